Background: an optimization exercise with open tools, aiming at small area, a short achievable clock period and few clock cycles per item. Do not read the settings as production practice. RTL that was checked went through simulation tests only; none was proved equivalent to the original. The runs stand in the order in which they began. Some may have run side by side, so a run need not build on the results above it, and the first need not be the original design. Not every run is shown, and edits may drop behaviour that the tests do not exercise. Function not checked in runs 2 to 11: the RTL went through the layout flow alone. No activity file was given, so power comes from the tool's default toggle rates.

<file path="flow/run.sh">
#!/bin/bash
# synth_recipe.tcl (not shown) runs the flow's synth.tcl, then flattens the netlist and writes it again
# the make line also repeats each setting of config.mk as NAME=value (left out here)
make -C /OpenROAD-flow-scripts/flow DESIGN_CONFIG=/design/flow/config.mk WORK_HOME=/design/flow/orfs CLKGATE_MAP_FILE= SYNTH_SCRIPT=/design/flow/synth_recipe.tcl finish
</file>
<file path="flow/config.mk">
export PLATFORM = sky130hd
export DESIGN_NAME = battery_soc_power_mode_controller
export DESIGN_NICKNAME = battery_soc_power_mode_controller
export VERILOG_FILES = /design/flow/design.v
export SDC_FILE = /design/flow/constraint.sdc
export NUM_CORES = 4
export LEC_CHECK = 0
export CAP_MARGIN = 20
export CORE_MARGIN = 2
export CORE_UTILIZATION = 40
export PLACE_DENSITY = 0.6
export SLEW_MARGIN = 20
</file>
<file path="flow/constraint.sdc">
create_clock -name core_clock -period 5.0 [get_ports {clk}]
set_input_delay 1.0000 -clock core_clock [delete_from_list [all_inputs] [get_ports {clk}]]
set_output_delay 1.0000 -clock core_clock [all_outputs]
set_load 0.01 [all_outputs]
</file>
<file path="flow/design.v">
package bspmc_pkg;
  localparam int SocW    = 24;
  localparam int CountW  = 18;
  localparam int VoltW   = 13;
  localparam int SStepW  = 16;
  localparam int CStepW  = 10;
  localparam int ModeW   = 8;
  localparam int SwW     = 7;
  localparam int OpW     = 3;
  localparam int CfgIdxW = 3;
  localparam int CfgDatW = 24;
  localparam int InDatW  = 80;
  localparam int OutDatW = 64;
  localparam logic [SocW-1:0] SOC_ONE = 24'd8388608;
  localparam logic [OpW-1:0] OP_PULSE    = 3'd0;
  localparam logic [OpW-1:0] OP_TICK     = 3'd1;
  localparam logic [OpW-1:0] OP_SET_MODE = 3'd2;
  localparam logic [OpW-1:0] OP_RESTORE  = 3'd3;
  localparam logic [OpW-1:0] OP_INIT_SOC = 3'd4;
  localparam logic [OpW-1:0] OP_ACK      = 3'd5;
  localparam logic [ModeW-1:0] MODE_DETUMBLE  = 8'd0;
  localparam logic [ModeW-1:0] MODE_CRITICAL  = 8'd1;
  localparam logic [ModeW-1:0] MODE_SURVIVAL  = 8'd2;
  localparam logic [ModeW-1:0] MODE_LOW_POWER = 8'd3;
  localparam logic [ModeW-1:0] MODE_IDLE      = 8'd4;
  localparam logic [ModeW-1:0] MODE_NORMAL    = 8'd5;
  localparam logic [ModeW-1:0] MODE_NONE      = 8'd255;
  localparam logic [CfgIdxW-1:0] REG_CRIT_TH     = 3'd0;
  localparam logic [CfgIdxW-1:0] REG_SURV_TH     = 3'd1;
  localparam logic [CfgIdxW-1:0] REG_LOWPWR_TH   = 3'd2;
  localparam logic [CfgIdxW-1:0] REG_CHARGED_MV  = 3'd3;
  localparam logic [CfgIdxW-1:0] REG_SOC_STEP    = 3'd4;
  localparam logic [CfgIdxW-1:0] REG_CHARGE_STEP = 3'd5;
  localparam logic [CfgIdxW-1:0] REG_CAPACITY    = 3'd6;
  localparam logic [SocW-1:0]   RST_CRIT_TH     = 24'd2097152;
  localparam logic [SocW-1:0]   RST_SURV_TH     = 24'd2516582;
  localparam logic [SocW-1:0]   RST_LOWPWR_TH   = 24'd3355443;
  localparam logic [VoltW-1:0]  RST_CHARGED_MV  = 13'd7100;
  localparam logic [SStepW-1:0] RST_SOC_STEP    = 16'd1526;
  localparam logic [CStepW-1:0] RST_CHARGE_STEP = 10'd25;
  localparam logic [CountW-1:0] RST_CAPACITY    = 18'd129600;
  typedef struct packed {
    logic [VoltW-1:0]  voltage_mv;
    logic              charge_dir;
    logic [ModeW-1:0]  mode_value;
    logic [15:0]       mode_primary;
    logic [15:0]       mode_redundant;
    logic [SocW-1:0]   soc_init;
    logic [OpW-1:0]    opcode;
  } in_item_t;
  function automatic logic [SwW-1:0] load_pattern(input logic [ModeW-1:0] m);
    logic [SwW-1:0] p;
    unique case (m)
      MODE_DETUMBLE:  p = 7'h03;
      MODE_CRITICAL:  p = 7'h00;
      MODE_SURVIVAL:  p = 7'h05;
      MODE_LOW_POWER: p = 7'h0F;
      MODE_IDLE:      p = 7'h0D;
      MODE_NORMAL:    p = 7'h1F;
      default:        p = 7'h00;
    endcase
    load_pattern = p;
  endfunction
endpackage
module battery_soc_power_mode_controller
(
  input  logic                clk,
  input  logic                rst,
  input  logic                s_tvalid,
  output logic                s_tready,
  input  logic [bspmc_pkg::OpW-1:0]      s_tuser,    
  input  logic [bspmc_pkg::InDatW-1:0]   s_tdata,
  output logic                m_tvalid,
  input  logic                m_tready,
  output logic [bspmc_pkg::OutDatW-1:0]  m_tdata,
  input  logic                cfg_valid,
  output logic                cfg_ready,
  input  logic [bspmc_pkg::CfgIdxW-1:0]  cfg_index,
  input  logic [bspmc_pkg::CfgDatW-1:0]  cfg_data
);
  logic [bspmc_pkg::SocW-1:0]   crit_th;
  logic [bspmc_pkg::SocW-1:0]   surv_th;
  logic [bspmc_pkg::SocW-1:0]   lowpwr_th;
  logic [bspmc_pkg::VoltW-1:0]  charged_mv;
  logic [bspmc_pkg::SStepW-1:0] soc_step;
  logic [bspmc_pkg::CStepW-1:0] charge_step;
  logic [bspmc_pkg::CountW-1:0] capacity;
  logic [bspmc_pkg::ModeW-1:0]  current_mode, current_mode_next;
  logic [bspmc_pkg::ModeW-1:0]  applied_mode, applied_mode_next;
  logic [bspmc_pkg::SwW-1:0]    switch_pattern, switch_pattern_next;
  logic [bspmc_pkg::SocW-1:0]   soc_est, soc_est_next;
  logic [bspmc_pkg::CountW-1:0] charge_total, charge_total_next;
  logic              updated;
  logic              in_valid;
  bspmc_pkg::in_item_t          in_item;
  logic              advance;
  logic [bspmc_pkg::CountW:0]   count_sum;
  logic [bspmc_pkg::SocW:0]     soc_sum;
  logic [bspmc_pkg::ModeW-1:0]  tick_mode;
  assign cfg_ready = 1'b1;
  assign advance  = in_valid && (!m_tvalid || m_tready);
  assign s_tready = !in_valid || advance;
  always_ff @(posedge clk) begin
    if (rst) begin
      crit_th     <= bspmc_pkg::RST_CRIT_TH;
      surv_th     <= bspmc_pkg::RST_SURV_TH;
      lowpwr_th   <= bspmc_pkg::RST_LOWPWR_TH;
      charged_mv  <= bspmc_pkg::RST_CHARGED_MV;
      soc_step    <= bspmc_pkg::RST_SOC_STEP;
      charge_step <= bspmc_pkg::RST_CHARGE_STEP;
      capacity    <= bspmc_pkg::RST_CAPACITY;
    end else if (cfg_valid && cfg_ready) begin
      unique case (cfg_index)
        bspmc_pkg::REG_CRIT_TH:     crit_th     <= cfg_data;
        bspmc_pkg::REG_SURV_TH:     surv_th     <= cfg_data;
        bspmc_pkg::REG_LOWPWR_TH:   lowpwr_th   <= cfg_data;
        bspmc_pkg::REG_CHARGED_MV:  charged_mv  <= cfg_data[bspmc_pkg::VoltW-1:0];
        bspmc_pkg::REG_SOC_STEP:    soc_step    <= cfg_data[bspmc_pkg::SStepW-1:0];
        bspmc_pkg::REG_CHARGE_STEP: charge_step <= cfg_data[bspmc_pkg::CStepW-1:0];
        bspmc_pkg::REG_CAPACITY:    capacity    <= cfg_data[bspmc_pkg::CountW-1:0];
        default: ;   
      endcase
    end
  end
  always_ff @(posedge clk) begin
    if (rst) begin
      in_valid <= 1'b0;
    end else if (s_tready) begin
      in_valid <= s_tvalid;
    end
  end
  always_ff @(posedge clk) begin
    if (s_tvalid && s_tready) begin
      in_item.opcode         <= s_tuser;
      in_item.charge_dir     <= s_tdata[0];
      in_item.voltage_mv     <= s_tdata[13:1];
      in_item.mode_value     <= s_tdata[21:14];
      in_item.mode_primary   <= s_tdata[37:22];
      in_item.mode_redundant <= s_tdata[53:38];
      in_item.soc_init       <= s_tdata[77:54];
    end
  end
  assign count_sum = {1'b0, charge_total} + {{(bspmc_pkg::CountW+1-bspmc_pkg::CStepW){1'b0}}, charge_step};
  assign soc_sum   = {1'b0, soc_est} + {{(bspmc_pkg::SocW+1-bspmc_pkg::SStepW){1'b0}}, soc_step};
  always_comb begin
    priority if (soc_est < crit_th) begin
      tick_mode = bspmc_pkg::MODE_CRITICAL;
    end else if (soc_est < surv_th) begin
      tick_mode = bspmc_pkg::MODE_SURVIVAL;
    end else if (soc_est < lowpwr_th) begin
      tick_mode = bspmc_pkg::MODE_LOW_POWER;
    end else begin
      tick_mode = current_mode;
    end
  end
  always_comb begin
    current_mode_next   = current_mode;
    applied_mode_next   = applied_mode;
    switch_pattern_next = switch_pattern;
    soc_est_next        = soc_est;
    charge_total_next   = charge_total;
    updated             = 1'b0;
    unique case (in_item.opcode)
      bspmc_pkg::OP_PULSE: begin
        if (in_item.charge_dir) begin
          charge_total_next = (count_sum > {1'b0, capacity}) ? capacity
                                                             : count_sum[bspmc_pkg::CountW-1:0];
          soc_est_next = (soc_sum > {1'b0, bspmc_pkg::SOC_ONE}) ? bspmc_pkg::SOC_ONE : soc_sum[bspmc_pkg::SocW-1:0];
        end else begin
          charge_total_next = (charge_total > {{(bspmc_pkg::CountW-bspmc_pkg::CStepW){1'b0}}, charge_step})
                            ? charge_total - {{(bspmc_pkg::CountW-bspmc_pkg::CStepW){1'b0}}, charge_step}
                            : '0;
          if (in_item.voltage_mv > charged_mv) begin
            soc_est_next = bspmc_pkg::SOC_ONE;
          end else begin
            soc_est_next = (soc_est > {{(bspmc_pkg::SocW-bspmc_pkg::SStepW){1'b0}}, soc_step})
                         ? soc_est - {{(bspmc_pkg::SocW-bspmc_pkg::SStepW){1'b0}}, soc_step}
                         : '0;
          end
        end
      end
      bspmc_pkg::OP_TICK: begin
        current_mode_next = tick_mode;
        if (tick_mode != applied_mode) begin
          if (tick_mode <= bspmc_pkg::MODE_NORMAL) begin
            switch_pattern_next = bspmc_pkg::load_pattern(tick_mode);
            updated             = 1'b1;
          end
          applied_mode_next = tick_mode;
        end
      end
      bspmc_pkg::OP_SET_MODE: current_mode_next = in_item.mode_value;
      bspmc_pkg::OP_RESTORE: begin
        current_mode_next = (in_item.mode_primary == in_item.mode_redundant)
                          ? in_item.mode_primary[bspmc_pkg::ModeW-1:0] : bspmc_pkg::MODE_IDLE;
      end
      bspmc_pkg::OP_INIT_SOC: soc_est_next = (in_item.soc_init > bspmc_pkg::SOC_ONE) ? bspmc_pkg::SOC_ONE : in_item.soc_init;
      bspmc_pkg::OP_ACK:      applied_mode_next = current_mode;
      default: ;   
    endcase
  end
  always_ff @(posedge clk) begin
    if (rst) begin
      current_mode   <= bspmc_pkg::MODE_LOW_POWER;
      applied_mode   <= bspmc_pkg::MODE_NONE;
      switch_pattern <= '0;
      soc_est        <= '0;
      charge_total   <= bspmc_pkg::RST_CAPACITY;
      m_tvalid       <= 1'b0;
    end else begin
      if (advance) begin
        current_mode   <= current_mode_next;
        applied_mode   <= applied_mode_next;
        switch_pattern <= switch_pattern_next;
        soc_est        <= soc_est_next;
        charge_total   <= charge_total_next;
        m_tvalid       <= 1'b1;
      end else if (m_tready) begin
        m_tvalid <= 1'b0;
      end
    end
  end
  always_ff @(posedge clk) begin
    if (advance) begin
      m_tdata <= {{(bspmc_pkg::OutDatW-59){1'b0}},
                  charge_total_next,
                  soc_est_next,
                  updated,
                  switch_pattern_next,
                  (current_mode_next != applied_mode_next),
                  current_mode_next};
    end
  end
endmodule
</file>
==> results of run 1 <==
area by class of cell:
| class | count | share of cell area |
|---|---|---|
| Multi-Input combinational cell | 1607 | 0.442 |
| Timing Repair Buffer | 235 | 0.0936 |
| Inverter | 184 | 0.0295 |
| Clock inverter | 15 | 0.00617 |
| Clock buffer | 59 | 0.0495 |
| Tap cell | 622 | 0.0331 |
| Sequential cell | 336 | 0.346 |
cells in the mapped netlist, types with 11 or more instances:
library cell	n	area [um2]
a211o_1	36	315
a211oi_1	19	143
a21o_1	35	263
a21oi_1	188	941
a22oi_1	20	150
a31oi_1	22	138
and3_1	19	119
clkbuf_1	101	379
dfxtp_1	196	3920
edfxtp_1	140	4200
ha_1	152	1900
inv_1	180	676
mux2i_1	20	200
nand2_1	338	1270
nand2b_1	18	113
nand3_1	35	175
nand3b_1	25	188
nand4_1	28	175
nor2_1	182	683
nor2b_1	18	113
nor3_1	41	205
nor4_1	12	75.1
o211ai_1	13	97.6
o21a_1	26	195
o21ai_0	88	440
o21ai_1	11	55.1
o31ai_1	12	90.1
or3_1	13	81.3
xnor2_1	54	473
xor2_1	20	175
kinds of logic after synthesis:
family	count (synthesis)
buffers and inverters	309
muxes	29
other	2
DFF	336
xor gates and xnor gates	74
adders and majority gates	156
AOI/OAI and AO/OA	573
and+or+nand+nor	768
worst register-to-register path: stages, from the launching register on:
cell	delay, ns
dfxtp_1	0.33
ha_2	0.18
inv_1	0.05
fa_2	0.34
o21ba_2	0.23
o21ai_2	0.16
a21oi_2	0.09
o21ai_2	0.16
a31oi_1	0.12
o21ai_2	0.18
nand3_2	0.11
xnor2_2	0.17
ha_1	0.32
a21o_1	0.18
a21o_1	0.17
a21o_1	0.16
a21o_1	0.18
a221oi_2	0.27
o21ai_2	0.15
a31oi_4	0.22
buf_6	0.17
mux2i_1	0.21
o32a_1	0.22
o21ai_0	0.09
worst min-delay path by stage:
| stage | startpoint | end | slack, ns |
|---|---|---|---|
| global placement | surv_th[0] | surv_th[0] | 0.44 |
| CTS | surv_th[0] | surv_th[0] | 0.45 |
| global route | crit_th[15] | crit_th[15] | 0.47 |
| floorplan | crit_th[0] | crit_th[0] | 0.43 |
| detailed placement | surv_th[0] | surv_th[0] | 0.45 |
| finish | lowpwr_th[10] | lowpwr_th[10] | 0.45 |
power by group through the flow:
stage / clock [W] / sequential [W] / combinational, W
5_1_grt: 0.00308 / 0.00310 / 0.00128
3_5_place_dp: 0 / 0.00314 / 0.00112
4_1_cts: 0.00299 / 0.00309 / 0.00114
2_1_floorplan: 0 / 0.00311 / 0.000712
6_report: 0.00291 / 0.00309 / 0.00117
3_3_place_gp: 0 / 0.00314 / 0.00111
state kept, by name, summed over array words and instances, names as in the netlist, 8 cells and up:
signal and flops:
in_item 81, m_tdata 59, crit_th 24, lowpwr_th 24, soc_est 24, surv_th 24, capacity 18, charge_total 18
soc_step 16, charged_mv 13, charge_step 10, applied_mode 8, current_mode 8
what timing repair did:
item	in CTS	in global routing
hold buffers	0	0
pin swaps	5	11
cloned	0	1
setup buffers	1	2
resized for setup	10	17
endpoints found under the setup margin	36	36
through the flow:
stage / worst slack, ns / area [um2] / std cells / utilization
5_1_grt: -0.0103 / 23500 / 3058 / 0.483
3_3_place_gp: -0.185 / 22100 / 2980 / 0.454
2_1_floorplan: 0.0401 / 19600 / 2251 / -
3_5_place_dp: -0.246 / 22100 / 2980 / 0.454
4_1_cts: 0.0116 / 23400 / 3055 / 0.482
6_report: 0.265 / 23500 / 3058 / 0.483
layer usage:
layer,global-route usage,vias up,routed length (um)
met1,0.313,8032,27000
met5,0,-,0
li1,-,8246,-
met3,0.0295,106,2570
met4,0.0782,0,2140
met2,0.391,440,28200
==> flow_summary.ini, run 1 <==
[grt]
antenna_found_initial = 0
grt_max_degree = 125
grt_first_pass_wirelength_mm = 92.4
grt_util_all_layers = 0.234
grt_overflow = 0
grt_pass1_vias = 16200

[critical_path]
cpPeakStageDelay_ns = 0.34
cp.depth = 23
crit_slowest_cell = fa_2
cp-end-kind = register
r2r_end = m_tdata[50]
path_buf_inv = 2
critPathMaxFanout = 5
crit_path_end = m_tdata[50]
crit_start = charge_step[0]
cp.required_ns = 5.31
worst-endpoint-arrival_ns = 5.04
critical_path.top_delay_family = compound AO/OA/AOI/OAI gates
crit_chain = ha_2, inv_1, fa_2, o21ba_2, o21ai_2, a21oi_2, o21ai_2, a31oi_1, o21ai_2, nand3_2, xnor2_2, ha_1, a21o_1, a21o_1, a21o_1, a21o_1, a221oi_2, o21ai_2, a31oi_4, buf_6, mux2i_1, o32a_1, o21ai_0
criticalPathCategory = reg -> reg
ff2ff_path_depth = 23
r2r-start = charge_step[0]
rrSetupSlack_ns = 0.27
cp-start-kind = register

[cells_and_area]
seqCellArea_mm2 = 0.00813
final_cell_mix = nand2_1, dfxtp_1, a21oi_1
layout-drive-gt1-share = 0.0800
area_growth_pct = 20.0
fillers = 4678
multi_input_area_mm2 = 0.0104
final_common_cell = nand2_1
nNetsFinal = 2675
diodes = 0

[timing]
relSlewSlack = 0.309
slew_viol_final = 0
setup_violations = 0
timing.setup.tns_ns = 0
finClkSkew_ns = 0.0210
finalHoldViolations = 0
worstMarginPinSlew_ns = 1.04
holdWs_ns = 0.453
finalCriticalPeriod_ns = 4.73
fmax_ghz = 0.211
post-route-period-util = 0.947

[pwr]
powerDensity_mw_per_mm2 = 305
p_seq_frac = 0.431
power_frac_clock = 0.406
power_leakage_nw = 9.34
ir_drop_v = 0.000228
comb_power_share = 0.163
switching_power_w = 0.00196
power_w = 0.00716
swShare = 0.274
internal_power_w = 0.00520

[detailed_routing]
post-route-drc-count = 0
antenna_left = 0
drt_iter0_drc = 1281
totalWireLength_mm = 59.9
num_vias = 16800
firstDrtPassIters = 5
wire_per_inst_um = 19.6
vias_per_cell = 5.50

[floorplan]
die_w_um = 225
num_rows = 81
ioPinCount = 182
initial_core_util = 0.403
die_y_um = 225
core_mm2 = 0.0486
die-area_mm2 = 0.0508

[cts]
tritoncts = done
clk_pin_slew_worst_paths_ns = 0.06
clock_path_buffers = 3
clk_latency_ns = 0.57
htree_levels = 2
cts_buffers = 40
cts_root_buffer = clkbuf_16
cts_sinks = 336

[synth]
syn_inst = 2247
synth_xor_area_frac = 0.0331
syn_area_mm2 = 0.0196
synth_fa_ha_area_frac = 0.101
synth_comb_area_leader = compound AO/OA/AOI/OAI gates
ys_warn_count = 1
synth_seq_area_share = 0.415
synth-edff-count = 140
synth_area_per_cell_um2 = 8.72
ys_types = 88
synth_async_sr_flop_share = 0
synth_ff_type = dfxtp_1
synthSimpleGateAreaFrac = 0.179
synth_compound_area_frac = 0.194
ys_ff_latch = 336
synth.area.mux_share = 0.0154

[flow_run]
maxCapViolCount = 0

[min_path]
worstHoldPathCells = 2
hp-class = reg -> reg

[placed_design]
post-dp-hpwl_mm = 44.5
globalplace.congestion = 0.932
portBuffers = 173

[run_status]
outcome = finished clean
Testbench counts, summed over its fixed seeds: cycles 12,016, items 12,000.
==> run 2: changes to the inputs <==
==> flow/design.v (replaced) <==
package bspmc_pkg;
  localparam int SocW    = 24;
  localparam int CountW  = 18;
  localparam int VoltW   = 13;
  localparam int SStepW  = 16;
  localparam int CStepW  = 10;
  localparam int ModeW   = 8;
  localparam int SwW     = 7;
  localparam int OpW     = 3;
  localparam int CfgIdxW = 3;
  localparam int CfgDatW = 24;
  localparam int InDatW  = 80;
  localparam int OutDatW = 64;
  localparam logic [SocW-1:0] SOC_ONE = 24'd8388608;
  localparam logic [OpW-1:0] OP_PULSE    = 3'd0;
  localparam logic [OpW-1:0] OP_TICK     = 3'd1;
  localparam logic [OpW-1:0] OP_SET_MODE = 3'd2;
  localparam logic [OpW-1:0] OP_RESTORE  = 3'd3;
  localparam logic [OpW-1:0] OP_INIT_SOC = 3'd4;
  localparam logic [OpW-1:0] OP_ACK      = 3'd5;
  localparam logic [ModeW-1:0] MODE_DETUMBLE  = 8'd0;
  localparam logic [ModeW-1:0] MODE_CRITICAL  = 8'd1;
  localparam logic [ModeW-1:0] MODE_SURVIVAL  = 8'd2;
  localparam logic [ModeW-1:0] MODE_LOW_POWER = 8'd3;
  localparam logic [ModeW-1:0] MODE_IDLE      = 8'd4;
  localparam logic [ModeW-1:0] MODE_NORMAL    = 8'd5;
  localparam logic [ModeW-1:0] MODE_NONE      = 8'd255;
  localparam logic [CfgIdxW-1:0] REG_CRIT_TH     = 3'd0;
  localparam logic [CfgIdxW-1:0] REG_SURV_TH     = 3'd1;
  localparam logic [CfgIdxW-1:0] REG_LOWPWR_TH   = 3'd2;
  localparam logic [CfgIdxW-1:0] REG_CHARGED_MV  = 3'd3;
  localparam logic [CfgIdxW-1:0] REG_SOC_STEP    = 3'd4;
  localparam logic [CfgIdxW-1:0] REG_CHARGE_STEP = 3'd5;
  localparam logic [CfgIdxW-1:0] REG_CAPACITY    = 3'd6;
  localparam logic [SocW-1:0]   RST_CRIT_TH     = 24'd2097152;
  localparam logic [SocW-1:0]   RST_SURV_TH     = 24'd2516582;
  localparam logic [SocW-1:0]   RST_LOWPWR_TH   = 24'd3355443;
  localparam logic [VoltW-1:0]  RST_CHARGED_MV  = 13'd7100;
  localparam logic [SStepW-1:0] RST_SOC_STEP    = 16'd1526;
  localparam logic [CStepW-1:0] RST_CHARGE_STEP = 10'd25;
  localparam logic [CountW-1:0] RST_CAPACITY    = 18'd129600;
  typedef struct packed {
    logic [VoltW-1:0]  voltage_mv;
    logic              charge_dir;
    logic [ModeW-1:0]  mode_value;
    logic [15:0]       mode_primary;
    logic [15:0]       mode_redundant;
    logic [SocW-1:0]   soc_init;
    logic [OpW-1:0]    opcode;
  } in_item_t;
  function automatic logic [SwW-1:0] load_pattern(input logic [ModeW-1:0] m);
    logic [SwW-1:0] p;
    unique case (m)
      MODE_DETUMBLE:  p = 7'h03;
      MODE_CRITICAL:  p = 7'h00;
      MODE_SURVIVAL:  p = 7'h05;
      MODE_LOW_POWER: p = 7'h0F;
      MODE_IDLE:      p = 7'h0D;
      MODE_NORMAL:    p = 7'h1F;
      default:        p = 7'h00;
    endcase
    load_pattern = p;
  endfunction
endpackage
module battery_soc_power_mode_controller
(
  input  logic                clk,
  input  logic                rst,
  input  logic                s_tvalid,
  output logic                s_tready,
  input  logic [bspmc_pkg::OpW-1:0]      s_tuser,
  input  logic [bspmc_pkg::InDatW-1:0]   s_tdata,
  output logic                m_tvalid,
  input  logic                m_tready,
  output logic [bspmc_pkg::OutDatW-1:0]  m_tdata,
  input  logic                cfg_valid,
  output logic                cfg_ready,
  input  logic [bspmc_pkg::CfgIdxW-1:0]  cfg_index,
  input  logic [bspmc_pkg::CfgDatW-1:0]  cfg_data
);
  localparam int SocW   = bspmc_pkg::SocW;
  localparam int CountW = bspmc_pkg::CountW;
  localparam int ModeW  = bspmc_pkg::ModeW;
  localparam int SwW    = bspmc_pkg::SwW;
  logic [SocW-1:0]              crit_th;
  logic [SocW-1:0]              surv_th;
  logic [SocW-1:0]              lowpwr_th;
  logic [bspmc_pkg::VoltW-1:0]  charged_mv;
  logic [bspmc_pkg::SStepW-1:0] soc_step;
  logic [bspmc_pkg::CStepW-1:0] charge_step;
  logic [CountW-1:0]            capacity;
  logic [ModeW-1:0]  current_mode, current_mode_next;
  logic [ModeW-1:0]  applied_mode, applied_mode_next;
  logic [SwW-1:0]    switch_pattern, switch_pattern_next;
  logic [SocW-1:0]   soc_est, soc_est_next;
  logic [CountW-1:0] charge_total, charge_total_next;
  logic              updated, updated_next;
  logic              accept;
  logic [2:0]                  op;
  logic                        dir;
  logic [bspmc_pkg::VoltW-1:0] volt;
  logic [ModeW-1:0]            mval;
  logic [15:0]                 prim, redu;
  logic [SocW-1:0]             sinit;
  assign op    = s_tuser;
  assign dir   = s_tdata[0];
  assign volt  = s_tdata[13:1];
  assign mval  = s_tdata[21:14];
  assign prim  = s_tdata[37:22];
  assign redu  = s_tdata[53:38];
  assign sinit = s_tdata[77:54];
  assign cfg_ready = 1'b1;
  assign s_tready  = !m_tvalid || m_tready;
  assign accept    = s_tvalid && s_tready;
  always_ff @(posedge clk) begin
    if (rst) begin
      crit_th     <= bspmc_pkg::RST_CRIT_TH;
      surv_th     <= bspmc_pkg::RST_SURV_TH;
      lowpwr_th   <= bspmc_pkg::RST_LOWPWR_TH;
      charged_mv  <= bspmc_pkg::RST_CHARGED_MV;
      soc_step    <= bspmc_pkg::RST_SOC_STEP;
      charge_step <= bspmc_pkg::RST_CHARGE_STEP;
      capacity    <= bspmc_pkg::RST_CAPACITY;
    end else if (cfg_valid) begin
      case (cfg_index)
        3'd0: crit_th     <= cfg_data;
        3'd1: surv_th     <= cfg_data;
        3'd2: lowpwr_th   <= cfg_data;
        3'd3: charged_mv  <= cfg_data[bspmc_pkg::VoltW-1:0];
        3'd4: soc_step    <= cfg_data[bspmc_pkg::SStepW-1:0];
        3'd5: charge_step <= cfg_data[bspmc_pkg::CStepW-1:0];
        3'd6: capacity    <= cfg_data[CountW-1:0];
        default: ;
      endcase
    end
  end
  logic [CountW:0]   count_sum;
  logic [CountW:0]   count_dif;
  logic [SocW:0]     soc_sum;
  logic [SocW:0]     soc_dif;
  logic [CountW-1:0] count_up, count_dn;
  logic [SocW-1:0]   soc_up, soc_dn;
  assign count_sum = {1'b0, charge_total} + {{(CountW+1-bspmc_pkg::CStepW){1'b0}}, charge_step};
  assign count_dif = {1'b0, charge_total} - {{(CountW+1-bspmc_pkg::CStepW){1'b0}}, charge_step};
  assign soc_sum   = {1'b0, soc_est} + {{(SocW+1-bspmc_pkg::SStepW){1'b0}}, soc_step};
  assign soc_dif   = {1'b0, soc_est} - {{(SocW+1-bspmc_pkg::SStepW){1'b0}}, soc_step};
  assign count_up = (count_sum > {1'b0, capacity}) ? capacity : count_sum[CountW-1:0];
  assign count_dn = count_dif[CountW] ? '0 : count_dif[CountW-1:0];
  assign soc_up   = (soc_sum > {1'b0, bspmc_pkg::SOC_ONE}) ? bspmc_pkg::SOC_ONE : soc_sum[SocW-1:0];
  assign soc_dn   = soc_dif[SocW] ? '0 : soc_dif[SocW-1:0];
  logic [ModeW-1:0] tick_mode;
  logic             tick_change;
  always_comb begin
    if (soc_est < crit_th)        tick_mode = bspmc_pkg::MODE_CRITICAL;
    else if (soc_est < surv_th)   tick_mode = bspmc_pkg::MODE_SURVIVAL;
    else if (soc_est < lowpwr_th) tick_mode = bspmc_pkg::MODE_LOW_POWER;
    else                          tick_mode = current_mode;
  end
  assign tick_change = (tick_mode != applied_mode);
  always_comb begin
    current_mode_next   = current_mode;
    applied_mode_next   = applied_mode;
    switch_pattern_next = switch_pattern;
    soc_est_next        = soc_est;
    charge_total_next   = charge_total;
    updated_next        = 1'b0;
    case (op)
      3'd0: begin
        if (dir) begin
          charge_total_next = count_up;
          soc_est_next      = soc_up;
        end else begin
          charge_total_next = count_dn;
          soc_est_next      = (volt > charged_mv) ? bspmc_pkg::SOC_ONE : soc_dn;
        end
      end
      3'd1: begin
        current_mode_next = tick_mode;
        if (tick_change) begin
          if (tick_mode <= bspmc_pkg::MODE_NORMAL) begin
            switch_pattern_next = bspmc_pkg::load_pattern(tick_mode);
            updated_next        = 1'b1;
          end
          applied_mode_next = tick_mode;
        end
      end
      3'd2: current_mode_next = mval;
      3'd3: current_mode_next = (prim == redu) ? prim[ModeW-1:0] : bspmc_pkg::MODE_IDLE;
      3'd4: soc_est_next = (sinit > bspmc_pkg::SOC_ONE) ? bspmc_pkg::SOC_ONE : sinit;
      3'd5: applied_mode_next = current_mode;
      default: ;
    endcase
  end
  always_ff @(posedge clk) begin
    if (rst) begin
      current_mode   <= bspmc_pkg::MODE_LOW_POWER;
      applied_mode   <= bspmc_pkg::MODE_NONE;
      switch_pattern <= '0;
      soc_est        <= '0;
      charge_total   <= bspmc_pkg::RST_CAPACITY;
      updated        <= 1'b0;
      m_tvalid       <= 1'b0;
    end else if (accept) begin
      current_mode   <= current_mode_next;
      applied_mode   <= applied_mode_next;
      switch_pattern <= switch_pattern_next;
      soc_est        <= soc_est_next;
      charge_total   <= charge_total_next;
      updated        <= updated_next;
      m_tvalid       <= 1'b1;
    end else if (m_tready) begin
      m_tvalid       <= 1'b0;
    end
  end
  assign m_tdata = {{(bspmc_pkg::OutDatW-59){1'b0}},
                    charge_total,
                    soc_est,
                    updated,
                    switch_pattern,
                    (current_mode != applied_mode),
                    current_mode};
endmodule
==> flow_summary.ini, run 2 <==
[detailed_routing]
vias_per_cell = 5.68
wire_per_inst_um = 19.2
antenna_left = 0
totalWireLength_mm = 49.4
drt_iter0_drc = 1200
post-route-drc-count = 0
num_vias = 14600
firstDrtPassIters = 8

[critical_path]
crit_start = charge_total[1]
cp.required_ns = 5.35
cp-start-kind = register
cp-end-kind = register
rrSetupSlack_ns = 0.43
r2r-start = charge_total[1]
worst-endpoint-arrival_ns = 4.92
crit_path_end = charge_total[2]
critPathMaxFanout = 17
criticalPathCategory = reg -> reg
r2r_end = charge_total[2]
ff2ff_path_depth = 19

[pwr]
power_w = 0.00390
internal_power_w = 0.00270
comb_power_share = 0.202
p_seq_frac = 0.417
powerDensity_mw_per_mm2 = 223
ir_drop_v = 0.000249
swShare = 0.308
power_frac_clock = 0.380
power_leakage_nw = 7.06
switching_power_w = 0.00120

[timing]
timing.setup.tns_ns = 0
finalHoldViolations = 0
worstMarginPinSlew_ns = 1.06
setup_violations = 0
post-route-period-util = 0.914
relSlewSlack = 0.291
slew_viol_final = 0
rsz0062_at_grt = false
finClkSkew_ns = 0.0168
finalCriticalPeriod_ns = 4.57
fmax_ghz = 0.219

[cts]
htree_levels = 4
cts_sinks = 194
tritoncts = done
clk_latency_ns = 0.46
cts_root_buffer = clkbuf_16
cts_setup_buffers = 0
clk_pin_slew_worst_paths_ns = 0.08
clock_path_buffers = 2
cts_buffers = 17
ctsHoldBuffers = 0

[floorplan]
core_mm2 = 0.0357
num_rows = 69
die-area_mm2 = 0.0379
die_w_um = 195
initial_core_util = 0.408
ioPinCount = 182
die_y_um = 195

[cells_and_area]
layout-drive-gt1-share = 0.0594
final_common_cell = nand2_1
area_growth_pct = 20.1
fillers = 3569
diodes = 0
nNetsFinal = 2362
final_cell_mix = nand2_1, a21oi_1, dfxtp_1

[synth]
synth_seq_area_share = 0.267
synth.top_cell.area_share = 0.267
ys_warn_count = 1
syn_area_mm2 = 0.0145
synth-edff-count = 0
synth_most_common_cell = nand2_1
synth_ff_type = dfxtp_1
syn_inst = 1949
ys_types = 82
yosys-top-cells-area = dfxtp_1, ha_1, nand2_1, a21oi_1, inv_1
synth_area_per_cell_um2 = 7.46
ys_top_cells_by_count = nand2_1, a21oi_1, dfxtp_1
ys_ff_latch = 194
synth_area_leader_cell = dfxtp_1
synth_async_sr_flop_share = 0

[run_status]
outcome = finished clean

[grt]
antenna_found_initial = 0
grt_util_all_layers = 0.257
grt_first_pass_wirelength_mm = 77.1
grt_overflow = 0
grt_max_degree = 65
grt_pass1_vias = 13800

[placed_design]
post-dp-hpwl_mm = 37.6
globalplace.congestion = 0.978
portBuffers = 171

[flow_run]
maxCapViolCount = 0

[min_path]
hp-class = reg -> reg
[run 2: cell count changes after synthesis, moves of 28 or more]
cell / delta
a211o_1: -28
o211ai_1: +53
a21oi_1: +31
edfxtp_1: -140
nor2_1: -77
nand2_1: -28
[run 2: critical path, stage by stage (launching register included)]
cell and delay, ns:
dfxtp_1 0.45, inv_1 0.11, fa_1 0.46, o21ba_2 0.23, o21ai_1 0.19, a21oi_1 0.14
o21bai_1 0.23, a31o_2 0.21, a21oi_1 0.17, nand3b_1 0.22, xnor2_1 0.20, ha_1 0.28
nand4_1 0.15, nor4_1 0.06, a21oi_1 0.24, o2bb2ai_4 0.25, buf_4 0.27, mux2_2 0.35
a21oi_1 0.18, nor2_1 0.07
[run 2: how the worst min path moves through the flow]
stage / startpoint / to / slack [ns] / cells after the start
after detailed placement: lowpwr_th[15] / lowpwr_th[15] / 0.45 / 2
after global routing: lowpwr_th[2] / lowpwr_th[2] / 0.47 / 2
after global placement: surv_th[0] / surv_th[0] / 0.44 / 2
after floorplan: surv_th[0] / surv_th[0] / 0.43 / 2
after CTS: lowpwr_th[15] / lowpwr_th[15] / 0.46 / 2
final: lowpwr_th[2] / lowpwr_th[2] / 0.46 / 2
[run 2: power by group through the flow]
stage / Combinational (W) / Clock (W) / Sequential, W
2_1_floorplan: 0.000460 / 0 / 0.00166
3_3_place_gp: 0.000763 / 0 / 0.00166
3_5_place_dp: 0.000772 / 0 / 0.00166
4_1_cts: 0.000778 / 0.00151 / 0.00163
5_1_grt: 0.000864 / 0.00157 / 0.00163
6_report: 0.000788 / 0.00148 / 0.00163
[run 2: metal layers]
layer,vias up,wire (um),global-route usage,share of wire
met1,6860,22900,0.351,0.46
met2,460,22200,0.416,0.45
li1,7162,-,-,-
met3,78,2910,0.0396,0.059
met4,0,1340,0.0812,0.027
met5,-,0,0,0
[run 2: final cells by class]
type	instances	area, um2	share of cell area
Tap cell	461	577	0.0331
Timing Repair Buffer	223	2100	0.120
Inverter	184	691	0.0396
Sequential cell	194	3880	0.223
Clock inverter	13	168	0.00961
Multi-Input combinational cell	1471	9590	0.549
Clock buffer	19	443	0.0254
[run 2: logic make-up (layout without fill, tap and decap cells)]
| group | after synthesis | after routing | synth area share |
|---|---|---|---|
| and+or+nand+nor | 625 | 625 | 0.196 |
| muxes | 22 | 22 | 0.0164 |
| DFF | 194 | 194 | 0.267 |
| other | 2 | 8 | 0.000517 |
| xor gates and xnor gates | 69 | 69 | 0.0416 |
| buffers and inverters | 290 | 439 | 0.0782 |
| adders and majority gates | 156 | 156 | 0.136 |
| AOI/OAI and AO/OA | 591 | 591 | 0.263 |
[run 2: timing repair]
item	CTS	global route
endpoints found under the setup margin	0	11
gates resized for setup	0	2
hold endpoints to repair	0	0
[run 2: stage by stage]
step / area (um2) / instances / worst slack [ns] / hold WS [ns] / utilization
5_1_grt: 17400 / 2565 / 0.0292 / 0.471 / 0.489
6_report: 17400 / 2565 / 0.430 / 0.456 / 0.489
2_1_floorplan: 14600 / 1955 / 0.806 / 0.432 / -
3_5_place_dp: 16800 / 2533 / 0.420 / 0.447 / 0.472
4_1_cts: 17400 / 2565 / 0.321 / 0.458 / 0.489
3_3_place_gp: 16800 / 2533 / 0.435 / 0.438 / 0.472
==> run 3: changes to the inputs <==
--- a/flow/config.mk
+++ b/flow/config.mk
@@ -11,2 +11,4 @@
 export PLACE_DENSITY = 0.6
+export SETUP_SLACK_MARGIN = 2.5
 export SLEW_MARGIN = 20
+export TNS_END_PERCENT = 100
==> flow_summary.ini, run 3 <==
[detailed_routing]
post-route-drc-count = 0
firstDrtPassIters = 6
wire_per_inst_um = 20.4
totalWireLength_mm = 54.6
num_vias = 15500
antenna_left = 0
vias_per_cell = 5.81
drt_iter0_drc = 1136

[critical_path]
r2r-start = charge_step[0]
cp-start-kind = register
ff2ff_path_depth = 21
rrSetupSlack_ns = 0.85
critPathMaxFanout = 9
cpPeakStageDelay_ns = 0.37
cp.required_ns = 5.36
criticalPathCategory = reg -> reg
crit_slowest_cell = dfxtp_4
crit_chain = ha_4, inv_2, fa_2, o21ba_4, o21ai_4, a21oi_2, o21bai_1, a31o_2, a21oi_4, nor2_2, xor2_1, ha_1, a21o_1, a21o_1, nor2_1, o211ai_1, o2bb2ai_4, buf_12, mux2_2, a21oi_2, nor2_1
cp-end-kind = register
r2r_end = charge_total[3]
worst-endpoint-arrival_ns = 4.50

[timing]
worstMarginPinSlew_ns = 0.959
slew_viol_final = 0
post-route-period-util = 0.829
fmax_ghz = 0.241
rsz0062_at_grt = true
timing.setup.tns_ns = 0
relSlewSlack = 0.356
finClkSkew_ns = 0.0129
finalCriticalPeriod_ns = 4.15
finalHoldViolations = 0
setup_violations = 0

[cts]
tritoncts = done
cts_buffers = 17
clk_pin_slew_worst_paths_ns = 0.08
clk_latency_ns = 0.46
clock_path_buffers = 2
cts_sinks = 194
cts_root_buffer = clkbuf_16
htree_levels = 4

[grt]
use_met3 = 0.0439
grt_max_degree = 60
grt_first_pass_wirelength_mm = 83.6
grt_busiest_layer = met2
grt_util_all_layers = 0.281
gr-usage-met1 = 0.377
grt_overflow = 0
grt_pass1_vias = 14700
antenna_found_initial = 1
grt_util_met2 = 0.464

[run_status]
outcome = finished clean

[synth]
yosys-top-cells-area = dfxtp_1, ha_1, nand2_1, a21oi_1, inv_1
synth_most_common_cell = nand2_1
synth-edff-count = 0
ys_types = 82
syn_inst = 1949
syn_area_mm2 = 0.0145
synth_area_per_cell_um2 = 7.46
ys_warn_count = 1
ys_ff_latch = 194
synth_async_sr_flop_share = 0
synth_seq_area_share = 0.267
ys_top_cells_by_count = nand2_1, a21oi_1, dfxtp_1
synth_area_leader_cell = dfxtp_1
synth.top_cell.area_share = 0.267
synth_ff_type = dfxtp_1

[floorplan]
die-area_mm2 = 0.0379
num_rows = 69
die_y_um = 195
initial_core_util = 0.408
die_w_um = 195
core_mm2 = 0.0357
ioPinCount = 182

[pwr]
power_w = 0.00408
power_leakage_nw = 8.05
powerDensity_mw_per_mm2 = 205
ir_drop_v = 0.000245

[cells_and_area]
final_common_cell = nand2_1
final_cell_mix = nand2_1, a21oi_1, inv_1
area_growth_pct = 36.8
nNetsFinal = 2474
diodes = 0
layout-drive-gt1-share = 0.211
final_cell_area_mm2 = 0.0199

[placed_design]
post-dp-hpwl_mm = 37.7
placed_cell_area_mm2 = 0.0170
portBuffers = 171
globalplace.congestion = 0.925

[min_path]
hp-start = surv_th[23]
hp-class = reg -> reg
worstHoldPathCells = 2
holdPathEnd = surv_th[23]

[flow_run]
maxCapViolCount = 0
[run 3: cell counts after synthesis]
Identical to the previous run, type by type.
[run 3: timing repair]
item	CTS	global route
gates cloned	2	0
endpoints found under the setup margin	149	100
hold buffers	0	0
pin swaps	82	67
gates resized for setup	259	87
setup buffers	95	38
hold endpoints to repair	0	0
[run 3: cell families (layout without fill, tap and decap cells)]
family                   Yosys count  in the layout  share of synthesized area
AND/OR/NAND/NOR                  625            625                      0.196
AO/OA/AOI/OAI                    591            593                      0.263
buffers and inverters            290            549                     0.0782
flip-flops                       194            194                      0.267
adder cells (fa/ha/maj)          156            156                      0.136
XOR/XNOR                          69             69                     0.0416
multiplexers                      22             22                     0.0164
other                              2              8                   0.000517
[run 3: worst max-delay path: cells and delay by family (launching register included)]
family | cells | cell delay, ns
AO/OA/AOI/OAI | 11 | 1.86
XOR/XNOR | 1 | 0.23
adder cells (fa/ha/maj) | 3 | 0.76
buffers and inverters | 2 | 0.19
flip-flops | 1 | 0.37
multiplexers | 1 | 0.28
AND/OR/NAND/NOR | 3 | 0.32
[run 3: worst max-delay path by stage]
stage	cells past startpoint	startpoint	endpoint	slack, ns
finish	21	charge_step[0]	charge_total[3]	0.85
global route	21	charge_step[0]	charge_total[6]	0.63
CTS	21	charge_step[0]	charge_total[6]	1.03
detailed placement	19	charge_step[1]	charge_total[9]	0.56
global placement	19	charge_step[0]	charge_total[9]	0.63
floorplan	21	charge_total[0]	charge_total[5]	1.31
[run 3: metrics by stage]
step	hold slack (ns)	setup slack, ns	std cells	utilization
2_1_floorplan	0.432	1.31	1955	-
3_3_place_gp	0.438	0.634	2510	0.477
3_5_place_dp	0.446	0.563	2510	0.477
4_1_cts	0.458	1.03	2639	0.539
5_1_grt	0.476	0.630	2677	0.558
6_report	0.457	0.854	2677	0.558
[run 3: area by class of cell]
class / count / area, um2
inverter: 184 / 708
clock buffer: 17 / 425
multi-input combinational: 1473 / 10800
sequential: 194 / 4020
tap: 461 / 577
timing repair buffer: 333 / 3150
clock inverter: 15 / 165
fill: 3338 / 15800
[run 3: per-layer routing]
layer	vias up	wire, um
li1	7384	-
met3	102	3410
met4	2	1350
met1	7448	24300
met2	609	25500
met5	-	11
[run 3: report_power, final]
group / internal, W / switching, W / leakage, nW / total (W)
clock: 0.000711 / 0.000725 / 0.282 / 0.00144
combinational: 0.000469 / 0.000554 / 6.17 / 0.00102
sequential: 0.00158 / 0.0000402 / 1.60 / 0.00162
total: 0.00276 / 0.00132 / 8.05 / 0.00408
==> run 4: changes to the inputs <==
--- a/flow/config.mk
+++ b/flow/config.mk
@@ -11,3 +11,3 @@
 export PLACE_DENSITY = 0.6
-export SETUP_SLACK_MARGIN = 2.5
+export SETUP_SLACK_MARGIN = 2.0
 export SLEW_MARGIN = 20
==> flow_summary.ini, run 4 <==
[timing]
finalCriticalPeriod_ns = 4.08
relSlewSlack = 0.317
setup_violations = 0
timing.setup.tns_ns = 0
slew_viol_final = 0
finClkSkew_ns = 0.0107
fmax_ghz = 0.245
post-route-period-util = 0.815
worstMarginPinSlew_ns = 1.02
finalHoldViolations = 0
rsz0062_at_grt = true

[run_status]
outcome = finished clean

[critical_path]
cp.required_ns = 5.37
criticalPathCategory = reg -> reg
cp-start-kind = register
critPathMaxFanout = 6
worst-endpoint-arrival_ns = 4.45
cp-end-kind = register

[cells_and_area]
nNetsFinal = 2462
diodes = 0
layout-drive-gt1-share = 0.201
area_growth_pct = 35.7
final_cell_mix = nand2_1, a21oi_1, inv_1
fillers = 3333
final_common_cell = nand2_1

[synth]
ys_ff_latch = 194
synth.top_cell.area_share = 0.267
synth_ff_type = dfxtp_1
synth-edff-count = 0
synth_seq_area_share = 0.267
ys_warn_count = 1
ys_types = 82
syn_inst = 1949
syn_area_mm2 = 0.0145
synth_area_leader_cell = dfxtp_1
ys_top_cells_by_count = nand2_1, a21oi_1, dfxtp_1
synth_most_common_cell = nand2_1
synth_area_per_cell_um2 = 7.46
synth_async_sr_flop_share = 0
yosys-top-cells-area = dfxtp_1, ha_1, nand2_1, a21oi_1, inv_1

[detailed_routing]
firstDrtPassIters = 6
wire_per_inst_um = 19.6
vias_per_cell = 5.74
post-route-drc-count = 0
num_vias = 15300
antenna_left = 0
totalWireLength_mm = 52.3
drt_iter0_drc = 1236

[cts]
clk_latency_ns = 0.45
cts_buffers = 17
ctsHoldBuffers = 0
cts_root_buffer = clkbuf_16
cts_sinks = 194
clk_pin_slew_worst_paths_ns = 0.08
htree_levels = 4
clock_path_buffers = 2
tritoncts = done

[grt]
antenna_found_initial = 0
grt_max_degree = 66
grt_pass1_vias = 14400
grt_util_all_layers = 0.267
grt_first_pass_wirelength_mm = 80.0
grt_overflow = 0

[floorplan]
die_y_um = 195
initial_core_util = 0.408
die_w_um = 195
num_rows = 69
ioPinCount = 182
core_mm2 = 0.0357
die-area_mm2 = 0.0379

[pwr]
power_leakage_nw = 7.84
power_w = 0.00412
powerDensity_mw_per_mm2 = 209
ir_drop_v = 0.000237

[placed_design]
portBuffers = 171
globalplace.congestion = 0.904
post-dp-hpwl_mm = 36.9

[flow_run]
maxCapViolCount = 0

[min_path]
hp-class = reg -> reg
[run 4: timing repair]
item	CTS	global route
setup buffers	81	33
gates cloned	4	0
resized for setup	200	109
pin swaps	103	81
endpoints found under the setup margin	66	65
[run 4: area by class of cell]
type / instances / area, um2 / area share
clock buffer: 19 / 453 / 0.0230
clock inverter: 13 / 139 / 0.00704
inverter: 184 / 706 / 0.0358
multi-input combinational: 1472 / 10800 / 0.549
sequential: 194 / 3970 / 0.201
tap: 461 / 577 / 0.0293
timing repair buffer: 322 / 3040 / 0.154
[run 4: report_power, final]
group	switching [W]	internal, W	total [W]
logic	0.000556	0.000490	0.00105
clock network	0.000710	0.000737	0.00145
registers	0.0000428	0.00158	0.00163
total	0.00131	0.00281	0.00412
[run 4: stage by stage]
stage / util / cells / worst slack [ns] / instance area, um2 / hold WS, ns
final: 0.553 / 2665 / 0.924 / 19700 / 0.455
after CTS: 0.532 / 2632 / 1.00 / 19000 / 0.457
after floorplan: - / 1955 / 1.31 / 14800 / 0.432
after global placement: 0.474 / 2515 / 0.751 / 16900 / 0.440
after detailed placement: 0.474 / 2515 / 0.681 / 16900 / 0.447
after global routing: 0.553 / 2665 / 0.679 / 19700 / 0.471
[run 4: critical path, cell delays in order, from the launching register on]
cell and delay (ns):
dfxtp_2 0.36, ha_4 0.14, inv_2 0.03, fa_2 0.35, o21ba_4 0.24, o21ai_4 0.14, a21oi_2 0.08, o21bai_1 0.21
a31o_2 0.23, a21oi_4 0.10, nand3b_1 0.22, xnor2_2 0.18, ha_1 0.30, nand4_1 0.11, o211ai_1 0.31, o2bb2ai_4 0.22
buf_6 0.16, buf_8 0.13, nor2_1 0.04, a211o_1 0.28, a31oi_1 0.15
[run 4: worst paths after layout]
| path | from | end | slack (ns) | cells after the start |
|---|---|---|---|---|
| hold reg to reg | crit_th[3] | crit_th[3] | 0.46 | 2 |
| hold / removal | crit_th[3] | crit_th[3] | 0.46 | 2 |
| setup reg to reg | charge_step[0] | charge_total[17] | 0.92 | 20 |
| setup / recovery | charge_step[0] | charge_total[17] | 0.92 | 20 |
[run 4: per-layer routing]
layer  global-route usage  part of all wire
met4               0.0880             0.027
met5                    0                 0
met1                0.357              0.46
met3               0.0404             0.052
met2                0.439              0.46
[run 4: cells by family after synthesis]
| logic type | Yosys count | share of synthesized area |
|---|---|---|
| flip-flops | 194 | 0.267 |
| multiplexers | 22 | 0.0164 |
| XOR/XNOR | 69 | 0.0416 |
| AO/OA/AOI/OAI | 591 | 0.263 |
| other | 2 | 0.000517 |
| AND/OR/NAND/NOR | 625 | 0.196 |
| adder cells (fa/ha/maj) | 156 | 0.136 |
| buffers and inverters | 290 | 0.0782 |
==> run 5: changes to the inputs <==
--- a/flow/design.v
+++ b/flow/design.v
@@ -146,5 +146,12 @@
   assign soc_dif   = {1'b0, soc_est} - {{(SocW+1-bspmc_pkg::SStepW){1'b0}}, soc_step};
-  assign count_up = (count_sum > {1'b0, capacity}) ? capacity : count_sum[CountW-1:0];
+  logic [CountW+1:0] count_ovf;
+  assign count_ovf = {2'b0, charge_total}
+                   + {{(CountW+2-bspmc_pkg::CStepW){1'b0}}, charge_step}
+                   + {2'b0, ~capacity} + {1'b0, 1'b1, {CountW{1'b0}}};
+  assign count_up = count_ovf[CountW+1] ? capacity : count_sum[CountW-1:0];
   assign count_dn = count_dif[CountW] ? '0 : count_dif[CountW-1:0];
-  assign soc_up   = (soc_sum > {1'b0, bspmc_pkg::SOC_ONE}) ? bspmc_pkg::SOC_ONE : soc_sum[SocW-1:0];
+  logic [SocW+1:0] soc_ovf;
+  assign soc_ovf = {2'b0, soc_est} + {{(SocW+2-bspmc_pkg::SStepW){1'b0}}, soc_step}
+                 + 26'h17FFFFF;
+  assign soc_up   = soc_ovf[SocW+1] ? bspmc_pkg::SOC_ONE : soc_sum[SocW-1:0];
   assign soc_dn   = soc_dif[SocW] ? '0 : soc_dif[SocW-1:0];
--- a/flow/config.mk
+++ b/flow/config.mk
@@ -11,3 +11,3 @@
 export PLACE_DENSITY = 0.6
-export SETUP_SLACK_MARGIN = 2.0
+export SETUP_SLACK_MARGIN = 0
 export SLEW_MARGIN = 20
==> flow_summary.ini, run 5 <==
[detailed_routing]
post-route-drc-count = 0
num_vias = 14500
vias_per_cell = 5.44
totalWireLength_mm = 47.0
antenna_left = 0
firstDrtPassIters = 6
drt_iter0_drc = 1221
wire_per_inst_um = 17.7

[cts]
tritoncts = done
cts_root_buffer = clkbuf_16
cts_buffers = 17
cts_sinks = 194
ctsHoldBuffers = 0
clk_pin_slew_worst_paths_ns = 0.08
post_cts_resized = 0
clk_latency_ns = 0.47
clock_path_buffers = 2
cts_setup_buffers = 0
htree_levels = 4

[grt]
grt_util_all_layers = 0.237
grt_pass1_vias = 13600
grt_overflow = 0
antenna_found_initial = 0
grt_max_degree = 120
grt_first_pass_wirelength_mm = 73.4

[cells_and_area]
instances_no_fill = 2661
multi_input_area_mm2 = 0.0101
final_cell_area_mm2 = 0.0181
final_common_cell = nand2_1
nNetsFinal = 2475
layout-drive-gt1-share = 0.0460
fillers = 3729
final_cell_mix = nand2_1, inv_1, a21oi_1
area_growth_pct = 19.1
diodes = 0
seqCellArea_mm2 = 0.00388

[timing]
timing.setup.tns_ns = 0
fmax_ghz = 0.243
finClkSkew_ns = 0.0205
worstMarginPinSlew_ns = 1.19
post-route-period-util = 0.823
rsz0062_at_grt = false
finalCriticalPeriod_ns = 4.11
relSlewSlack = 0.209
setup_violations = 0
finalHoldViolations = 0
slew_viol_final = 0

[pwr]
powerDensity_mw_per_mm2 = 222
power_w = 0.00400
ir_drop_v = 0.000243
power_leakage_nw = 7.71

[critical_path]
r2r_end = charge_total[17]
crit_start = charge_total[0]
worst-endpoint-arrival_ns = 4.43
cp-start-kind = register
criticalPathCategory = reg -> reg
r2r-start = charge_total[0]
cp-end-kind = register
ff2ff_path_depth = 15
crit_path_end = charge_total[17]
rrSetupSlack_ns = 0.89
cp.required_ns = 5.32
critPathMaxFanout = 11

[placed_design]
placed_cell_area_mm2 = 0.0175
globalplace.congestion = 0.945
placed_cells = 2628
post-dp-hpwl_mm = 35.8
portBuffers = 171

[floorplan]
num_rows = 71
die_y_um = 199
core_mm2 = 0.0375
die_w_um = 199
initial_core_util = 0.405
ioPinCount = 182
die-area_mm2 = 0.0395

[synth]
synth_most_common_cell = nand2_1
synth_seq_area_share = 0.256
synth_area_leader_cell = dfxtp_1
syn_area_mm2 = 0.0152
ys_warn_count = 1
ys_types = 83
yosys-top-cells-area = dfxtp_1, ha_1, a21oi_1, nand2_1, inv_1
synth.top_cell.area_share = 0.256
synth_area_per_cell_um2 = 7.59
ys_ff_latch = 194
ys_top_cells_by_count = nand2_1, inv_1, a21oi_1
synth_ff_type = dfxtp_1
syn_inst = 1998
synth-edff-count = 0
synth_async_sr_flop_share = 0

[min_path]
hp-class = reg -> reg

[run_status]
outcome = finished clean

[flow_run]
maxCapViolCount = 0
-- run 5: cell types whose count changed after synthesis, sizes merged, moves of 15 or more --
cell and change:
o211ai -46, ha +57, nand3b +15, nand2 -25
o21ai -31, xor2 -23, inv +56, a211o +33
nor2 +31
-- run 5: report_power, final --
| part | total (W) | internal [W] | switching, W |
|---|---|---|---|
| sequential | 0.00164 | 0.00159 | 0.0000509 |
| combinational | 0.000931 | 0.000396 | 0.000535 |
| clock | 0.00143 | 0.000684 | 0.000748 |
| total | 0.00400 | 0.00267 | 0.00133 |
-- run 5: final cells by class --
| class | count | area share |
|---|---|---|
| clock buffer | 17 | 0.0235 |
| clock inverter | 15 | 0.0101 |
| inverter | 239 | 0.0496 |
| multi-input combinational | 1478 | 0.557 |
| sequential | 194 | 0.215 |
| tap | 511 | 0.0354 |
| timing repair buffer | 207 | 0.110 |
-- run 5: routing by layer --
metal / vias to the layer above / part of all wire / track usage
li1: 7194 / - / -
met1: 6813 / 0.47 / 0.326
met5: - / 0 / 0
met2: 432 / 0.46 / 0.384
met4: 0 / 0.017 / 0.0630
met3: 46 / 0.058 / 0.0397
-- run 5: logic make-up (layout without fill, tap and decap cells) --
logic type | Yosys count | in the layout | synth area share
AOI/OAI and AO/OA | 560 | 560 | 0.243
xor gates and xnor gates | 57 | 57 | 0.0329
adders and majority gates | 223 | 223 | 0.191
buffers and inverters | 332 | 478 | 0.0848
DFF | 194 | 194 | 0.256
muxes | 6 | 6 | 0.00421
other | 2 | 8 | 0.000495
and+or+nand+nor | 624 | 624 | 0.187
-- run 5: stage by stage --
step | util | hold WS, ns | setup slack, ns
2_1_floorplan | - | 0.432 | 1.38
3_3_place_gp | 0.465 | 0.442 | 0.868
3_5_place_dp | 0.466 | 0.447 | 0.926
4_1_cts | 0.482 | 0.458 | 0.892
5_1_grt | 0.482 | 0.471 | 0.616
6_report | 0.482 | 0.457 | 0.886
-- run 5: worst min-delay path by stage --
| stage | startpoint | endpoint | slack (ns) | depth (start not counted) |
|---|---|---|---|---|
| after global routing | surv_th[20] | surv_th[20] | 0.47 | 2 |
| after floorplan | crit_th[0] | crit_th[0] | 0.43 | 2 |
| after CTS | crit_th[8] | crit_th[8] | 0.46 | 2 |
| after global placement | crit_th[6] | crit_th[6] | 0.44 | 2 |
| after detailed placement | crit_th[12] | crit_th[12] | 0.45 | 2 |
| final | crit_th[23] | crit_th[23] | 0.46 | 2 |
-- run 5: critical path, stage by stage, from the launching register on --
cell	delay, ns
dfxtp_1	0.36
inv_1	0.09
ha_1	0.21
inv_1	0.07
fa_1	0.42
a21o_1	0.20
a21oi_1	0.22
o21bai_1	0.12
a21oi_1	0.26
o21bai_1	0.15
a211oi_1	0.72
a21oi_1	0.58
o21ai_0	0.21
a21oi_1	0.09
a31oi_1	0.17
a21oi_1	0.08
==> run 6: changes to the inputs <==
--- a/flow/config.mk
+++ b/flow/config.mk
@@ -11,3 +11,3 @@
 export PLACE_DENSITY = 0.6
-export SETUP_SLACK_MARGIN = 0
+export SETUP_SLACK_MARGIN = 2.0
 export SLEW_MARGIN = 20
==> flow_summary.ini, run 6 <==
[synth]
synth_seq_area_share = 0.256
ys_top_cells_by_count = nand2_1, inv_1, a21oi_1
synth_area_per_cell_um2 = 7.59
synth.top_cell.area_share = 0.256
syn_area_mm2 = 0.0152
syn_inst = 1998
synth_area_leader_cell = dfxtp_1
synth-edff-count = 0
ys_warn_count = 1
synth_async_sr_flop_share = 0
yosys-top-cells-area = dfxtp_1, ha_1, a21oi_1, nand2_1, inv_1
ys_ff_latch = 194
ys_types = 83
synth_most_common_cell = nand2_1
synth_ff_type = dfxtp_1

[cells_and_area]
fillers = 3542
final_cell_mix = nand2_1, inv_1, a21oi_1
nNetsFinal = 2581
final_common_cell = nand2_1
layout-drive-gt1-share = 0.185
diodes = 0
instances_no_fill = 2767
area_growth_pct = 34.6

[critical_path]
crit_chain = ha_4, a21o_1, a221o_1, a221oi_2, o21ai_2, or2_4, o21ai_4, nor3_2, o21a_1, o211ai_1, o21ai_4, a221o_1
critPathMaxFanout = 8
criticalPathCategory = reg -> reg
path_buf_inv = 0
worst-endpoint-arrival_ns = 3.78
cp-start-kind = register
critical_path.top_delay_family = compound AO/OA/AOI/OAI gates
r2r-start = soc_est[14]
rrSetupSlack_ns = 1.57
r2r_end = applied_mode[5]
crit_slowest_cell = dfxtp_4
cpPeakStageDelay_ns = 0.44
cp-end-kind = register
cp.required_ns = 5.35
ff2ff_path_depth = 12

[grt]
grt_max_degree = 112
grt_util_all_layers = 0.258
grt_first_pass_wirelength_mm = 79.4
grt_pass1_vias = 14500
antenna_found_initial = 0
grt_overflow = 0

[flow_run]
maxCapViolCount = 0

[timing]
setup_violations = 0
finalCriticalPeriod_ns = 3.43
post-route-period-util = 0.687
fmax_ghz = 0.291
relSlewSlack = 0.345
finalHoldViolations = 0
setup_slack_ns = 1.57
timing.setup.tns_ns = 0
finClkSkew_ns = 0.0185
rsz0062_at_grt = true
worstMarginPinSlew_ns = 0.979
slew_viol_final = 0

[floorplan]
die_w_um = 199
ioPinCount = 182
die-area_mm2 = 0.0395
num_rows = 71
die_y_um = 199
initial_core_util = 0.405
core_mm2 = 0.0375

[min_path]
worstHoldPathCells = 2
hp-start = lowpwr_th[6]
holdPathEnd = lowpwr_th[6]
hp-class = reg -> reg

[detailed_routing]
num_vias = 15300
routed.top_layer = met4
drt_iter0_drc = 1187
vias_per_cell = 5.54
post-route-drc-count = 0
firstDrtPassIters = 5
wire_per_inst_um = 18.7
met1_length_mm = 23.4
totalWireLength_mm = 51.9
wl_met3_mm = 2.88
wl_met2_mm = 24.7
antenna_left = 0

[cts]
cts_sinks = 194
tritoncts = done
clk_pin_slew_worst_paths_ns = 0.08
cts_buffers = 17
clk_latency_ns = 0.47
ctsHoldBuffers = 0
htree_levels = 4
clock_path_buffers = 2
cts_root_buffer = clkbuf_16

[placed_design]
pre_cts_ws_ns = 0.710
globalplace.congestion = 0.889
post-dp-hpwl_mm = 36.0
portBuffers = 171
placed_cells = 2615

[pwr]
ir_drop_v = 0.000261
powerDensity_mw_per_mm2 = 220
power_leakage_nw = 8.50
power_w = 0.00450

[run_status]
outcome = finished clean
-- run 6: cell counts after synthesis --
No cell type changed its count.
-- run 6: stage by stage --
stage          instance area (um2)  utilization  hold WS [ns]
6_report                     20400        0.545         0.457
5_1_grt                      20400        0.545         0.471
4_1_cts                      19700        0.525         0.458
3_5_place_dp                 17600        0.469         0.447
3_3_place_gp                 17600        0.469         0.441
2_1_floorplan                15500            -         0.432
-- run 6: cell families (layout without fill, tap and decap cells) --
logic type / after synthesis / after routing / synth area share
AOI/OAI and AO/OA: 560 / 565 / 0.243
xor gates and xnor gates: 57 / 57 / 0.0329
adders and majority gates: 223 / 223 / 0.191
buffers and inverters: 332 / 579 / 0.0848
DFF: 194 / 194 / 0.256
muxes: 6 / 6 / 0.00421
other: 2 / 8 / 0.000495
and+or+nand+nor: 624 / 624 / 0.187
-- run 6: routing by layer --
metal / global-route usage / up-vias
met2: 0.433 / 448
li1: - / 7441
met1: 0.341 / 7357
met5: 0 / -
met4: 0.0650 / 0
met3: 0.0459 / 73
-- run 6: worst max-delay path by stage --
| stage | end | slack, ns | start | depth (start not counted) |
|---|---|---|---|---|
| finish | applied_mode[5] | 1.57 | soc_est[14] | 12 |
| global route | applied_mode[0] | 1.43 | soc_est[18] | 13 |
| CTS | applied_mode[0] | 1.60 | soc_est[18] | 13 |
| detailed placement | soc_est[10] | 0.71 | s_tdata[11] | 12 |
| global placement | soc_est[7] | 0.72 | s_tdata[2] | 13 |
| floorplan | soc_est[5] | 1.97 | s_tdata[11] | 10 |
-- run 6: report_power, final --
group | switching, W | internal (W)
clock network | 0.000746 | 0.000671
logic | 0.000733 | 0.000709
registers | 0.0000552 | 0.00158
-- run 6: timing repair --
action,in CTS,in global routing
gates resized for setup,201,111
endpoints found under the setup margin,65,65
gates cloned,8,1
setup buffers,80,30
pin swaps,123,98
-- run 6: final cells by class --
cell class | instances | area (um2) | share of cell area
clock buffer | 17 | 425 | 0.0208
clock inverter | 15 | 164 | 0.00802
inverter | 239 | 907 | 0.0444
multi-input combinational | 1483 | 11300 | 0.551
sequential | 194 | 3980 | 0.195
tap | 511 | 639 | 0.0313
timing repair buffer | 308 | 3060 | 0.150
-- run 6: worst reg2reg max path, delay by kind of cell (launching register included) --
| kind | cells | cell delay [ns] |
|---|---|---|
| adder cells (fa/ha/maj) | 1 | 0.23 |
| AO/OA/AOI/OAI | 9 | 2.32 |
| flip-flops | 1 | 0.44 |
| AND/OR/NAND/NOR | 2 | 0.36 |
==> run 7: changes to the inputs <==
--- a/flow/design.v
+++ b/flow/design.v
@@ -84,2 +84,4 @@
   localparam int SwW    = bspmc_pkg::SwW;
+  localparam int SStepW = bspmc_pkg::SStepW;
+  localparam int CStepW = bspmc_pkg::CStepW;
   logic [SocW-1:0]              crit_th;
@@ -88,4 +90,4 @@
   logic [bspmc_pkg::VoltW-1:0]  charged_mv;
-  logic [bspmc_pkg::SStepW-1:0] soc_step;
-  logic [bspmc_pkg::CStepW-1:0] charge_step;
+  logic [SStepW-1:0]            soc_step;
+  logic [CStepW-1:0]            charge_step;
   logic [CountW-1:0]            capacity;
@@ -93,2 +95,3 @@
   logic [ModeW-1:0]  applied_mode, applied_mode_next;
+  logic              mode_changed, mode_changed_next;
   logic [SwW-1:0]    switch_pattern, switch_pattern_next;
@@ -129,4 +132,4 @@
         3'd3: charged_mv  <= cfg_data[bspmc_pkg::VoltW-1:0];
-        3'd4: soc_step    <= cfg_data[bspmc_pkg::SStepW-1:0];
-        3'd5: charge_step <= cfg_data[bspmc_pkg::CStepW-1:0];
+        3'd4: soc_step    <= cfg_data[SStepW-1:0];
+        3'd5: charge_step <= cfg_data[CStepW-1:0];
         3'd6: capacity    <= cfg_data[CountW-1:0];
@@ -142,26 +145,69 @@
   logic [SocW-1:0]   soc_up, soc_dn;
-  assign count_sum = {1'b0, charge_total} + {{(CountW+1-bspmc_pkg::CStepW){1'b0}}, charge_step};
-  assign count_dif = {1'b0, charge_total} - {{(CountW+1-bspmc_pkg::CStepW){1'b0}}, charge_step};
-  assign soc_sum   = {1'b0, soc_est} + {{(SocW+1-bspmc_pkg::SStepW){1'b0}}, soc_step};
-  assign soc_dif   = {1'b0, soc_est} - {{(SocW+1-bspmc_pkg::SStepW){1'b0}}, soc_step};
+  assign count_sum = {1'b0, charge_total} + {{(CountW+1-CStepW){1'b0}}, charge_step};
+  assign count_dif = {1'b0, charge_total} - {{(CountW+1-CStepW){1'b0}}, charge_step};
+  assign soc_sum   = {1'b0, soc_est} + {{(SocW+1-SStepW){1'b0}}, soc_step};
+  assign soc_dif   = {1'b0, soc_est} - {{(SocW+1-SStepW){1'b0}}, soc_step};
+  logic [CountW:0] csa_s, csa_c;
+  logic [CountW:0] cap_n;
   logic [CountW+1:0] count_ovf;
-  assign count_ovf = {2'b0, charge_total}
-                   + {{(CountW+2-bspmc_pkg::CStepW){1'b0}}, charge_step}
-                   + {2'b0, ~capacity} + {1'b0, 1'b1, {CountW{1'b0}}};
+  assign cap_n = ~{1'b0, capacity};
+  assign csa_s = {1'b0, charge_total} ^ {{(CountW+1-CStepW){1'b0}}, charge_step} ^ cap_n;
+  assign csa_c = ({1'b0, charge_total} & {{(CountW+1-CStepW){1'b0}}, charge_step})
+               | ({1'b0, charge_total} & cap_n)
+               | ({{(CountW+1-CStepW){1'b0}}, charge_step} & cap_n);
+  assign count_ovf = {1'b0, csa_s} + {csa_c, 1'b0};
   assign count_up = count_ovf[CountW+1] ? capacity : count_sum[CountW-1:0];
   assign count_dn = count_dif[CountW] ? '0 : count_dif[CountW-1:0];
-  logic [SocW+1:0] soc_ovf;
-  assign soc_ovf = {2'b0, soc_est} + {{(SocW+2-bspmc_pkg::SStepW){1'b0}}, soc_step}
-                 + 26'h17FFFFF;
-  assign soc_up   = soc_ovf[SocW+1] ? bspmc_pkg::SOC_ONE : soc_sum[SocW-1:0];
-  assign soc_dn   = soc_dif[SocW] ? '0 : soc_dif[SocW-1:0];
+  logic [7:0]  soc_hi;
+  logic        c16, lo_nz;
+  logic        soc_ovf;
+  assign soc_hi  = soc_est[SocW-1:16];
+  assign c16     = soc_sum[16] ^ soc_hi[0];    
+  assign lo_nz   = |soc_sum[15:0];
+  assign soc_ovf = (soc_hi > 8'd128)
+                 | ((soc_hi == 8'd128) & (c16 | lo_nz))
+                 | ((soc_hi == 8'd127) & c16 & lo_nz);
+  assign soc_up = soc_ovf ? bspmc_pkg::SOC_ONE : soc_sum[SocW-1:0];
+  assign soc_dn = soc_dif[SocW] ? '0 : soc_dif[SocW-1:0];
+  logic lt_crit, lt_surv, lt_low;
+  logic sel_crit, sel_surv, sel_low, sel_cur;
+  assign lt_crit  = soc_est < crit_th;
+  assign lt_surv  = soc_est < surv_th;
+  assign lt_low   = soc_est < lowpwr_th;
+  assign sel_crit = lt_crit;
+  assign sel_surv = !lt_crit && lt_surv;
+  assign sel_low  = !lt_crit && !lt_surv && lt_low;
+  assign sel_cur  = !lt_crit && !lt_surv && !lt_low;
+  logic ne_crit, ne_surv, ne_low, ne_cur;
+  assign ne_crit = applied_mode != bspmc_pkg::MODE_CRITICAL;
+  assign ne_surv = applied_mode != bspmc_pkg::MODE_SURVIVAL;
+  assign ne_low  = applied_mode != bspmc_pkg::MODE_LOW_POWER;
+  assign ne_cur  = applied_mode != current_mode;
+  logic             cur_has_pat;
+  logic [SwW-1:0]   cur_pat;
+  assign cur_has_pat = current_mode <= bspmc_pkg::MODE_NORMAL;
+  assign cur_pat     = bspmc_pkg::load_pattern(current_mode);
   logic [ModeW-1:0] tick_mode;
-  logic             tick_change;
-  always_comb begin
-    if (soc_est < crit_th)        tick_mode = bspmc_pkg::MODE_CRITICAL;
-    else if (soc_est < surv_th)   tick_mode = bspmc_pkg::MODE_SURVIVAL;
-    else if (soc_est < lowpwr_th) tick_mode = bspmc_pkg::MODE_LOW_POWER;
-    else                          tick_mode = current_mode;
-  end
-  assign tick_change = (tick_mode != applied_mode);
+  logic             tick_change, tick_load;
+  logic [SwW-1:0]   tick_pat;
+  assign tick_mode   = sel_crit ? bspmc_pkg::MODE_CRITICAL
+                     : sel_surv ? bspmc_pkg::MODE_SURVIVAL
+                     : sel_low  ? bspmc_pkg::MODE_LOW_POWER
+                     : current_mode;
+  assign tick_change = (sel_crit & ne_crit) | (sel_surv & ne_surv)
+                     | (sel_low & ne_low) | (sel_cur & ne_cur);
+  assign tick_load   = tick_change & (!sel_cur | cur_has_pat);
+  assign tick_pat    = sel_crit ? bspmc_pkg::load_pattern(bspmc_pkg::MODE_CRITICAL)
+                     : sel_surv ? bspmc_pkg::load_pattern(bspmc_pkg::MODE_SURVIVAL)
+                     : sel_low  ? bspmc_pkg::load_pattern(bspmc_pkg::MODE_LOW_POWER)
+                     : cur_pat;
+  logic             prim_ok;
+  logic [ModeW-1:0] restore_mode;
+  logic             restore_ne;
+  assign prim_ok      = prim == redu;
+  assign restore_mode = prim_ok ? prim[ModeW-1:0] : bspmc_pkg::MODE_IDLE;
+  assign restore_ne   = prim_ok ? (prim[ModeW-1:0] != applied_mode)
+                                : (applied_mode != bspmc_pkg::MODE_IDLE);
+  logic [SocW-1:0] init_soc;
+  assign init_soc = (sinit[SocW-1] && |sinit[SocW-2:0]) ? bspmc_pkg::SOC_ONE : sinit;
   always_comb begin
@@ -169,2 +215,3 @@
     applied_mode_next   = applied_mode;
+    mode_changed_next   = mode_changed;
     switch_pattern_next = switch_pattern;
@@ -185,14 +232,22 @@
         current_mode_next = tick_mode;
-        if (tick_change) begin
-          if (tick_mode <= bspmc_pkg::MODE_NORMAL) begin
-            switch_pattern_next = bspmc_pkg::load_pattern(tick_mode);
-            updated_next        = 1'b1;
-          end
-          applied_mode_next = tick_mode;
+        mode_changed_next = 1'b0;
+        if (tick_change) applied_mode_next = tick_mode;
+        if (tick_load) begin
+          switch_pattern_next = tick_pat;
+          updated_next        = 1'b1;
         end
       end
-      3'd2: current_mode_next = mval;
-      3'd3: current_mode_next = (prim == redu) ? prim[ModeW-1:0] : bspmc_pkg::MODE_IDLE;
-      3'd4: soc_est_next = (sinit > bspmc_pkg::SOC_ONE) ? bspmc_pkg::SOC_ONE : sinit;
-      3'd5: applied_mode_next = current_mode;
+      3'd2: begin
+        current_mode_next = mval;
+        mode_changed_next = mval != applied_mode;
+      end
+      3'd3: begin
+        current_mode_next = restore_mode;
+        mode_changed_next = restore_ne;
+      end
+      3'd4: soc_est_next = init_soc;
+      3'd5: begin
+        applied_mode_next = current_mode;
+        mode_changed_next = 1'b0;
+      end
       default: ;
@@ -204,2 +259,3 @@
       applied_mode   <= bspmc_pkg::MODE_NONE;
+      mode_changed   <= 1'b1;
       switch_pattern <= '0;
@@ -212,2 +268,3 @@
       applied_mode   <= applied_mode_next;
+      mode_changed   <= mode_changed_next;
       switch_pattern <= switch_pattern_next;
@@ -226,3 +283,3 @@
                     switch_pattern,
-                    (current_mode != applied_mode),
+                    mode_changed,
                     current_mode};
--- a/flow/config.mk
+++ b/flow/config.mk
@@ -11,4 +11,2 @@
 export PLACE_DENSITY = 0.6
-export SETUP_SLACK_MARGIN = 2.0
 export SLEW_MARGIN = 20
-export TNS_END_PERCENT = 100
==> flow_summary.ini, run 7 <==
[floorplan]
die_y_um = 196
num_rows = 70
ioPinCount = 182
core_mm2 = 0.0364
initial_core_util = 0.404
die-area_mm2 = 0.0384
die_w_um = 196

[cts]
cts_buffers = 17
clk_latency_ns = 0.46
cts_root_buffer = clkbuf_16
ctsHoldBuffers = 0
cts_sinks = 195
htree_levels = 4
tritoncts = done
post_cts_resized = 0
clock_path_buffers = 2
clk_pin_slew_worst_paths_ns = 0.08
cts_setup_buffers = 0

[critical_path]
critPathMaxFanout = 9
path_buf_inv = 1
worst-endpoint-arrival_ns = 4.52
cp-start-kind = register
critical_path.top_delay_family = simple AND/OR/NAND/NOR gates
cp-end-kind = register
criticalPathCategory = reg -> reg
cp.required_ns = 5.36
crit_chain = ha_1, fa_1, nand2b_1, a2111oi_2, o211a_1, nor4b_4, xnor2_1, or4b_1, nor4_1, nand4_1, a21oi_2, buf_4, a21oi_1, a2111oi_2
cpPeakStageDelay_ns = 0.51
crit_start = soc_est[0]
crit_slowest_cell = nor4_1
r2r-start = soc_est[0]
path_common_cell = a2111oi_2

[flow_run]
maxCapViolCount = 0

[cells_and_area]
diodes = 0
instances_no_fill = 2564
layout-drive-gt1-share = 0.0525
fillers = 3672
final_common_cell = nand2_1
nNetsFinal = 2370
final_cell_mix = nand2_1, a21oi_1, dfxtp_1
multi_input_area_mm2 = 0.00978
seqCellArea_mm2 = 0.00390
area_growth_pct = 19.2
final_util = 0.482

[detailed_routing]
vias_per_cell = 5.58
wire_per_inst_um = 19.1
num_vias = 14300
antenna_left = 0
firstDrtPassIters = 5
drt_iter0_drc = 1012
post-route-drc-count = 0
totalWireLength_mm = 48.9

[placed_design]
globalplace.congestion = 0.930
placed_cells = 2533
post-dp-hpwl_mm = 37.7
portBuffers = 171

[synth]
synth_seq_area_share = 0.265
ys_ff_latch = 195
ys_top_cells_by_count = nand2_1, a21oi_1, dfxtp_1
ys_warn_count = 1
synth.top_cell.area_share = 0.265
syn_area_mm2 = 0.0147
synth_async_sr_flop_share = 0
synth_area_leader_cell = dfxtp_1
synth-edff-count = 0
synth_most_common_cell = nand2_1
synth_area_per_cell_um2 = 7.58
yosys-top-cells-area = dfxtp_1, ha_1, a21oi_1, nand2_1, inv_1
synth_ff_type = dfxtp_1
syn_inst = 1943
ys_types = 78

[grt]
grt_util_all_layers = 0.255
use_met3 = 0.0389
gr-usage-met1 = 0.349
grt_busiest_layer = met2
grt_first_pass_wirelength_mm = 76.3
grt_pass1_vias = 13700
grt_max_degree = 81
grt_overflow = 0
antenna_found_initial = 0
grt_util_met2 = 0.410

[pwr]
power_w = 0.00387
ir_drop_v = 0.000245
power_leakage_nw = 7.46
powerDensity_mw_per_mm2 = 220

[timing]
worstMarginPinSlew_ns = 1.04
fmax_ghz = 0.241
post-route-period-util = 0.831
finalHoldViolations = 0
setup_violations = 0
finalCriticalPeriod_ns = 4.16
slew_viol_final = 0
rsz0062_at_grt = false
timing.setup.tns_ns = 0
finClkSkew_ns = 0.0165
relSlewSlack = 0.302

[run_status]
outcome = finished clean

[min_path]
hp-start = lowpwr_th[3]
hp-class = reg -> reg
[run 7: cell types whose count changed in the layout (fill, tap and decap cells not counted), sizes merged, moves of 11 or more]
cell           previous run  this run
a221o                    15         4
a22oi                     2        14
buf                     137        45
clkdlybuf4s50           159       170
ha                      209       157
inv                     245       186
nand2b                   26        39
nor2                    136       162
nor2b                    15        26
o21ai                    79        63
xor2                     10        36
[run 7: tightest hold or removal path: stages, from the launching register on]
cell and delay, ns:
dfxtp_1 0.31, nand2_1 0.05, a21oi_1 0.05
[run 7: final timing paths]
| path | to | slack, ns | cells after the start |
|---|---|---|---|
| hold / removal | lowpwr_th[3] | 0.45 | 2 |
| setup / recovery | soc_est[11] | 0.84 | 14 |
| hold reg to reg | lowpwr_th[3] | 0.45 | 2 |
| setup reg to reg | soc_est[11] | 0.84 | 14 |
[run 7: metal layers]
layer / wire length [um] / up-vias
met5: 0 / -
met4: 1390 / 0
met3: 2360 / 77
met2: 22200 / 415
met1: 23000 / 6767
li1: - / 7047
[run 7: cell families (layout without fill, tap and decap cells)]
family / Yosys count / in the layout / synth area share
simple gates: 659 / 659 / 0.207
compound gates: 550 / 550 / 0.247
buf+inv: 279 / 426 / 0.0753
flops: 195 / 195 / 0.265
fa+ha+maj: 171 / 171 / 0.152
xor+xnor: 76 / 76 / 0.0452
mux: 11 / 11 / 0.00773
other cells: 2 / 8 / 0.000510
[run 7: per-stage QoR]
step / area [um2] / hold slack (ns) / worst slack, ns
after floorplan: 14800 / 0.436 / 1.39
after global placement: 17000 / 0.441 / 0.912
after detailed placement: 17000 / 0.447 / 0.895
after CTS: 17600 / 0.457 / 0.877
after global routing: 17600 / 0.468 / 0.615
final: 17600 / 0.455 / 0.843
[run 7: power by group]
group          internal, W  switching [W]  leakage [nW]
clock network     0.000717       0.000715         0.277
registers          0.00159      0.0000397          1.58
logic             0.000337       0.000466          5.60
[run 7: final cells by class]
cell class,instances,area share
multi-input cells,1475,0.557
flip-flops and latches,195,0.222
repair buffers,215,0.116
inverters,180,0.0385
well taps,468,0.0333
clock buffers,18,0.0250
clock inverters,13,0.00798
==> run 8: changes to the inputs <==
--- a/flow/config.mk
+++ b/flow/config.mk
@@ -11,2 +11,4 @@
 export PLACE_DENSITY = 0.6
+export SETUP_SLACK_MARGIN = 2.0
 export SLEW_MARGIN = 20
+export TNS_END_PERCENT = 100
==> flow_summary.ini, run 8 <==
[grt]
grt_pass1_vias = 14100
grt_max_degree = 85
antenna_found_initial = 0
grt_util_all_layers = 0.260
grt_first_pass_wirelength_mm = 78.3
grt_overflow = 0

[synth]
ys_top_cells_by_count = nand2_1, a21oi_1, dfxtp_1
synth_seq_area_share = 0.265
yosys-top-cells-area = dfxtp_1, ha_1, a21oi_1, nand2_1, inv_1
syn_inst = 1943
synth.top_cell.area_share = 0.265
ys_types = 78
synth_area_leader_cell = dfxtp_1
syn_area_mm2 = 0.0147
synth_most_common_cell = nand2_1
synth_async_sr_flop_share = 0
synth_ff_type = dfxtp_1
ys_warn_count = 1
ys_ff_latch = 195
synth_area_per_cell_um2 = 7.58
synth-edff-count = 0

[timing]
finalHoldViolations = 0
relSlewSlack = 0.389
rsz0062_at_grt = true
post-route-period-util = 0.737
fmax_ghz = 0.271
setup_violations = 0
finalCriticalPeriod_ns = 3.69
worstMarginPinSlew_ns = 0.914
finClkSkew_ns = 0.0157
slew_viol_final = 0
timing.setup.tns_ns = 0

[placed_design]
portBuffers = 171
globalplace.congestion = 0.912
post-dp-hpwl_mm = 36.4

[detailed_routing]
firstDrtPassIters = 6
post-route-drc-count = 0
antenna_left = 0
num_vias = 14900
totalWireLength_mm = 51.6
drt_iter0_drc = 1120
wire_per_inst_um = 19.5
vias_per_cell = 5.61

[critical_path]
cp-start-kind = register
worst-endpoint-arrival_ns = 4.04
cp-end-kind = register
crit_chain = ha_4, fa_2, nand2b_4, a2111oi_4, o211a_1, nor4b_4, xnor2_2, or4b_4, nor4_4, nand4_1, a21oi_4, buf_6, a21oi_2, a2111oi_2
critical_path.top_delay_family = simple AND/OR/NAND/NOR gates
criticalPathCategory = reg -> reg
path_buf_inv = 1
cpPeakStageDelay_ns = 0.56
cp.required_ns = 5.35
crit_start = soc_est[0]
critPathMaxFanout = 5
r2r-start = soc_est[0]
crit_slowest_cell = or4b_4

[floorplan]
initial_core_util = 0.404
ioPinCount = 182
die_y_um = 196
num_rows = 70
die-area_mm2 = 0.0384
core_mm2 = 0.0364
die_w_um = 196

[cts]
clock_path_buffers = 2
tritoncts = done
cts_sinks = 195
cts_root_buffer = clkbuf_16
clk_latency_ns = 0.47
htree_levels = 4
ctsHoldBuffers = 0
cts_buffers = 17
clk_pin_slew_worst_paths_ns = 0.09

[cells_and_area]
layout-drive-gt1-share = 0.173
diodes = 0
nNetsFinal = 2457
final_common_cell = nand2_1
area_growth_pct = 32.5
fillers = 3479
final_cell_mix = nand2_1, a21oi_1, inv_1
multi_input_area_mm2 = 0.0107
seqCellArea_mm2 = 0.00398

[min_path]
hp-start = crit_th[20]
hp-class = reg -> reg

[flow_run]
maxCapViolCount = 0

[pwr]
ir_drop_v = 0.000262
powerDensity_mw_per_mm2 = 218
power_w = 0.00425
power_leakage_nw = 8.22

[run_status]
outcome = finished clean
run 8: cell count changes in the layout (fill, tap and decap cells not counted), sizes merged:
cell	previous run	this run
clkinv	3	7
dlygate4sd2	0	1
clkinvlp	3	1
buf	45	130
clkbuf	18	19
clkdlybuf4s50	170	169
run 8: stage by stage:
stage / cell area, um2 / utilization / worst slack (ns) / hold WS (ns) / instances
CTS: 18800 / 0.516 / 1.38 / 0.460 / 2618
global placement: 17000 / 0.468 / 0.818 / 0.443 / 2523
detailed placement: 17000 / 0.468 / 0.811 / 0.447 / 2523
global route: 19500 / 0.536 / 1.22 / 0.473 / 2652
finish: 19500 / 0.536 / 1.31 / 0.458 / 2652
floorplan: 14900 / - / 1.61 / 0.436 / 1949
run 8: kinds of logic after synthesis:
| kind of cell | share of synthesized area |
|---|---|
| and+or+nand+nor | 0.207 |
| AOI/OAI and AO/OA | 0.247 |
| buffers and inverters | 0.0753 |
| DFF | 0.265 |
| adders and majority gates | 0.152 |
| xor gates and xnor gates | 0.0452 |
| muxes | 0.00773 |
| other | 0.000510 |
run 8: layout make-up:
| class | count | area share |
|---|---|---|
| Multi-Input combinational cell | 1475 | 0.549 |
| Sequential cell | 195 | 0.204 |
| Timing Repair Buffer | 302 | 0.150 |
| Inverter | 180 | 0.0350 |
| Tap cell | 468 | 0.0300 |
| Clock buffer | 17 | 0.0218 |
| Clock inverter | 15 | 0.0112 |
run 8: routing by layer:
metal,track usage,share of wire,vias to the layer above
li1,-,-,7231
met1,0.343,0.45,7097
met2,0.432,0.47,449
met3,0.0438,0.049,91
met4,0.0814,0.031,0
met5,0,0,-
run 8: worst register-to-register path, cell delays in order (launching register included):
cell	delay, ns
dfxtp_4	0.37
ha_4	0.16
fa_2	0.37
nand2b_4	0.10
a2111oi_4	0.08
o211a_1	0.31
nor4b_4	0.37
xnor2_2	0.13
or4b_4	0.56
nor4_4	0.22
nand4_1	0.21
a21oi_4	0.27
buf_6	0.18
a21oi_2	0.07
a2111oi_2	0.20
run 8: final timing paths:
path	to	slack [ns]	depth (start not counted)
max reg2reg	soc_est[1]	1.31	14
min reg2reg	crit_th[20]	0.46	2
min	crit_th[20]	0.46	2
max	soc_est[1]	1.31	14
run 8: what timing repair did:
item	4_1_cts	5_1_grt
endpoints found under the hold margin	0	0
gates cloned	3	2
setup buffers	60	32
pin swaps	73	77
endpoints found under the setup margin	65	63
gates resized for setup	147	100
run 8: power breakdown:
group | internal, W | switching [W] | leakage [nW]
Sequential | 0.00159 | 0.0000439 | 1.60
Combinational | 0.000520 | 0.000578 | 6.31
Clock | 0.000741 | 0.000778 | 0.312
==> run 9: changes to the inputs <==
==> flow/flow/run.sh (new file) <==
#!/bin/bash
# Standard ORFS layout, except that synthesis maps with the delay-driven ABC
# script in flow/abc_speed.script and without the adder cell mapping.
set -euo pipefail
rm -rf scripts_abc
cp -r "$FLOW_HOME/scripts" scripts_abc
cp flow/abc_speed.script scripts_abc/abc_speed.script
bash standard.sh SCRIPTS_DIR="$PWD/scripts_abc" ADDER_MAP_FILE= finish > standard.log 2>&1
==> flow/flow/abc_speed.script (new file) <==
strash
dch
map -D 2000
topo
stime -c
buffer -c
upsize -c -D 2000
dnsize -c -D 2000
==> flow/standard.sh (new file) <==
#!/bin/bash
# synth_recipe.tcl (not shown) runs the flow's synth.tcl, then flattens the netlist and writes it again
# the make line also repeats each setting of config.mk as NAME=value (left out here)
make -C /OpenROAD-flow-scripts/flow DESIGN_CONFIG=/design/flow/config.mk WORK_HOME=/design/flow/orfs CLKGATE_MAP_FILE= SYNTH_SCRIPT=/design/flow/synth_recipe.tcl "${@:-finish}"
--- a/flow/config.mk
+++ b/flow/config.mk
@@ -11,4 +11,2 @@
 export PLACE_DENSITY = 0.6
-export SETUP_SLACK_MARGIN = 2.0
 export SLEW_MARGIN = 20
-export TNS_END_PERCENT = 100
removed: flow/run.sh
==> flow_summary.ini, run 9 <==
[grt]
grt_overflow = 0
grt_pass1_vias = 13400
antenna_found_initial = 0
grt_util_all_layers = 0.243
grt_first_pass_wirelength_mm = 67.1
grt_max_degree = 96

[timing]
worstMarginPinSlew_ns = 1.12
fmax_ghz = 0.261
finClkSkew_ns = 0.0125
setup_slack_ns = 1.16
finalCriticalPeriod_ns = 3.84
relSlewSlack = 0.252
setup_violations = 0
slew_viol_final = 0
rsz0062_at_grt = false
post-route-period-util = 0.767
finalHoldViolations = 0
timing.setup.tns_ns = 0

[cells_and_area]
area_growth_pct = 19.6
final_common_cell = nor2_1
instances_no_fill = 2655
nNetsFinal = 2317
diodes = 0
layout-drive-gt1-share = 0.0691
final_cell_mix = nor2_1, nand2_1, inv_1
final_cell_area_mm2 = 0.0159

[synth]
yosys-top-cells-area = dfxtp_1, nor2_1, a21oi_1, nand2_1, o21ai_0
syn_area_mm2 = 0.0133
synth_seq_area_share = 0.294
synth_most_common_cell = nor2_1
synth_async_sr_flop_share = 0
synth-edff-count = 0
ys_warn_count = 1
ys_top_cells_by_count = nor2_1, nand2_1, inv_1
synth_ff_type = dfxtp_1
synth_area_per_cell_um2 = 6.40
syn_inst = 2071
ys_types = 76
synth.top_cell.area_share = 0.294
synth_area_leader_cell = dfxtp_1
ys_ff_latch = 195

[placed_design]
placed_cell_area_mm2 = 0.0153
portBuffers = 171
globalplace.congestion = 0.872
placed_cells = 2625
post-dp-hpwl_mm = 31.4
pre_cts_ws_ns = 0.795

[floorplan]
num_rows = 66
die_y_um = 186
die_w_um = 186
ioPinCount = 182
core_mm2 = 0.0326
die-area_mm2 = 0.0346
initial_core_util = 0.407

[detailed_routing]
antenna_left = 0
totalWireLength_mm = 41.5
wl_met2_mm = 19.4
met1_length_mm = 19.1
drt_iter0_drc = 1025
firstDrtPassIters = 5
vias_per_cell = 5.30
wire_per_inst_um = 15.6
post-route-drc-count = 0
num_vias = 14100
wl_met3_mm = 2.18
routed.top_layer = met4

[flow_run]
maxCapViolCount = 0

[critical_path]
cp-start-kind = register
critPathMaxFanout = 20
worst-endpoint-arrival_ns = 4.19
ff2ff_path_depth = 15
cp.required_ns = 5.36
criticalPathCategory = reg -> reg
cp-end-kind = register

[cts]
clk_pin_slew_worst_paths_ns = 0.07
tritoncts = done
cts_setup_buffers = 0
cts_root_buffer = clkbuf_16
cts_buffers = 17
htree_levels = 4
ctsHoldBuffers = 0
post_cts_resized = 0
clock_path_buffers = 2
cts_sinks = 195
clk_latency_ns = 0.46

[min_path]
hp-class = reg -> reg
worstHoldPathCells = 2

[pwr]
powerDensity_mw_per_mm2 = 247
ir_drop_v = 0.000257
power_leakage_nw = 6.75

[run_status]
outcome = finished clean
-- run 9: routing by layer --
metal / up-vias / track usage
met3: 42 / 0.0350
met4: 0 / 0.0746
met1: 6477 / 0.313
li1: 7208 / -
met5: - / 0
met2: 353 / 0.417
-- run 9: path summary, 6_finish.rpt --
check                       to  slack (ns)    startpoint
setup reg to reg    soc_est[0]        1.16    soc_est[4]
hold / removal    lowpwr_th[0]        0.46  lowpwr_th[0]
setup / recovery    soc_est[0]        1.16    soc_est[4]
hold reg to reg   lowpwr_th[0]        0.46  lowpwr_th[0]
-- run 9: kinds of logic (layout without fill, tap and decap cells) --
group,after synthesis,after routing,share of synthesized area
AOI/OAI and AO/OA,615,615,0.272
xor gates and xnor gates,86,86,0.0568
adders and majority gates,2,2,0.00151
buffers and inverters,348,484,0.105
DFF,195,195,0.294
other,2,8,0.000566
and+or+nand+nor,823,823,0.270
-- run 9: worst max-delay path: stages (launching register included) --
cell	delay, ns
dfxtp_1	0.53
inv_2	0.14
nor2_2	0.19
nor2_4	0.07
nand4_1	0.16
o21ai_2	0.11
a21oi_2	0.22
o21ai_2	0.11
xor2_1	0.17
nor4_1	0.50
nand4_1	0.21
nand4_2	0.17
nand3_2	0.36
o21ai_1	0.42
nand4_1	0.16
a221oi_2	0.24
-- run 9: report_power, final --
group | internal, W | switching (W)
combinational | 0.000332 | 0.000496
sequential | 0.00161 | 0.0000605
clock | 0.000750 | 0.000675
-- run 9: layout make-up --
class                      instances  area (um2)
fill                            3338       16800
multi-input combinational       1534        7990
sequential                       195        3900
timing repair buffer             188        1840
inverter                         266        1000
tap                              442         553
clock buffer                      19         433
clock inverter                    11         144
-- run 9: through the flow --
stage / total power, W / util / hold slack, ns
floorplan: 0.00223 / - / 0.419
global placement: 0.00252 / 0.469 / 0.438
detailed placement: 0.00252 / 0.469 / 0.448
CTS: 0.00395 / 0.486 / 0.463
global route: 0.00411 / 0.486 / 0.486
finish: 0.00392 / 0.486 / 0.460
==> run 10: changes to the inputs <==
==> flow/flow/run.sh (replaced) <==
#!/bin/bash
# Standard ORFS layout, except that synthesis maps with the delay-driven ABC
# script in flow/abc_speed.script and without the adder cell mapping, and the
# port buffers are sky130_fd_sc_hd__buf_1.
set -euo pipefail
rm -rf scripts_abc
cp -r "$FLOW_HOME/scripts" scripts_abc
cp flow/abc_speed.script scripts_abc/abc_speed.script
bash standard.sh SCRIPTS_DIR="$PWD/scripts_abc" ADDER_MAP_FILE= BUFFER_PORTS_ARGS="-buffer_cell sky130_fd_sc_hd__buf_1" finish > standard.log 2>&1
--- a/flow/config.mk
+++ b/flow/config.mk
@@ -11,2 +11,4 @@
 export PLACE_DENSITY = 0.6
+export SETUP_SLACK_MARGIN = 2.0
 export SLEW_MARGIN = 20
+export TNS_END_PERCENT = 100
==> flow_summary.ini, run 10 <==
[run_status]
outcome = finished clean

[timing]
rsz0062_at_grt = true
post-route-period-util = 0.616
fmax_ghz = 0.325
slew_viol_final = 0
worstMarginPinSlew_ns = 0.959
relSlewSlack = 0.361
timing.setup.tns_ns = 0
finalHoldViolations = 0
setup_violations = 0
finalCriticalPeriod_ns = 3.08
finClkSkew_ns = 0.0120

[floorplan]
ioPinCount = 182
die_y_um = 186
die-area_mm2 = 0.0346
initial_core_util = 0.407
num_rows = 66
core_mm2 = 0.0326
die_w_um = 186

[cells_and_area]
final_cell_mix = nand2_1, nor2_1, inv_1
diodes = 0
area_growth_pct = 24.4
final_common_cell = nand2_1
layout-drive-gt1-share = 0.175
nNetsFinal = 2397
final_cell_area_mm2 = 0.0165

[critical_path]
cp-end-kind = register
r2r-start = soc_est[1]
worst-endpoint-arrival_ns = 3.45
crit_path_end = soc_est[3]
ff2ff_path_depth = 17
criticalPathCategory = reg -> reg
r2r_end = soc_est[3]
cp.required_ns = 5.37
critPathMaxFanout = 5
rrSetupSlack_ns = 1.92
crit_start = soc_est[1]
cp-start-kind = register

[synth]
synth_ff_type = dfxtp_1
synth_seq_area_share = 0.294
ys_top_cells_by_count = nor2_1, nand2_1, inv_1
synth_async_sr_flop_share = 0
ys_types = 76
ys_ff_latch = 195
synth_area_leader_cell = dfxtp_1
synth_area_per_cell_um2 = 6.40
syn_area_mm2 = 0.0133
syn_inst = 2071
synth-edff-count = 0
ys_warn_count = 1
synth.top_cell.area_share = 0.294
synth_most_common_cell = nor2_1
yosys-top-cells-area = dfxtp_1, nor2_1, a21oi_1, nand2_1, o21ai_0

[grt]
antenna_found_initial = 1
grt_overflow = 0
grt_max_degree = 96
grt_pass1_vias = 13600
grt_util_all_layers = 0.247
grt_first_pass_wirelength_mm = 68.5

[detailed_routing]
totalWireLength_mm = 44.1
antenna_left = 0
post-route-drc-count = 0
vias_per_cell = 5.40
drt_iter0_drc = 1068
num_vias = 14800
firstDrtPassIters = 5
wire_per_inst_um = 16.1

[cts]
clk_latency_ns = 0.45
htree_levels = 4
cts_sinks = 195
ctsHoldBuffers = 0
cts_root_buffer = clkbuf_16
clk_pin_slew_worst_paths_ns = 0.08
clock_path_buffers = 2
cts_buffers = 17
tritoncts = done

[placed_design]
globalplace.congestion = 0.898
portBuffers = 171
post-dp-hpwl_mm = 31.0
placed_cell_area_mm2 = 0.0142

[pwr]
p_seq_frac = 0.421
internal_power_w = 0.00261
comb_power_share = 0.230
power_leakage_nw = 6.97
ir_drop_v = 0.000247
power_frac_clock = 0.349
powerDensity_mw_per_mm2 = 240
swShare = 0.341
switching_power_w = 0.00135
power_w = 0.00396

[min_path]
hp-class = reg -> reg

[flow_run]
maxCapViolCount = 0
-- run 10: stage by stage --
| stage | hold WS (ns) | std cells | setup WS, ns | utilization |
|---|---|---|---|---|
| floorplan | 0.419 | 2077 | 2.00 | - |
| global placement | 0.431 | 2623 | 1.05 | 0.436 |
| detailed placement | 0.442 | 2623 | 1.02 | 0.436 |
| CTS | 0.460 | 2700 | 1.96 | 0.479 |
| global route | 0.485 | 2737 | 1.72 | 0.506 |
| finish | 0.458 | 2737 | 1.92 | 0.506 |
-- run 10: how the worst min path moves through the flow --
| stage | cells after the start | slack (ns) | to | start |
|---|---|---|---|---|
| finish | 2 | 0.46 | lowpwr_th[0] | lowpwr_th[0] |
| detailed placement | 2 | 0.44 | lowpwr_th[0] | lowpwr_th[0] |
| floorplan | 2 | 0.42 | lowpwr_th[0] | lowpwr_th[0] |
| global route | 2 | 0.49 | lowpwr_th[0] | lowpwr_th[0] |
| global placement | 2 | 0.43 | lowpwr_th[0] | lowpwr_th[0] |
| CTS | 2 | 0.46 | lowpwr_th[0] | lowpwr_th[0] |
-- run 10: kinds of logic (layout without fill, tap and decap cells) --
logic type	Yosys count	count (layout)	synth area share
AOI/OAI and AO/OA	615	615	0.272
buffers and inverters	348	563	0.105
adders and majority gates	2	2	0.00151
xor gates and xnor gates	86	86	0.0568
other	2	8	0.000566
and+or+nand+nor	823	826	0.270
DFF	195	195	0.294
-- run 10: cell type report --
type	instances	area (um2)
clock inverters	14	145
clock buffers	18	429
repair buffers	265	1460
flip-flops and latches	195	3970
fillers	3293	16100
inverters	266	1050
well taps	442	553
multi-input cells	1537	8890
-- run 10: repair_timing --
item,4_1_cts,5_1_grt
gates cloned,3,0
setup endpoints to repair,58,58
pin swaps,39,56
setup buffers,42,37
resized for setup,123,145
-- run 10: worst max-delay path: stages (launching register included) --
cell and delay (ns):
dfxtp_4 0.37, inv_4 0.07, nand2_2 0.04, nand2_2 0.09, nand3_4 0.10, nand2_4 0.10, nand2_4 0.06, a31oi_4 0.22
a41oi_2 0.16, o221ai_2 0.25, xor2_2 0.13, nor4_2 0.32, nand4_1 0.19, nand4_4 0.15, buf_12 0.13, nand4_1 0.18
a31o_1 0.30, a21oi_2 0.12
-- run 10: power by group through the flow --
stage               combinational, W  clock (W)  sequential (W)
floorplan                   0.000537          0         0.00169
global placement            0.000730          0         0.00170
detailed placement          0.000742          0         0.00171
CTS                         0.000807    0.00141         0.00167
global route                 0.00101    0.00148         0.00168
finish                      0.000911    0.00139         0.00167
-- run 10: layer usage --
metal,wire [um],global-route usage
met5,11,0
met4,790,0.0652
met3,2050,0.0354
met2,21200,0.428
met1,20000,0.320
==> run 11: changes to the inputs <==
--- a/flow/config.mk
+++ b/flow/config.mk
@@ -11,4 +11,2 @@
 export PLACE_DENSITY = 0.6
-export SETUP_SLACK_MARGIN = 2.0
 export SLEW_MARGIN = 20
-export TNS_END_PERCENT = 100
==> flow_summary.ini, run 11 <==
[placed_design]
portBuffers = 171
globalplace.congestion = 0.892
post-dp-hpwl_mm = 30.9

[detailed_routing]
drt_iter0_drc = 952
wire_per_inst_um = 15.4
totalWireLength_mm = 40.9
post-route-drc-count = 0
antenna_left = 0
vias_per_cell = 5.30
num_vias = 14100
firstDrtPassIters = 5

[floorplan]
ioPinCount = 182
die-area_mm2 = 0.0346
num_rows = 66
die_w_um = 186
initial_core_util = 0.407
core_mm2 = 0.0326
die_y_um = 186

[pwr]
swShare = 0.323
p_seq_frac = 0.435
power_leakage_nw = 6.30
powerDensity_mw_per_mm2 = 259
internal_power_w = 0.00260
ir_drop_v = 0.000241
comb_power_share = 0.195
power_frac_clock = 0.370
switching_power_w = 0.00124

[synth]
synth_seq_area_share = 0.294
syn_area_mm2 = 0.0133
synth_async_sr_flop_share = 0
syn_inst = 2071
synth_area_per_cell_um2 = 6.40
synth_fa_ha_area_frac = 0.00151
yosys-top-cells-area = dfxtp_1, nor2_1, a21oi_1, nand2_1, o21ai_0
synth_compound_area_frac = 0.272
synth.area.mux_share = 0
synth_ff_type = dfxtp_1
synth_most_common_cell = nor2_1
synth-edff-count = 0
synth_comb_area_leader = compound AO/OA/AOI/OAI gates
synth.top_cell.area_share = 0.294
ys_top_cells_by_count = nor2_1, nand2_1, inv_1
ys_types = 76
synthSimpleGateAreaFrac = 0.270
ys_ff_latch = 195
synth_xor_area_frac = 0.0568
synth_area_leader_cell = dfxtp_1
ys_warn_count = 1

[timing]
post-route-period-util = 0.761
finalCriticalPeriod_ns = 3.80
relSlewSlack = 0.214
rsz0062_at_grt = false
slew_viol_final = 0
worstMarginPinSlew_ns = 1.18
setup_violations = 0
timing.setup.tns_ns = 0
fmax_ghz = 0.263
finClkSkew_ns = 0.00962
finalHoldViolations = 0

[cells_and_area]
area_growth_pct = 11.6
layout-drive-gt1-share = 0.0705
nNetsFinal = 2316
final_util = 0.454
final_common_cell = nor2_1
fillers = 3455
final_cell_mix = nor2_1, nand2_1, inv_1
diodes = 0

[critical_path]
critPathMaxFanout = 11
path_common_cell = nand2_1
cp-start-kind = register
cp.required_ns = 5.31
crit_slowest_cell = dfxtp_1
cp-end-kind = register
r2r_end = applied_mode[7]
crit_start = soc_est[23]
crit_chain = inv_2, nand2_1, nand2_1, nor3b_1, o211ai_1, clkinv_1, nand3_1, or3b_1, nand3_1, inv_1, nand2_1, nand2_1, nand2_1, nand3_4, o21ai_2, nor2_4, a22oi_2, nand2_1
criticalPathCategory = reg -> reg
ff2ff_path_depth = 18
worst-endpoint-arrival_ns = 4.11
rrSetupSlack_ns = 1.20
r2r-start = soc_est[23]
cpPeakStageDelay_ns = 0.59
crit_path_end = applied_mode[7]

[grt]
grt_first_pass_wirelength_mm = 65.8
grt_util_all_layers = 0.238
grt_max_degree = 96
grt_overflow = 0
antenna_found_initial = 2
grt_pass1_vias = 13000

[min_path]
hp-class = reg -> reg

[cts]
cts_sinks = 195
htree_levels = 4
clk_pin_slew_worst_paths_ns = 0.08
tritoncts = done
clk_latency_ns = 0.45
cts_buffers = 17
cts_setup_buffers = 0
clock_path_buffers = 2
cts_root_buffer = clkbuf_16
post_cts_resized = 0
ctsHoldBuffers = 0

[flow_run]
maxCapViolCount = 0

[run_status]
outcome = finished clean
==> run 11: cell counts after synthesis <==
No cell type changed its count.
==> run 11: worst min-delay path by stage <==
stage	cells past startpoint	slack, ns	end	startpoint
after floorplan	2	0.42	lowpwr_th[0]	lowpwr_th[0]
after global placement	2	0.43	lowpwr_th[0]	lowpwr_th[0]
after detailed placement	2	0.44	lowpwr_th[0]	lowpwr_th[0]
after CTS	2	0.46	lowpwr_th[0]	lowpwr_th[0]
after global routing	2	0.47	lowpwr_th[0]	lowpwr_th[0]
final	2	0.45	lowpwr_th[0]	lowpwr_th[0]
==> run 11: kinds of logic (layout without fill, tap and decap cells) <==
| kind of cell | Yosys count | count (layout) |
|---|---|---|
| and+or+nand+nor | 823 | 823 |
| DFF | 195 | 195 |
| buffers and inverters | 348 | 485 |
| xor gates and xnor gates | 86 | 86 |
| adders and majority gates | 2 | 2 |
| other | 2 | 8 |
| AOI/OAI and AO/OA | 615 | 615 |
==> run 11: routing by layer <==
metal,up-vias,routed length (um),global-route usage
met2,355,19100,0.408
met1,6464,19200,0.313
li1,7204,-,-
met5,-,30,0
met3,44,2010,0.0331
met4,4,620,0.0614
==> run 11: through the flow <==
stage | cell area, um2 | power (W) | cells | worst slack (ns) | hold WS, ns
2_1_floorplan | 13300 | 0.00223 | 2077 | 1.80 | 0.419
3_3_place_gp | 14200 | 0.00244 | 2624 | 1.07 | 0.433
3_5_place_dp | 14200 | 0.00245 | 2624 | 1.04 | 0.440
4_1_cts | 14800 | 0.00386 | 2656 | 1.23 | 0.459
5_1_grt | 14800 | 0.00403 | 2656 | 0.875 | 0.466
6_report | 14800 | 0.00384 | 2656 | 1.20 | 0.455
==> run 11: critical path, delay by kind of cell, from the launching register on <==
family          cells  cell delay [ns]
compound gates      3             0.87
buf+inv             3             0.40
flops               1             0.59
simple gates       12             1.79
==> run 11: area by class of cell <==
cell class	instances	area, um2	area share
Multi-Input combinational cell	1534	7990	0.539
Timing Repair Buffer	187	766	0.0517
Clock inverter	13	140	0.00946
Tap cell	442	553	0.0373
Clock buffer	19	453	0.0306
Sequential cell	195	3900	0.264
Inverter	266	1000	0.0679
==> run 11: power by group through the flow <==
stage | clock network (W) | logic, W | registers [W]
floorplan | 0 | 0.000536 | 0.00169
global placement | 0 | 0.000733 | 0.00170
detailed placement | 0 | 0.000742 | 0.00170
CTS | 0.00145 | 0.000747 | 0.00167
global route | 0.00151 | 0.000848 | 0.00168
finish | 0.00142 | 0.000750 | 0.00167
==> run 12: changes to the inputs <==
--- a/flow/design.v
+++ b/flow/design.v
@@ -160,11 +160,21 @@
   assign count_dn = count_dif[CountW] ? '0 : count_dif[CountW-1:0];
-  logic [7:0]  soc_hi;
-  logic        c16, lo_nz;
-  logic        soc_ovf;
-  assign soc_hi  = soc_est[SocW-1:16];
-  assign c16     = soc_sum[16] ^ soc_hi[0];    
-  assign lo_nz   = |soc_sum[15:0];
-  assign soc_ovf = (soc_hi > 8'd128)
-                 | ((soc_hi == 8'd128) & (c16 | lo_nz))
-                 | ((soc_hi == 8'd127) & c16 & lo_nz);
+  logic [SocW-1:0] ovf_s, ovf_c;
+  logic [SocW:0]   ovf_x;
+  logic            soc_ovf;
+  always_comb begin
+    for (int i = 0; i < SocW; i++) begin
+      if (i < SStepW) begin
+        ovf_s[i] = ~(soc_est[i] ^ soc_step[i]);
+        ovf_c[i] = soc_est[i] | soc_step[i];
+      end else if (i < SocW-1) begin
+        ovf_s[i] = ~soc_est[i];
+        ovf_c[i] = soc_est[i];
+      end else begin
+        ovf_s[i] = soc_est[i];
+        ovf_c[i] = 1'b0;
+      end
+    end
+  end
+  assign ovf_x   = {1'b0, ovf_s} + {ovf_c, 1'b0};
+  assign soc_ovf = ovf_x[SocW];
   assign soc_up = soc_ovf ? bspmc_pkg::SOC_ONE : soc_sum[SocW-1:0];
--- a/flow/config.mk
+++ b/flow/config.mk
@@ -11,2 +11,4 @@
 export PLACE_DENSITY = 0.6
+export SETUP_SLACK_MARGIN = 2.0
 export SLEW_MARGIN = 20
+export TNS_END_PERCENT = 100
==> flow_summary.ini, run 12 <==
[pwr]
power_frac_clock = 0.342
switching_power_w = 0.00135
power_leakage_nw = 6.82
comb_power_share = 0.233
internal_power_w = 0.00258
power_w = 0.00393
p_seq_frac = 0.425
ir_drop_v = 0.000242
powerDensity_mw_per_mm2 = 245
swShare = 0.343

[timing]
worstMarginPinSlew_ns = 1.01
post-route-period-util = 0.621
slew_viol_final = 0
holdWs_ns = 0.456
setup_violations = 0
rsz0062_at_grt = true
relSlewSlack = 0.324
timing.setup.tns_ns = 0
finalHoldViolations = 0
setup_slack_ns = 1.90
finalCriticalPeriod_ns = 3.10
finClkSkew_ns = 0.0134
fmax_ghz = 0.322

[grt]
grt_pass1_vias = 13700
antenna_found_initial = 0
grt_first_pass_wirelength_mm = 72.9
grt_util_all_layers = 0.260
grt_overflow = 0
grt_max_degree = 98

[cts]
clk_pin_slew_worst_paths_ns = 0.08
tritoncts = done
htree_levels = 4
clk_latency_ns = 0.46
cts_buffers = 17
cts_sinks = 195
cts_root_buffer = clkbuf_16
clock_path_buffers = 2

[cells_and_area]
diodes = 0
fillers = 3441
final_cell_mix = nor2_1, nand2_1, inv_1
instances_no_fill = 2753
final_common_cell = nor2_1
nNetsFinal = 2414
layout-drive-gt1-share = 0.126
area_growth_pct = 20.0

[synth]
synth_ff_type = dfxtp_1
ys_types = 68
yosys-top-cells-area = dfxtp_1, nor2_1, nand2_1, a21oi_1, o21ai_0
ys_ff_latch = 195
ys_top_cells_by_count = nor2_1, nand2_1, inv_1
ys_warn_count = 1
synth.top_cell.area_share = 0.292
synth_most_common_cell = nor2_1
synth-edff-count = 0
synth_area_leader_cell = dfxtp_1
syn_inst = 2116
synth_area_per_cell_um2 = 6.31
synth_async_sr_flop_share = 0
syn_area_mm2 = 0.0134
synth_seq_area_share = 0.292

[detailed_routing]
vias_per_cell = 5.50
firstDrtPassIters = 5
wire_per_inst_um = 17.0
num_vias = 15100
antenna_left = 0
totalWireLength_mm = 46.9
post-route-drc-count = 0
drt_iter0_drc = 1312

[floorplan]
die-area_mm2 = 0.0349
initial_core_util = 0.408
ioPinCount = 182
die_w_um = 187
die_y_um = 187
core_mm2 = 0.0327
num_rows = 66

[placed_design]
globalplace.congestion = 0.909
placed_cells = 2667
post-dp-hpwl_mm = 34.1
pre_cts_ws_ns = 0.889
portBuffers = 171

[critical_path]
criticalPathCategory = reg -> reg
cp.required_ns = 5.37
worst-endpoint-arrival_ns = 3.48
critPathMaxFanout = 6
cp-end-kind = register
cp-start-kind = register

[min_path]
hp-class = reg -> reg

[run_status]
outcome = finished clean

[flow_run]
maxCapViolCount = 0
[run 12: cell count changes in the layout (fill, tap and decap cells not counted), moves of 15 or more]
cell     previous run  this run
o21ai_0           177       205
buf_4              16        61
nand3_1            61        79
dfxtp_2             0        17
o21ai_1            44        15
dfxtp_1           195       170
nor2_4              4        19
[run 12: cell families (layout without fill, tap and decap cells)]
logic type,count (synthesis),in the layout,synth area share
flip-flops,195,195,0.292
AND/OR/NAND/NOR,854,854,0.267
other,2,8,0.000562
AO/OA/AOI/OAI,630,630,0.279
buffers and inverters,347,536,0.103
XOR/XNOR,88,88,0.0577
[run 12: through the flow]
step | util | instance area (um2)
floorplan | - | 13400
global placement | 0.437 | 14300
detailed placement | 0.437 | 14300
CTS | 0.467 | 15300
global route | 0.490 | 16000
finish | 0.490 | 16000
[run 12: final timing paths]
kind | from | endpoint | slack (ns) | cells after the start
setup / recovery | soc_est[23] | switch_pattern[0] | 1.90 | 17
hold / removal | lowpwr_th[0] | lowpwr_th[0] | 0.46 | 2
setup reg to reg | soc_est[23] | switch_pattern[0] | 1.90 | 17
hold reg to reg | lowpwr_th[0] | lowpwr_th[0] | 0.46 | 2
[run 12: area by class of cell]
| type | instances | area, um2 | share of cell area |
|---|---|---|---|
| Inverter | 265 | 1050 | 0.0654 |
| Clock inverter | 14 | 120 | 0.00750 |
| Clock buffer | 17 | 425 | 0.0266 |
| Timing Repair Buffer | 240 | 1210 | 0.0758 |
| Tap cell | 442 | 553 | 0.0345 |
| Multi-Input combinational cell | 1580 | 8710 | 0.543 |
| Sequential cell | 195 | 3960 | 0.247 |
[run 12: power by group through the flow]
stage / Clock (W) / Sequential (W) / Combinational [W]
3_3_place_gp: 0 / 0.00170 / 0.000789
2_1_floorplan: 0 / 0.00169 / 0.000563
5_1_grt: 0.00143 / 0.00168 / 0.00102
6_report: 0.00134 / 0.00167 / 0.000916
4_1_cts: 0.00137 / 0.00167 / 0.000838
3_5_place_dp: 0 / 0.00170 / 0.000799
[run 12: worst max-delay path: stages, from the launching register on]
cell and delay [ns]:
dfxtp_4 0.41, inv_6 0.06, nand2_4 0.07, nand2_4 0.05, a2111oi_4 0.30, nand2_2 0.12, a2111oi_4 0.40, nand4_1 0.20
o211ai_4 0.31, buf_6 0.14, and3_4 0.19, nand2_4 0.05, o2111ai_4 0.08, and3_4 0.27, nand2_8 0.08, clkinv_8 0.08
nand3_4 0.06, a21oi_2 0.13
[run 12: per-layer routing]
metal  up-vias  share of wire  global-route usage
met5         -              0                   0
met1      7051           0.46               0.364
met3        70          0.067              0.0369
li1       7519              -                   -
met2       507           0.44               0.408
met4         0          0.029              0.0925
[run 12: timing repair]
item	CTS	global route
setup endpoints to repair	65	60
hold buffers	0	0
gates resized for setup	79	150
cloned	0	1
pin swaps	11	45
setup buffers	21	33
Testbench counts for the RTL of run 12, summed over its fixed seeds: cycles 12,008, items 12,000.
==> run 13: changes to the inputs <==
--- a/flow/config.mk
+++ b/flow/config.mk
@@ -11,3 +11,3 @@
 export PLACE_DENSITY = 0.6
-export SETUP_SLACK_MARGIN = 2.0
+export SETUP_SLACK_MARGIN = 3.0
 export SLEW_MARGIN = 20
==> flow_summary.ini, run 13 <==
[run_status]
outcome = finished clean

[critical_path]
cpPeakStageDelay_ns = 0.42
cp-end-kind = register
crit_slowest_cell = dfxtp_4
criticalPathCategory = reg -> reg
path_buf_inv = 3
worst-endpoint-arrival_ns = 3.38
crit_path_end = switch_pattern[0]
crit_start = soc_est[23]
r2r_end = switch_pattern[0]
critical_path.top_delay_family = simple AND/OR/NAND/NOR gates
ff2ff_path_depth = 17
crit_chain = inv_6, nand2_2, nand2_2, a2111oi_4, nand2_2, a2111oi_4, nand4_1, o211ai_4, buf_6, and3_4, nand2_4, o2111ai_4, and3_4, nand2_4, clkinv_4, nand3_2, a21oi_2
cp.depth = 17
cp-start-kind = register
cp.required_ns = 5.38
r2r-start = soc_est[23]
critPathMaxFanout = 6
path_common_cell = nand2_2
rrSetupSlack_ns = 2.00

[cts]
clk_pin_slew_worst_paths_ns = 0.08
tritoncts = done
ctsHoldBuffers = 0
clk_latency_ns = 0.46
htree_levels = 4
cts_buffers = 17
cts_sinks = 195
clock_path_buffers = 2
cts_root_buffer = clkbuf_16

[floorplan]
die_y_um = 187
initial_core_util = 0.408
core_mm2 = 0.0327
num_rows = 66
die-area_mm2 = 0.0349
die_w_um = 187
ioPinCount = 182

[cells_and_area]
diodes = 0
layout-drive-gt1-share = 0.331
final_common_cell = nor2_1
nNetsFinal = 2585
final_cell_area_mm2 = 0.0196
final_cell_mix = nor2_1, nand2_1, a21oi_1
instances_no_fill = 2925
area_growth_pct = 46.7

[pwr]
power_leakage_nw = 8.28
switching_power_w = 0.00158
swShare = 0.351
comb_power_share = 0.302
ir_drop_v = 0.000260
power_frac_clock = 0.329
powerDensity_mw_per_mm2 = 231
power_w = 0.00452
p_seq_frac = 0.368
internal_power_w = 0.00294

[timing]
finalHoldViolations = 0
post-route-period-util = 0.600
setup_violations = 0
relSlewSlack = 0.361
finClkSkew_ns = 0.00950
finalCriticalPeriod_ns = 3.00
worstMarginPinSlew_ns = 0.958
slew_viol_final = 0
fmax_ghz = 0.333
rsz0062_at_grt = true
timing.setup.tns_ns = 0

[synth]
ys_top_cells_by_count = nor2_1, nand2_1, inv_1
synth-edff-count = 0
synth_area_per_cell_um2 = 6.31
ys_warn_count = 1
synth_most_common_cell = nor2_1
yosys-top-cells-area = dfxtp_1, nor2_1, nand2_1, a21oi_1, o21ai_0
synth_area_leader_cell = dfxtp_1
syn_area_mm2 = 0.0134
ys_ff_latch = 195
syn_inst = 2116
ys_types = 68
synth.top_cell.area_share = 0.292
synth_seq_area_share = 0.292
synth_async_sr_flop_share = 0
synth_ff_type = dfxtp_1

[detailed_routing]
vias_per_cell = 5.66
drt_iter0_drc = 1388
num_vias = 16500
antenna_left = 0
wl_met3_mm = 4.03
post-route-drc-count = 0
wl_met2_mm = 24.5
totalWireLength_mm = 53.9
met1_length_mm = 23.0
wire_per_inst_um = 18.4
routed.top_layer = met4
firstDrtPassIters = 5

[grt]
grt_util_all_layers = 0.290
grt_first_pass_wirelength_mm = 81.6
grt_max_degree = 89
grt_overflow = 0
grt_pass1_vias = 15500
antenna_found_initial = 0

[flow_run]
maxCapViolCount = 0

[placed_design]
placed_cells = 2663
placed_cell_area_mm2 = 0.0146
globalplace.congestion = 0.963
post-dp-hpwl_mm = 34.6
portBuffers = 171

[min_path]
hp-class = reg -> reg
worstHoldPathCells = 2
==> run 13: layer usage <==
metal,GRT usage,vias to the layer above
met3,0.0418,137
met4,0.124,0
met2,0.465,711
met1,0.390,7800
met5,0,-
li1,-,7896
==> run 13: metrics by stage <==
step	util	worst slack [ns]	hold WS, ns
5_1_grt	0.599	1.82	0.486
4_1_cts	0.558	2.03	0.455
6_report	0.599	2.00	0.461
3_5_place_dp	0.446	1.12	0.438
2_1_floorplan	-	2.33	0.419
3_3_place_gp	0.446	1.16	0.442
==> run 13: worst register-to-register path, stage by stage (launching register included) <==
cell and delay, ns:
dfxtp_4 0.42, inv_6 0.06, nand2_2 0.08, nand2_2 0.07
a2111oi_4 0.24, nand2_2 0.13, a2111oi_4 0.32, nand4_1 0.21
o211ai_4 0.30, buf_6 0.14, and3_4 0.20, nand2_4 0.05
o2111ai_4 0.11, and3_4 0.25, nand2_4 0.08, clkinv_4 0.09
nand3_2 0.07, a21oi_2 0.12
==> run 13: logic make-up after synthesis <==
group	count (synthesis)	share of synthesized area
AND/OR/NAND/NOR	854	0.267
AO/OA/AOI/OAI	630	0.279
buffers and inverters	347	0.103
flip-flops	195	0.292
XOR/XNOR	88	0.0577
other	2	0.000562
==> run 13: how the worst min path moves through the flow <==
stage                  startpoint             to  slack, ns
finish               lowpwr_th[0]   lowpwr_th[0]       0.46
global route        charged_mv[3]  charged_mv[3]       0.49
CTS                  lowpwr_th[0]   lowpwr_th[0]       0.46
detailed placement   lowpwr_th[0]   lowpwr_th[0]       0.44
global placement     lowpwr_th[0]   lowpwr_th[0]       0.44
floorplan            lowpwr_th[0]   lowpwr_th[0]       0.42
==> run 13: layout make-up <==
class                           count  area [um2]
Timing Repair inverter              4        31.3
Sequential cell                   195        4110
Clock inverter                     15         189
Timing Repair Buffer              407        3110
Clock buffer                       17         425
Tap cell                          442         553
Fill cell                        2992       13100
Multi-Input combinational cell   1580       10000
Inverter                          265        1170
==> run 13: power by group through the flow <==
stage	registers (W)	logic [W]	clock network [W]
finish	0.00166	0.00137	0.00149
global route	0.00167	0.00146	0.00157
global placement	0.00171	0.000812	0
detailed placement	0.00171	0.000822	0
CTS	0.00166	0.00118	0.00151
floorplan	0.00169	0.000598	0
==> run 13: what timing repair did <==
| item | in CTS | in global routing |
|---|---|---|
| setup buffers | 165 | 56 |
| pin swaps | 139 | 115 |
| setup endpoints to repair | 228 | 186 |
| hold endpoints to repair | 0 | 0 |
| gates cloned | 6 | 3 |
| resized for setup | 549 | 219 |
==> run 14: changes to the inputs <==
==> flow/flow/run.sh (replaced) <==
#!/bin/bash
# Standard ORFS layout (standard.sh), except that synthesis maps with
# the delay-driven ABC script in flow/abc_speed.script and without the adder
# cell mapping, and the port buffers start as buf_1 cells.
set -euo pipefail
rm -rf scripts_abc
cp -r "$FLOW_HOME/scripts" scripts_abc
cp flow/abc_speed.script scripts_abc/abc_speed.script
bash standard.sh SCRIPTS_DIR="$PWD/scripts_abc" ADDER_MAP_FILE= BUFFER_PORTS_ARGS="-buffer_cell sky130_fd_sc_hd__buf_1"  finish > standard.log 2>&1
==> flow/flow/abc_speed.script (replaced) <==
strash
dch
map -D 1500
topo
stime -c
buffer -c
upsize -c -D 1500
dnsize -c -D 1500
--- a/flow/config.mk
+++ b/flow/config.mk
@@ -11,3 +11,3 @@
 export PLACE_DENSITY = 0.6
-export SETUP_SLACK_MARGIN = 3.0
+export SETUP_SLACK_MARGIN = 2.0
 export SLEW_MARGIN = 20
==> flow_summary.ini, run 14 <==
[run_status]
outcome = finished clean

[synth]
synth_async_sr_flop_share = 0
ys_top_cells_by_count = nand2_1, nor2_1, inv_1
syn_inst = 2219
ys_warn_count = 1
synth_fa_ha_area_frac = 0
synth_comb_area_leader = simple AND/OR/NAND/NOR gates
synth_compound_area_frac = 0.270
synth_area_leader_cell = dfxtp_1
yosys-top-cells-area = dfxtp_1, nand2_1, nor2_1, o21ai_0, a21oi_1
synth_ff_type = dfxtp_1
synth_most_common_cell = nand2_1
ys_ff_latch = 195
synth_xor_area_frac = 0.0513
synth_seq_area_share = 0.279
synth.area.mux_share = 0
ys_types = 84
syn_area_mm2 = 0.0140
synth.top_cell.area_share = 0.279
synth_area_per_cell_um2 = 6.31
synthSimpleGateAreaFrac = 0.294
synth-edff-count = 0

[timing]
finalCriticalPeriod_ns = 2.96
slew_viol_final = 0
setup_violations = 0
finClkSkew_ns = 0.0186
finalHoldViolations = 0
relSlewSlack = 0.261
worstMarginPinSlew_ns = 1.11
rsz0062_at_grt = true
timing.setup.tns_ns = 0
post-route-period-util = 0.593
fmax_ghz = 0.337

[grt]
antenna_found_initial = 0
grt_first_pass_wirelength_mm = 75.5
grt_max_degree = 88
grt_pass1_vias = 13700
grt_overflow = 0
grt_util_all_layers = 0.265

[critical_path]
cp-end-kind = register
cp-start-kind = input port
critPathMaxFanout = 21
criticalPathCategory = in -> reg
cp.required_ns = 5.36
worst-endpoint-arrival_ns = 3.33

[flow_run]
maxCapViolCount = 0

[detailed_routing]
post-route-drc-count = 0
firstDrtPassIters = 6
drt_iter0_drc = 1227
antenna_left = 0
totalWireLength_mm = 49.9
wire_per_inst_um = 17.7
num_vias = 15700
vias_per_cell = 5.55

[cells_and_area]
area_growth_pct = 12.5
final_cell_area_mm2 = 0.0157
nNetsFinal = 2467
final_cell_mix = nand2_1, nor2_1, inv_1
layout-drive-gt1-share = 0.0757
instances_no_fill = 2820
final_common_cell = nand2_1
fillers = 3643
diodes = 0

[cts]
clk_pin_slew_worst_paths_ns = 0.08
clk_latency_ns = 0.46
cts_buffers = 17
tritoncts = done
clock_path_buffers = 2
cts_root_buffer = clkbuf_16
cts_sinks = 195
htree_levels = 4

[floorplan]
die_y_um = 191
num_rows = 68
die-area_mm2 = 0.0365
ioPinCount = 182
die_w_um = 191
initial_core_util = 0.406
core_mm2 = 0.0345

[pwr]
power_leakage_nw = 6.77
ir_drop_v = 0.000253
powerDensity_mw_per_mm2 = 253

[placed_design]
post-dp-hpwl_mm = 36.7
placed_cells = 2774
portBuffers = 171
globalplace.congestion = 0.920
placed_cell_area_mm2 = 0.0149

[min_path]
hp-class = reg -> reg
run 14: changes by cell type in the layout (fill, tap and decap cells not counted), sizes merged, moves of 17 or more:
cell | previous run | this run
buf | 395 | 194
nand3 | 85 | 119
o21ai | 227 | 258
nand2 | 322 | 345
nand4 | 18 | 36
nor2 | 354 | 337
run 14: power by group:
part	total [W]	switching, W	internal, W
Clock	0.00140	0.000736	0.000667
Sequential	0.00168	0.0000693	0.00161
Combinational	0.000900	0.000601	0.000299
run 14: path summary, 6_finish.rpt:
path / from / to / slack [ns] / depth (start not counted)
setup / recovery: s_tuser[2] / soc_est[2] / 2.04 / 7
setup reg to reg: soc_est[13] / soc_est[2] / 2.17 / 12
hold reg to reg: switch_pattern[3] / switch_pattern[3] / 0.45 / 2
hold / removal: switch_pattern[3] / switch_pattern[3] / 0.45 / 2
run 14: cell families (layout without fill, tap and decap cells):
group,after synthesis,count (layout)
xor+xnor,82,82
simple gates,925,928
buf+inv,360,496
flops,195,195
other cells,2,8
compound gates,655,656
run 14: critical path: stages:
cell	delay, ns
buf_1	0.40
inv_1	0.17
nor2_1	0.57
inv_1	0.63
nand3_1	0.31
o21ai_1	0.09
a21oi_1	0.14
run 14: cell type report:
class                           count  area (um2)  area share
Tap cell                          455         569      0.0362
Inverter                          269        1030      0.0657
Clock inverter                     14         138     0.00874
Multi-Input combinational cell   1674        8790       0.558
Timing Repair Buffer              195         842      0.0535
Clock buffer                       18         429      0.0273
Sequential cell                   195        3950       0.251
run 14: repair_timing:
action / 4_1_cts / 5_1_grt
resized for setup: 13 / 51
pin swaps: 0 / 15
hold buffers: 0 / 0
setup buffers: 0 / 10
cloned: 0 / 4
endpoints found under the setup margin: 38 / 63
run 14: routing by layer:
layer | part of all wire | track usage | vias to the layer above
met5 | 0 | 0 | -
met4 | 0.021 | 0.0727 | 0
met3 | 0.065 | 0.0283 | 63
met2 | 0.45 | 0.425 | 577
met1 | 0.47 | 0.376 | 7253
li1 | - | - | 7771
run 14: through the flow:
step / util / power, W / hold slack (ns) / setup WS, ns
floorplan: - / 0.00230 / 0.419 / 2.29
global route: 0.457 / 0.00416 / 0.485 / 2.00
global placement: 0.432 / 0.00254 / 0.435 / 1.53
detailed placement: 0.432 / 0.00255 / 0.441 / 1.50
finish: 0.457 / 0.00398 / 0.452 / 2.04
CTS: 0.450 / 0.00394 / 0.455 / 2.00
==> run 15: changes to the inputs <==
==> flow/flow/abc_speed.script (replaced) <==
strash
dch
map -D 2000
strash
dch
map -D 2000
topo
stime -c
buffer -c
upsize -c -D 2000
dnsize -c -D 2000
==> flow_summary.ini, run 15 <==
[run_status]
outcome = finished clean

[placed_design]
globalplace.congestion = 0.920
placed_cell_area_mm2 = 0.0138
placed_cells = 2508
post-dp-hpwl_mm = 31.0
portBuffers = 171

[critical_path]
cp.required_ns = 5.36
cp-end-kind = register
critPathMaxFanout = 5
cp-start-kind = input port
critical_path.top_delay_family = compound AO/OA/AOI/OAI gates
worst-endpoint-arrival_ns = 3.44
path_buf_inv = 6
ff2ff_path_depth = 15
criticalPathCategory = in -> reg
crit_chain = buf_4, inv_4, o22ai_4, nor3_4, and3_4, o2111ai_4, nor3_2, nand4_1, a21oi_2, buf_6, a21boi_4, buf_12, buf_12, buf_6, o2111ai_1, a221oi_1
r2r_end = switch_pattern[0]
crit_path_end = soc_est[0]
cpPeakStageDelay_ns = 0.30
cp.depth = 16
r2r-start = soc_est[22]
rrSetupSlack_ns = 1.98
crit_start = s_tdata[13]
crit_slowest_cell = a221oi_1

[detailed_routing]
firstDrtPassIters = 6
totalWireLength_mm = 44.7
num_vias = 14800
vias_per_cell = 5.58
drt_iter0_drc = 1360
antenna_left = 0
post-route-drc-count = 0
wire_per_inst_um = 16.9

[cts]
htree_levels = 4
clock_path_buffers = 2
tritoncts = done
ctsHoldBuffers = 0
cts_buffers = 17
cts_sinks = 195
cts_root_buffer = clkbuf_16
clk_pin_slew_worst_paths_ns = 0.08
clk_latency_ns = 0.46

[timing]
finalHoldViolations = 0
worstMarginPinSlew_ns = 0.808
relSlewSlack = 0.461
finClkSkew_ns = 0.0159
slew_viol_final = 0
rsz0062_at_grt = true
finalCriticalPeriod_ns = 3.08
timing.setup.tns_ns = 0
fmax_ghz = 0.324
post-route-period-util = 0.617
setup_violations = 0

[grt]
antenna_found_initial = 0
grt_overflow = 0
grt_first_pass_wirelength_mm = 68.1
gr-usage-met1 = 0.349
grt_max_degree = 69
grt_busiest_layer = met2
grt_pass1_vias = 13100
grt_util_met2 = 0.408
use_met3 = 0.0306
grt_util_all_layers = 0.250

[cells_and_area]
final_cell_mix = nand2_1, nor2_1, a21oi_1
final_common_cell = nand2_1
diodes = 0
area_growth_pct = 26.9
seqCellArea_mm2 = 0.00397
multi_input_area_mm2 = 0.00859
final_cell_area_mm2 = 0.0163
final_util = 0.516
layout-drive-gt1-share = 0.184
nNetsFinal = 2353
fillers = 3162
instances_no_fill = 2653

[synth]
yosys-top-cells-area = dfxtp_1, a21oi_1, o21ai_0, nor2_1, nand2_1
synth_area_leader_cell = dfxtp_1
synth_most_common_cell = nor2_1
synth_area_per_cell_um2 = 6.44
ys_warn_count = 1
synth_async_sr_flop_share = 0
synth_seq_area_share = 0.304
ys_types = 73
syn_inst = 1998
synth-edff-count = 0
ys_top_cells_by_count = nor2_1, nand2_1, a21oi_1
synth.top_cell.area_share = 0.304
synth_ff_type = dfxtp_1
ys_ff_latch = 195
syn_area_mm2 = 0.0129

[floorplan]
num_rows = 65
initial_core_util = 0.407
die-area_mm2 = 0.0336
core_mm2 = 0.0316
die_w_um = 183
ioPinCount = 182
die_y_um = 183

[pwr]
power_leakage_nw = 6.66
power_w = 0.00409
ir_drop_v = 0.000250
powerDensity_mw_per_mm2 = 251

[min_path]
worstHoldPathCells = 2
hp-class = reg -> reg

[flow_run]
maxCapViolCount = 0
run 15: cell count changes in the layout (fill, tap and decap cells not counted), sizes merged, moves of 13 or more:
| cell | previous run | this run |
|---|---|---|
| nor3 | 51 | 32 |
| nand2 | 345 | 296 |
| nor2 | 337 | 304 |
| o21ai | 258 | 234 |
| nand4 | 36 | 18 |
| a21oi | 232 | 245 |
| inv | 272 | 210 |
| xor2 | 69 | 42 |
| buf | 194 | 302 |
| nand3 | 119 | 82 |
run 15: area by class of cell:
| type | count | share of cell area |
|---|---|---|
| inverter | 213 | 0.0528 |
| multi-input combinational | 1508 | 0.526 |
| clock inverter | 15 | 0.0119 |
| clock buffer | 17 | 0.0261 |
| tap | 402 | 0.0308 |
| timing repair buffer | 303 | 0.109 |
| sequential | 195 | 0.243 |
run 15: how the worst min path moves through the flow:
stage,from,to,slack (ns)
after detailed placement,lowpwr_th[1],lowpwr_th[1],0.45
final,lowpwr_th[1],lowpwr_th[1],0.46
after floorplan,lowpwr_th[1],lowpwr_th[1],0.44
after CTS,lowpwr_th[1],lowpwr_th[1],0.46
after global placement,switch_pattern[4],switch_pattern[4],0.45
after global routing,lowpwr_th[12],lowpwr_th[12],0.49
run 15: through the flow:
stage | hold slack, ns | setup slack, ns
3_5_place_dp | 0.451 | 1.19
3_3_place_gp | 0.451 | 1.20
6_report | 0.462 | 1.92
2_1_floorplan | 0.436 | 2.15
4_1_cts | 0.465 | 1.92
5_1_grt | 0.487 | 1.78
run 15: metal layers:
metal | vias to the layer above | part of all wire
met5 | - | 0
met1 | 6898 | 0.46
li1 | 7325 | -
met3 | 66 | 0.059
met4 | 0 | 0.018
met2 | 505 | 0.47
run 15: cell families after synthesis:
logic type | after synthesis | share of synthesized area
and+or+nand+nor | 781 | 0.258
AOI/OAI and AO/OA | 657 | 0.301
buffers and inverters | 301 | 0.0945
DFF | 195 | 0.304
xor gates and xnor gates | 62 | 0.0422
other | 2 | 0.000584
run 15: power breakdown:
part           switching (W)  internal (W)  leakage [nW]
combinational       0.000572      0.000359          4.76
clock               0.000726      0.000764         0.296
sequential         0.0000666       0.00161          1.60
total                0.00136       0.00273          6.66
run 15: worst reg2reg max path, cell delays in order (launching register included):
cell and delay [ns]:
dfxtp_4 0.38, inv_6 0.09, nor2_4 0.05, a2111oi_4 0.38, nand2_2 0.11, a2111o_1 0.37, buf_6 0.15, o2111ai_4 0.25
nand4_1 0.23, o2111ai_4 0.30, nand2_2 0.10, nor2_4 0.13, nand2_4 0.10, clkinv_4 0.08, o211ai_1 0.09, a21oi_1 0.13
run 15: timing repair:
action / 4_1_cts / 5_1_grt
pin swaps: 42 / 57
setup buffers: 55 / 55
gates cloned: 0 / 3
endpoints found under the setup margin: 64 / 91
resized for setup: 101 / 222
==> run 16: changes to the inputs <==
--- a/flow/design.v
+++ b/flow/design.v
@@ -182,33 +182,24 @@
   logic lt_crit, lt_surv, lt_low;
-  logic sel_crit, sel_surv, sel_low, sel_cur;
-  assign lt_crit  = soc_est < crit_th;
-  assign lt_surv  = soc_est < surv_th;
-  assign lt_low   = soc_est < lowpwr_th;
-  assign sel_crit = lt_crit;
-  assign sel_surv = !lt_crit && lt_surv;
-  assign sel_low  = !lt_crit && !lt_surv && lt_low;
-  assign sel_cur  = !lt_crit && !lt_surv && !lt_low;
-  logic ne_crit, ne_surv, ne_low, ne_cur;
-  assign ne_crit = applied_mode != bspmc_pkg::MODE_CRITICAL;
-  assign ne_surv = applied_mode != bspmc_pkg::MODE_SURVIVAL;
-  assign ne_low  = applied_mode != bspmc_pkg::MODE_LOW_POWER;
-  assign ne_cur  = applied_mode != current_mode;
-  logic             cur_has_pat;
-  logic [SwW-1:0]   cur_pat;
-  assign cur_has_pat = current_mode <= bspmc_pkg::MODE_NORMAL;
-  assign cur_pat     = bspmc_pkg::load_pattern(current_mode);
+  assign lt_crit = soc_est < crit_th;
+  assign lt_surv = soc_est < surv_th;
+  assign lt_low  = soc_est < lowpwr_th;
+  logic ld_crit, ld_surv, ld_low, ld_cur;
+  assign ld_crit = applied_mode != bspmc_pkg::MODE_CRITICAL;
+  assign ld_surv = applied_mode != bspmc_pkg::MODE_SURVIVAL;
+  assign ld_low  = applied_mode != bspmc_pkg::MODE_LOW_POWER;
+  assign ld_cur  = (applied_mode != current_mode) && (current_mode <= bspmc_pkg::MODE_NORMAL);
+  logic [SwW-1:0] sw_crit, sw_surv, sw_low, sw_cur;
+  assign sw_crit = ld_crit ? bspmc_pkg::load_pattern(bspmc_pkg::MODE_CRITICAL)  : switch_pattern;
+  assign sw_surv = ld_surv ? bspmc_pkg::load_pattern(bspmc_pkg::MODE_SURVIVAL)  : switch_pattern;
+  assign sw_low  = ld_low  ? bspmc_pkg::load_pattern(bspmc_pkg::MODE_LOW_POWER) : switch_pattern;
+  assign sw_cur  = ld_cur  ? bspmc_pkg::load_pattern(current_mode)              : switch_pattern;
   logic [ModeW-1:0] tick_mode;
-  logic             tick_change, tick_load;
-  logic [SwW-1:0]   tick_pat;
-  assign tick_mode   = sel_crit ? bspmc_pkg::MODE_CRITICAL
-                     : sel_surv ? bspmc_pkg::MODE_SURVIVAL
-                     : sel_low  ? bspmc_pkg::MODE_LOW_POWER
-                     : current_mode;
-  assign tick_change = (sel_crit & ne_crit) | (sel_surv & ne_surv)
-                     | (sel_low & ne_low) | (sel_cur & ne_cur);
-  assign tick_load   = tick_change & (!sel_cur | cur_has_pat);
-  assign tick_pat    = sel_crit ? bspmc_pkg::load_pattern(bspmc_pkg::MODE_CRITICAL)
-                     : sel_surv ? bspmc_pkg::load_pattern(bspmc_pkg::MODE_SURVIVAL)
-                     : sel_low  ? bspmc_pkg::load_pattern(bspmc_pkg::MODE_LOW_POWER)
-                     : cur_pat;
+  logic [SwW-1:0]   tick_sw;
+  logic             tick_upd;
+  assign tick_mode = lt_crit ? bspmc_pkg::MODE_CRITICAL
+                   : lt_surv ? bspmc_pkg::MODE_SURVIVAL
+                   : lt_low  ? bspmc_pkg::MODE_LOW_POWER
+                   : current_mode;
+  assign tick_sw   = lt_crit ? sw_crit : lt_surv ? sw_surv : lt_low ? sw_low : sw_cur;
+  assign tick_upd  = lt_crit ? ld_crit : lt_surv ? ld_surv : lt_low ? ld_low : ld_cur;
   logic             prim_ok;
@@ -241,9 +232,7 @@
       3'd1: begin
-        current_mode_next = tick_mode;
-        mode_changed_next = 1'b0;
-        if (tick_change) applied_mode_next = tick_mode;
-        if (tick_load) begin
-          switch_pattern_next = tick_pat;
-          updated_next        = 1'b1;
-        end
+        current_mode_next   = tick_mode;
+        applied_mode_next   = tick_mode;
+        mode_changed_next   = 1'b0;
+        switch_pattern_next = tick_sw;
+        updated_next        = tick_upd;
       end
==> flow/flow/abc_speed.script (replaced) <==
strash
dch
map -D 1000
topo
stime -c
buffer -c
upsize -c -D 1000
dnsize -c -D 1000
==> flow_summary.ini, run 16 <==
[run_status]
outcome = finished clean

[floorplan]
ioPinCount = 182
die-area_mm2 = 0.0409
die_w_um = 202
die_y_um = 202
core_mm2 = 0.0387
initial_core_util = 0.406
num_rows = 72

[critical_path]
r2r_end = soc_est[23]
crit_start = soc_est[14]
criticalPathCategory = reg -> reg
worst-endpoint-arrival_ns = 3.26
cp-start-kind = register
crit_path_end = soc_est[23]
r2r-start = soc_est[14]
cpPeakStageDelay_ns = 0.64
path_common_cell = nand4_1
ff2ff_path_depth = 11
rrSetupSlack_ns = 2.12
critPathMaxFanout = 11
cp.required_ns = 5.39
crit_slowest_cell = dfxtp_1
crit_chain = nor2_2, nor2_2, nand4_1, nor2_1, nand4_1, nand3_1, nand4_1, nand4_1, o2bb2ai_1, nand2_1, a21oi_1
cp-end-kind = register

[detailed_routing]
totalWireLength_mm = 59.2
post-route-drc-count = 0
firstDrtPassIters = 5
antenna_left = 0
drt_iter0_drc = 1485
num_vias = 18400
wire_per_inst_um = 18.5
vias_per_cell = 5.75

[placed_design]
globalplace.congestion = 0.959
placed_cells = 3166
portBuffers = 171
post-dp-hpwl_mm = 45.5
pre_cts_ws_ns = 0.894

[synth]
synth_ff_type = dfxtp_1
synth_async_sr_flop_share = 0
yosys-top-cells-area = dfxtp_1, nand2_1, a21oi_1, o21ai_0, nor2_1
synth_seq_area_share = 0.248
ys_top_cells_by_count = nand2_1, nor2_1, a21oi_1
ys_types = 82
synth.top_cell.area_share = 0.248
synth_area_per_cell_um2 = 6.15
synth_most_common_cell = nand2_1
ys_ff_latch = 195
syn_inst = 2556
synth_area_leader_cell = dfxtp_1
ys_warn_count = 1
synth-edff-count = 0
syn_area_mm2 = 0.0157

[flow_run]
maxCapViolCount = 0

[cts]
tritoncts = done
clock_path_buffers = 2
cts_root_buffer = clkbuf_16
ctsHoldBuffers = 0
clk_pin_slew_worst_paths_ns = 0.07
cts_setup_buffers = 0
clk_latency_ns = 0.47
htree_levels = 4
cts_sinks = 195
cts_buffers = 17

[timing]
fmax_ghz = 0.348
worstMarginPinSlew_ns = 1.10
slew_viol_final = 0
finalCriticalPeriod_ns = 2.88
timing.setup.tns_ns = 0
relSlewSlack = 0.264
rsz0062_at_grt = false
finClkSkew_ns = 0.0111
finalHoldViolations = 0
post-route-period-util = 0.575
setup_slack_ns = 2.12
setup_violations = 0

[grt]
grt_busiest_layer = met2
use_met3 = 0.0408
grt_util_met2 = 0.465
grt_pass1_vias = 16900
grt_max_degree = 82
gr-usage-met1 = 0.368
antenna_found_initial = 0
grt_overflow = 0
grt_util_all_layers = 0.281
grt_first_pass_wirelength_mm = 91.3

[cells_and_area]
layout-drive-gt1-share = 0.0642
final_util = 0.447
fillers = 4256
diodes = 0
final_common_cell = nand2_1
area_growth_pct = 10.2
nNetsFinal = 2783
instances_no_fill = 3199
final_cell_mix = nand2_1, nor2_1, a21oi_1

[pwr]
ir_drop_v = 0.000268
powerDensity_mw_per_mm2 = 239
power_leakage_nw = 7.28

[min_path]
hp-class = reg -> reg
run 16: cell count changes in the layout (fill, tap and decap cells not counted), sizes merged, moves of 14 or more:
cell / previous run / this run
o21ai: 234 / 269
and2: 4 / 20
a31oi: 27 / 54
nand3: 82 / 167
o211ai: 15 / 33
nand2: 296 / 560
a21oi: 245 / 259
buf: 302 / 187
inv: 210 / 241
nand4: 18 / 88
run 16: layout make-up:
class	count	area, um2	share of cell area
Clock buffer	19	453	0.0261
Tap cell	518	648	0.0374
Timing Repair Buffer	188	773	0.0446
Multi-Input combinational cell	2032	10500	0.608
Inverter	234	888	0.0513
Clock inverter	13	115	0.00664
Sequential cell	195	3910	0.226
run 16: layer usage:
metal	wire, um	vias to the layer above	share of wire
li1	-	9079	-
met1	26300	8605	0.44
met2	27300	619	0.46
met3	3680	102	0.062
met4	1960	0	0.033
met5	0	-	0
run 16: through the flow:
| step | cell area, um2 | hold slack, ns | total power [W] |
|---|---|---|---|
| 6_report | 17300 | 0.455 | 0.00415 |
| 5_1_grt | 17300 | 0.489 | 0.00435 |
| 4_1_cts | 17300 | 0.458 | 0.00414 |
| 3_5_place_dp | 16700 | 0.444 | 0.00275 |
| 3_3_place_gp | 16700 | 0.433 | 0.00273 |
| 2_1_floorplan | 15700 | 0.419 | 0.00243 |
run 16: what timing repair did:
action | CTS | global route
cloned | 0 | 1
endpoints found under the hold margin | 0 | 0
pin swaps | 0 | 1
gates resized for setup | 8 | 17
endpoints found under the setup margin | 61 | 63
run 16: how the worst min path moves through the flow:
| stage | to | start | slack [ns] | cells after the start |
|---|---|---|---|---|
| after floorplan | lowpwr_th[0] | lowpwr_th[0] | 0.42 | 2 |
| after global placement | lowpwr_th[0] | lowpwr_th[0] | 0.43 | 2 |
| after detailed placement | lowpwr_th[0] | lowpwr_th[0] | 0.44 | 2 |
| after CTS | lowpwr_th[0] | lowpwr_th[0] | 0.46 | 2 |
| after global routing | lowpwr_th[4] | lowpwr_th[4] | 0.49 | 2 |
| final | lowpwr_th[0] | lowpwr_th[0] | 0.45 | 2 |
run 16: kinds of logic (layout without fill, tap and decap cells):
family,after synthesis,count (layout),synth area share
AO/OA/AOI/OAI,756,756,0.284
other,2,8,0.000478
XOR/XNOR,47,47,0.0262
AND/OR/NAND/NOR,1220,1221,0.353
buffers and inverters,336,454,0.0886
flip-flops,195,195,0.248
run 16: power breakdown:
group / switching [W] / internal (W) / total, W
Clock: 0.000712 / 0.000682 / 0.00139
Combinational: 0.000737 / 0.000329 / 0.00107
Sequential: 0.0000771 / 0.00161 / 0.00169
run 16: critical path: cells and delay by family, from the launching register on:
family | cells | cell delay (ns)
DFF | 1 | 0.64
AOI/OAI and AO/OA | 2 | 0.27
and+or+nand+nor | 9 | 1.86
Testbench counts for the RTL of run 16, summed over its fixed seeds: cycles 12,008, items 12,000.
==> run 17: changes to the inputs <==
==> flow/flow/abc_speed.script (replaced) <==
strash
dch
map -D 1500
topo
stime -c
buffer -c
upsize -c -D 1500
dnsize -c -D 1500
--- a/flow/config.mk
+++ b/flow/config.mk
@@ -11,3 +11,3 @@
 export PLACE_DENSITY = 0.6
-export SETUP_SLACK_MARGIN = 2.0
+export SETUP_SLACK_MARGIN = 2.4
 export SLEW_MARGIN = 20
==> flow_summary.ini, run 17 <==
[cts]
clk_latency_ns = 0.46
htree_levels = 4
tritoncts = done
clk_pin_slew_worst_paths_ns = 0.08
cts_root_buffer = clkbuf_16
ctsHoldBuffers = 0
clock_path_buffers = 2
cts_sinks = 195
cts_buffers = 17

[critical_path]
crit_chain = inv_6, nand2_4, nand2_4, a22oi_2, nand3_2, nor4b_4, nand4_1, nor3_4, a21oi_4, nand2_4, buf_4, o22ai_2, o22ai_1, a21oi_1
path_buf_inv = 2
r2r-start = soc_est[13]
crit_slowest_cell = dfxtp_4
critical_path.top_delay_family = simple AND/OR/NAND/NOR gates
worst-endpoint-arrival_ns = 2.89
rrSetupSlack_ns = 2.40
cpPeakStageDelay_ns = 0.43
critPathMaxFanout = 7
ff2ff_path_depth = 14
cp-start-kind = register
r2r_end = soc_est[1]
cp-end-kind = register
cp.required_ns = 5.29
path_common_cell = nand2_4
criticalPathCategory = reg -> reg

[synth]
synth_compound_area_frac = 0.281
synth_ff_type = dfxtp_1
synth_xor_area_frac = 0.0514
synth_seq_area_share = 0.280
ys_top_cells_by_count = nand2_1, nor2_1, o21ai_0
syn_inst = 2196
synth_fa_ha_area_frac = 0.00143
yosys-top-cells-area = dfxtp_1, nand2_1, nor2_1, o21ai_0, a21oi_1
syn_area_mm2 = 0.0140
ys_warn_count = 1
ys_ff_latch = 195
synth_comb_area_leader = simple AND/OR/NAND/NOR gates
synth.area.mux_share = 0.000717
synth_async_sr_flop_share = 0
synth_area_leader_cell = dfxtp_1
ys_types = 81
synth_most_common_cell = nand2_1
synth.top_cell.area_share = 0.280
synth-edff-count = 0
synth_area_per_cell_um2 = 6.36
synthSimpleGateAreaFrac = 0.293

[detailed_routing]
firstDrtPassIters = 6
antenna_left = 0
met1_length_mm = 23.3
vias_per_cell = 5.59
wl_met2_mm = 21.8
post-route-drc-count = 0
wire_per_inst_um = 17.5
routed.top_layer = met4
wl_met3_mm = 3.01
drt_iter0_drc = 1328
num_vias = 15900
totalWireLength_mm = 49.5

[pwr]
p_seq_frac = 0.398
switching_power_w = 0.00146
swShare = 0.347
power_leakage_nw = 6.99
powerDensity_mw_per_mm2 = 252
power_frac_clock = 0.352
comb_power_share = 0.250
internal_power_w = 0.00275
ir_drop_v = 0.000276

[floorplan]
core_mm2 = 0.0345
initial_core_util = 0.405
die_w_um = 191
die-area_mm2 = 0.0364
num_rows = 68
die_y_um = 191
ioPinCount = 182

[cells_and_area]
seqCellArea_mm2 = 0.00400
multi_input_area_mm2 = 0.00945
fillers = 3656
diodes = 0
final_cell_area_mm2 = 0.0167
final_common_cell = nand2_1
area_growth_pct = 19.6
layout-drive-gt1-share = 0.147
nNetsFinal = 2483
final_cell_mix = nand2_1, nor2_1, a21oi_1
final_util = 0.485

[grt]
grt_pass1_vias = 14300
grt_util_all_layers = 0.266
grt_overflow = 0
antenna_found_initial = 0
grt_first_pass_wirelength_mm = 76.9
grt_max_degree = 88

[timing]
timing.setup.tns_ns = 0
setup_violations = 0
setup_slack_ns = 2.40
post-route-period-util = 0.520
slew_viol_final = 0
worstMarginPinSlew_ns = 1.09
fmax_ghz = 0.384
finClkSkew_ns = 0.0134
finalCriticalPeriod_ns = 2.60
relSlewSlack = 0.275
finalHoldViolations = 0
rsz0062_at_grt = true

[run_status]
outcome = finished clean

[placed_design]
portBuffers = 171
pre_cts_ws_ns = 1.44
placed_cell_area_mm2 = 0.0149
globalplace.congestion = 0.943
post-dp-hpwl_mm = 36.3

[min_path]
hp-class = reg -> reg
hp-start = lowpwr_th[0]
holdPathEnd = lowpwr_th[0]
worstHoldPathCells = 2

[flow_run]
maxCapViolCount = 0
## run 17: cell types whose count changed after synthesis, moves of 16 or more
| cell | delta |
|---|---|
| nand3_1 | -75 |
| xor2_1 | +30 |
| nand4_1 | -42 |
| a21oi_1 | -39 |
| inv_1 | -18 |
| nor2_1 | +33 |
| and2_1 | -16 |
| o21ai_0 | -25 |
| nand2_1 | -174 |
## run 17: worst max path at each step
stage | start | slack [ns] | to | cells past startpoint
after floorplan | m_tready | 2.40 | charge_total[8] | 11
after global placement | s_tuser[2] | 1.50 | mode_changed | 11
after detailed placement | s_tuser[2] | 1.44 | mode_changed | 11
after CTS | s_tuser[2] | 2.34 | mode_changed | 11
after global routing | s_tuser[2] | 2.23 | mode_changed | 12
final | soc_est[13] | 2.40 | soc_est[1] | 14
## run 17: area by class of cell
type | count | area share
inverter | 229 | 0.0533
sequential | 195 | 0.239
timing repair buffer | 235 | 0.0710
clock inverter | 14 | 0.00989
tap | 455 | 0.0341
multi-input combinational | 1690 | 0.566
clock buffer | 18 | 0.0263
## run 17: worst min-delay path: stages (launching register included)
cell and delay (ns):
dfxtp_1 0.31, nand2_1 0.06, nand2_1 0.04
## run 17: stage by stage
step	power [W]	hold slack [ns]	std cells
after global placement	0.00259	0.429	2747
after detailed placement	0.00260	0.433	2747
final	0.00421	0.451	2836
after floorplan	0.00235	0.419	2202
after global routing	0.00441	0.476	2836
after CTS	0.00414	0.452	2798
## run 17: power by group through the flow
stage	clock network (W)	registers [W]	logic (W)
after floorplan	0	0.00170	0.000654
after global placement	0	0.00171	0.000877
after detailed placement	0	0.00172	0.000887
after CTS	0.00151	0.00168	0.000952
after global routing	0.00156	0.00169	0.00116
final	0.00148	0.00168	0.00105
## run 17: logic make-up after synthesis
| group | Yosys count |
|---|---|
| buffers and inverters | 321 |
| DFF | 195 |
| adders and majority gates | 2 |
| xor gates and xnor gates | 82 |
| and+or+nand+nor | 932 |
| muxes | 1 |
| AOI/OAI and AO/OA | 661 |
| other | 2 |
## run 17: repair_timing
item / in CTS / in global routing
pin swaps: 11 / 54
gates resized for setup: 69 / 159
hold endpoints to repair: 0 / 0
setup buffers: 15 / 38
endpoints found under the setup margin: 68 / 67
gates cloned: 4 / 0
## run 17: layer usage
metal | GRT usage | vias up
li1 | - | 7841
met1 | 0.378 | 7377
met2 | 0.411 | 572
met3 | 0.0300 | 73
met4 | 0.102 | 0
met5 | 0 | -
==> run 18: changes to the inputs <==
--- a/flow/config.mk
+++ b/flow/config.mk
@@ -11,3 +11,3 @@
 export PLACE_DENSITY = 0.6
-export SETUP_SLACK_MARGIN = 2.4
+export SETUP_SLACK_MARGIN = 2.0
 export SLEW_MARGIN = 20
==> flow_summary.ini, run 18 <==
[detailed_routing]
totalWireLength_mm = 47.8
post-route-drc-count = 0
antenna_left = 0
firstDrtPassIters = 5
drt_iter0_drc = 1215
num_vias = 15500
wire_per_inst_um = 17.1
vias_per_cell = 5.56

[floorplan]
die-area_mm2 = 0.0364
initial_core_util = 0.405
core_mm2 = 0.0345
die_y_um = 191
num_rows = 68
die_w_um = 191
ioPinCount = 182

[timing]
worstMarginPinSlew_ns = 1.01
finClkSkew_ns = 0.00972
fmax_ghz = 0.356
finalCriticalPeriod_ns = 2.81
setup_violations = 0
relSlewSlack = 0.325
rsz0062_at_grt = true
finalHoldViolations = 0
post-route-period-util = 0.562
timing.setup.tns_ns = 0
slew_viol_final = 0

[cts]
cts_sinks = 195
clock_path_buffers = 2
ctsHoldBuffers = 0
cts_root_buffer = clkbuf_16
clk_pin_slew_worst_paths_ns = 0.08
clk_latency_ns = 0.45
htree_levels = 4
tritoncts = done
cts_buffers = 17

[pwr]
powerDensity_mw_per_mm2 = 261
ir_drop_v = 0.000246
power_leakage_nw = 6.61

[synth]
yosys-top-cells-area = dfxtp_1, nand2_1, nor2_1, o21ai_0, a21oi_1
ys_types = 81
synth.top_cell.area_share = 0.280
syn_inst = 2196
synth_async_sr_flop_share = 0
synth_area_leader_cell = dfxtp_1
synth-edff-count = 0
synth_most_common_cell = nand2_1
ys_top_cells_by_count = nand2_1, nor2_1, o21ai_0
ys_warn_count = 1
synth_ff_type = dfxtp_1
ys_ff_latch = 195
synth_seq_area_share = 0.280
synth_area_per_cell_um2 = 6.36
syn_area_mm2 = 0.0140

[placed_design]
globalplace.congestion = 0.942
portBuffers = 171
post-dp-hpwl_mm = 36.4

[critical_path]
r2r-start = soc_est[8]
cp.required_ns = 5.33
cp-end-kind = register
rrSetupSlack_ns = 2.19
cp-start-kind = input port
ff2ff_path_depth = 11
r2r_end = soc_est[17]
criticalPathCategory = in -> reg
worst-endpoint-arrival_ns = 3.14
critPathMaxFanout = 20

[grt]
grt_overflow = 0
grt_busiest_layer = met2
grt_max_degree = 77
grt_util_met2 = 0.426
gr-usage-met1 = 0.354
use_met3 = 0.0263
grt_pass1_vias = 14100
antenna_found_initial = 0
grt_first_pass_wirelength_mm = 75.1
grt_util_all_layers = 0.259

[cells_and_area]
area_growth_pct = 11.9
layout-drive-gt1-share = 0.0776
nNetsFinal = 2433
final_common_cell = nand2_1
fillers = 3738
diodes = 0
final_util = 0.454
final_cell_mix = nand2_1, nor2_1, o21ai_0

[min_path]
hp-class = reg -> reg
hp-start = lowpwr_th[0]
worstHoldPathCells = 2
holdPathEnd = lowpwr_th[0]

[flow_run]
maxCapViolCount = 0

[run_status]
outcome = finished clean
[run 18: worst max-delay path by stage]
stage | start | slack [ns] | end | depth (start not counted)
final | s_tdata[0] | 2.19 | charge_total[15] | 7
after CTS | m_tready | 2.00 | charge_total[8] | 13
after detailed placement | s_tuser[2] | 1.20 | mode_changed | 11
after global routing | s_tdata[12] | 1.99 | soc_est[17] | 12
after global placement | s_tdata[12] | 1.37 | soc_est[19] | 12
after floorplan | m_tready | 2.25 | charge_total[8] | 11
[run 18: logic make-up (layout without fill, tap and decap cells)]
family                     count (synthesis)  in the layout  synth area share
buffers and inverters                    321            449            0.0928
AOI/OAI and AO/OA                        661            661             0.281
muxes                                      1              1          0.000717
adders and majority gates                  2              2           0.00143
xor gates and xnor gates                  82             82            0.0514
and+or+nand+nor                          932            933             0.293
DFF                                      195            195             0.280
other                                      2              8          0.000538
[run 18: routing by layer]
metal  wire [um]  vias up
li1            -     7751
met1       22200     7188
met2       22000      491
met3        2400       66
met4        1230        0
met5           0        -
[run 18: where the power goes]
| part | switching [W] | internal, W | leakage (nW) |
|---|---|---|---|
| logic | 0.000619 | 0.000302 | 4.72 |
| clock network | 0.000708 | 0.000773 | 0.296 |
| registers | 0.0000695 | 0.00161 | 1.59 |
[run 18: repair_timing]
item | 4_1_cts | 5_1_grt
pin swaps | 0 | 5
hold endpoints to repair | 0 | 0
resized for setup | 9 | 26
gates cloned | 0 | 1
setup endpoints to repair | 15 | 48
setup buffers | 0 | 4
[run 18: metrics by stage]
step                total power, W  hold slack, ns  std cells  setup WS (ns)  cell area, um2
global route               0.00427           0.482       2786           1.99           15600
CTS                        0.00408           0.460       2781           2.00           15500
floorplan                  0.00235           0.419       2202           2.25           14000
finish                     0.00408           0.457       2786           2.19           15600
detailed placement         0.00260           0.442       2749           1.20           14900
global placement           0.00258           0.433       2749           1.37           14900
[run 18: layout make-up]
type,instances,area (um2),area share
multi-input cells,1687,8890,0.569
inverters,229,865,0.0553
repair buffers,188,774,0.0496
clock buffers,19,443,0.0283
well taps,455,569,0.0364
clock inverters,13,165,0.0106
flip-flops and latches,195,3920,0.251
[run 18: critical path: stages]
cell	delay (ns)
buf_1	0.56
inv_1	0.65
o21ai_2	0.46
o21bai_1	0.19
a21oi_1	0.05
a31oi_1	0.13
o21ai_0	0.09
==> run 19: changes to the inputs <==
--- a/flow/flow/run.sh
+++ b/flow/flow/run.sh
@@ -8,2 +8,2 @@
 cp flow/abc_speed.script scripts_abc/abc_speed.script
-bash standard.sh SCRIPTS_DIR="$PWD/scripts_abc" ADDER_MAP_FILE= BUFFER_PORTS_ARGS="-buffer_cell sky130_fd_sc_hd__buf_1"  finish > standard.log 2>&1
+bash standard.sh SCRIPTS_DIR="$PWD/scripts_abc" ADDER_MAP_FILE= BUFFER_PORTS_ARGS="-buffer_cell sky130_fd_sc_hd__buf_1" RECOVER_POWER=100 finish > standard.log 2>&1
--- a/flow/config.mk
+++ b/flow/config.mk
@@ -11,3 +11,3 @@
 export PLACE_DENSITY = 0.6
-export SETUP_SLACK_MARGIN = 2.0
+export SETUP_SLACK_MARGIN = 2.4
 export SLEW_MARGIN = 20
==> flow_summary.ini, run 19 <==
[run_status]
outcome = complete, but fails checks
violations = capacitance limit, slew limit

[cells_and_area]
fillers = 3714
final_cell_mix = nand2_1, nor2_1, o21ai_0
layout-drive-gt1-share = 0.116
final_util = 0.475
diodes = 0
nNetsFinal = 2483
area_growth_pct = 17.3
final_common_cell = nand2_1
instances_no_fill = 2836
seqCellArea_mm2 = 0.00392
multi_input_area_mm2 = 0.00924

[synth]
synth_seq_area_share = 0.280
ys_warn_count = 1
ys_ff_latch = 195
synth-edff-count = 0
syn_area_mm2 = 0.0140
syn_inst = 2196
ys_top_cells_by_count = nand2_1, nor2_1, o21ai_0
synth_area_per_cell_um2 = 6.36
synth_most_common_cell = nand2_1
ys_types = 81
synth_async_sr_flop_share = 0
synth_ff_type = dfxtp_1
synth.top_cell.area_share = 0.280
yosys-top-cells-area = dfxtp_1, nand2_1, nor2_1, o21ai_0, a21oi_1
synth_area_leader_cell = dfxtp_1

[floorplan]
die_w_um = 191
die_y_um = 191
num_rows = 68
core_mm2 = 0.0345
initial_core_util = 0.405
ioPinCount = 182
die-area_mm2 = 0.0364

[critical_path]
criticalPathCategory = reg -> reg
r2r-start = soc_est[11]
critPathMaxFanout = 16
path_common_cell = nand2_1
cp.required_ns = 5.22
r2r_end = soc_est[17]
ff2ff_path_depth = 14
cp-end-kind = register
cpPeakStageDelay_ns = 0.56
crit_chain = inv_1, nand2_1, nand2_1, inv_1, nor2_1, a21oi_1, nor2_1, a211oi_1, o21a_4, nand2_1, nand2_8, nand2_1, o2111ai_1, a221oi_1
rrSetupSlack_ns = 1.44
crit_path_end = soc_est[17]
crit_start = soc_est[11]
crit_slowest_cell = dfxtp_1
worst-endpoint-arrival_ns = 3.78
cp-start-kind = register

[detailed_routing]
firstDrtPassIters = 5
drt_iter0_drc = 1227
totalWireLength_mm = 49.6
post-route-drc-count = 0
wire_per_inst_um = 17.5
num_vias = 15800
vias_per_cell = 5.57
antenna_left = 0

[grt]
grt_pass1_vias = 14300
grt_util_all_layers = 0.266
antenna_found_initial = 0
grt_overflow = 0
grt_max_degree = 88
grt_first_pass_wirelength_mm = 76.9

[placed_design]
portBuffers = 171
placed_cells = 2747
globalplace.congestion = 0.943
post-dp-hpwl_mm = 36.3

[flow_run]
maxCapViolCount = 1

[pwr]
comb_power_share = 0.242
power_frac_clock = 0.356
internal_power_w = 0.00273
powerDensity_mw_per_mm2 = 255
switching_power_w = 0.00145
power_leakage_nw = 6.93
swShare = 0.346
p_seq_frac = 0.402
ir_drop_v = 0.000276

[min_path]
hp-class = reg -> reg
worstHoldPathCells = 2

[cts]
cts_root_buffer = clkbuf_16
clk_pin_slew_worst_paths_ns = 0.08
cts_buffers = 17
clock_path_buffers = 2
htree_levels = 4
tritoncts = done
clk_latency_ns = 0.46
cts_sinks = 195

[timing]
setup_violations = 0
fmax_ghz = 0.281
worstMarginPinSlew_ns = 2.13
rsz0062_at_grt = true
slew_viol_final = 88
relSlewSlack = -0.420
post-route-period-util = 0.713
finalCriticalPeriod_ns = 3.56
finalHoldViolations = 0
timing.setup.tns_ns = 0
finClkSkew_ns = 0.0138
==> run 19: critical path, delay by kind of cell (launching register included) <==
family          cells  cell delay, ns
compound gates      5            1.21
buf+inv             2            0.38
flops               1            0.56
simple gates        7            1.14
==> run 19: layout make-up <==
class                      instances  area share
clock buffer                      18      0.0268
sequential                       195       0.239
clock inverter                    14      0.0101
tap                              455      0.0347
inverter                         229      0.0541
multi-input combinational       1690       0.564
timing repair buffer             235      0.0709
==> run 19: how the worst min path moves through the flow <==
| stage | from | endpoint | slack, ns |
|---|---|---|---|
| after floorplan | lowpwr_th[0] | lowpwr_th[0] | 0.42 |
| after global placement | lowpwr_th[0] | lowpwr_th[0] | 0.43 |
| after detailed placement | lowpwr_th[0] | lowpwr_th[0] | 0.43 |
| after CTS | lowpwr_th[0] | lowpwr_th[0] | 0.45 |
| after global routing | switch_pattern[2] | switch_pattern[2] | 0.48 |
| final | lowpwr_th[0] | lowpwr_th[0] | 0.45 |
==> run 19: layer usage <==
layer / GRT usage / part of all wire / wire, um / up-vias
li1: - / - / - / 7839
met1: 0.378 / 0.47 / 23400 / 7337
met2: 0.411 / 0.44 / 21800 / 535
met3: 0.0300 / 0.059 / 2900 / 75
met4: 0.102 / 0.029 / 1430 / 0
met5: 0 / 0 / 0 / -
==> run 19: through the flow <==
step / power (W) / worst slack (ns) / hold WS [ns] / area (um2)
after detailed placement: 0.00260 / 1.44 / 0.433 / 14900
after floorplan: 0.00235 / 2.40 / 0.419 / 14000
final: 0.00418 / 1.44 / 0.449 / 16400
after CTS: 0.00414 / 2.34 / 0.452 / 15900
after global placement: 0.00259 / 1.50 / 0.429 / 14900
after global routing: 0.00437 / 1.19 / 0.476 / 16400
==> run 19: kinds of logic after synthesis <==
kind of cell | Yosys count | synth area share
adders and majority gates | 2 | 0.00143
buffers and inverters | 321 | 0.0928
AOI/OAI and AO/OA | 661 | 0.281
DFF | 195 | 0.280
muxes | 1 | 0.000717
other | 2 | 0.000538
xor gates and xnor gates | 82 | 0.0514
and+or+nand+nor | 932 | 0.293
==> run 19: power groups by stage <==
stage	logic, W	clock network, W	registers (W)
global placement	0.000877	0	0.00171
finish	0.00101	0.00149	0.00168
floorplan	0.000654	0	0.00170
global route	0.00112	0.00156	0.00169
CTS	0.000952	0.00151	0.00168
detailed placement	0.000887	0	0.00172
==> run 19: what timing repair did <==
| item | CTS | global route |
|---|---|---|
| gates cloned | 4 | 0 |
| pin swaps | 11 | 54 |
| setup endpoints to repair | 68 | 67 |
| hold buffers | 0 | 0 |
| setup buffers | 15 | 38 |
| gates resized for setup | 69 | 159 |
==> run 20: changes to the inputs <==
--- a/flow/flow/run.sh
+++ b/flow/flow/run.sh
@@ -8,2 +8,2 @@
 cp flow/abc_speed.script scripts_abc/abc_speed.script
-bash standard.sh SCRIPTS_DIR="$PWD/scripts_abc" ADDER_MAP_FILE= BUFFER_PORTS_ARGS="-buffer_cell sky130_fd_sc_hd__buf_1" RECOVER_POWER=100 finish > standard.log 2>&1
+bash standard.sh SCRIPTS_DIR="$PWD/scripts_abc" ADDER_MAP_FILE= BUFFER_PORTS_ARGS="-buffer_cell sky130_fd_sc_hd__buf_1" CTS_ARGS='-sink_clustering_enable -repair_clock_nets -dont_use_dummy_load -buf_list {sky130_fd_sc_hd__clkbuf_4 sky130_fd_sc_hd__clkbuf_8}' finish > standard.log 2>&1
==> flow_summary.ini, run 20 <==
[cells_and_area]
final_cell_area_mm2 = 0.0167
multi_input_area_mm2 = 0.00964
layout-drive-gt1-share = 0.160
fillers = 3643
nNetsFinal = 2502
area_growth_pct = 19.9
final_util = 0.486
final_cell_mix = nand2_1, nor2_1, o21ai_0
final_common_cell = nand2_1
seqCellArea_mm2 = 0.00402

[cts]
cts_root_buffer = clkbuf_8
tritoncts = done
clk_pin_slew_worst_paths_ns = 0.10
clock_path_buffers = 2
clk_latency_ns = 0.50
cts_sinks = 195
cts_buffers = 17
ctsHoldBuffers = 0
htree_levels = 4

[grt]
grt_util_all_layers = 0.264
grt_max_degree = 88
grt_pass1_vias = 14200
grt_first_pass_wirelength_mm = 76.2
grt_overflow = 0
antenna_found_initial = 0

[timing]
fmax_ghz = 0.378
slew_viol_final = 0
finalHoldViolations = 0
setup_violations = 0
timing.setup.tns_ns = 0
finalCriticalPeriod_ns = 2.64
setup_slack_ns = 2.36
post-route-period-util = 0.529
worstMarginPinSlew_ns = 1.10
rsz0062_at_grt = true
finClkSkew_ns = 0.0369
relSlewSlack = 0.268

[floorplan]
die_y_um = 191
initial_core_util = 0.405
die-area_mm2 = 0.0364
core_mm2 = 0.0345
ioPinCount = 182
num_rows = 68
die_w_um = 191

[synth]
synth.top_cell.area_share = 0.280
synth_area_leader_cell = dfxtp_1
synth_fa_ha_area_frac = 0.00143
synthSimpleGateAreaFrac = 0.293
synth_area_per_cell_um2 = 6.36
synth-edff-count = 0
synth_compound_area_frac = 0.281
synth_seq_area_share = 0.280
synth_xor_area_frac = 0.0514
yosys-top-cells-area = dfxtp_1, nand2_1, nor2_1, o21ai_0, a21oi_1
synth_most_common_cell = nand2_1
synth.area.mux_share = 0.000717
ys_ff_latch = 195
synth_comb_area_leader = simple AND/OR/NAND/NOR gates
ys_warn_count = 1
syn_area_mm2 = 0.0140
synth_async_sr_flop_share = 0
ys_top_cells_by_count = nand2_1, nor2_1, o21ai_0
synth_ff_type = dfxtp_1
syn_inst = 2196
ys_types = 81

[placed_design]
portBuffers = 171
post-dp-hpwl_mm = 36.3
pre_cts_ws_ns = 1.44
placed_cell_area_mm2 = 0.0149
globalplace.congestion = 0.943

[detailed_routing]
post-route-drc-count = 0
firstDrtPassIters = 6
vias_per_cell = 5.63
num_vias = 16000
totalWireLength_mm = 49.9
antenna_left = 0
wire_per_inst_um = 17.6
drt_iter0_drc = 1303

[critical_path]
cpPeakStageDelay_ns = 0.43
crit_start = soc_est[13]
path_common_cell = nand2_4
critPathMaxFanout = 5
crit_chain = inv_6, nand2_4, nand2_4, a22oi_2, nand3_2, nor4b_4, nand4_1, nor3_4, a21oi_4, nand2_4, buf_12, o22ai_2, o21ai_1, a21oi_1
worst-endpoint-arrival_ns = 2.94
cp-start-kind = register
cp.required_ns = 5.30
crit_slowest_cell = dfxtp_4
cp-end-kind = register
criticalPathCategory = reg -> reg
r2r-start = soc_est[13]

[min_path]
hp-start = lowpwr_th[0]
hp-class = reg -> reg

[run_status]
outcome = finished clean

[pwr]
power_leakage_nw = 6.98
powerDensity_mw_per_mm2 = 218
ir_drop_v = 0.000182

[flow_run]
maxCapViolCount = 0
==> run 20: cell count changes in the layout (fill, tap and decap cells not counted), moves of 12 or more <==
cell       change
nand2_1       -12
dfxtp_2       +16
buf_4         +23
dfxtp_4       +21
dfxtp_1       -37
clkbuf_8      +16
clkbuf_16     -17
==> run 20: through the flow <==
stage / std cells / power (W) / hold slack, ns
2_1_floorplan: 2202 / 0.00235 / 0.419
3_3_place_gp: 2747 / 0.00259 / 0.429
3_5_place_dp: 2747 / 0.00260 / 0.433
4_1_cts: 2784 / 0.00351 / 0.456
5_1_grt: 2840 / 0.00384 / 0.480
6_report: 2841 / 0.00365 / 0.452
==> run 20: layout make-up <==
type | instances | area share
well taps | 455 | 0.0340
multi-input cells | 1690 | 0.576
diodes | 1 | 0.000149
clock buffers | 17 | 0.0140
inverters | 229 | 0.0552
flip-flops and latches | 195 | 0.240
repair buffers | 254 | 0.0809
==> run 20: logic make-up (layout without fill, tap and decap cells) <==
family | count (synthesis) | after routing
AO/OA/AOI/OAI | 661 | 662
XOR/XNOR | 82 | 82
adder cells (fa/ha/maj) | 2 | 2
buffers and inverters | 321 | 500
flip-flops | 195 | 195
multiplexers | 1 | 1
other | 2 | 9
AND/OR/NAND/NOR | 932 | 935
==> run 20: repair_timing <==
action	4_1_cts	5_1_grt
pin swaps	18	59
gates cloned	3	1
setup buffers	17	55
resized for setup	74	210
setup endpoints to repair	64	76
==> run 20: metal layers <==
metal | GRT usage | routed length [um] | part of all wire | vias up
met3 | 0.0328 | 2950 | 0.059 | 78
met1 | 0.372 | 23600 | 0.47 | 7493
li1 | - | - | - | 7857
met2 | 0.408 | 21700 | 0.44 | 567
met5 | 0 | 0 | 0 | -
met4 | 0.102 | 1630 | 0.033 | 0
==> run 20: power breakdown <==
| group | switching [W] | leakage [nW] | internal (W) |
|---|---|---|---|
| registers | 0.0000726 | 1.61 | 0.00160 |
| clock network | 0.000550 | 0.122 | 0.000302 |
| logic | 0.000707 | 5.25 | 0.000417 |
==> run 20: worst paths after layout <==
kind	end	slack (ns)	depth (start not counted)
worst max-delay path	soc_est[3]	2.36	14
worst min register to register	lowpwr_th[0]	0.45	2
worst min-delay path	lowpwr_th[0]	0.45	2
worst max register to register	soc_est[3]	2.36	14
==> run 20: worst max-delay path: cells and delay by family (launching register included) <==
family	cells	cell delay, ns
AND/OR/NAND/NOR	7	1.22
AO/OA/AOI/OAI	5	0.61
flip-flops	1	0.43
buffers and inverters	2	0.18
==> run 21: changes to the inputs <==
--- a/flow/config.mk
+++ b/flow/config.mk
@@ -9,5 +9,5 @@
 export CORE_MARGIN = 2
-export CORE_UTILIZATION = 40
-export PLACE_DENSITY = 0.6
-export SETUP_SLACK_MARGIN = 2.4
+export CORE_UTILIZATION = 55
+export PLACE_DENSITY = 0.75
+export SETUP_SLACK_MARGIN = 2.2
 export SLEW_MARGIN = 20
==> flow_summary.ini, run 21 <==
[run_status]
outcome = finished clean

[critical_path]
cp-start-kind = register
path_buf_inv = 1
cp.required_ns = 5.38
worst-endpoint-arrival_ns = 3.13
critPathMaxFanout = 8
cpPeakStageDelay_ns = 0.46
crit_chain = inv_2, nand2_2, nand2_2, nor2_1, a211oi_1, nand2_1, o22ai_1, a21oi_1, or2_1, nand2_4, nand2_4, o2111ai_1, a221oi_1
cp-end-kind = register
critical_path.top_delay_family = simple AND/OR/NAND/NOR gates
crit_start = soc_est[11]
r2r-start = soc_est[11]
crit_slowest_cell = dfxtp_2
criticalPathCategory = reg -> reg

[synth]
synth-edff-count = 0
synth_area_per_cell_um2 = 6.36
synth_ff_type = dfxtp_1
ys_types = 81
synthSimpleGateAreaFrac = 0.293
synth.top_cell.area_share = 0.280
synth_compound_area_frac = 0.281
ys_ff_latch = 195
synth_fa_ha_area_frac = 0.00143
synth_xor_area_frac = 0.0514
synth_seq_area_share = 0.280
ys_top_cells_by_count = nand2_1, nor2_1, o21ai_0
ys_warn_count = 1
synth_comb_area_leader = simple AND/OR/NAND/NOR gates
synth_async_sr_flop_share = 0
synth_area_leader_cell = dfxtp_1
synth_most_common_cell = nand2_1
syn_inst = 2196
syn_area_mm2 = 0.0140
synth.area.mux_share = 0.000717
yosys-top-cells-area = dfxtp_1, nand2_1, nor2_1, o21ai_0, a21oi_1

[cts]
htree_levels = 4
cts_buffers = 17
cts_root_buffer = clkbuf_8
ctsHoldBuffers = 0
clk_pin_slew_worst_paths_ns = 0.11
tritoncts = done
cts_sinks = 195
clock_path_buffers = 2
clk_latency_ns = 0.48

[cells_and_area]
seqCellArea_mm2 = 0.00395
final_cell_mix = nand2_1, nor2_1, o21ai_0
diodes = 0
fillers = 2520
area_growth_pct = 10.0
final_common_cell = nand2_1
nNetsFinal = 2443
multi_input_area_mm2 = 0.00904
layout-drive-gt1-share = 0.0843

[grt]
grt_max_degree = 83
grt_overflow = 0
antenna_found_initial = 0
grt_first_pass_wirelength_mm = 70.2
grt_util_all_layers = 0.329
grt_pass1_vias = 14000

[detailed_routing]
drt_iter0_drc = 1339
totalWireLength_mm = 45.1
antenna_left = 0
routed.top_layer = met4
wl_met3_mm = 3.32
wire_per_inst_um = 17.0
vias_per_cell = 5.88
firstDrtPassIters = 6
met1_length_mm = 19.4
num_vias = 15600
wl_met2_mm = 20.6
post-route-drc-count = 0

[floorplan]
core_mm2 = 0.0250
die-area_mm2 = 0.0267
die_w_um = 163
ioPinCount = 182
initial_core_util = 0.558
num_rows = 58
die_y_um = 163

[pwr]
power_frac_clock = 0.238
powerDensity_mw_per_mm2 = 225
p_seq_frac = 0.485
ir_drop_v = 0.000160
power_leakage_nw = 6.52
switching_power_w = 0.00123
internal_power_w = 0.00224
power_w = 0.00346
swShare = 0.354
comb_power_share = 0.277

[timing]
holdWs_ns = 0.455
finClkSkew_ns = 0.0399
post-route-period-util = 0.549
setup_violations = 0
rsz0062_at_grt = true
finalHoldViolations = 0
fmax_ghz = 0.364
finalCriticalPeriod_ns = 2.75
relSlewSlack = 0.339
slew_viol_final = 0
worstMarginPinSlew_ns = 0.990
timing.setup.tns_ns = 0

[min_path]
hp-start = lowpwr_th[0]
hp-class = reg -> reg

[placed_design]
globalplace.congestion = 0.974
post-dp-hpwl_mm = 33.9
portBuffers = 171

[flow_run]
maxCapViolCount = 0
run 21: cell count changes in the layout (fill, tap and decap cells not counted), sizes merged:
| cell | change |
|---|---|
| a31o | -1 |
| buf | -57 |
| clkbuf | -1 |
| clkinvlp | -2 |
| diode | -1 |
| clkinv | -1 |
| inv | +3 |
run 21: worst paths after layout:
| kind | to | slack (ns) | cells after the start |
|---|---|---|---|
| worst max-delay path | soc_est[17] | 2.25 | 13 |
| worst min-delay path | lowpwr_th[0] | 0.45 | 2 |
| worst max register to register | soc_est[17] | 2.25 | 13 |
| worst min register to register | lowpwr_th[0] | 0.45 | 2 |
run 21: cell families (layout without fill, tap and decap cells):
logic type | Yosys count | count (layout)
flip-flops | 195 | 195
AND/OR/NAND/NOR | 932 | 935
adder cells (fa/ha/maj) | 2 | 2
AO/OA/AOI/OAI | 661 | 661
buffers and inverters | 321 | 442
XOR/XNOR | 82 | 82
multiplexers | 1 | 1
other | 2 | 8
run 21: per-layer routing:
layer	vias up	GRT usage
met5	-	0
met2	611	0.549
met4	0	0.132
li1	7738	-
met3	98	0.0521
met1	7157	0.426
run 21: worst reg2reg max path, delay by kind of cell, from the launching register on:
family / cells / cell delay (ns)
AND/OR/NAND/NOR: 7 / 1.38
AO/OA/AOI/OAI: 5 / 0.73
flip-flops: 1 / 0.46
buffers and inverters: 1 / 0.11
run 21: timing repair:
item	in CTS	in global routing
gates cloned	1	2
pin swaps	2	15
gates resized for setup	14	62
setup buffers	0	14
setup endpoints to repair	56	71
run 21: stage by stage:
step                 util  cells  setup WS [ns]  area (um2)
floorplan               -   2202           2.25       14000
finish              0.614   2656           2.25       15400
CTS                 0.599   2640           2.20       15000
detailed placement  0.588   2622           1.24       14700
global placement    0.588   2622           1.33       14700
global route        0.614   2656           2.02       15400
run 21: cell type report:
type | count | area share
Clock buffer | 17 | 0.0152
Inverter | 229 | 0.0564
Multi-Input combinational cell | 1689 | 0.589
Sequential cell | 195 | 0.257
Tap cell | 330 | 0.0269
Timing Repair Buffer | 196 | 0.0559
run 21: power by group through the flow:
| stage | sequential, W | combinational [W] | clock (W) |
|---|---|---|---|
| floorplan | 0.00170 | 0.000652 | 0 |
| global placement | 0.00171 | 0.000857 | 0 |
| detailed placement | 0.00171 | 0.000874 | 0 |
| CTS | 0.00168 | 0.000890 | 0.000837 |
| global route | 0.00169 | 0.00106 | 0.000903 |
| finish | 0.00168 | 0.000958 | 0.000825 |
==> run 22: changes to the inputs <==
==> flow/flow/abc_speed.script (replaced) <==
strash
dch
map -D 1500
topo
--- a/flow/config.mk
+++ b/flow/config.mk
@@ -9,5 +9,5 @@
 export CORE_MARGIN = 2
-export CORE_UTILIZATION = 55
-export PLACE_DENSITY = 0.75
-export SETUP_SLACK_MARGIN = 2.2
+export CORE_UTILIZATION = 40
+export PLACE_DENSITY = 0.6
+export SETUP_SLACK_MARGIN = 2.0
 export SLEW_MARGIN = 20
==> flow_summary.ini, run 22 <==
[timing]
setup_slack_ns = 2.17
worstMarginPinSlew_ns = 1.07
relSlewSlack = 0.286
finalHoldViolations = 0
finClkSkew_ns = 0.0329
fmax_ghz = 0.353
timing.setup.tns_ns = 0
setup_violations = 0
finalCriticalPeriod_ns = 2.83
rsz0062_at_grt = true
post-route-period-util = 0.567
slew_viol_final = 0

[cts]
clk_latency_ns = 0.51
clock_path_buffers = 2
tritoncts = done
cts_sinks = 195
clk_pin_slew_worst_paths_ns = 0.10
cts_buffers = 17
ctsHoldBuffers = 0
htree_levels = 4
cts_root_buffer = clkbuf_8

[synth]
ys_ff_latch = 195
synth_area_per_cell_um2 = 6.27
syn_inst = 2114
synth_most_common_cell = nand2_1
synth-edff-count = 0
synth.top_cell.area_share = 0.295
yosys-top-cells-area = dfxtp_1, nand2_1, o21ai_0, nor2_1, a21oi_1
syn_area_mm2 = 0.0133
ys_types = 46
synth_ff_type = dfxtp_1
ys_warn_count = 1
synth_async_sr_flop_share = 0
synth_seq_area_share = 0.295
synth_area_leader_cell = dfxtp_1
ys_top_cells_by_count = nand2_1, nor2_1, o21ai_0

[detailed_routing]
totalWireLength_mm = 47.6
drt_iter0_drc = 1203
antenna_left = 0
vias_per_cell = 5.58
wire_per_inst_um = 17.2
post-route-drc-count = 0
firstDrtPassIters = 6
num_vias = 15400

[placed_design]
portBuffers = 171
post-dp-hpwl_mm = 35.8
globalplace.congestion = 0.942
pre_cts_ws_ns = 1.00

[critical_path]
ff2ff_path_depth = 11
worst-endpoint-arrival_ns = 3.16
crit_start = soc_est[16]
critPathMaxFanout = 10
cp-end-kind = register
criticalPathCategory = reg -> reg
r2r_end = switch_pattern[4]
r2r-start = soc_est[16]
cp.required_ns = 5.33
cp-start-kind = register
crit_path_end = switch_pattern[4]
rrSetupSlack_ns = 2.17

[grt]
grt_max_degree = 109
grt_pass1_vias = 14200
antenna_found_initial = 1
grt_first_pass_wirelength_mm = 74.4
grt_util_all_layers = 0.274
grt_overflow = 0

[cells_and_area]
nNetsFinal = 2442
layout-drive-gt1-share = 0.0796
area_growth_pct = 15.7
fillers = 3515
final_common_cell = nand2_1
final_cell_mix = nand2_1, nor2_1, o21ai_0
diodes = 0

[floorplan]
die_y_um = 186
initial_core_util = 0.406
num_rows = 66
core_mm2 = 0.0326
die_w_um = 186
die-area_mm2 = 0.0346
ioPinCount = 182

[flow_run]
maxCapViolCount = 0

[pwr]
power_leakage_nw = 5.71
powerDensity_mw_per_mm2 = 224
ir_drop_v = 0.000165

[run_status]
outcome = finished clean

[min_path]
hp-class = reg -> reg
==> run 22: stage by stage <==
| step | instances | hold WS (ns) | cell area (um2) | total power (W) | util |
|---|---|---|---|---|---|
| final | 2767 | 0.457 | 15300 | 0.00344 | 0.470 |
| after CTS | 2756 | 0.458 | 15000 | 0.00341 | 0.459 |
| after detailed placement | 2737 | 0.445 | 14500 | 0.00256 | 0.446 |
| after floorplan | 2120 | 0.419 | 13300 | 0.00227 | - |
| after global placement | 2737 | 0.435 | 14500 | 0.00255 | 0.446 |
| after global routing | 2767 | 0.479 | 15300 | 0.00363 | 0.470 |
==> run 22: how the worst min path moves through the flow <==
| stage | endpoint | cells after the start | start | slack (ns) |
|---|---|---|---|---|
| floorplan | lowpwr_th[0] | 2 | lowpwr_th[0] | 0.42 |
| global placement | lowpwr_th[0] | 2 | lowpwr_th[0] | 0.43 |
| detailed placement | lowpwr_th[6] | 2 | lowpwr_th[6] | 0.45 |
| CTS | lowpwr_th[6] | 2 | lowpwr_th[6] | 0.46 |
| global route | crit_th[11] | 2 | crit_th[11] | 0.48 |
| finish | lowpwr_th[6] | 2 | lowpwr_th[6] | 0.46 |
==> run 22: routing by layer <==
| metal | wire length [um] | GRT usage | vias up |
|---|---|---|---|
| met1 | 21900 | 0.370 | 7099 |
| li1 | - | - | 7765 |
| met4 | 1110 | 0.0891 | 0 |
| met5 | 0 | 0 | - |
| met2 | 21700 | 0.453 | 527 |
| met3 | 2920 | 0.0319 | 57 |
==> run 22: logic make-up (layout without fill, tap and decap cells) <==
kind of cell,after synthesis,after routing,share of synthesized area
simple gates,932,933,0.295
compound gates,661,661,0.283
buf+inv,239,443,0.0705
flops,195,195,0.295
xor+xnor,82,82,0.0542
fa+ha+maj,2,2,0.00151
other cells,2,8,0.000567
mux,1,1,0.000755
==> run 22: what timing repair did <==
action | in CTS | in global routing
pin swaps | 2 | 9
gates cloned | 0 | 1
resized for setup | 62 | 79
setup endpoints to repair | 64 | 77
setup buffers | 2 | 10
==> run 22: layout make-up <==
cell class                 instances  area (um2)  share of cell area
multi-input combinational       1687        8840               0.576
sequential                       195        3950               0.257
inverter                         229         913              0.0596
timing repair buffer             197         852              0.0556
tap                              442         553              0.0361
clock buffer                      17         234              0.0153
==> run 22: power by group <==
group          switching [W]  internal (W)
Sequential         0.0000715       0.00161
Combinational       0.000619      0.000308
Clock               0.000531      0.000302
==> run 22: critical path, stage by stage (launching register included) <==
cell and delay [ns]:
dfxtp_1 0.61, clkinv_2 0.29, a21oi_1 0.20, nand3_1 0.11, nor2_1 0.24, nand4_1 0.14
nor2_2 0.21, nor2_4 0.13, a211oi_4 0.36, nand3_2 0.20, nand2_1 0.10, a21oi_1 0.06
==> run 23: changes to the inputs <==
==> flow/flow/abc_speed.script (replaced) <==
strash
dch
map -D 1500
topo
stime -c
buffer -c
upsize -c -D 1500
dnsize -c -D 1500
==> flow_summary.ini, run 23 <==
[cells_and_area]
final_cell_mix = nand2_1, nor2_1, o21ai_0
nNetsFinal = 2434
instances_no_fill = 2772
final_common_cell = nand2_1
fillers = 3789
area_growth_pct = 9.22
layout-drive-gt1-share = 0.0725
diodes = 0

[synth]
synth_ff_type = dfxtp_1
synth_comb_area_leader = simple AND/OR/NAND/NOR gates
ys_top_cells_by_count = nand2_1, nor2_1, o21ai_0
synth.top_cell.area_share = 0.280
ys_ff_latch = 195
yosys-top-cells-area = dfxtp_1, nand2_1, nor2_1, o21ai_0, a21oi_1
ys_types = 81
synth_fa_ha_area_frac = 0.00143
synth_compound_area_frac = 0.281
synth_seq_area_share = 0.280
synth_async_sr_flop_share = 0
synth_xor_area_frac = 0.0514
synth_area_per_cell_um2 = 6.36
syn_inst = 2196
synth_most_common_cell = nand2_1
ys_warn_count = 1
synth-edff-count = 0
syn_area_mm2 = 0.0140
synth.area.mux_share = 0.000717
synth_area_leader_cell = dfxtp_1
synthSimpleGateAreaFrac = 0.293

[timing]
finalCriticalPeriod_ns = 2.79
finalHoldViolations = 0
post-route-period-util = 0.558
fmax_ghz = 0.358
rsz0062_at_grt = false
slew_viol_final = 0
relSlewSlack = 0.319
setup_violations = 0
worstMarginPinSlew_ns = 1.02
setup_slack_ns = 2.21
finClkSkew_ns = 0.0402
holdWs_ns = 0.462
timing.setup.tns_ns = 0

[cts]
tritoncts = done
ctsHoldBuffers = 0
cts_buffers = 17
clock_path_buffers = 2
cts_root_buffer = clkbuf_8
clk_pin_slew_worst_paths_ns = 0.11
cts_sinks = 195
clk_latency_ns = 0.51
htree_levels = 4

[flow_run]
maxCapViolCount = 0

[pwr]
power_leakage_nw = 6.44
powerDensity_mw_per_mm2 = 226
power_w = 0.00345
ir_drop_v = 0.000167

[grt]
grt_util_all_layers = 0.259
grt_overflow = 0
grt_max_degree = 77
grt_pass1_vias = 14000
antenna_found_initial = 0
grt_first_pass_wirelength_mm = 74.9

[floorplan]
initial_core_util = 0.405
die_y_um = 191
num_rows = 68
ioPinCount = 182
core_mm2 = 0.0345
die_w_um = 191
die-area_mm2 = 0.0364

[detailed_routing]
firstDrtPassIters = 8
antenna_left = 0
drt_iter0_drc = 1129
wire_per_inst_um = 17.2
vias_per_cell = 5.55
post-route-drc-count = 0
totalWireLength_mm = 47.7
num_vias = 15400

[critical_path]
criticalPathCategory = reg -> reg
worst-endpoint-arrival_ns = 3.11
cp-start-kind = register
ff2ff_path_depth = 13
critPathMaxFanout = 15
cp.required_ns = 5.31
cp-end-kind = register

[placed_design]
post-dp-hpwl_mm = 36.4
globalplace.congestion = 0.942
pre_cts_ws_ns = 1.20
placed_cells = 2749
portBuffers = 171

[min_path]
hp-class = reg -> reg
worstHoldPathCells = 2

[run_status]
outcome = finished clean
-- run 23: changes by cell type after synthesis, sizes merged --
cell    before  now
buf         10   28
inv          0  225
clkbuf       0   64
clkinv     229    4
-- run 23: logic make-up (layout without fill, tap and decap cells) --
family                   count (synthesis)  count (layout)
buffers and inverters                  321             435
multiplexers                             1               1
XOR/XNOR                                82              82
other                                    2               8
adder cells (fa/ha/maj)                  2               2
flip-flops                             195             195
AND/OR/NAND/NOR                        932             933
AO/OA/AOI/OAI                          661             661
-- run 23: final timing paths --
check                from      endpoint  slack, ns
max           soc_est[13]   soc_est[17]       2.21
min          lowpwr_th[0]  lowpwr_th[0]       0.46
max reg2reg   soc_est[13]   soc_est[17]       2.21
min reg2reg  lowpwr_th[0]  lowpwr_th[0]       0.46
-- run 23: report_power, final --
| part | switching (W) | total [W] | internal, W | leakage [nW] |
|---|---|---|---|---|
| logic | 0.000616 | 0.000916 | 0.000300 | 4.72 |
| registers | 0.0000695 | 0.00168 | 0.00161 | 1.60 |
| clock network | 0.000547 | 0.000849 | 0.000302 | 0.122 |
-- run 23: per-layer routing --
metal,track usage,part of all wire
met1,0.354,0.46
met2,0.430,0.46
met3,0.0256,0.052
met4,0.0778,0.022
met5,0,0
-- run 23: repair_timing --
action	in CTS	in global routing
setup endpoints to repair	14	56
pin swaps	0	5
cloned	0	1
gates resized for setup	6	29
setup buffers	0	5
-- run 23: cell type report --
class | instances | area (um2) | area share
tap | 455 | 569 | 0.0373
multi-input combinational | 1687 | 8880 | 0.582
sequential | 195 | 3920 | 0.257
clock buffer | 17 | 234 | 0.0153
inverter | 229 | 865 | 0.0567
timing repair buffer | 189 | 781 | 0.0512
-- run 23: stage by stage --
step / utilization / area [um2]
after floorplan: - / 14000
after global placement: 0.431 / 14900
after detailed placement: 0.431 / 14900
after CTS: 0.439 / 15100
after global routing: 0.443 / 15300
final: 0.443 / 15300
-- run 23: critical path, stage by stage (launching register included) --
cell       delay [ns]
dfxtp_4          0.43
inv_2            0.09
nand2_1          0.09
nand2_1          0.17
a22oi_2          0.23
nand3_1          0.14
nor4b_4          0.31
nand4_1          0.16
nor3_2           0.28
a21oi_2          0.14
nand2_4          0.22
nand2_4          0.13
o2111ai_1        0.11
a221oi_1         0.11
==> run 24: changes to the inputs <==
==> flow/flow/abc_speed.script (replaced) <==
strash
dch
map -D 1750
topo
stime -c
buffer -c
upsize -c -D 1750
dnsize -c -D 1750
==> flow_summary.ini, run 24 <==
[floorplan]
num_rows = 67
ioPinCount = 182
die-area_mm2 = 0.0350
die_y_um = 187
initial_core_util = 0.403
core_mm2 = 0.0333
die_w_um = 187

[cts]
tritoncts = done
clock_path_buffers = 2
cts_root_buffer = clkbuf_8
cts_sinks = 195
htree_levels = 4
ctsHoldBuffers = 0
clk_latency_ns = 0.51
cts_buffers = 17
clk_pin_slew_worst_paths_ns = 0.08

[detailed_routing]
firstDrtPassIters = 5
antenna_left = 0
num_vias = 14400
totalWireLength_mm = 43.4
vias_per_cell = 5.42
wire_per_inst_um = 16.3
post-route-drc-count = 0
drt_iter0_drc = 851

[timing]
fmax_ghz = 0.347
worstMarginPinSlew_ns = 1.14
setup_violations = 0
post-route-period-util = 0.576
relSlewSlack = 0.238
rsz0062_at_grt = true
finalCriticalPeriod_ns = 2.88
setup_slack_ns = 2.12
timing.setup.tns_ns = 0
finClkSkew_ns = 0.0397
slew_viol_final = 0
finalHoldViolations = 0

[synth]
synth_seq_area_share = 0.291
synth-edff-count = 0
synth_async_sr_flop_share = 0
ys_ff_latch = 195
yosys-top-cells-area = dfxtp_1, a21oi_1, nor2_1, nand2_1, o21ai_0
synth_area_leader_cell = dfxtp_1
synth_ff_type = dfxtp_1
syn_inst = 2072
synth_most_common_cell = nor2_1
synth.top_cell.area_share = 0.291
ys_types = 74
ys_top_cells_by_count = nor2_1, nand2_1, a21oi_1
syn_area_mm2 = 0.0134
synth_area_per_cell_um2 = 6.48
ys_warn_count = 1

[placed_design]
placed_cell_area_mm2 = 0.0143
pre_cts_ws_ns = 1.26
post-dp-hpwl_mm = 32.5
globalplace.congestion = 0.906
portBuffers = 171

[min_path]
worstHoldPathCells = 2
hp-class = reg -> reg

[grt]
grt_util_all_layers = 0.242
grt_max_degree = 99
grt_overflow = 0
antenna_found_initial = 0
grt_first_pass_wirelength_mm = 69.0
grt_pass1_vias = 13700

[pwr]
power_leakage_nw = 6.14
ir_drop_v = 0.000155
powerDensity_mw_per_mm2 = 226
power_w = 0.00339

[cells_and_area]
final_cell_mix = nor2_1, nand2_1, a21oi_1
diodes = 0
nNetsFinal = 2331
final_common_cell = nor2_1
area_growth_pct = 11.9
multi_input_area_mm2 = 0.00836
layout-drive-gt1-share = 0.0935
final_cell_area_mm2 = 0.0150
fillers = 3632
seqCellArea_mm2 = 0.00393

[flow_run]
maxCapViolCount = 0

[run_status]
outcome = finished clean

[critical_path]
criticalPathCategory = reg -> reg
ff2ff_path_depth = 14
cp.required_ns = 5.36
cp-start-kind = register
critPathMaxFanout = 11
worst-endpoint-arrival_ns = 3.24
cp-end-kind = register
-- run 24: changes by cell type in the layout (fill, tap and decap cells not counted), sizes merged, moves of 5 or more --
cell    before  now
nand2      392  293
nand4       45   14
nand3       89   61
a21oi      220  243
buf        188  209
inv        225  243
a221oi       8   21
xor2        66   77
a31oi       50   40
o21ai      249  241
a22oi        9   15
nor4        21   26
o21bai       7    2
-- run 24: metal layers --
metal	part of all wire	vias up	wire length (um)	GRT usage
li1	-	7280	-	-
met1	0.45	6660	19500	0.308
met2	0.46	419	19900	0.410
met3	0.057	81	2460	0.0394
met4	0.035	0	1530	0.0931
met5	0	-	0	0
-- run 24: path summary, 6_finish.rpt --
| check | endpoint | start | slack, ns |
|---|---|---|---|
| min | switch_pattern[1] | switch_pattern[1] | 0.45 |
| max | switch_pattern[4] | soc_est[23] | 2.12 |
| max reg2reg | switch_pattern[4] | soc_est[23] | 2.12 |
| min reg2reg | switch_pattern[1] | switch_pattern[1] | 0.45 |
-- run 24: metrics by stage --
stage | hold WS [ns] | cells | utilization
floorplan | 0.419 | 2078 | -
global placement | 0.438 | 2622 | 0.431
detailed placement | 0.440 | 2622 | 0.431
CTS | 0.451 | 2643 | 0.441
global route | 0.474 | 2662 | 0.451
finish | 0.450 | 2662 | 0.451
-- run 24: report_power, final --
part	switching, W	internal [W]
sequential	0.0000663	0.00161
combinational	0.000577	0.000312
clock	0.000526	0.000302
total	0.00117	0.00223
-- run 24: kinds of logic after synthesis --
logic type | Yosys count | share of synthesized area
and+or+nand+nor | 774 | 0.250
buffers and inverters | 340 | 0.103
AOI/OAI and AO/OA | 669 | 0.296
DFF | 195 | 0.291
other | 2 | 0.000560
xor gates and xnor gates | 92 | 0.0601
-- run 24: area by class of cell --
| cell class | instances | share of cell area |
|---|---|---|
| clock buffers | 17 | 0.0156 |
| inverters | 248 | 0.0633 |
| multi-input cells | 1543 | 0.557 |
| flip-flops and latches | 195 | 0.262 |
| well taps | 448 | 0.0373 |
| repair buffers | 210 | 0.0647 |
| repair inverters | 1 | 0.000500 |
-- run 24: worst max-delay path, stage by stage, from the launching register on --
cell,delay (ns)
dfxtp_2,0.40
inv_2,0.13
nor2_1,0.09
nor2_1,0.13
nand3_2,0.10
a211oi_2,0.15
nand2_1,0.13
nor4_4,0.29
nor3b_2,0.27
o21ai_1,0.13
and3_4,0.20
a31oi_2,0.21
o2111ai_4,0.23
o21ai_0,0.26
a21oi_1,0.06
-- run 24: repair_timing --
item | CTS | global route
pin swaps | 3 | 15
cloned | 0 | 1
setup buffers | 4 | 18
setup endpoints to repair | 50 | 59
gates resized for setup | 20 | 50
==> run 25: changes to the inputs <==
==> flow/flow/abc_speed.script (replaced) <==
strash
dch
map -D 1250
topo
stime -c
buffer -c
upsize -c -D 1250
dnsize -c -D 1250
==> flow_summary.ini, run 25 <==
[floorplan]
ioPinCount = 182
die-area_mm2 = 0.0397
core_mm2 = 0.0376
die_y_um = 199
die_w_um = 199
initial_core_util = 0.406
num_rows = 71

[detailed_routing]
firstDrtPassIters = 6
post-route-drc-count = 0
vias_per_cell = 5.72
num_vias = 18000
drt_iter0_drc = 1522
totalWireLength_mm = 61.7
antenna_left = 0
wire_per_inst_um = 19.6

[timing]
holdWs_ns = 0.470
finalCriticalPeriod_ns = 2.87
finClkSkew_ns = 0.0476
setup_violations = 0
post-route-period-util = 0.573
worstMarginPinSlew_ns = 1.14
timing.setup.tns_ns = 0
finalHoldViolations = 0
relSlewSlack = 0.238
rsz0062_at_grt = true
fmax_ghz = 0.349
slew_viol_final = 0

[cts]
cts_root_buffer = clkbuf_8
clk_pin_slew_worst_paths_ns = 0.10
ctsHoldBuffers = 0
cts_buffers = 17
clock_path_buffers = 2
htree_levels = 4
tritoncts = done
clk_latency_ns = 0.54
cts_sinks = 195

[grt]
antenna_found_initial = 3
grt_util_all_layers = 0.309
grt_first_pass_wirelength_mm = 93.5
grt_pass1_vias = 16500
grt_overflow = 0
grt_max_degree = 108

[synth]
synth-edff-count = 0
synth_seq_area_share = 0.256
ys_ff_latch = 195
synth_area_leader_cell = dfxtp_1
ys_warn_count = 1
synth_ff_type = dfxtp_1
ys_types = 73
synth.top_cell.area_share = 0.256
syn_area_mm2 = 0.0152
synth_area_per_cell_um2 = 6.09
ys_top_cells_by_count = nand2_1, nor2_1, a21oi_1
yosys-top-cells-area = dfxtp_1, nand2_1, a21oi_1, o21ai_0, nor2_1
syn_inst = 2504
synth_async_sr_flop_share = 0
synth_most_common_cell = nand2_1

[critical_path]
critPathMaxFanout = 23
rrSetupSlack_ns = 2.14
ff2ff_path_depth = 11
r2r_end = applied_mode[5]
worst-endpoint-arrival_ns = 3.28
cp-start-kind = input port
cp-end-kind = register
cp.required_ns = 5.41
criticalPathCategory = in -> reg
r2r-start = soc_est[20]

[placed_design]
portBuffers = 171
globalplace.congestion = 1.02
post-dp-hpwl_mm = 47.5

[cells_and_area]
final_common_cell = nand2_1
final_cell_mix = nand2_1, nor2_1, a21oi_1
area_growth_pct = 9.36
layout-drive-gt1-share = 0.0643
nNetsFinal = 2746

[min_path]
hp-class = reg -> reg
worstHoldPathCells = 2
hp-start = lowpwr_th[9]
holdPathEnd = lowpwr_th[9]

[run_status]
outcome = finished clean

[pwr]
powerDensity_mw_per_mm2 = 217
power_leakage_nw = 7.15
ir_drop_v = 0.000178

[flow_run]
maxCapViolCount = 0
## run 25: report_power, final
| part | total [W] | switching [W] | internal, W |
|---|---|---|---|
| clock | 0.000851 | 0.000550 | 0.000301 |
| combinational | 0.00108 | 0.000753 | 0.000327 |
| sequential | 0.00169 | 0.0000764 | 0.00161 |
| total | 0.00362 | 0.00138 | 0.00224 |
## run 25: what timing repair did
item	4_1_cts	5_1_grt
pin swaps	0	4
cloned	0	2
setup buffers	0	10
endpoints found under the setup margin	47	62
resized for setup	8	31
## run 25: kinds of logic (layout without fill, tap and decap cells)
group                  after synthesis  after routing  share of synthesized area
buffers and inverters              359            476                     0.0962
AND/OR/NAND/NOR                   1160           1162                      0.336
AO/OA/AOI/OAI                      735            735                      0.280
XOR/XNOR                            53             53                     0.0305
flip-flops                         195            195                      0.256
other                                2             11                   0.000493
## run 25: worst max path at each step
stage                start              end  slack, ns  depth (start not counted)
3_3_place_gp    s_tuser[2]     mode_changed       1.35                         11
5_1_grt        soc_est[18]  applied_mode[0]       1.94                         10
3_5_place_dp    s_tuser[2]     mode_changed       1.28                         11
6_report        s_tuser[2]       soc_est[4]       2.13                          6
4_1_cts        soc_est[11]      soc_est[22]       2.01                         10
2_1_floorplan     m_tready       soc_est[6]       2.34                         10
## run 25: metal layers
layer,GRT usage,vias to the layer above,part of all wire
met5,0,-,0
met3,0.0684,117,0.084
met2,0.478,675,0.43
met4,0.144,0,0.044
li1,-,8851,-
met1,0.408,8346,0.44
## run 25: critical path, cell delays in order
cell and delay (ns):
buf_1 0.28, inv_1 0.28, nor2_1 0.60, inv_1 0.56
a32o_1 0.42, a21oi_1 0.12
## run 25: final cells by class
class / count / area [um2]
clock buffers: 17 / 234
repair buffers: 198 / 861
fillers: 4101 / 20900
inverters: 261 / 985
flip-flops and latches: 195 / 3930
well taps: 511 / 639
diodes: 3 / 7.51
multi-input cells: 1958 / 10000
## run 25: through the flow
stage	std cells	worst slack (ns)	area [um2]	util	power, W
after floorplan	2510	2.34	15300	-	0.00240
after global placement	3111	1.35	16200	0.431	0.00271
after detailed placement	3111	1.28	16200	0.431	0.00272
after CTS	3128	2.01	16500	0.438	0.00358
after global routing	3140	1.94	16700	0.443	0.00382
final	3143	2.13	16700	0.444	0.00362
==> run 26: changes to the inputs <==
==> flow/flow/abc_speed.script (replaced) <==
strash
balance
rewrite
refactor
balance
rewrite
rewrite -z
balance
refactor -z
rewrite -z
balance
dch
map -D 1500
topo
stime -c
buffer -c
upsize -c -D 1500
dnsize -c -D 1500
==> flow_summary.ini, run 26 <==
[run_status]
outcome = finished clean

[pwr]
ir_drop_v = 0.000173
switching_power_w = 0.00124
swShare = 0.357
comb_power_share = 0.273
p_seq_frac = 0.487
internal_power_w = 0.00223
powerDensity_mw_per_mm2 = 233
power_w = 0.00347
power_leakage_nw = 6.40
power_frac_clock = 0.241

[critical_path]
cp.required_ns = 5.34
critPathMaxFanout = 18
worst-endpoint-arrival_ns = 3.20
criticalPathCategory = reg -> reg
cp-end-kind = register
cp-start-kind = register

[synth]
ys_top_cells_by_count = nand2_1, a21oi_1, inv_1
synth_seq_area_share = 0.287
syn_area_mm2 = 0.0136
synth_async_sr_flop_share = 0
synth_ff_type = dfxtp_1
syn_inst = 2076
ys_ff_latch = 195
synth_area_per_cell_um2 = 6.55
synth-edff-count = 0
yosys-top-cells-area = dfxtp_1, a21oi_1, o21ai_0, nand2_1, inv_1
ys_types = 78
synth.top_cell.area_share = 0.287
synth_area_leader_cell = dfxtp_1
ys_warn_count = 1
synth_most_common_cell = nand2_1

[cts]
ctsHoldBuffers = 0
cts_buffers = 17
tritoncts = done
clk_pin_slew_worst_paths_ns = 0.10
htree_levels = 4
clk_latency_ns = 0.51
cts_sinks = 195
clock_path_buffers = 2
cts_root_buffer = clkbuf_8

[timing]
timing.setup.tns_ns = 0
finalCriticalPeriod_ns = 2.86
worstMarginPinSlew_ns = 0.965
fmax_ghz = 0.350
setup_violations = 0
rsz0062_at_grt = false
post-route-period-util = 0.571
finClkSkew_ns = 0.0554
holdWs_ns = 0.463
finalHoldViolations = 0
relSlewSlack = 0.357
slew_viol_final = 0

[floorplan]
initial_core_util = 0.406
ioPinCount = 182
core_mm2 = 0.0335
num_rows = 67
die_y_um = 188
die_w_um = 188
die-area_mm2 = 0.0355

[detailed_routing]
totalWireLength_mm = 46.1
antenna_left = 0
post-route-drc-count = 0
vias_per_cell = 5.63
num_vias = 14900
firstDrtPassIters = 6
drt_iter0_drc = 1249
wire_per_inst_um = 17.4

[cells_and_area]
final_cell_mix = nand2_1, a21oi_1, inv_1
final_common_cell = nand2_1
nNetsFinal = 2320
layout-drive-gt1-share = 0.0826
fillers = 3573
area_growth_pct = 9.64
seqCellArea_mm2 = 0.00392
diodes = 0
multi_input_area_mm2 = 0.00835
instances_no_fill = 2651

[placed_design]
portBuffers = 171
globalplace.congestion = 0.953
placed_cells = 2629
post-dp-hpwl_mm = 35.8

[min_path]
hp-class = reg -> reg

[grt]
grt_overflow = 0
grt_max_degree = 102
antenna_found_initial = 0
grt_util_all_layers = 0.257
grt_first_pass_wirelength_mm = 73.4
grt_pass1_vias = 13800

[flow_run]
maxCapViolCount = 0
-- run 26: cell count changes after synthesis, sizes merged, moves of 9 or more --
cell	previous run	this run
xnor2	12	2
a31o	12	0
inv	257	267
o21ai	267	251
a22oi	9	31
nor2	294	186
buf	37	28
a31oi	57	36
nand4	78	31
a21oi	257	268
nand3	165	91
o22ai	16	44
o221ai	6	16
nand2	527	319
-- run 26: path summary, 6_finish.rpt --
| kind | startpoint | end | slack (ns) | cells past startpoint |
|---|---|---|---|---|
| worst max-delay path | soc_est[20] | soc_est[14] | 2.14 | 11 |
| worst min-delay path | switch_pattern[1] | switch_pattern[1] | 0.46 | 2 |
| worst max register to register | soc_est[20] | soc_est[14] | 2.14 | 11 |
| worst min register to register | switch_pattern[1] | switch_pattern[1] | 0.46 | 2 |
-- run 26: final cells by class --
class                   count  share of cell area
multi-input cells        1526               0.560
flip-flops and latches    195               0.263
inverters                 273              0.0700
repair buffers            192              0.0537
well taps                 448              0.0376
clock buffers              17              0.0157
-- run 26: per-stage QoR --
stage | setup WS, ns | util | cell area [um2]
6_report | 2.14 | 0.445 | 14900
3_5_place_dp | 1.52 | 0.434 | 14500
2_1_floorplan | 2.21 | - | 13600
3_3_place_gp | 1.55 | 0.434 | 14500
4_1_cts | 2.00 | 0.441 | 14800
5_1_grt | 1.98 | 0.445 | 14900
-- run 26: power groups by stage --
stage / Clock [W] / Combinational [W] / Sequential (W)
global route: 0.000916 / 0.00106 / 0.00170
global placement: 0 / 0.000906 / 0.00172
finish: 0.000835 / 0.000945 / 0.00169
CTS: 0.000864 / 0.000925 / 0.00169
floorplan: 0 / 0.000679 / 0.00170
detailed placement: 0 / 0.000920 / 0.00172
-- run 26: layer usage --
metal  part of all wire  global-route usage  up-vias  wire, um
met4              0.016              0.0637        0       749
li1                   -                   -     7455         -
met3              0.054              0.0382       55      2500
met5                  0                   0        -         0
met2               0.46               0.425      436     21300
met1               0.47               0.353     6978     21600
-- run 26: repair_timing --
item / in CTS / in global routing
setup endpoints to repair: 25 / 53
pin swaps: 0 / 1
setup buffers: 3 / 2
resized for setup: 5 / 33
-- run 26: cells by family (layout without fill, tap and decap cells) --
group           after synthesis  count (layout)  synth area share
compound gates              761             761             0.338
xor+xnor                     49              49            0.0315
buf+inv                     361             482             0.107
flops                       195             195             0.287
other cells                   2               8          0.000552
simple gates                708             708             0.235
-- run 26: worst max-delay path: stages (launching register included) --
cell	delay, ns
dfxtp_1	0.54
inv_2	0.17
nor4_2	0.38
o221ai_1	0.28
a21oi_1	0.25
nand2_1	0.09
a21oi_1	0.16
o21bai_1	0.17
and2_4	0.28
a32o_1	0.27
nand2_1	0.07
a21oi_1	0.06
==> run 27: changes to the inputs <==
==> flow/flow/abc_speed.script (replaced) <==
strash
dch
map -D 1750
topo
stime -c
buffer -c
upsize -c -D 1750
dnsize -c -D 1750
--- a/flow/config.mk
+++ b/flow/config.mk
@@ -9,5 +9,5 @@
 export CORE_MARGIN = 2
-export CORE_UTILIZATION = 40
-export PLACE_DENSITY = 0.6
-export SETUP_SLACK_MARGIN = 2.0
+export CORE_UTILIZATION = 55
+export PLACE_DENSITY = 0.75
+export SETUP_SLACK_MARGIN = 2.2
 export SLEW_MARGIN = 20
==> flow_summary.ini, run 27 <==
[timing]
setup_violations = 0
finalCriticalPeriod_ns = 2.83
finClkSkew_ns = 0.0282
worstMarginPinSlew_ns = 1.24
rsz0062_at_grt = true
fmax_ghz = 0.353
finalHoldViolations = 0
post-route-period-util = 0.566
relSlewSlack = 0.173
timing.setup.tns_ns = 0
slew_viol_final = 0

[cts]
clock_path_buffers = 2
ctsHoldBuffers = 0
htree_levels = 4
clk_pin_slew_worst_paths_ns = 0.10
cts_root_buffer = clkbuf_8
tritoncts = done
cts_sinks = 195
clk_latency_ns = 0.48
cts_buffers = 17

[floorplan]
die_w_um = 160
ioPinCount = 182
core_mm2 = 0.0241
die-area_mm2 = 0.0257
initial_core_util = 0.557
num_rows = 57
die_y_um = 160

[cells_and_area]
final_common_cell = nor2_1
fillers = 2303
final_cell_mix = nor2_1, nand2_1, a21oi_1
diodes = 0
nNetsFinal = 2358
layout-drive-gt1-share = 0.137
area_growth_pct = 15.6

[placed_design]
globalplace.congestion = 0.936
post-dp-hpwl_mm = 30.9
portBuffers = 171

[synth]
ys_ff_latch = 195
ys_types = 74
synth-edff-count = 0
synth_area_leader_cell = dfxtp_1
synth_seq_area_share = 0.291
yosys-top-cells-area = dfxtp_1, a21oi_1, nor2_1, nand2_1, o21ai_0
syn_inst = 2072
synth_most_common_cell = nor2_1
syn_area_mm2 = 0.0134
ys_warn_count = 1
synth_area_per_cell_um2 = 6.48
synth_ff_type = dfxtp_1
synth.top_cell.area_share = 0.291
ys_top_cells_by_count = nor2_1, nand2_1, a21oi_1
synth_async_sr_flop_share = 0

[critical_path]
critPathMaxFanout = 6
criticalPathCategory = reg -> reg
worst-endpoint-arrival_ns = 3.25
cp-start-kind = register
cp-end-kind = register
cp.required_ns = 5.42

[detailed_routing]
totalWireLength_mm = 42.8
num_vias = 15100
post-route-drc-count = 0
vias_per_cell = 5.87
wire_per_inst_um = 16.7
antenna_left = 0
drt_iter0_drc = 1063
firstDrtPassIters = 6

[pwr]
powerDensity_mw_per_mm2 = 224
power_leakage_nw = 6.37
ir_drop_v = 0.000130
power_w = 0.00347

[grt]
grt_max_degree = 67
grt_util_all_layers = 0.315
grt_first_pass_wirelength_mm = 66.3
grt_pass1_vias = 13600
grt_overflow = 0
antenna_found_initial = 0

[min_path]
hp-class = reg -> reg

[run_status]
outcome = finished clean

[flow_run]
maxCapViolCount = 0
==> run 27: metrics by stage <==
stage / cells / instance area [um2] / hold slack (ns) / util / worst slack, ns
detailed placement: 2496 / 14200 / 0.443 / 0.588 / 1.35
floorplan: 2078 / 13400 / 0.419 / - / 2.23
global placement: 2496 / 14200 / 0.436 / 0.588 / 1.35
CTS: 2519 / 14600 / 0.463 / 0.605 / 2.10
finish: 2565 / 15500 / 0.455 / 0.643 / 2.17
global route: 2565 / 15500 / 0.483 / 0.643 / 2.05
==> run 27: final timing paths <==
path	startpoint	endpoint	slack, ns	cells past startpoint
worst max register to register	soc_est[23]	switch_pattern[1]	2.17	13
worst max-delay path	soc_est[23]	switch_pattern[1]	2.17	13
worst min register to register	switch_pattern[4]	switch_pattern[4]	0.46	2
worst min-delay path	switch_pattern[4]	switch_pattern[4]	0.46	2
==> run 27: kinds of logic after synthesis <==
group / share of synthesized area
AO/OA/AOI/OAI: 0.296
XOR/XNOR: 0.0601
buffers and inverters: 0.103
flip-flops: 0.291
other: 0.000560
AND/OR/NAND/NOR: 0.250
==> run 27: what timing repair did <==
item                                    in CTS  in global routing
endpoints found under the setup margin      59                 64
setup buffers                                6                 42
pin swaps                                    4                 48
resized for setup                           33                150
cloned                                       0                  4
==> run 27: critical path, stage by stage (launching register included) <==
cell,delay (ns)
dfxtp_4,0.41
nor2_1,0.09
nor2_2,0.13
nand3_2,0.10
a211oi_2,0.23
nand2_2,0.11
nor4_4,0.33
nor3b_4,0.27
o21ai_2,0.09
and3_4,0.22
a31oi_4,0.23
o2111ai_4,0.23
buf_6,0.23
a21oi_2,0.11
==> run 27: area by class of cell <==
class	instances	area, um2	share of cell area
Sequential cell	195	3960	0.255
Timing Repair Buffer	237	1280	0.0828
Clock buffer	17	234	0.0151
Inverter	248	965	0.0622
Tap cell	324	405	0.0261
Multi-Input combinational cell	1544	8660	0.558
==> run 27: metal layers <==
layer / vias up / GRT usage / wire (um)
li1: 7346 / - / -
met1: 6992 / 0.403 / 18200
met2: 629 / 0.543 / 20200
met3: 97 / 0.0369 / 3010
met4: 0 / 0.122 / 1290
met5: - / 0 / 0
==> run 27: report_power, final <==
group	switching, W	leakage (nW)	internal [W]
Combinational	0.000611	4.65	0.000355
Sequential	0.0000665	1.60	0.00161
Clock	0.000524	0.122	0.000302
Total	0.00120	6.37	0.00227
==> run 28: changes to the inputs <==
==> flow/flow/run.sh (replaced) <==
#!/bin/bash
# Standard ORFS layout (standard.sh), except that synthesis maps with
# the delay-driven ABC script in flow/abc_speed.script and without the adder
# cell mapping, and the port buffers start as buf_1 cells.
set -euo pipefail
rm -rf scripts_abc
cp -r "$FLOW_HOME/scripts" scripts_abc
cp flow/abc_speed.script scripts_abc/abc_speed.script
bash standard.sh SCRIPTS_DIR="$PWD/scripts_abc" ADDER_MAP_FILE= BUFFER_PORTS_ARGS="-buffer_cell sky130_fd_sc_hd__buf_1" CTS_ARGS='-sink_clustering_enable -repair_clock_nets -dont_use_dummy_load -sink_clustering_size 10 -buf_list {sky130_fd_sc_hd__clkbuf_4 sky130_fd_sc_hd__clkbuf_8}' finish > standard.log 2>&1
==> flow/flow/abc_speed.script (replaced) <==
strash
balance
rewrite
refactor
balance
rewrite
rewrite -z
balance
refactor -z
rewrite -z
balance
dch
map -D 1500
topo
stime -c
buffer -c
upsize -c -D 1500
dnsize -c -D 1500
--- a/flow/config.mk
+++ b/flow/config.mk
@@ -9,5 +9,5 @@
 export CORE_MARGIN = 2
-export CORE_UTILIZATION = 55
-export PLACE_DENSITY = 0.75
-export SETUP_SLACK_MARGIN = 2.2
+export CORE_UTILIZATION = 40
+export PLACE_DENSITY = 0.6
+export SETUP_SLACK_MARGIN = 2.0
 export SLEW_MARGIN = 20
==> flow_summary.ini, run 28 <==
[detailed_routing]
firstDrtPassIters = 6
met1_length_mm = 21.6
wl_met2_mm = 21.3
post-route-drc-count = 0
num_vias = 14900
totalWireLength_mm = 46.1
antenna_left = 0
vias_per_cell = 5.63
routed.top_layer = met4
wire_per_inst_um = 17.4
wl_met3_mm = 2.50
drt_iter0_drc = 1249

[floorplan]
initial_core_util = 0.406
die-area_mm2 = 0.0355
core_mm2 = 0.0335
die_w_um = 188
num_rows = 67
die_y_um = 188
ioPinCount = 182

[timing]
finClkSkew_ns = 0.0554
finalCriticalPeriod_ns = 2.86
timing.setup.tns_ns = 0
post-route-period-util = 0.571
setup_violations = 0
relSlewSlack = 0.357
worstMarginPinSlew_ns = 0.965
slew_viol_final = 0
fmax_ghz = 0.350
holdWs_ns = 0.463
rsz0062_at_grt = false
finalHoldViolations = 0

[synth]
synth-edff-count = 0
synth.top_cell.area_share = 0.287
ys_warn_count = 1
synth_area_per_cell_um2 = 6.55
ys_types = 78
ys_top_cells_by_count = nand2_1, a21oi_1, inv_1
yosys-top-cells-area = dfxtp_1, a21oi_1, o21ai_0, nand2_1, inv_1
synth_ff_type = dfxtp_1
syn_inst = 2076
synth_async_sr_flop_share = 0
synth_seq_area_share = 0.287
synth_area_leader_cell = dfxtp_1
syn_area_mm2 = 0.0136
ys_ff_latch = 195
synth_most_common_cell = nand2_1

[pwr]
powerDensity_mw_per_mm2 = 233
ir_drop_v = 0.000173
power_leakage_nw = 6.40

[cells_and_area]
area_growth_pct = 9.64
fillers = 3573
final_cell_mix = nand2_1, a21oi_1, inv_1
diodes = 0
final_common_cell = nand2_1
nNetsFinal = 2320
layout-drive-gt1-share = 0.0826
final_util = 0.445

[cts]
ctsHoldBuffers = 0
tritoncts = done
cts_root_buffer = clkbuf_8
cts_sinks = 195
htree_levels = 4
clk_pin_slew_worst_paths_ns = 0.10
clk_latency_ns = 0.51
cts_buffers = 17
clock_path_buffers = 2

[min_path]
hp-class = reg -> reg

[critical_path]
cp-end-kind = register
criticalPathCategory = reg -> reg
cp-start-kind = register
worst-endpoint-arrival_ns = 3.20
cp.required_ns = 5.34
critPathMaxFanout = 18

[grt]
grt_overflow = 0
grt_pass1_vias = 13800
grt_max_degree = 102
antenna_found_initial = 0
grt_util_all_layers = 0.257
grt_first_pass_wirelength_mm = 73.4

[placed_design]
post-dp-hpwl_mm = 35.8
portBuffers = 171
globalplace.congestion = 0.953

[run_status]
outcome = finished clean

[flow_run]
maxCapViolCount = 0
## run 28: report_power, final
part | internal, W | switching (W)
Sequential | 0.00161 | 0.0000755
Clock | 0.000302 | 0.000533
Combinational | 0.000314 | 0.000631
Total | 0.00223 | 0.00124
## run 28: metrics by stage
stage,area (um2),cells,setup slack [ns],power [W]
detailed placement,14500,2629,1.52,0.00264
global route,14900,2651,1.98,0.00367
CTS,14800,2649,2.00,0.00348
floorplan,13600,2082,2.21,0.00238
finish,14900,2651,2.14,0.00347
global placement,14500,2629,1.55,0.00263
## run 28: timing repair
item / 4_1_cts / 5_1_grt
setup endpoints to repair: 25 / 53
setup buffers: 3 / 2
pin swaps: 0 / 1
cloned: 0 / 0
gates resized for setup: 5 / 33
## run 28: cell type report
class,instances,area (um2),share of cell area
Inverter,273,1040,0.0700
Clock buffer,17,234,0.0157
Tap cell,448,561,0.0376
Timing Repair Buffer,192,801,0.0537
Sequential cell,195,3920,0.263
Multi-Input combinational cell,1526,8350,0.560
## run 28: worst paths after layout
check | start | to | slack (ns) | cells past startpoint
hold reg to reg | switch_pattern[1] | switch_pattern[1] | 0.46 | 2
setup / recovery | soc_est[20] | soc_est[14] | 2.14 | 11
setup reg to reg | soc_est[20] | soc_est[14] | 2.14 | 11
hold / removal | switch_pattern[1] | switch_pattern[1] | 0.46 | 2
## run 28: cells by family (layout without fill, tap and decap cells)
kind of cell    Yosys count  in the layout  synth area share
compound gates          761            761             0.338
xor+xnor                 49             49            0.0315
buf+inv                 361            482             0.107
flops                   195            195             0.287
other cells               2              8          0.000552
simple gates            708            708             0.235
## run 28: metal layers
metal,vias to the layer above,GRT usage
met5,-,0
met2,436,0.425
li1,7455,-
met1,6978,0.353
met4,0,0.0637
met3,55,0.0382
## run 28: worst max-delay path, stage by stage (launching register included)
cell and delay (ns):
dfxtp_1 0.54, inv_2 0.17, nor4_2 0.38, o221ai_1 0.28, a21oi_1 0.25, nand2_1 0.09, a21oi_1 0.16, o21bai_1 0.17
and2_4 0.28, a32o_1 0.27, nand2_1 0.07, a21oi_1 0.06
==> run 29: changes to the inputs <==
==> flow/flow/run.sh (replaced) <==
#!/bin/bash
# Standard ORFS layout (standard.sh), except that synthesis maps with
# the delay-driven ABC script in flow/abc_speed.script and without the adder
# cell mapping, and the port buffers start as buf_1 cells.
set -euo pipefail
rm -rf scripts_abc
cp -r "$FLOW_HOME/scripts" scripts_abc
cp flow/abc_speed.script scripts_abc/abc_speed.script
bash standard.sh SCRIPTS_DIR="$PWD/scripts_abc" ADDER_MAP_FILE= BUFFER_PORTS_ARGS="-buffer_cell sky130_fd_sc_hd__buf_1" CTS_ARGS='-sink_clustering_enable -repair_clock_nets -dont_use_dummy_load -sink_clustering_max_diameter 40 -buf_list {sky130_fd_sc_hd__clkbuf_4 sky130_fd_sc_hd__clkbuf_8}' finish > standard.log 2>&1
==> flow_summary.ini, run 29 <==
[run_status]
outcome = finished clean

[critical_path]
worst-endpoint-arrival_ns = 3.20
crit_path_end = soc_est[14]
criticalPathCategory = reg -> reg
cp-end-kind = register
cp.required_ns = 5.34
ff2ff_path_depth = 11
crit_start = soc_est[20]
cp-start-kind = register
rrSetupSlack_ns = 2.14
r2r_end = soc_est[14]
critPathMaxFanout = 18
r2r-start = soc_est[20]

[floorplan]
num_rows = 67
initial_core_util = 0.406
ioPinCount = 182
die_w_um = 188
core_mm2 = 0.0335
die-area_mm2 = 0.0355
die_y_um = 188

[timing]
finClkSkew_ns = 0.0554
worstMarginPinSlew_ns = 0.965
slew_viol_final = 0
fmax_ghz = 0.350
post-route-period-util = 0.571
finalCriticalPeriod_ns = 2.86
relSlewSlack = 0.357
setup_violations = 0
finalHoldViolations = 0
rsz0062_at_grt = false
timing.setup.tns_ns = 0

[cts]
cts_buffers = 17
cts_sinks = 195
tritoncts = done
clock_path_buffers = 2
htree_levels = 4
clk_pin_slew_worst_paths_ns = 0.10
clk_latency_ns = 0.51
cts_root_buffer = clkbuf_8

[synth]
ys_ff_latch = 195
yosys-top-cells-area = dfxtp_1, a21oi_1, o21ai_0, nand2_1, inv_1
synth_ff_type = dfxtp_1
syn_inst = 2076
synth_most_common_cell = nand2_1
ys_warn_count = 1
syn_area_mm2 = 0.0136
ys_types = 78
synth_area_per_cell_um2 = 6.55
synth_area_leader_cell = dfxtp_1
synth_async_sr_flop_share = 0
synth.top_cell.area_share = 0.287
ys_top_cells_by_count = nand2_1, a21oi_1, inv_1
synth_seq_area_share = 0.287
synth-edff-count = 0

[cells_and_area]
final_cell_mix = nand2_1, a21oi_1, inv_1
final_common_cell = nand2_1
area_growth_pct = 9.64
diodes = 0
layout-drive-gt1-share = 0.0826
nNetsFinal = 2320

[grt]
grt_pass1_vias = 13800
grt_first_pass_wirelength_mm = 73.4
grt_util_all_layers = 0.257
antenna_found_initial = 0
grt_overflow = 0
grt_max_degree = 102

[detailed_routing]
totalWireLength_mm = 46.1
post-route-drc-count = 0
drt_iter0_drc = 1249
vias_per_cell = 5.63
wire_per_inst_um = 17.4
firstDrtPassIters = 6
antenna_left = 0
num_vias = 14900

[pwr]
power_w = 0.00347
ir_drop_v = 0.000173
powerDensity_mw_per_mm2 = 233
power_leakage_nw = 6.40

[placed_design]
post-dp-hpwl_mm = 35.8
portBuffers = 171
globalplace.congestion = 0.953

[flow_run]
maxCapViolCount = 0

[min_path]
hp-class = reg -> reg
[run 29: cell counts in the layout (fill, tap and decap cells not counted)]
Identical to the previous run, type by type.
[run 29: kinds of logic (layout without fill, tap and decap cells)]
| group | Yosys count | in the layout | share of synthesized area |
|---|---|---|---|
| xor gates and xnor gates | 49 | 49 | 0.0315 |
| DFF | 195 | 195 | 0.287 |
| and+or+nand+nor | 708 | 708 | 0.235 |
| buffers and inverters | 361 | 482 | 0.107 |
| other | 2 | 8 | 0.000552 |
| AOI/OAI and AO/OA | 761 | 761 | 0.338 |
[run 29: worst min-delay path by stage]
stage	start	endpoint	slack (ns)	depth (start not counted)
2_1_floorplan	updated	updated	0.45	2
3_3_place_gp	switch_pattern[1]	switch_pattern[1]	0.45	2
3_5_place_dp	switch_pattern[1]	switch_pattern[1]	0.46	2
4_1_cts	switch_pattern[1]	switch_pattern[1]	0.47	2
5_1_grt	switch_pattern[1]	switch_pattern[1]	0.49	2
6_report	switch_pattern[1]	switch_pattern[1]	0.46	2
[run 29: what timing repair did]
action / 4_1_cts / 5_1_grt
gates resized for setup: 5 / 33
hold buffers: 0 / 0
setup endpoints to repair: 25 / 53
setup buffers: 3 / 2
pin swaps: 0 / 1
[run 29: final cells by class]
cell class | instances | area [um2]
fill | 3573 | 18600
multi-input combinational | 1526 | 8350
sequential | 195 | 3920
inverter | 273 | 1040
timing repair buffer | 192 | 801
tap | 448 | 561
clock buffer | 17 | 234
[run 29: stage by stage]
stage               area [um2]  utilization  hold slack (ns)  cells  setup WS (ns)
floorplan                13600            -            0.446   2082           2.21
global placement         14500        0.434            0.449   2629           1.55
detailed placement       14500        0.434            0.457   2629           1.52
CTS                      14800        0.441            0.472   2649           2.00
global route             14900        0.445            0.487   2651           1.98
finish                   14900        0.445            0.463   2651           2.14
[run 29: routing by layer]
metal  global-route usage  part of all wire  up-vias
li1                     -                 -     7455
met1                0.353              0.47     6978
met2                0.425              0.46      436
met3               0.0382             0.054       55
met4               0.0637             0.016        0
met5                    0                 0        -
[run 29: worst max-delay path, stage by stage, from the launching register on]
cell	delay, ns
dfxtp_1	0.54
inv_2	0.17
nor4_2	0.38
o221ai_1	0.28
a21oi_1	0.25
nand2_1	0.09
a21oi_1	0.16
o21bai_1	0.17
and2_4	0.28
a32o_1	0.27
nand2_1	0.07
a21oi_1	0.06
[run 29: report_power, final]
group | switching [W] | total, W | internal, W
sequential | 0.0000755 | 0.00169 | 0.00161
combinational | 0.000631 | 0.000945 | 0.000314
clock | 0.000533 | 0.000835 | 0.000302
==> run 30: changes to the inputs <==
==> flow/flow/run.sh (replaced) <==
#!/bin/bash
# Standard ORFS layout (standard.sh), except that synthesis maps with
# the delay-driven ABC script in flow/abc_speed.script and without the adder
# cell mapping, and the port buffers start as buf_1 cells.
set -euo pipefail
rm -rf scripts_abc
cp -r "$FLOW_HOME/scripts" scripts_abc
cp flow/abc_speed.script scripts_abc/abc_speed.script
bash standard.sh SCRIPTS_DIR="$PWD/scripts_abc" ADDER_MAP_FILE= BUFFER_PORTS_ARGS="-buffer_cell sky130_fd_sc_hd__buf_1" CTS_ARGS='-sink_clustering_enable -repair_clock_nets -dont_use_dummy_load -buf_list {sky130_fd_sc_hd__clkbuf_8 sky130_fd_sc_hd__clkbuf_16}' finish > standard.log 2>&1
==> flow_summary.ini, run 30 <==
[timing]
post-route-period-util = 0.564
setup_slack_ns = 2.18
rsz0062_at_grt = false
finalHoldViolations = 0
worstMarginPinSlew_ns = 0.954
finClkSkew_ns = 0.0364
finalCriticalPeriod_ns = 2.82
relSlewSlack = 0.364
slew_viol_final = 0
timing.setup.tns_ns = 0
holdWs_ns = 0.459
fmax_ghz = 0.354
setup_violations = 0

[critical_path]
criticalPathCategory = reg -> reg
crit_slowest_cell = dfxtp_1
cpPeakStageDelay_ns = 0.56
cp-start-kind = register
worst-endpoint-arrival_ns = 3.17
cp.required_ns = 5.35
critPathMaxFanout = 7
critical_path.top_delay_family = compound AO/OA/AOI/OAI gates
cp-end-kind = register
path_buf_inv = 0
crit_chain = nor2_1, nor2_2, o22ai_1, nor3b_1, o21a_1, o21bai_1, nand2_2, o32ai_1, nand2_1, a221oi_1

[cells_and_area]
seqCellArea_mm2 = 0.00392
final_common_cell = nand2_1
diodes = 0
layout-drive-gt1-share = 0.0817
area_growth_pct = 11.1
final_util = 0.451
multi_input_area_mm2 = 0.00836
final_cell_mix = nand2_1, a21oi_1, inv_1
fillers = 3545
nNetsFinal = 2320

[detailed_routing]
totalWireLength_mm = 46.2
num_vias = 15000
vias_per_cell = 5.64
wire_per_inst_um = 17.4
drt_iter0_drc = 1307
post-route-drc-count = 0
antenna_left = 0
firstDrtPassIters = 5

[pwr]
powerDensity_mw_per_mm2 = 252
power_w = 0.00380
power_leakage_nw = 6.48
ir_drop_v = 0.000258

[grt]
grt_util_all_layers = 0.258
grt_overflow = 0
grt_max_degree = 102
grt_first_pass_wirelength_mm = 73.5
antenna_found_initial = 0
grt_pass1_vias = 13800

[cts]
clk_pin_slew_worst_paths_ns = 0.07
clk_latency_ns = 0.46
tritoncts = done
cts_root_buffer = clkbuf_16
htree_levels = 4
clock_path_buffers = 2
cts_buffers = 17
cts_sinks = 195

[placed_design]
globalplace.congestion = 0.953
portBuffers = 171
post-dp-hpwl_mm = 35.8
pre_cts_ws_ns = 1.52

[synth]
synth-edff-count = 0
synth_most_common_cell = nand2_1
synth_seq_area_share = 0.287
synth_ff_type = dfxtp_1
ys_types = 78
synth_async_sr_flop_share = 0
syn_inst = 2076
synth.top_cell.area_share = 0.287
ys_ff_latch = 195
ys_top_cells_by_count = nand2_1, a21oi_1, inv_1
synth_area_leader_cell = dfxtp_1
yosys-top-cells-area = dfxtp_1, a21oi_1, o21ai_0, nand2_1, inv_1
syn_area_mm2 = 0.0136
ys_warn_count = 1
synth_area_per_cell_um2 = 6.55

[floorplan]
core_mm2 = 0.0335
num_rows = 67
die_w_um = 188
die-area_mm2 = 0.0355
ioPinCount = 182
die_y_um = 188
initial_core_util = 0.406

[min_path]
hp-class = reg -> reg

[flow_run]
maxCapViolCount = 0

[run_status]
outcome = finished clean
[run 30: cell counts after synthesis]
No cell type changed its count.
[run 30: stage by stage]
| step | cells | instance area [um2] |
|---|---|---|
| finish | 2651 | 15100 |
| global route | 2651 | 15100 |
| CTS | 2649 | 15000 |
| detailed placement | 2629 | 14500 |
| global placement | 2629 | 14500 |
| floorplan | 2082 | 13600 |
[run 30: layout make-up]
type / instances / area share
Sequential cell: 195 / 0.259
Timing Repair Buffer: 192 / 0.0530
Clock buffer: 17 / 0.0282
Inverter: 273 / 0.0693
Multi-Input combinational cell: 1526 / 0.553
Tap cell: 448 / 0.0371
[run 30: worst min-delay path, delay by kind of cell (launching register included)]
kind	cells	cell delay [ns]
AOI/OAI and AO/OA	1	0.05
DFF	1	0.32
buffers and inverters	1	0.05
[run 30: report_power, final]
group	switching, W	leakage (nW)	internal [W]	total (W)
Combinational	0.000631	4.68	0.000314	0.000945
Sequential	0.0000757	1.59	0.00161	0.00169
Clock	0.000575	0.209	0.000593	0.00117
Total	0.00128	6.48	0.00252	0.00380
[run 30: cells by family after synthesis]
family                    count (synthesis)  share of synthesized area
buffers and inverters                   361                      0.107
AOI/OAI and AO/OA                       761                      0.338
xor gates and xnor gates                 49                     0.0315
and+or+nand+nor                         708                      0.235
DFF                                     195                      0.287
other                                     2                   0.000552
[run 30: what timing repair did]
item                                    4_1_cts  5_1_grt
hold buffers                                  0        0
gates resized for setup                       8       28
setup buffers                                 3        2
endpoints found under the setup margin       25       57
pin swaps                                     0        1
[run 30: final timing paths]
path                                          end  cells after the start              start  slack [ns]
worst max-delay path                   soc_est[2]                     10         soc_est[8]        2.18
worst min-delay path            switch_pattern[1]                      2  switch_pattern[1]        0.46
worst max register to register         soc_est[2]                     10         soc_est[8]        2.18
worst min register to register  switch_pattern[1]                      2  switch_pattern[1]        0.46
[run 30: routing by layer]
metal	vias to the layer above	GRT usage	share of wire
met4	0	0.0721	0.018
met1	7010	0.354	0.47
met3	57	0.0333	0.053
met2	436	0.424	0.46
li1	7452	-	-
met5	-	0	0
==> run 31: changes to the inputs <==
--- a/flow/config.mk
+++ b/flow/config.mk
@@ -11,3 +11,3 @@
 export PLACE_DENSITY = 0.6
-export SETUP_SLACK_MARGIN = 2.0
+export SETUP_SLACK_MARGIN = 2.2
 export SLEW_MARGIN = 20
==> flow_summary.ini, run 31 <==
[pwr]
ir_drop_v = 0.000257
powerDensity_mw_per_mm2 = 250
power_leakage_nw = 6.67

[placed_design]
post-dp-hpwl_mm = 35.8
portBuffers = 171
placed_cell_area_mm2 = 0.0145
globalplace.congestion = 0.953
placed_cells = 2629

[timing]
setup_violations = 0
finalCriticalPeriod_ns = 2.74
holdWs_ns = 0.459
relSlewSlack = 0.357
post-route-period-util = 0.549
rsz0062_at_grt = true
slew_viol_final = 0
timing.setup.tns_ns = 0
finalHoldViolations = 0
fmax_ghz = 0.364
worstMarginPinSlew_ns = 0.964
finClkSkew_ns = 0.0386

[flow_run]
maxCapViolCount = 0

[critical_path]
criticalPathCategory = in -> reg
cp-end-kind = register
rrSetupSlack_ns = 2.30
crit_slowest_cell = or2_4
critical_path.top_delay_family = compound AO/OA/AOI/OAI gates
ff2ff_path_depth = 12
cpPeakStageDelay_ns = 0.24
cp-start-kind = input port
path_common_cell = buf_4
cp.required_ns = 5.35
critPathMaxFanout = 3
crit_chain = clkbuf_2, or2_4, nand3b_1, nor3_2, buf_4, o21bai_1, a21oi_1, o32ai_2, buf_4, nand3_4, buf_12, o32ai_1, nand2_1, a221oi_2
cp.depth = 14
worst-endpoint-arrival_ns = 3.10
path_buf_inv = 4

[cts]
cts_root_buffer = clkbuf_16
tritoncts = done
htree_levels = 4
cts_buffers = 17
clock_path_buffers = 2
ctsHoldBuffers = 0
cts_sinks = 195
clk_pin_slew_worst_paths_ns = 0.07
clk_latency_ns = 0.46

[synth]
synth_most_common_cell = nand2_1
syn_inst = 2076
synth_area_leader_cell = dfxtp_1
synth.top_cell.area_share = 0.287
ys_top_cells_by_count = nand2_1, a21oi_1, inv_1
synth-edff-count = 0
syn_area_mm2 = 0.0136
synth_area_per_cell_um2 = 6.55
synth_seq_area_share = 0.287
ys_types = 78
yosys-top-cells-area = dfxtp_1, a21oi_1, o21ai_0, nand2_1, inv_1
synth_ff_type = dfxtp_1
synth_async_sr_flop_share = 0
ys_ff_latch = 195
ys_warn_count = 1

[floorplan]
num_rows = 67
core_mm2 = 0.0335
ioPinCount = 182
die_w_um = 188
initial_core_util = 0.406
die_y_um = 188
die-area_mm2 = 0.0355

[min_path]
worstHoldPathCells = 2
hp-class = reg -> reg

[cells_and_area]
diodes = 0
final_util = 0.466
nNetsFinal = 2342
final_cell_mix = nand2_1, a21oi_1, inv_1
instances_no_fill = 2673
final_cell_area_mm2 = 0.0156
area_growth_pct = 15.0
final_common_cell = nand2_1
layout-drive-gt1-share = 0.116

[detailed_routing]
antenna_left = 0
post-route-drc-count = 0
drt_iter0_drc = 1280
num_vias = 15000
firstDrtPassIters = 6
wire_per_inst_um = 17.6
totalWireLength_mm = 46.9
vias_per_cell = 5.61

[grt]
grt_overflow = 0
grt_max_degree = 102
grt_util_all_layers = 0.258
grt_pass1_vias = 13800
antenna_found_initial = 0
grt_first_pass_wirelength_mm = 73.5

[run_status]
outcome = finished clean
run 31: cell families after synthesis:
| logic type | after synthesis | share of synthesized area |
|---|---|---|
| AND/OR/NAND/NOR | 708 | 0.235 |
| AO/OA/AOI/OAI | 761 | 0.338 |
| flip-flops | 195 | 0.287 |
| buffers and inverters | 361 | 0.107 |
| XOR/XNOR | 49 | 0.0315 |
| other | 2 | 0.000552 |
run 31: report_power, final:
part | switching (W) | total (W) | internal, W
Sequential | 0.0000764 | 0.00169 | 0.00161
Clock | 0.000575 | 0.00117 | 0.000593
Combinational | 0.000671 | 0.00104 | 0.000372
Total | 0.00132 | 0.00390 | 0.00258
run 31: per-stage QoR:
stage | power, W | worst slack, ns
6_report | 0.00390 | 2.26
5_1_grt | 0.00410 | 2.16
4_1_cts | 0.00382 | 2.21
3_5_place_dp | 0.00264 | 1.52
3_3_place_gp | 0.00263 | 1.55
2_1_floorplan | 0.00238 | 2.21
run 31: path summary, 6_finish.rpt:
kind | start | to
worst min register to register | switch_pattern[1] | switch_pattern[1]
worst min-delay path | switch_pattern[1] | switch_pattern[1]
worst max-delay path | s_tdata[4] | soc_est[2]
worst max register to register | soc_est[16] | soc_est[14]
run 31: repair_timing:
item | 4_1_cts | 5_1_grt
pin swaps | 0 | 23
cloned | 0 | 2
endpoints found under the setup margin | 59 | 87
resized for setup | 24 | 91
setup buffers | 3 | 22
run 31: worst min-delay path: stages, from the launching register on:
cell     delay (ns)
dfxtp_1        0.32
inv_1          0.05
a21oi_1        0.05
run 31: area by class of cell:
type | instances | area, um2
fillers | 3516 | 17900
repair inverters | 1 | 8.76
repair buffers | 212 | 1020
well taps | 448 | 561
flip-flops and latches | 195 | 3940
clock buffers | 17 | 425
inverters | 273 | 1060
multi-input cells | 1527 | 8630
run 31: routing by layer:
| metal | up-vias | global-route usage | routed length [um] |
|---|---|---|---|
| met5 | - | 0 | 0 |
| met3 | 60 | 0.0333 | 2530 |
| met4 | 0 | 0.0745 | 1000 |
| met1 | 6986 | 0.354 | 21600 |
| met2 | 450 | 0.423 | 21800 |
| li1 | 7505 | - | - |
==> run 32: changes to the inputs <==
==> flow/flow/abc_speed.script (replaced) <==
strash
balance
rewrite
refactor
balance
rewrite
rewrite -z
balance
refactor -z
rewrite -z
balance
dch
map -D 1750
topo
stime -c
buffer -c
upsize -c -D 1750
dnsize -c -D 1750
--- a/flow/config.mk
+++ b/flow/config.mk
@@ -11,3 +11,3 @@
 export PLACE_DENSITY = 0.6
-export SETUP_SLACK_MARGIN = 2.2
+export SETUP_SLACK_MARGIN = 2.0
 export SLEW_MARGIN = 20
==> flow_summary.ini, run 32 <==
[synth]
syn_inst = 2004
ys_warn_count = 1
syn_area_mm2 = 0.0133
synth_ff_type = dfxtp_1
synth-edff-count = 0
synth.top_cell.area_share = 0.294
synth_area_leader_cell = dfxtp_1
synth_area_per_cell_um2 = 6.63
synth_most_common_cell = inv_1
ys_types = 77
ys_ff_latch = 195
ys_top_cells_by_count = inv_1, nand2_1, a21oi_1
synth_seq_area_share = 0.294
yosys-top-cells-area = dfxtp_1, a21oi_1, o21ai_0, inv_1, nand2_1
synth_async_sr_flop_share = 0

[timing]
setup_violations = 0
relSlewSlack = 0.323
finalCriticalPeriod_ns = 2.93
finalHoldViolations = 0
slew_viol_final = 0
timing.setup.tns_ns = 0
worstMarginPinSlew_ns = 1.02
finClkSkew_ns = 0.0341
fmax_ghz = 0.342
rsz0062_at_grt = true
post-route-period-util = 0.585

[cells_and_area]
final_cell_mix = nand2_1, inv_1, a21oi_1
fillers = 3411
nNetsFinal = 2275
layout-drive-gt1-share = 0.121
area_growth_pct = 15.8
final_common_cell = nand2_1
diodes = 0

[critical_path]
cp-start-kind = input port
crit_slowest_cell = buf_1
crit_chain = buf_1, inv_1, and2_4, nand2_8, buf_12, clkinv_8, a22oi_1, o21ai_0, o211a_1
cp.depth = 9
worst-endpoint-arrival_ns = 3.23
ff2ff_path_depth = 13
cp.required_ns = 5.31
criticalPathCategory = in -> reg
critical_path.top_delay_family = buffers and inverters
critPathMaxFanout = 17
cp-end-kind = register
path_buf_inv = 4
cpPeakStageDelay_ns = 0.58

[detailed_routing]
wire_per_inst_um = 17.3
drt_iter0_drc = 1257
totalWireLength_mm = 44.9
firstDrtPassIters = 5
num_vias = 14600
antenna_left = 0
vias_per_cell = 5.62
post-route-drc-count = 0

[cts]
tritoncts = done
htree_levels = 4
cts_root_buffer = clkbuf_16
cts_buffers = 17
cts_sinks = 195
clk_latency_ns = 0.45
clock_path_buffers = 2
clk_pin_slew_worst_paths_ns = 0.05

[grt]
antenna_found_initial = 1
grt_max_degree = 98
grt_first_pass_wirelength_mm = 68.2
grt_util_all_layers = 0.250
grt_overflow = 0
grt_pass1_vias = 13100

[pwr]
power_w = 0.00387
swShare = 0.336
switching_power_w = 0.00130
ir_drop_v = 0.000260
power_frac_clock = 0.296
powerDensity_mw_per_mm2 = 252
comb_power_share = 0.267
internal_power_w = 0.00257
power_leakage_nw = 6.47
p_seq_frac = 0.437

[floorplan]
die-area_mm2 = 0.0347
die_y_um = 186
ioPinCount = 182
num_rows = 66
core_mm2 = 0.0326
initial_core_util = 0.407
die_w_um = 186

[placed_design]
post-dp-hpwl_mm = 33.5
globalplace.congestion = 0.917
portBuffers = 171

[run_status]
outcome = finished clean

[min_path]
hp-class = reg -> reg
worstHoldPathCells = 2

[flow_run]
maxCapViolCount = 0
## run 32: cell families after synthesis
family                    count (synthesis)  synth area share
xor gates and xnor gates                 56            0.0375
and+or+nand+nor                         643             0.214
other                                     2          0.000565
AOI/OAI and AO/OA                       742             0.344
buffers and inverters                   366             0.110
DFF                                     195             0.294
## run 32: layout make-up
| type | count | area, um2 | share of cell area |
|---|---|---|---|
| inverter | 282 | 1100 | 0.0717 |
| sequential | 195 | 3940 | 0.256 |
| timing repair buffer | 212 | 985 | 0.0640 |
| timing repair inverter | 2 | 21.3 | 0.00138 |
| clock buffer | 17 | 425 | 0.0276 |
| multi-input combinational | 1450 | 8360 | 0.543 |
| tap | 442 | 553 | 0.0359 |
## run 32: what timing repair did
item,CTS,global route
cloned,1,3
hold buffers,0,0
pin swaps,5,18
setup buffers,9,19
gates resized for setup,37,105
endpoints found under the setup margin,53,60
## run 32: tightest hold or removal path, cell delays in order (launching register included)
cell      delay (ns)
dfxtp_1         0.31
inv_1           0.05
a221oi_1        0.06
## run 32: layer usage
| metal | GRT usage | vias to the layer above | share of wire |
|---|---|---|---|
| met5 | 0 | - | 0.00027 |
| li1 | - | 7271 | - |
| met3 | 0.0368 | 48 | 0.063 |
| met4 | 0.0595 | 2 | 0.019 |
| met2 | 0.400 | 507 | 0.45 |
| met1 | 0.354 | 6774 | 0.47 |
## run 32: metrics by stage
step	hold slack, ns	area, um2	setup WS (ns)	utilization	cells
finish	0.473	15400	2.07	0.472	2600
global route	0.509	15400	1.92	0.472	2600
CTS	0.475	14900	2.00	0.455	2578
detailed placement	0.463	14200	0.914	0.436	2551
global placement	0.460	14200	1.01	0.436	2551
floorplan	0.446	13300	2.04	-	2010
## run 32: power by group through the flow
stage	Clock (W)	Combinational, W	Sequential, W
floorplan	0	0.000662	0.00170
global placement	0	0.000887	0.00172
detailed placement	0	0.000896	0.00172
CTS	0.00118	0.000931	0.00169
global route	0.00122	0.00114	0.00170
finish	0.00115	0.00104	0.00169
## run 32: final timing paths
check | end | from | slack, ns
hold / removal | switch_pattern[0] | switch_pattern[0] | 0.47
setup reg to reg | soc_est[19] | soc_est[4] | 2.08
setup / recovery | soc_est[13] | s_tdata[0] | 2.07
hold reg to reg | switch_pattern[0] | switch_pattern[0] | 0.47
==> run 33: changes to the inputs <==
==> flow/flow/abc_speed.script (replaced) <==
strash
balance
rewrite
refactor
balance
rewrite
rewrite -z
balance
refactor -z
rewrite -z
balance
dch
map -D 1500
topo
stime -c
buffer -c
upsize -c -D 1500
dnsize -c -D 1500
--- a/flow/config.mk
+++ b/flow/config.mk
@@ -11,3 +11,3 @@
 export PLACE_DENSITY = 0.6
-export SETUP_SLACK_MARGIN = 2.0
+export SETUP_SLACK_MARGIN = 2.1
 export SLEW_MARGIN = 20
==> flow_summary.ini, run 33 <==
[pwr]
powerDensity_mw_per_mm2 = 253
power_frac_clock = 0.303
swShare = 0.337
switching_power_w = 0.00130
comb_power_share = 0.258
ir_drop_v = 0.000255
power_leakage_nw = 6.53
internal_power_w = 0.00255
p_seq_frac = 0.439

[grt]
grt_util_all_layers = 0.258
grt_first_pass_wirelength_mm = 73.5
grt_pass1_vias = 13800
grt_max_degree = 102
grt_overflow = 0
antenna_found_initial = 0

[floorplan]
die-area_mm2 = 0.0355
core_mm2 = 0.0335
ioPinCount = 182
initial_core_util = 0.406
die_y_um = 188
num_rows = 67
die_w_um = 188

[cts]
tritoncts = done
ctsHoldBuffers = 0
cts_root_buffer = clkbuf_16
cts_buffers = 17
clk_pin_slew_worst_paths_ns = 0.07
clock_path_buffers = 2
clk_latency_ns = 0.46
cts_sinks = 195
htree_levels = 4

[placed_design]
portBuffers = 171
placed_cell_area_mm2 = 0.0145
placed_cells = 2629
globalplace.congestion = 0.953
post-dp-hpwl_mm = 35.8

[synth]
ys_top_cells_by_count = nand2_1, a21oi_1, inv_1
ys_types = 78
syn_area_mm2 = 0.0136
yosys-top-cells-area = dfxtp_1, a21oi_1, o21ai_0, nand2_1, inv_1
ys_warn_count = 1
synth_area_leader_cell = dfxtp_1
synth.top_cell.area_share = 0.287
synth_area_per_cell_um2 = 6.55
synth_most_common_cell = nand2_1
synth_ff_type = dfxtp_1
synth-edff-count = 0
synth_seq_area_share = 0.287
ys_ff_latch = 195
syn_inst = 2076
synth_async_sr_flop_share = 0

[min_path]
hp-class = reg -> reg

[run_status]
outcome = finished clean

[timing]
fmax_ghz = 0.355
slew_viol_final = 0
setup_violations = 0
relSlewSlack = 0.383
finalCriticalPeriod_ns = 2.81
rsz0062_at_grt = true
finClkSkew_ns = 0.0370
worstMarginPinSlew_ns = 0.926
post-route-period-util = 0.563
finalHoldViolations = 0
timing.setup.tns_ns = 0

[critical_path]
rrSetupSlack_ns = 2.19
path_common_cell = a21oi_1
cp.depth = 12
cp.required_ns = 5.30
crit_slowest_cell = nor4_1
cp-start-kind = register
criticalPathCategory = reg -> reg
r2r-start = soc_est[16]
critical_path.top_delay_family = compound AO/OA/AOI/OAI gates
worst-endpoint-arrival_ns = 3.12
r2r_end = soc_est[14]
critPathMaxFanout = 18
cpPeakStageDelay_ns = 0.35
cp-end-kind = register
crit_chain = buf_4, clkinv_2, nor4_1, o221ai_1, a21oi_1, nand2_1, a21oi_1, o21bai_2, and2_4, a32o_1, nand2_1, a21oi_1
crit_path_end = soc_est[14]
ff2ff_path_depth = 12
path_buf_inv = 2
crit_start = soc_est[16]

[cells_and_area]
nNetsFinal = 2326
area_growth_pct = 12.0
layout-drive-gt1-share = 0.0914
final_cell_area_mm2 = 0.0152
instances_no_fill = 2657
final_cell_mix = nand2_1, a21oi_1, inv_1
fillers = 3536
diodes = 0
final_common_cell = nand2_1

[detailed_routing]
vias_per_cell = 5.64
totalWireLength_mm = 46.7
wire_per_inst_um = 17.6
firstDrtPassIters = 6
num_vias = 15000
post-route-drc-count = 0
antenna_left = 0
drt_iter0_drc = 1285

[flow_run]
maxCapViolCount = 0
## run 33: cell count changes after synthesis, sizes merged, moves of 10 or more
cell    before  now
nand3       61   91
o21ai      235  251
nor2       221  186
nand2      271  319
a221oi      25   10
nor3        27   38
nand4       21   31
inv        279  267
a21oi      256  268
## run 33: worst min path at each step
| stage | start | to | slack (ns) | cells after the start |
|---|---|---|---|---|
| after floorplan | updated | updated | 0.45 | 2 |
| after global placement | switch_pattern[1] | switch_pattern[1] | 0.45 | 2 |
| after detailed placement | switch_pattern[1] | switch_pattern[1] | 0.46 | 2 |
| after CTS | switch_pattern[1] | switch_pattern[1] | 0.47 | 2 |
| after global routing | switch_pattern[1] | switch_pattern[1] | 0.48 | 2 |
| final | switch_pattern[1] | switch_pattern[1] | 0.46 | 2 |
## run 33: worst reg2reg max path, stage by stage (launching register included)
cell and delay, ns:
dfxtp_1 0.30, buf_4 0.20, clkinv_2 0.19, nor4_1 0.36, o221ai_1 0.29, a21oi_1 0.27, nand2_1 0.10, a21oi_1 0.19
o21bai_2 0.13, and2_4 0.28, a32o_1 0.28, nand2_1 0.07, a21oi_1 0.06
## run 33: timing repair
item                       CTS  global route
setup endpoints to repair   44            76
pin swaps                    0             6
setup buffers                3             6
gates resized for setup     11            43
gates cloned                 0             2
## run 33: routing by layer
layer  up-vias  GRT usage  wire length, um
met5         -          0                0
met2       457      0.424            21500
li1       7473          -                -
met4         0     0.0718             1010
met1      7000      0.354            21600
met3        68     0.0333             2540
## run 33: logic make-up (layout without fill, tap and decap cells)
| kind of cell | count (synthesis) | in the layout | synth area share |
|---|---|---|---|
| compound gates | 761 | 761 | 0.338 |
| simple gates | 708 | 709 | 0.235 |
| flops | 195 | 195 | 0.287 |
| buf+inv | 361 | 487 | 0.107 |
| other cells | 2 | 8 | 0.000552 |
| xor+xnor | 49 | 49 | 0.0315 |
## run 33: final cells by class
cell class              instances  area, um2  area share
flip-flops and latches        195       3930       0.258
clock buffers                  17        425      0.0279
repair buffers                196        856      0.0562
repair inverters                1       8.76    0.000575
well taps                     448        561      0.0368
inverters                     273       1050      0.0687
multi-input cells            1527       8410       0.552
## run 33: power groups by stage
stage / sequential, W / clock [W] / combinational, W
after detailed placement: 0.00172 / 0 / 0.000920
final: 0.00169 / 0.00117 / 0.000993
after global routing: 0.00170 / 0.00125 / 0.00110
after global placement: 0.00172 / 0 / 0.000906
after floorplan: 0.00170 / 0 / 0.000679
after CTS: 0.00169 / 0.00119 / 0.000928
## run 33: metrics by stage
stage               setup WS, ns  hold slack, ns  power, W  utilization
floorplan                   2.21           0.446   0.00238            -
global placement            1.55           0.449   0.00263        0.434
detailed placement          1.52           0.457   0.00264        0.434
CTS                         2.12           0.467   0.00381        0.448
global route                1.94           0.482   0.00405        0.454
finish                      2.19           0.459   0.00385        0.454
==> run 34: changes to the inputs <==
--- a/flow/config.mk
+++ b/flow/config.mk
@@ -11,3 +11,3 @@
 export PLACE_DENSITY = 0.6
-export SETUP_SLACK_MARGIN = 2.1
+export SETUP_SLACK_MARGIN = 1.8
 export SLEW_MARGIN = 20
==> flow_summary.ini, run 34 <==
[grt]
grt_overflow = 0
grt_max_degree = 102
use_met3 = 0.0339
grt_util_all_layers = 0.258
antenna_found_initial = 0
grt_busiest_layer = met2
grt_util_met2 = 0.423
gr-usage-met1 = 0.354
grt_first_pass_wirelength_mm = 73.5
grt_pass1_vias = 13800

[cells_and_area]
area_growth_pct = 10.2
final_common_cell = nand2_1
final_cell_mix = nand2_1, a21oi_1, inv_1
fillers = 3557
layout-drive-gt1-share = 0.0719
diodes = 0
nNetsFinal = 2315

[synth]
synth_ff_type = dfxtp_1
synth-edff-count = 0
synth_area_per_cell_um2 = 6.55
ys_warn_count = 1
syn_area_mm2 = 0.0136
synth_most_common_cell = nand2_1
ys_types = 78
ys_top_cells_by_count = nand2_1, a21oi_1, inv_1
synth.top_cell.area_share = 0.287
synth_seq_area_share = 0.287
ys_ff_latch = 195
yosys-top-cells-area = dfxtp_1, a21oi_1, o21ai_0, nand2_1, inv_1
syn_inst = 2076
synth_area_leader_cell = dfxtp_1
synth_async_sr_flop_share = 0

[timing]
setup_violations = 0
worstMarginPinSlew_ns = 0.940
finClkSkew_ns = 0.0366
timing.setup.tns_ns = 0
post-route-period-util = 0.592
relSlewSlack = 0.373
finalCriticalPeriod_ns = 2.96
slew_viol_final = 0
fmax_ghz = 0.338
finalHoldViolations = 0
rsz0062_at_grt = true
holdWs_ns = 0.459

[detailed_routing]
drt_iter0_drc = 1266
firstDrtPassIters = 7
antenna_left = 0
num_vias = 14900
vias_per_cell = 5.64
wire_per_inst_um = 17.4
post-route-drc-count = 0
totalWireLength_mm = 46.2

[pwr]
swShare = 0.336
switching_power_w = 0.00127
power_leakage_nw = 6.45
p_seq_frac = 0.446
internal_power_w = 0.00251
powerDensity_mw_per_mm2 = 253
ir_drop_v = 0.000258
power_frac_clock = 0.308
comb_power_share = 0.246

[cts]
cts_root_buffer = clkbuf_16
tritoncts = done
cts_sinks = 195
cts_setup_buffers = 0
clk_pin_slew_worst_paths_ns = 0.07
cts_buffers = 17
htree_levels = 4
clock_path_buffers = 2
ctsHoldBuffers = 0
clk_latency_ns = 0.46
post_cts_resized = 2

[critical_path]
cp-start-kind = register
worst-endpoint-arrival_ns = 3.31
cp.required_ns = 5.35
criticalPathCategory = reg -> reg
critPathMaxFanout = 9
cp-end-kind = register

[placed_design]
globalplace.congestion = 0.953
portBuffers = 171
post-dp-hpwl_mm = 35.8

[floorplan]
die_w_um = 188
die-area_mm2 = 0.0355
num_rows = 67
initial_core_util = 0.406
core_mm2 = 0.0335
ioPinCount = 182
die_y_um = 188

[min_path]
hp-class = reg -> reg

[flow_run]
maxCapViolCount = 0

[run_status]
outcome = finished clean
-- run 34: cell type report --
class / instances / area (um2) / share of cell area
clock buffers: 17 / 425 / 0.0284
multi-input cells: 1526 / 8310 / 0.554
well taps: 448 / 561 / 0.0374
flip-flops and latches: 195 / 3910 / 0.260
repair buffers: 187 / 763 / 0.0509
inverters: 273 / 1030 / 0.0690
-- run 34: logic make-up (layout without fill, tap and decap cells) --
group,count (synthesis),in the layout,synth area share
xor gates and xnor gates,49,49,0.0315
and+or+nand+nor,708,708,0.235
other,2,8,0.000552
AOI/OAI and AO/OA,761,761,0.338
DFF,195,195,0.287
buffers and inverters,361,477,0.107
-- run 34: critical path, stage by stage, from the launching register on --
cell and delay [ns]:
dfxtp_1 0.60, nor2_1 0.14, inv_2 0.10, nand2_2 0.10
inv_2 0.14, o22ai_1 0.11, nor3b_1 0.17, o21a_1 0.18
o21bai_1 0.32, nand2_1 0.32, o32ai_1 0.36, nand2_1 0.10
a221oi_1 0.24
-- run 34: through the flow --
step	power, W	area [um2]	std cells	setup slack (ns)	utilization
2_1_floorplan	0.00238	13600	2082	2.21	-
4_1_cts	0.00380	15000	2646	1.93	0.446
3_3_place_gp	0.00263	14500	2629	1.55	0.434
3_5_place_dp	0.00264	14500	2629	1.52	0.434
5_1_grt	0.00399	15000	2646	1.76	0.447
6_report	0.00379	15000	2646	2.04	0.447
-- run 34: routing by layer --
metal  up-vias  share of wire  routed length, um
met1      6986           0.47              21500
met3        60          0.054               2510
met4         0          0.020                936
li1       7442              -                  -
met2       444           0.46              21200
met5         -              0                  0
-- run 34: worst paths after layout --
kind	endpoint	slack [ns]	startpoint	cells after the start
worst min-delay path	switch_pattern[1]	0.46	switch_pattern[1]	2
worst max register to register	soc_est[2]	2.04	soc_est[9]	12
worst min register to register	switch_pattern[1]	0.46	switch_pattern[1]	2
worst max-delay path	soc_est[2]	2.04	soc_est[9]	12
-- run 34: power groups by stage --
stage / Sequential (W) / Clock [W] / Combinational, W
2_1_floorplan: 0.00170 / 0 / 0.000679
3_3_place_gp: 0.00172 / 0 / 0.000906
3_5_place_dp: 0.00172 / 0 / 0.000920
4_1_cts: 0.00169 / 0.00119 / 0.000923
5_1_grt: 0.00170 / 0.00125 / 0.00105
6_report: 0.00169 / 0.00117 / 0.000933

## port drivers added, routing unchanged
The flow's constraints put no driver on any port. The routed layouts listed below were extracted and timed again, unchanged, in two steps. Step 1, drivers: a clkbuf_16 drives clk and a buf_2 each remaining input, both assumed. Step 2 moves the port delays by t, midway between the first and last clock arrival at a register: inputs arrive t later, outputs are due t later. That takes back most of the time a late clock gives input paths. Slacks: no drivers / after step 1 / after step 2; pairs: no drivers / after step 1.
| run | t, ns | slack for setup (ns) | worst data-port slew with drivers (ns) |
|---|---|---|---|
| run 1 | 0.613 | 0.265 / 0.265 / 0.265 | 0.07 |
| run 2 | 0.508 | 0.430 / 0.430 / 0.430 | 0.06 |
| run 3 | 0.512 | 0.854 / 0.854 / 0.854 | 0.07 |
| run 4 | 0.496 | 0.924 / 0.924 / 0.924 | 0.07 |
| run 5 | 0.518 | 0.886 / 0.886 / 0.886 | 0.05 |
| run 6 | 0.508 | 1.567 / 1.567 / 1.347 | 0.05 |
| run 7 | 0.510 | 0.843 / 0.843 / 0.843 | 0.06 |
| run 8 | 0.516 | 1.315 / 1.315 / 0.989 | 0.07 |
| run 9 | 0.504 | 1.163 / 1.163 / 0.800 | 0.05 |
| run 10 | 0.490 | 1.919 / 1.919 / 1.501 | 0.07 |
| run 11 | 0.497 | 1.197 / 1.197 / 1.011 | 0.08 |
| run 12 | 0.501 | 1.896 / 1.896 / 1.694 | 0.06 |
| run 13 | 0.501 | 1.999 / 1.999 / 1.820 | 0.06 |
| run 14 | 0.510 | 2.035 / 2.063 / 1.554 | 0.06 |
| run 15 | 0.502 | 1.915 / 1.940 / 1.438 | 0.07 |
| run 16 | 0.518 | 2.123 / 2.123 / 1.795 | 0.06 |
| run 17 | 0.501 | 2.399 / 2.399 / 1.981 | 0.06 |
| run 18 | 0.502 | 2.188 / 2.194 / 1.704 | 0.07 |
| run 19 | 0.502 | 1.436 / 1.436 / 1.436 | 0.06 |
| run 20 | 0.530 | 2.357 / 2.357 / 1.896 | 0.06 |
| run 21 | 0.503 | 2.254 / 2.254 / 1.777 | 0.04 |
| run 22 | 0.542 | 2.167 / 2.167 / 1.687 | 0.07 |
| run 23 | 0.536 | 2.210 / 2.210 / 1.719 | 0.07 |
| run 24 | 0.535 | 2.120 / 2.120 / 1.705 | 0.07 |
| run 25 | 0.564 | 2.133 / 2.140 / 1.586 | 0.05 |
| run 26 | 0.530 | 2.143 / 2.143 / 1.726 | 0.07 |
| run 27 | 0.512 | 2.169 / 2.169 / 1.730 | 0.07 |
| run 28 | 0.530 | 2.143 / 2.143 / 1.726 | 0.07 |
| run 29 | 0.530 | 2.143 / 2.143 / 1.726 | 0.07 |
| run 30 | 0.493 | 2.178 / 2.178 / 1.744 | 0.06 |
| run 31 | 0.493 | 2.256 / 2.286 / 1.793 | 0.07 |
| run 32 | 0.483 | 2.074 / 2.078 / 1.614 | 0.07 |
| run 33 | 0.489 | 2.186 / 2.186 / 1.741 | 0.06 |
| run 34 | 0.494 | 2.038 / 2.038 / 1.659 | 0.07 |
The setup slack of run 25, which loses most, moves by +0.007 ns with the drivers and by -0.547 ns with both steps.
